Context: an optimization exercise on an open-source flow, tuned for small area, a short achievable clock period and few clock cycles. The choices shown serve that exercise and are no tape-out recipe. In this exercise RTL edits were held to simulation tests only and were not proved equivalent to the original. Runs are listed by start time; runs that overlapped did not see each other's results, and the first one shown may already differ from the original design. Not every run is shown, and edits may drop behaviour that the tests do not exercise. No activity file was given, so power comes from the tool's default toggle rates.

==> flow/design.v <==
`timescale 1ns / 1ps
package ehsk_pkg;
  localparam logic [1:0] REQ_DATA    = 2'd0;
  localparam logic [1:0] REQ_PROCESS = 2'd1;
  localparam logic [1:0] REQ_KEY     = 2'd2;
  localparam logic [1:0] REQ_TICK    = 2'd3;
  localparam logic [1:0] ACT_PRESS   = 2'd0;
  localparam logic [1:0] ACT_RELEASE = 2'd1;
  localparam logic [1:0] ACT_TAP     = 2'd2;
  localparam logic [2:0] CFG_TIMEOUT  = 3'd0;
  localparam logic [2:0] CFG_GROUP    = 3'd1;
  localparam logic [2:0] CFG_STICKY   = 3'd2;
  localparam logic [2:0] CFG_TOPREQ   = 3'd3;
  localparam logic [2:0] CFG_QREL     = 3'd4;
  localparam logic [2:0] CFG_ACOUNT   = 3'd5;
  localparam logic [2:0] CFG_AKEY0    = 3'd6;
  localparam logic [2:0] CFG_AKEY1    = 3'd7;
  localparam logic [15:0] DEFAULT_TIMEOUT = 16'd180;
  localparam int unsigned CFG_DW = 32;
  typedef struct packed {
    logic [1:0]         req_type;
    logic               sensor_sel;
    logic [2:0]         layer;
    logic [2:0]         top_layer;
    logic signed [15:0] delta_whole;
    logic signed [15:0] delta_fraction;
    logic               trigger_mode;
    logic [15:0]        key_page;
    logic [15:0]        key_id;
    logic               key_pressed;
  } req_t;
  typedef struct packed {
    logic       out_sensor;
    logic [2:0] out_layer;
    logic [1:0] action;
    logic       direction;
    logic       last;
  } res_t;
  typedef struct packed {
    logic load;       
    logic data_wr;    
    logic proc_rd;    
    logic mod_start;  
    logic mod_step;   
    logic proc_wr;    
    logic scan_rd;    
    logic scan_wr;    
    logic scan_inc;   
    logic emit;       
  } cmd_t;
  typedef struct packed {
    logic in_range;
    logic mod_done;
    logic scan_end;
    logic key_hit;
    logic has_result;  
  } sts_t;
endpackage
`timescale 1ns / 1ps
module ehsk_ctrl (
  input  logic            clk_i,
  input  logic            rst_ni,
  input  logic            start_i,
  input  logic [1:0]      req_type_i,
  input  ehsk_pkg::sts_t  sts_i,
  output ehsk_pkg::cmd_t  cmd_o,
  output logic            busy_o
);
  localparam logic [2:0] S_IDLE = 3'd0;
  localparam logic [2:0] S_DISP = 3'd1;
  localparam logic [2:0] S_PRD  = 3'd2;
  localparam logic [2:0] S_MOD  = 3'd3;
  localparam logic [2:0] S_PWR  = 3'd4;
  localparam logic [2:0] S_SRD  = 3'd5;
  localparam logic [2:0] S_SWR  = 3'd6;
  localparam logic [2:0] S_EMIT = 3'd7;
  logic [2:0] state_q, state_d;
  logic [1:0] req_q;
  always_ff @(posedge clk_i or negedge rst_ni) begin
    if (!rst_ni) begin
      state_q <= S_IDLE;
      req_q   <= ehsk_pkg::REQ_DATA;
    end else begin
      state_q <= state_d;
      if (start_i && state_q == S_IDLE) req_q <= req_type_i;
    end
  end
  always_comb begin
    state_d = state_q;
    cmd_o   = '0;
    unique case (state_q)
      S_IDLE: begin
        if (start_i) begin
          cmd_o.load = 1'b1;
          state_d = S_DISP;
        end
      end
      S_DISP: begin
        case (req_q)
          ehsk_pkg::REQ_DATA: begin
            cmd_o.data_wr = 1'b1;
            state_d = S_IDLE;
          end
          ehsk_pkg::REQ_PROCESS: begin
            if (sts_i.in_range) begin
              cmd_o.proc_rd = 1'b1;
              state_d = S_PRD;
            end else begin
              state_d = S_IDLE;
            end
          end
          ehsk_pkg::REQ_KEY: state_d = sts_i.key_hit ? S_SRD : S_IDLE;
          default: state_d = S_SRD;
        endcase
      end
      S_PRD: begin
        cmd_o.mod_start = 1'b1;
        state_d = S_MOD;
      end
      S_MOD: begin
        if (sts_i.mod_done) begin
          state_d = S_PWR;
        end else begin
          cmd_o.mod_step = 1'b1;
        end
      end
      S_PWR: begin
        cmd_o.proc_wr = 1'b1;
        state_d = S_EMIT;
      end
      S_SRD: begin
        cmd_o.scan_rd = 1'b1;
        state_d = S_SWR;
      end
      S_SWR: begin
        cmd_o.scan_wr = 1'b1;
        cmd_o.scan_inc = 1'b1;
        state_d = S_EMIT;
      end
      S_EMIT: begin
        if (sts_i.has_result) begin
          cmd_o.emit = 1'b1;
        end else if (req_q == ehsk_pkg::REQ_PROCESS || sts_i.scan_end) begin
          state_d = S_IDLE;
        end else begin
          state_d = S_SRD;
        end
      end
      default: state_d = S_IDLE;
    endcase
  end
  assign busy_o = (state_q != S_IDLE);
endmodule
`timescale 1ns / 1ps
module ehsk_dpath #(
  parameter int unsigned SENSORS       = 2,
  parameter int unsigned LAYERS        = 8,
  parameter int unsigned ALLOW_ENTRIES = 2
) (
  input  logic                          clk_i,
  input  logic                          rst_ni,
  input  ehsk_pkg::req_t                req_i,
  input  logic                          cfg_we_i,
  input  logic [2:0]                    cfg_idx_i,
  input  logic [ehsk_pkg::CFG_DW-1:0]   cfg_data_i,
  input  ehsk_pkg::cmd_t                cmd_i,
  output ehsk_pkg::sts_t                sts_o,
  output logic                          res_valid_o,
  output ehsk_pkg::res_t                res_o
);
  localparam int unsigned ENTRIES = SENSORS * LAYERS;
  localparam int unsigned EW = (ENTRIES > 1) ? $clog2(ENTRIES) : 1;
  logic [15:0] timeout_q, group_q;
  logic        sticky_q, topreq_q, qrel_q;
  logic [1:0]  acount_q;
  logic [31:0] akey0_q, akey1_q;
  always_ff @(posedge clk_i or negedge rst_ni) begin
    if (!rst_ni) begin
      timeout_q <= ehsk_pkg::DEFAULT_TIMEOUT;
      group_q   <= 16'd5;
      sticky_q  <= 1'b0;
      topreq_q  <= 1'b1;
      qrel_q    <= 1'b0;
      acount_q  <= 2'd0;
      akey0_q   <= '0;
      akey1_q   <= '0;
    end else if (cfg_we_i) begin
      unique case (cfg_idx_i)
        ehsk_pkg::CFG_TIMEOUT: timeout_q <= cfg_data_i[15:0];
        ehsk_pkg::CFG_GROUP:   group_q   <= cfg_data_i[15:0];
        ehsk_pkg::CFG_STICKY:  sticky_q  <= cfg_data_i[0];
        ehsk_pkg::CFG_TOPREQ:  topreq_q  <= cfg_data_i[0];
        ehsk_pkg::CFG_QREL:    qrel_q    <= cfg_data_i[0];
        ehsk_pkg::CFG_ACOUNT:  acount_q  <= cfg_data_i[1:0];
        ehsk_pkg::CFG_AKEY0:   akey0_q   <= cfg_data_i;
        ehsk_pkg::CFG_AKEY1:   akey1_q   <= cfg_data_i;
        default: ;
      endcase
    end
  end
  ehsk_pkg::req_t r_q;
  always_ff @(posedge clk_i) begin
    if (cmd_i.load) r_q <= req_i;
  end
  logic [1:0]  pend_q  [ENTRIES];
  logic        hact_q  [ENTRIES];
  logic        hdir_q  [ENTRIES];
  logic [15:0] step_q  [ENTRIES];
  logic [15:0] timer_q [ENTRIES];
  logic in_range, gate_ok;
  logic [EW-1:0] addr;
  assign in_range = ({31'd0, r_q.sensor_sel} < SENSORS) && ({29'd0, r_q.layer} < LAYERS);
  assign addr = EW'(32'(r_q.sensor_sel) * LAYERS + 32'(r_q.layer));
  assign gate_ok = !topreq_q || (r_q.layer == r_q.top_layer);
  logic is_mod, allowed, key_hit;
  logic [31:0] keyv;
  assign keyv = {r_q.key_page, r_q.key_id};
  assign is_mod = (r_q.key_page == 16'd7) && (r_q.key_id >= 16'hE0) && (r_q.key_id <= 16'hE7);
  assign allowed = (ALLOW_ENTRIES >= 1 && acount_q >= 2'd1 && akey0_q == keyv) ||
                   (ALLOW_ENTRIES >= 2 && acount_q >= 2'd2 && akey1_q == keyv);
  assign key_hit = r_q.key_pressed && !is_mod && qrel_q && !allowed;
  logic [1:0]  w_pend_q;
  logic        w_hact_q, w_hdir_q;
  logic [15:0] w_step_q, w_rem_q;
  logic [4:0]  m_cnt_q;
  logic        m_busy_q;
  logic [EW:0] sidx_q;
  logic [EW-1:0] sidx;
  assign sidx = sidx_q[EW-1:0];
  logic        s_hact_q, s_hdir_q;
  logic [15:0] s_timer_q;
  logic [7:0]            rq_q [4];   
  logic [2:0]  rcnt_q;
  logic [1:0]  rhead_q;
  logic [15:0] stepn;
  assign stepn = w_step_q + 16'd1;
  logic [15:0] quo_q;    
  logic [16:0] rem_sh;
  assign rem_sh = {w_rem_q, quo_q[15]};
  logic proc_dir;
  assign proc_dir = (w_pend_q != 2'd1);
  function automatic ehsk_pkg::res_t mk(input logic [EW-1:0] e, input logic [1:0] a, input logic d);
    ehsk_pkg::res_t r;
    logic hi;
    hi = (32'(e) >= LAYERS);
    r.out_sensor = hi;
    r.out_layer  = 3'(32'(e) - (hi ? LAYERS : 32'd0));
    r.action     = a;
    r.direction  = d;
    r.last       = 1'b0;
    mk = r;
  endfunction
  always_ff @(posedge clk_i or negedge rst_ni) begin
    if (!rst_ni) begin
      for (int i = 0; i < ENTRIES; i++) begin
        pend_q[i] <= '0; hact_q[i] <= 1'b0; hdir_q[i] <= 1'b0;
        step_q[i] <= '0; timer_q[i] <= '0;
      end
      rcnt_q  <= '0;
      rhead_q <= '0;
      sidx_q  <= '0;
      m_cnt_q <= '0;
      m_busy_q <= 1'b0;
    end else begin
      if (cmd_i.load) begin
        sidx_q <= '0;
        rcnt_q <= '0;
        rhead_q <= '0;
      end
      if (cmd_i.data_wr && in_range) begin
        if (!gate_ok) begin
          pend_q[addr] <= 2'd0;
          step_q[addr] <= '0;
        end else begin
          logic [15:0] d;
          d = (r_q.delta_whole != 0) ? r_q.delta_whole : r_q.delta_fraction;
          pend_q[addr] <= (d == 0) ? 2'd0 : (d[15] ? 2'd2 : 2'd1);
        end
      end
      if (cmd_i.proc_rd) begin
        w_pend_q <= pend_q[addr];
        w_hact_q <= hact_q[addr];
        w_hdir_q <= hdir_q[addr];
        w_step_q <= step_q[addr];
      end
      if (cmd_i.mod_start) begin
        w_rem_q  <= '0;
        quo_q    <= stepn;
        m_cnt_q  <= 5'd0;
        m_busy_q <= gate_ok && r_q.trigger_mode && (w_pend_q != 2'd0) && (group_q != 0);
      end
      if (cmd_i.mod_step) begin
        if (rem_sh >= {1'b0, group_q}) w_rem_q <= 16'(rem_sh - {1'b0, group_q});
        else                           w_rem_q <= rem_sh[15:0];
        quo_q   <= {quo_q[14:0], 1'b0};
        m_cnt_q <= m_cnt_q + 5'd1;
        if (m_cnt_q == 5'd15) m_busy_q <= 1'b0;
      end
      if (cmd_i.proc_wr) begin
        logic [2:0] n;
        n = '0;
        pend_q[addr] <= 2'd0;
        if (!gate_ok) begin
          if (w_hact_q) begin
            rq_q[n[1:0]] <= mk(addr, ehsk_pkg::ACT_RELEASE, w_hdir_q); n = n + 3'd1;
          end
          hact_q[addr] <= 1'b0;
          step_q[addr] <= '0;
          timer_q[addr] <= '0;
        end else if (r_q.trigger_mode && w_pend_q != 2'd0) begin
          if (group_q == 0) step_q[addr] <= '0;
          else begin
            step_q[addr] <= stepn;
            if (w_rem_q == 0) begin
              rq_q[n[1:0]] <= mk(addr, ehsk_pkg::ACT_TAP, proc_dir); n = n + 3'd1;
            end
          end
          if (!w_hact_q) begin
            hact_q[addr] <= 1'b1;
            hdir_q[addr] <= proc_dir;
            rq_q[n[1:0]] <= mk(addr, ehsk_pkg::ACT_PRESS, proc_dir); n = n + 3'd1;
          end else if (!sticky_q && w_hdir_q != proc_dir) begin
            rq_q[n[1:0]] <= mk(addr, ehsk_pkg::ACT_RELEASE, w_hdir_q); n = n + 3'd1;
            hdir_q[addr] <= proc_dir;
            rq_q[n[1:0]] <= mk(addr, ehsk_pkg::ACT_PRESS, proc_dir); n = n + 3'd1;
          end
          timer_q[addr] <= (timeout_q != 0) ? timeout_q : ehsk_pkg::DEFAULT_TIMEOUT;
        end
        rcnt_q <= n;
        rhead_q <= '0;
      end
      if (cmd_i.scan_rd) begin
        s_hact_q  <= hact_q[sidx];
        s_hdir_q  <= hdir_q[sidx];
        s_timer_q <= timer_q[sidx];
      end
      if (cmd_i.scan_wr) begin
        rhead_q <= '0;
        if (r_q.req_type == ehsk_pkg::REQ_KEY) begin
          pend_q[sidx] <= 2'd0;
          hact_q[sidx] <= 1'b0;
          step_q[sidx] <= '0;
          timer_q[sidx] <= '0;
          if (s_hact_q) begin
            rq_q[0] <= mk(sidx, ehsk_pkg::ACT_RELEASE, s_hdir_q);
            rcnt_q <= 3'd1;
          end
        end else if (s_hact_q && s_timer_q != 0) begin
          timer_q[sidx] <= s_timer_q - 16'd1;
          if (s_timer_q == 16'd1) begin
            hact_q[sidx] <= 1'b0;
            step_q[sidx] <= '0;
            rq_q[0] <= mk(sidx, ehsk_pkg::ACT_RELEASE, s_hdir_q);
            rcnt_q <= 3'd1;
          end
        end
      end
      if (cmd_i.scan_inc) sidx_q <= sidx_q + 1'b1;
      if (cmd_i.emit) begin
        rcnt_q  <= rcnt_q - 3'd1;
        rhead_q <= rhead_q + 2'd1;
      end
    end
  end
  logic later;
  always_comb begin
    later = 1'b0;
    for (int i = 0; i < ENTRIES; i++) begin
      if (i >= 32'(sidx_q)) begin
        if (r_q.req_type == ehsk_pkg::REQ_KEY) later = later | hact_q[i];
        else later = later | (hact_q[i] && timer_q[i] == 16'd1);
      end
    end
  end
  logic is_last;
  assign is_last = (rcnt_q == 3'd1) &&
                   (r_q.req_type == ehsk_pkg::REQ_PROCESS || !later);
  always_comb begin
    res_o = rq_q[rhead_q];
    res_o.last = is_last;
  end
  assign res_valid_o = cmd_i.emit;
  assign sts_o.in_range   = in_range;
  assign sts_o.mod_done   = !m_busy_q;
  assign sts_o.scan_end   = (sidx_q == (EW+1)'(ENTRIES));
  assign sts_o.key_hit    = key_hit;
  assign sts_o.has_result = (rcnt_q != 0);
endmodule
`timescale 1ns / 1ps
module encoder_hold_step_keyer #(
  parameter int unsigned SENSORS       = 2,
  parameter int unsigned LAYERS        = 8,
  parameter int unsigned ALLOW_ENTRIES = 2
) (
  input  logic                        clk_i,
  input  logic                        rst_ni,
  input  logic                        start,
  output logic                        busy,
  input  logic [74:0]                 req_i,
  output logic                        res_valid_o,
  output logic [7:0]                  res_o,
  input  logic                        cfg_we_i,
  input  logic [2:0]                  cfg_idx_i,
  input  logic [31:0]                 cfg_data_i
);
  ehsk_pkg::cmd_t cmd;
  ehsk_pkg::sts_t sts;
  ehsk_pkg::req_t req_s;
  ehsk_pkg::res_t res_s;
  assign req_s = ehsk_pkg::req_t'(req_i);
  assign res_o = res_s;
  ehsk_ctrl u_ctrl (
    .clk_i(clk_i), .rst_ni(rst_ni), .start_i(start),
    .req_type_i(req_s.req_type), .sts_i(sts), .cmd_o(cmd), .busy_o(busy)
  );
  ehsk_dpath #(.SENSORS(SENSORS), .LAYERS(LAYERS), .ALLOW_ENTRIES(ALLOW_ENTRIES)) u_dp (
    .clk_i(clk_i), .rst_ni(rst_ni), .req_i(req_s),
    .cfg_we_i(cfg_we_i), .cfg_idx_i(cfg_idx_i), .cfg_data_i(cfg_data_i),
    .cmd_i(cmd), .sts_o(sts), .res_valid_o(res_valid_o), .res_o(res_s)
  );
endmodule
==> flow/run.sh <==
#!/bin/bash
# synth_recipe.tcl (not shown) runs the flow's synth.tcl, then flattens the netlist and writes it again
# the make line also repeats each setting of config.mk as NAME=value (left out here)
make -C /OpenROAD-flow-scripts/flow DESIGN_CONFIG=/design/flow/config.mk WORK_HOME=/design/flow/orfs CLKGATE_MAP_FILE= SYNTH_SCRIPT=/design/flow/synth_recipe.tcl finish
==> flow/config.mk <==
export PLATFORM = sky130hd
export DESIGN_NAME = encoder_hold_step_keyer
export DESIGN_NICKNAME = encoder_hold_step_keyer
export VERILOG_FILES = /design/flow/design.v
export SDC_FILE = /design/flow/constraint.sdc
export NUM_CORES = 4
export LEC_CHECK = 0
export CAP_MARGIN = 20
export CORE_MARGIN = 2
export CORE_UTILIZATION = 40
export SLEW_MARGIN = 20
==> flow/constraint.sdc <==
create_clock -name core_clock -period 6.0 [get_ports {clk_i}]
set_input_delay 1.2000 -clock core_clock [delete_from_list [all_inputs] [get_ports {clk_i}]]
set_output_delay 1.2000 -clock core_clock [all_outputs]
set_load 0.01 [all_outputs]
==> results.txt, run 1 <==
----------------------------------------------------
[Global routing]
  Antenna violations before repair ... 12
  Total overflow reported by the global router ... 0
  Global-route wire length before repair ... approximately 280 mm
  Total GRT Usage ... around 35%
  Busiest metal layer after global routing ... met2
  Met1 routing resource usage after global routing ... between 40 and 50%
  Via count of the first global-routing pass ... between 30000 and 40000
  Maximum number of pins on one net before global-route repair ... roughly 140
  Met3 track demand over resource in global routing ... 9.63%
  Met2 capacity usage during global routing ... slightly above 50%

[CTS]
  Clk latency of the worst-skew pair ... about 730 ps
  Deepest level of the CTS H-tree ... 3
  Post-cts hold buffer count ... 0
  Maximum buffer depth of the clock tree ... 3
  Buffers inserted during post-CTS setup optimization ... 0
  Cell chosen for the clock root ... clkbuf_16
  Number of cells upsized or downsized after cts ... 0
  Number of clock sinks ... 868
  Clock buffers created by TritonCTS ... 96
  CTS tree ... done
  Clock transition at the register clock pins on the worst setup and hold paths after CTS ... ~70 ps

[Setup path]
  Top fanout value on the critical path ... 10
  Cell repeated most along the worst path ... o21ai_0
  Kind of end point of the critical path ... primary output
  Worst setup SP type ... register
  Crit Reg-Reg Startpoint ... u_dp.r_q[69]
  Crit-path cells ... inv_1 > ha_1 > o21bai_1 > o21ai_0 > o22ai_1 > nor3_1 > o2111ai_1 > o21ai_0 > clkdlybuf4s50_1
  Largest stage delay on the critical path ... between 800 and 900 ps
  Type of the worst setup path ... reg -> out
  Arrival time of data at the critical path endpoint ... between 4000 and 5000 ps
  Required time of the critical path ... around 4800 ps
  Worst setup startpoint ... u_dp.sidx_q[1]
  Slowest-stage cell, CP ... o21ai_0
  End of the worst register-to-register path ... u_dp.rq_q[1][5]
  R2r worst-path depth ... 5
  Worst setup path end ... res_o[0]
  Reg2reg setup slack ... between 1500 and 2000 ps

[Timing]
  Final Setup Violations ... 0
  Endpoints failing hold ... 0
  Clock period minus worst slack ... about 5600 ps
  Worst slew margin relative to its limit ... 16.4%
  Worst-Margin Slew ... between 1000 and 1500 ps
  Unrepaired setup endpoints after global routing ... no
  Number of max-slew violations in the final report ... 0
  Maximum operating frequency ... 0.179 GHz
  Largest clock skew in the final design ... 39.2 ps
  Part of the cycle the worst path needs ... around 93%
  Final sum of negative setup slack ... 0 ps

[Logic synthesis]
  Compound-cell area share of the yosys netlist ... between 20% and 30%
  Number of enable flip-flop cells after synthesis ... between 150 and 200
  Mapped Area ... around 43000 um2
  Number of distinct standard cells referenced by the synthesized netlist ... 88
  Number of warnings printed during yosys synthesis ... 8
  Mux cell area share after synthesis ... under 10%
  Most used flip-flop cell after synthesis ... dfrtp_1
  Post-synthesis average cell area ... a little over 10 um2
  Fraction of synthesis flops using an asynchronous set or reset pin ... between 80% and 90%
  Cell count after synthesis ... about 4200
  Adder-cell area share of the yosys netlist ... roughly 1.0%
  Post-synthesis sequential area ratio ... around 52%
  Dominant combinational cell family by area after synthesis ... compound AO/OA/AOI/OAI gates
  Simple-gate area share of the yosys netlist ... about 14%
  Flops & latches, synth ... just under 900
  Post-synthesis share of cell area spent on xor and xnor gates ... 2.33%

[Detailed routing]
  Post-route DRC ... 0
  Overall via count from detail_route ... approximately 40000
  Average wire per standard cell ... about 35 um
  First-pass iteration count of the detailed router ... 7
  Antenna viol nets, final ... 0
  Via density per instance ... ~7
  Routed wire length ... around 200 mm
  First-iteration detailed-routing DRC count ... 6622

[Die]
  Height of the chip ... around 330 um
  Overall die area ... 111000 um2
  Initial core utilization ... about 40%
  Die width ... between 300 and 400 um
  Standard cell core area ... 107000 um2
  I/O pins ... between 100 and 150
  Number of placement rows ... 120

[Placed design]
  HPWL Detailed ... about 140 mm
  Placer Congestion ... approximately 1.0
  I/O Buffers ... about 120
  Placed Instances ... ~5600

[Pwr]
  Leak pwr ... approximately 20 nW
  Total power of the final layout ... ~0.019 W
  Power density over the cells ... about 370 nW/um2
  Maximum ir drop on the vdd rail ... approximately 0.24 mV

[Outcome]
  Outcome ... complete, no violations

[Cells and area]
  Footprint of the multi-input gates ... between 15000 and 20000 um2
  Post-synthesis to final-layout area growth ... 14.7%
  Post-layout net count ... about 4400
  Proportion of layout cells with a drive suffix above 1 ... 11.3%
  Area of all sequential standard cells ... between 20000 and 25000 um2
  Fill cells ... approximately 10000
  Filler-free cell count of the finished design ... between 5000 and 6000

[Hold path]
  Path category of the worst min-delay check ... in -> async

[Flow run]
  Number of violations of the max-capacitance limit ... 0

----------------------------------------------------
-- per-stage QoR --
stage / hold WS (ps) / cell area [um2] / setup slack [ps] / utilization, %
CTS: 404 / 49500 / 697 / 46.2
detailed placement: 472 / 46300 / 1460 / 43.2
global route: 398 / 49500 / 297 / 46.3
finish: 394 / 49500 / 412 / 46.3
floorplan: 450 / 43200 / 2200 / -
global placement: 463 / 46200 / 1410 / 43.2
-- worst min-delay path by stage --
stage,from,cells after the start,slack [ps],end
after floorplan,u_dp.m_cnt_q[4],2,450,u_dp.m_cnt_q[4]
after global placement,u_dp.m_cnt_q[4],2,460,u_dp.m_cnt_q[4]
after detailed placement,u_dp.m_cnt_q[4],2,470,u_dp.m_cnt_q[4]
after CTS,rst_ni,1,400,u_dp.akey1_q[29]
after global routing,rst_ni,1,400,u_dp.akey1_q[29]
final,rst_ni,1,390,u_dp.akey0_q[9]
-- state kept, by name, indices dropped and copies added, names as in the netlist, 3 cells and up --
| signal | count |
|---|---|
| u_dp.step_q | 256 |
| u_dp.timer_q | 256 |
| u_dp.r_q | 75 |
| u_dp.akey0_q | 32 |
| u_dp.akey1_q | 32 |
| u_dp.pend_q | 32 |
| u_dp.rq_q | 25 |
| u_dp.group_q | 16 |
| u_dp.hact_q | 16 |
| u_dp.hdir_q | 16 |
| u_dp.quo_q | 16 |
| u_dp.s_timer_q | 16 |
| u_dp.timeout_q | 16 |
| u_dp.w_rem_q | 16 |
| u_dp.w_step_q | 16 |
| u_dp.m_cnt_q | 5 |
| u_dp.sidx_q | 5 |
| u_ctrl.state_q | 3 |
| u_dp.rcnt_q | 3 |
-- Yosys cell counts, drive strengths merged, types with 6 or more instances --
cell type / number / area share [%]
a211oi: 24 / 0.42
nor3b: 9 / 0.17
a221oi: 88 / 1.8
nand2: 249 / 2.2
o211ai: 7 / 0.12
inv: 56 / 0.49
ha: 33 / 0.96
nand4: 60 / 0.87
o21ai: 144 / 1.7
nand3: 64 / 0.75
nor2: 534 / 5.0
mux2i: 34 / 0.79
mux2: 86 / 2.2
and2: 44 / 0.64
a41oi: 16 / 0.32
nor4b: 19 / 0.39
o22ai: 188 / 2.7
and3: 31 / 0.45
nand2b: 15 / 0.22
a31oi: 48 / 0.70
a21oi: 159 / 1.9
dfstp: 7 / 0.43
buf: 85 / 1.2
o221ai: 15 / 0.30
xor2: 78 / 1.6
a22oi: 626 / 11
or4: 6 / 0.12
a222oi: 26 / 0.60
clkbuf: 247 / 2.1
a32oi: 20 / 0.41
nor3: 46 / 0.54
o22a: 19 / 0.39
dfrtp: 691 / 40
or2: 6 / 0.087
edfxtp: 170 / 12
nor2b: 17 / 0.25
nor4: 91 / 1.4
a22o: 41 / 0.83
xnor2: 37 / 0.75
o21a: 6 / 0.10
-- cell families (layout without fill, tap and decap cells) --
group	Yosys count	after routing
fa+ha+maj	34	34
xor+xnor	115	115
flops	868	868
compound gates	1466	1466
simple gates	1215	1215
other cells	1	9
mux	120	120
buf+inv	389	508
-- critical path: cells and delay by family (launching register included) --
| kind | cells | cell delay [ps] |
|---|---|---|
| AO/OA/AOI/OAI | 5 | 1690 |
| buffers and inverters | 2 | 920 |
| flip-flops | 1 | 490 |
| adder cells (fa/ha/maj) | 1 | 350 |
| AND/OR/NAND/NOR | 1 | 210 |
-- cell usage in the layout (no fill, tap or decap), drive strengths merged, types with 20 or more instances in the layout --
| cell type | Yosys | final |
|---|---|---|
| dfrtp | 691 | 691 |
| a22oi | 626 | 626 |
| nor2 | 534 | 534 |
| nand2 | 249 | 249 |
| o22ai | 188 | 188 |
| edfxtp | 170 | 170 |
| a21oi | 159 | 159 |
| buf | 85 | 153 |
| o21ai | 144 | 144 |
| clkbuf | 247 | 140 |
| clkdlybuf4s50 | 0 | 122 |
| nor4 | 91 | 91 |
| a221oi | 88 | 88 |
| mux2 | 86 | 86 |
| xor2 | 78 | 78 |
| nand3 | 64 | 64 |
| nand4 | 60 | 60 |
| inv | 56 | 60 |
| a31oi | 48 | 48 |
| nor3 | 46 | 46 |
| and2 | 44 | 44 |
| a22o | 41 | 41 |
| xnor2 | 37 | 37 |
| mux2i | 34 | 34 |
| ha | 33 | 33 |
| and3 | 31 | 31 |
| a222oi | 26 | 26 |
| clkinv | 1 | 25 |
| a211oi | 24 | 24 |
| a32oi | 20 | 20 |
-- metal layers --
layer,wire [um],up-vias
li1,-,16300
met1,78100,20200
met2,83800,3078
met3,24000,756
met4,14400,14
met5,85,-
-- power breakdown --
part	total, W	switching (W)	internal, W
Sequential	0.00803	0.00109	0.00694
Clock	0.00619	0.00265	0.00354
Combinational	0.00432	0.00279	0.00152
Total	0.0185	0.00653	0.0120
-- layout make-up --
cell class / instances / area share, %
Multi-Input combinational cell: 2956 / 39.0
Antenna cell: 3 / 0.0152
Clock buffer: 140 / 5.63
Timing Repair Buffer: 275 / 4.91
Tap cell: 1403 / 3.54
Sequential cell: 868 / 45.6
Inverter: 57 / 0.434
Clock inverter: 36 / 0.924
Testbench counts, summed over its fixed seeds: cycles 169,495.
==> inputs of run 2 (changes only) <==
==> flow/design.v (replaced) <==
`timescale 1ns / 1ps
package ehsk_pkg;
  localparam logic [1:0] REQ_DATA    = 2'd0;
  localparam logic [1:0] REQ_PROCESS = 2'd1;
  localparam logic [1:0] REQ_KEY     = 2'd2;
  localparam logic [1:0] REQ_TICK    = 2'd3;
  localparam logic [1:0] ACT_PRESS   = 2'd0;
  localparam logic [1:0] ACT_RELEASE = 2'd1;
  localparam logic [1:0] ACT_TAP     = 2'd2;
  localparam logic [2:0] CFG_TIMEOUT  = 3'd0;
  localparam logic [2:0] CFG_GROUP    = 3'd1;
  localparam logic [2:0] CFG_STICKY   = 3'd2;
  localparam logic [2:0] CFG_TOPREQ   = 3'd3;
  localparam logic [2:0] CFG_QREL     = 3'd4;
  localparam logic [2:0] CFG_ACOUNT   = 3'd5;
  localparam logic [2:0] CFG_AKEY0    = 3'd6;
  localparam logic [2:0] CFG_AKEY1    = 3'd7;
  localparam logic [15:0] DEFAULT_TIMEOUT = 16'd180;
  localparam int unsigned CFG_DW = 32;
  typedef struct packed {
    logic [1:0]         req_type;
    logic               sensor_sel;
    logic [2:0]         layer;
    logic [2:0]         top_layer;
    logic signed [15:0] delta_whole;
    logic signed [15:0] delta_fraction;
    logic               trigger_mode;
    logic [15:0]        key_page;
    logic [15:0]        key_id;
    logic               key_pressed;
  } req_t;
  typedef struct packed {
    logic       out_sensor;
    logic [2:0] out_layer;
    logic [1:0] action;
    logic       direction;
    logic       last;
  } res_t;
  typedef struct packed {
    logic load;       
    logic data_wr;    
    logic proc_rd;    
    logic mod_start;  
    logic mod_step;   
    logic proc_wr;    
    logic scan_rd;    
    logic scan_wr;    
    logic scan_inc;   
    logic emit;       
  } cmd_t;
  typedef struct packed {
    logic in_range;
    logic mod_done;
    logic scan_end;
    logic key_hit;
    logic has_result;  
  } sts_t;
endpackage
`timescale 1ns / 1ps
`timescale 1ns / 1ps
`timescale 1ns / 1ps
module encoder_hold_step_keyer #(
  parameter int unsigned SENSORS       = 2,
  parameter int unsigned LAYERS        = 8,
  parameter int unsigned ALLOW_ENTRIES = 2
) (
  input  logic                        clk_i,
  input  logic                        rst_ni,
  input  logic                        start,
  output logic                        busy,
  input  logic [74:0]                 req_i,
  output logic                        res_valid_o,
  output logic [7:0]                  res_o,
  input  logic                        cfg_we_i,
  input  logic [2:0]                  cfg_idx_i,
  input  logic [31:0]                 cfg_data_i
);
  localparam int N = 16;
  localparam logic [1:0] A_PRESS = 2'd0, A_REL = 2'd1, A_TAP = 2'd2;
  logic [15:0] tvm1_q;    
  logic [15:0] grp_q;
  logic        sticky_q, topreq_q, qrel_q;
  logic [1:0]  acount_q;
  logic [31:0] akey0_q, akey1_q;
  logic        grp_we;
  assign grp_we = cfg_we_i && (cfg_idx_i == 3'd1);
  always_ff @(posedge clk_i or negedge rst_ni) begin
    if (!rst_ni) begin
      tvm1_q   <= 16'd179;
      grp_q    <= 16'd5;
      sticky_q <= 1'b0;
      topreq_q <= 1'b1;
      qrel_q   <= 1'b0;
      acount_q <= 2'd0;
      akey0_q  <= '0;
      akey1_q  <= '0;
    end else if (cfg_we_i) begin
      case (cfg_idx_i)
        3'd0: tvm1_q   <= ((cfg_data_i[15:0] != 16'd0) ? cfg_data_i[15:0] : 16'd180) - 16'd1;
        3'd1: grp_q    <= cfg_data_i[15:0];
        3'd2: sticky_q <= cfg_data_i[0];
        3'd3: topreq_q <= cfg_data_i[0];
        3'd4: qrel_q   <= cfg_data_i[0];
        3'd5: acount_q <= cfg_data_i[1:0];
        3'd6: akey0_q  <= cfg_data_i;
        default: akey1_q <= cfg_data_i;
      endcase
    end
  end
  logic g_nz, g_is1;
  assign g_nz  = (grp_q != 16'd0);
  assign g_is1 = (grp_q == 16'd1);
  logic         busy_q, valid_q, stall_q;
  logic [7:0]   res_q;
  logic [3:0]   e_q;                   
  logic         q_rel, q_prs, q_dir;   
  logic [N-1:0] m_q;                   
  logic [1:0]   pend_q [N];
  logic [N-1:0] held_q, hdir_q, x_q, tn_q, dirty_q, inc_q;
  logic [15:0]  sp_q [N];              
  logic [15:0]  dl_q [N];              
  logic [15:0]  t_q;                   
  assign busy        = busy_q;
  assign res_valid_o = valid_q;
  assign res_o       = res_q;
  logic take;
  assign take = start && !busy_q;
  logic [1:0]  w_ty;
  logic [3:0]  w_e;
  logic        w_gate, w_trig, w_kh;
  logic [1:0]  w_pn;
  logic [15:0] i_d;
  logic [31:0] i_key;
  logic        i_mod, i_alw;
  assign i_d   = (req_i[65:50] != 16'd0) ? req_i[65:50] : req_i[49:34];
  assign w_pn  = (i_d == 16'd0) ? 2'd0 : (i_d[15] ? 2'd2 : 2'd1);
  assign i_key = req_i[32:1];
  assign i_mod = (req_i[32:17] == 16'd7) && (req_i[16:1] >= 16'hE0) && (req_i[16:1] <= 16'hE7);
  assign i_alw = (acount_q >= 2'd1 && akey0_q == i_key) || (acount_q >= 2'd2 && akey1_q == i_key);
  assign w_kh  = req_i[0] && !i_mod && qrel_q && !i_alw;
  assign w_ty   = stall_q ? 2'd1 : req_i[74:73];
  assign w_e    = stall_q ? e_q : req_i[72:69];
  assign w_gate = stall_q || !topreq_q || (req_i[71:69] == req_i[68:66]);
  assign w_trig = stall_q || req_i[33];
  logic apply;
  assign apply = take || (stall_q && !dirty_q[e_q]);
  logic is_data, is_proc, is_key, is_tick;
  assign is_data = apply && (w_ty == 2'd0);
  assign is_proc = apply && (w_ty == 2'd1);
  assign is_key  = apply && (w_ty == 2'd2) && w_kh;
  assign is_tick = apply && (w_ty == 2'd3);
  logic [1:0] s_pend;
  logic       s_held, s_hdir, s_tn, s_dirty;
  assign s_pend  = pend_q[w_e];
  assign s_held  = held_q[w_e];
  assign s_hdir  = hdir_q[w_e];
  assign s_tn    = tn_q[w_e];
  assign s_dirty = dirty_q[w_e];
  logic p_trig, p_need, stall, p_tap, p_prs, p_rp, p_rel, p_dir;
  assign p_trig = is_proc && w_gate && w_trig && (s_pend != 2'd0);
  assign p_dir  = s_pend[1];
  assign p_need = p_trig && g_nz;
  assign stall  = p_need && s_dirty;
  assign p_tap  = p_need && s_tn;
  assign p_prs  = p_trig && !s_held;
  assign p_rp   = p_trig && s_held && !sticky_q && (s_hdir != p_dir);
  assign p_rel  = is_proc && !w_gate && s_held;
  logic act;
  assign act = apply && !stall;
  function automatic logic [4:0] low1(input logic [N-1:0] m);
    logic [3:0] ix;
    logic [N-1:0] rest;
    ix = '0;
    for (int i = N - 1; i >= 0; i--) if (m[i]) ix = 4'(i);
    rest = m & (m - 1'b1);
    low1 = {ix, (rest == '0)};
  endfunction
  logic [4:0] tk_l, ky_l, mq_l;
  assign tk_l = low1(x_q);
  assign ky_l = low1(held_q);
  assign mq_l = low1(m_q);
  logic        dv_rd, dv_it;
  logic [3:0]  dv_idx;
  logic [15:0] dv_rem, dv_quo;
  logic [4:0]  dv_left;   
  logic [3:0] dj;
  always_comb begin
    dj = '0;
    for (int i = N - 1; i >= 0; i--) if (dirty_q[i]) dj = 4'(i);
    if (stall_q) dj = e_q;
  end
  logic [15:0] rd_sp, rd_s;
  logic        rd_inc, rd_one;
  assign rd_sp  = sp_q[dv_idx];
  assign rd_inc = inc_q[dv_idx];
  assign rd_s   = rd_sp + {15'd0, rd_inc};
  assign rd_one = rd_inc ? (rd_sp == 16'd0) : (rd_sp == 16'd1);
  logic [16:0] dv_sh, dv_sub;
  logic [15:0] dv_nrem;
  logic        dv_skip;
  assign dv_sh   = {dv_rem, dv_quo[15]};
  assign dv_sub  = dv_sh - {1'b0, grp_q};
  assign dv_nrem = dv_sub[16] ? dv_sh[15:0] : dv_sub[15:0];
  assign dv_skip = (dv_rem == 16'd0) && (dv_quo[15:12] == 4'd0) && (dv_left > 5'd4);
  logic dv_done;
  assign dv_done = dv_it && !dv_skip && (dv_left == 5'd1);
  logic [N-1:0] sel, clr;
  always_comb begin
    for (int i = 0; i < N; i++) begin
      sel[i] = (w_e == 4'(i));
      clr[i] = act && ((sel[i] && (((is_data || is_proc) && !w_gate) || (p_trig && !g_nz)))
                       || is_key || (is_tick && x_q[i]));
    end
  end
  logic [15:0] t_inc, t_dl;
  assign t_inc = t_q + 16'd1;
  assign t_dl  = t_q + tvm1_q;
  logic rd_ok;
  assign rd_ok = dv_rd && dirty_q[dv_idx] && !clr[dv_idx] && !grp_we;
  always_ff @(posedge clk_i or negedge rst_ni) begin
    if (!rst_ni) begin
      busy_q  <= 1'b0;
      valid_q <= 1'b0;
      stall_q <= 1'b0;
      q_rel   <= 1'b0;
      q_prs   <= 1'b0;
      m_q     <= '0;
      t_q     <= '0;
      held_q  <= '0;
      x_q     <= '0;
      tn_q    <= '0;
      dirty_q <= '0;
      inc_q   <= '0;
      for (int i = 0; i < N; i++) begin
        pend_q[i] <= '0;
        sp_q[i]   <= 16'd1;
      end
      dv_rd   <= 1'b0;
      dv_it   <= 1'b0;
      dv_idx  <= '0;
      dv_left <= '0;
    end else begin
      if (apply) begin
        stall_q <= stall;
        busy_q  <= stall;
        valid_q <= 1'b0;
        q_rel   <= 1'b0;
        q_prs   <= 1'b0;
        m_q     <= '0;
        if (is_proc) begin
          busy_q  <= stall || p_tap || p_prs || p_rp || p_rel;
          valid_q <= !stall && (p_tap || p_prs || p_rp || p_rel);
          q_rel   <= !stall && p_tap && p_rp;
          q_prs   <= !stall && ((p_tap && (p_prs || p_rp)) || (!p_tap && p_rp));
        end else if (is_key) begin
          busy_q  <= (held_q != '0);
          valid_q <= (held_q != '0);
          m_q     <= held_q & (held_q - 1'b1);
        end else if (is_tick) begin
          busy_q  <= (x_q != '0);
          valid_q <= (x_q != '0);
          m_q     <= x_q & (x_q - 1'b1);
        end
      end else if (busy_q && !stall_q) begin
        if (q_rel) q_rel <= 1'b0;
        else if (q_prs) q_prs <= 1'b0;
        else m_q <= m_q & (m_q - 1'b1);
        busy_q  <= q_rel || q_prs || (m_q != '0);
        valid_q <= q_rel || q_prs || (m_q != '0);
      end
      if (act && is_tick) t_q <= t_inc;
      for (int i = 0; i < N; i++) begin
        if (act && sel[i] && is_data) pend_q[i] <= w_gate ? w_pn : 2'd0;
        if (act && sel[i] && is_proc) pend_q[i] <= 2'd0;
        if (act && is_key)            pend_q[i] <= 2'd0;
        if (act && sel[i] && p_trig) begin
          held_q[i] <= 1'b1;
          x_q[i]    <= (tvm1_q == 16'd0);
        end
        if (act && ((sel[i] && is_proc && !w_gate) || is_key)) begin
          held_q[i] <= 1'b0;
          x_q[i]    <= 1'b0;
        end
        if (act && is_tick) begin
          held_q[i] <= held_q[i] && !x_q[i];
          x_q[i]    <= held_q[i] && !x_q[i] && (dl_q[i] == t_inc);
        end
        if (rd_ok && dv_idx == 4'(i)) begin
          sp_q[i]  <= rd_s;
          inc_q[i] <= 1'b0;
          if (rd_one) begin
            tn_q[i]    <= g_is1;
            dirty_q[i] <= 1'b0;
          end
        end
        if (dv_done && dv_idx == 4'(i)) begin
          tn_q[i]    <= (dv_nrem == 16'd0);
          dirty_q[i] <= 1'b0;
        end
        if (act && sel[i] && p_need) begin
          inc_q[i]   <= 1'b1;
          dirty_q[i] <= 1'b1;
        end
        if (clr[i]) begin
          sp_q[i]    <= 16'd1;
          inc_q[i]   <= 1'b0;
          dirty_q[i] <= 1'b0;
          tn_q[i]    <= g_is1;
        end
        if (grp_we) dirty_q[i] <= 1'b1;
      end
      if (dv_rd) begin
        dv_rd   <= 1'b0;
        dv_it   <= rd_ok && !rd_one;
        dv_left <= 5'd16;
      end else if (dv_it) begin
        dv_left <= dv_left - (dv_skip ? 5'd4 : 5'd1);
        if (dv_done || clr[dv_idx] || grp_we) dv_it <= 1'b0;
      end else if (dirty_q != '0 && !grp_we) begin
        dv_rd  <= 1'b1;
        dv_idx <= dj;
      end
    end
  end
  always_ff @(posedge clk_i) begin
    if (apply) begin
      e_q   <= w_e;
      q_dir <= p_dir;
      if (is_proc) begin
        if (p_rel)      res_q <= {w_e, A_REL, s_hdir, 1'b1};
        else if (p_tap) res_q <= {w_e, A_TAP, p_dir, !(p_prs || p_rp)};
        else if (p_prs) res_q <= {w_e, A_PRESS, p_dir, 1'b1};
        else            res_q <= {w_e, A_REL, s_hdir, 1'b0};
      end else if (w_ty == 2'd2) res_q <= {ky_l[4:1], A_REL, hdir_q[ky_l[4:1]], ky_l[0]};
      else                       res_q <= {tk_l[4:1], A_REL, hdir_q[tk_l[4:1]], tk_l[0]};
    end else if (busy_q && !stall_q) begin
      if (q_rel)      res_q <= {e_q, A_REL, !q_dir, 1'b0};
      else if (q_prs) res_q <= {e_q, A_PRESS, q_dir, 1'b1};
      else            res_q <= {mq_l[4:1], A_REL, hdir_q[mq_l[4:1]], mq_l[0]};
    end
    for (int i = 0; i < N; i++) begin
      if (act && sel[i] && (p_prs || p_rp)) hdir_q[i] <= p_dir;
      if (act && sel[i] && p_trig) dl_q[i] <= t_dl;
    end
    if (dv_rd) begin
      dv_rem <= '0;
      dv_quo <= rd_s;
    end else if (dv_it) begin
      if (dv_skip) dv_quo <= {dv_quo[11:0], 4'd0};
      else begin
        dv_rem <= dv_nrem;
        dv_quo <= {dv_quo[14:0], 1'b0};
      end
    end
  end
endmodule
==> results.txt, run 2 <==
----------------------------------------------------
[Outcome]
  Outcome ... complete, no violations

[Setup path]
  Worst setup SP type ... input port
  Cell repeated most along the worst path ... buf_4
  Worst setup startpoint ... req_i[69]
  Crit Reg-Reg Startpoint ... e_q[0]
  Cell class contributing the biggest share of worst-path delay ... buffers and inverters
  Slowest-stage cell, CP ... clkdlybuf4s50_1
  Critical path depth in cells ... 15
  Required time of the critical path ... around 6600 ps
  R2r worst-path depth ... 15
  Reg2reg setup slack ... between 700 and 800 ps
  Crit-path cells ... clkdlybuf4s50_1 > mux2i_4 > inv_2 > buf_4 > nand4_1 > o22ai_1 > o211ai_1 > a21oi_1 > a41oi_1 > nor4_1 > o2111ai_2 > buf_4 > nor4_2 > buf_4 > mux2i_1
  Count of buffer and inverter cells on the critical path ... 5
  Kind of end point of the critical path ... register
  Top fanout value on the critical path ... 37
  Arrival time of data at the critical path endpoint ... roughly 5900 ps
  End of the worst register-to-register path ... sp_q[0][7]
  Worst setup path end ... sp_q[14][10]
  Type of the worst setup path ... in -> reg
  Largest stage delay on the critical path ... roughly 700 ps

[Cells and area]
  Post-synthesis to final-layout area growth ... 16.7%
  Filler-free cell count of the finished design ... about 5900
  Registers with the most flip-flops ... dl_q: 256 flops, sp_q: 256 flops
  Post-layout net count ... about 4500
  Area of all sequential standard cells ... between 20000 and 25000 um2
  Fill cells ... around 10000
  Core Util, Final ... 47.2%
  Footprint of the multi-input gates ... between 20000 and 25000 um2
  Leading cell types in the layout, fill and taps excluded ... 508 x nand2_1, 488 x dfrtp_1, 301 x edfxtp_1, 295 x mux2i_1, 260 x nor2_1
  Commonest non-fill, non-tap cell in the layout ... nand2_1
  Proportion of layout cells with a drive suffix above 1 ... around an eighth

[Global routing]
  Maximum number of pins on one net before global-route repair ... 140
  Total overflow reported by the global router ... 0
  Global-route wire length before repair ... 221 mm
  Antenna violations before repair ... 4
  Via count of the first global-routing pass ... about 34000
  Total GRT Usage ... about a quarter

[Timing]
  Endpoints failing hold ... 0
  Number of max-slew violations in the final report ... 0
  Maximum operating frequency ... between 0.15 and 0.2 GHz
  Largest clock skew in the final design ... 44.4 ps
  Final Worst Setup Slack ... about 730 ps
  Part of the cycle the worst path needs ... 87.9%
  Final Setup Violations ... 0
  Final sum of negative setup slack ... 0 ps
  Worst slew margin relative to its limit ... between 20% and 30%
  Clock period minus worst slack ... about 5300 ps
  Hold_ws ... 491 ps
  Unrepaired setup endpoints after global routing ... no
  Worst-Margin Slew ... 1110 ps

[CTS]
  Post-cts hold buffer count ... 0
  Maximum buffer depth of the clock tree ... 3
  Cell chosen for the clock root ... clkbuf_16
  CTS tree ... done
  Number of cells upsized or downsized after cts ... 0
  Number of clock sinks ... approximately 830
  Deepest level of the CTS H-tree ... 3
  Clk latency of the worst-skew pair ... between 700 and 800 ps
  Buffers inserted during post-CTS setup optimization ... 0
  Clock buffers created by TritonCTS ... 94
  Clock transition at the register clock pins on the worst setup and hold paths after CTS ... 60 ps

[Hold path]
  Path category of the worst min-delay check ... in -> async

[Logic synthesis]
  Leading cell types by total area after synthesis ... dfrtp_1 28%, edfxtp_1 20%, mux2i_1 6.7%
  Post-synthesis average cell area ... ~10 um2
  Number of enable flip-flop cells after synthesis ... ~300
  Most area-hungry cell type in the Yosys netlist ... dfrtp_1
  Synth top area share ... ~28%
  Mapped Area ... between 40000 and 50000 um2
  Most frequent cells after synthesis ... 508 x nand2_1, 492 x dfrtp_1, 301 x edfxtp_1
  Number of warnings printed during yosys synthesis ... 4
  Most used flip-flop cell after synthesis ... dfrtp_1
  Post-synthesis sequential area ratio ... about half
  Number of distinct standard cells referenced by the synthesized netlist ... 94
  Fraction of synthesis flops using an asynchronous set or reset pin ... between 60% and 70%
  Cell with the most instances after synthesis ... nand2_1
  Flops & latches, synth ... roughly 830
  Cell count after synthesis ... 4201

[Pwr]
  Clock share of power ... roughly 24%
  Pint ... roughly 0.014 W
  Maximum ir drop on the vdd rail ... between 0.2 and 0.3 mV
  Net switching fraction of the power ... about two fifths
  Sequential Power Share ... 36.6%
  Switching power of the nets ... just under 0.01 W
  Leak pwr ... a little under 20 nW
  Gate power share ... 39.2%
  Power density over the cells ... about 470 nW/um2

[Die]
  Overall die area ... roughly 110000 um2
  I/O pins ... ~120
  Die width ... between 300 and 400 um
  Height of the chip ... roughly 340 um
  Number of placement rows ... around 120
  Initial core utilization ... roughly two fifths
  Standard cell core area ... around 110000 um2

[Detailed routing]
  Via density per instance ... between 5 and 6
  First-iteration detailed-routing DRC count ... ~3800
  Post-route DRC ... 0
  Antenna viol nets, final ... 0
  First-pass iteration count of the detailed router ... 5
  Average wire per standard cell ... around 25 um
  Routed wire length ... 148 mm
  Overall via count from detail_route ... approximately 35000

[Placed design]
  Pre-CTS setup slack ... 151 ps
  Placed Instances ... between 5000 and 6000
  Placer Congestion ... between 0.9 and 1
  I/O Buffers ... about 120
  HPWL Detailed ... 102 mm

[Flow run]
  Number of violations of the max-capacitance limit ... 0

----------------------------------------------------
[run 2: cell types whose count changed after synthesis, sizes merged, moves of 131 or more]
cell,change
o22ai,-146
nand2,+261
edfxtp,+131
nor2,-248
mux2i,+265
xor2,+159
dfrtp,-199
a22oi,-566
[run 2: logic make-up (layout without fill, tap and decap cells)]
family	Yosys count	after routing	share of synthesized area (%)
AND/OR/NAND/NOR	1342	1342	14.5
XOR/XNOR	402	402	7.98
adder cells (fa/ha/maj)	47	47	1.33
AO/OA/AOI/OAI	807	807	12.2
other	0	1	0
buffers and inverters	369	594	3.50
multiplexers	401	401	9.90
flip-flops	833	833	50.6
[run 2: worst register-to-register path: cells and delay by family (launching register included)]
family	cells	cell delay [ps]
compound gates	5	1410
buf+inv	3	570
flops	1	650
mux	3	1340
simple gates	4	1140
[run 2: per-layer routing]
| layer | GRT usage, % | routed length [um] | up-vias |
|---|---|---|---|
| met5 | 0 | 9 | - |
| met4 | 9.85 | 5520 | 2 |
| met3 | 5.06 | 12300 | 302 |
| met1 | 36.3 | 63600 | 17300 |
| met2 | 40.2 | 66900 | 1524 |
| li1 | - | - | 15600 |
[run 2: layout make-up]
class                   instances  area share [%]
diodes                          1         0.00486
multi-input cells            2999            40.4
clock buffers                 129            5.18
clock inverters                42           0.906
well taps                    1476            3.59
inverters                      95           0.693
repair buffers                328            5.93
flip-flops and latches        833            43.3
[run 2: worst min-delay path by stage]
stage	cells after the start	to
after floorplan	2	sticky_q
after global placement	2	acount_q[0]
after detailed placement	2	sp_q[10][0]
after CTS	2	sp_q[10][0]
after global routing	2	acount_q[0]
final	1	pend_q[6][1]
[run 2: per-stage QoR]
step	cell area, um2	power (W)
floorplan	44100	0.0145
global placement	48300	0.0183
detailed placement	48300	0.0184
CTS	51500	0.0243
global route	51500	0.0256
finish	51500	0.0244
[run 2: power by group through the flow]
stage | Combinational, W | Sequential (W) | Clock (W)
after floorplan | 0.00626 | 0.00828 | 0
after global placement | 0.00930 | 0.00895 | 0
after detailed placement | 0.00939 | 0.00896 | 0
after CTS | 0.00944 | 0.00887 | 0.00599
after global routing | 0.0103 | 0.00905 | 0.00622
final | 0.00956 | 0.00893 | 0.00591
Testbench counts for the RTL of run 2, summed over its fixed seeds: cycles 13,426.
==> inputs of run 3 (changes only) <==
==> flow/design.v (replaced) <==
`timescale 1ns / 1ps
package ehsk_pkg;
  localparam logic [1:0] REQ_DATA    = 2'd0;
  localparam logic [1:0] REQ_PROCESS = 2'd1;
  localparam logic [1:0] REQ_KEY     = 2'd2;
  localparam logic [1:0] REQ_TICK    = 2'd3;
  localparam logic [1:0] ACT_PRESS   = 2'd0;
  localparam logic [1:0] ACT_RELEASE = 2'd1;
  localparam logic [1:0] ACT_TAP     = 2'd2;
  localparam logic [2:0] CFG_TIMEOUT  = 3'd0;
  localparam logic [2:0] CFG_GROUP    = 3'd1;
  localparam logic [2:0] CFG_STICKY   = 3'd2;
  localparam logic [2:0] CFG_TOPREQ   = 3'd3;
  localparam logic [2:0] CFG_QREL     = 3'd4;
  localparam logic [2:0] CFG_ACOUNT   = 3'd5;
  localparam logic [2:0] CFG_AKEY0    = 3'd6;
  localparam logic [2:0] CFG_AKEY1    = 3'd7;
  localparam logic [15:0] DEFAULT_TIMEOUT = 16'd180;
  localparam int unsigned CFG_DW = 32;
  typedef struct packed {
    logic [1:0]         req_type;
    logic               sensor_sel;
    logic [2:0]         layer;
    logic [2:0]         top_layer;
    logic signed [15:0] delta_whole;
    logic signed [15:0] delta_fraction;
    logic               trigger_mode;
    logic [15:0]        key_page;
    logic [15:0]        key_id;
    logic               key_pressed;
  } req_t;
  typedef struct packed {
    logic       out_sensor;
    logic [2:0] out_layer;
    logic [1:0] action;
    logic       direction;
    logic       last;
  } res_t;
  typedef struct packed {
    logic load;       
    logic data_wr;    
    logic proc_rd;    
    logic mod_start;  
    logic mod_step;   
    logic proc_wr;    
    logic scan_rd;    
    logic scan_wr;    
    logic scan_inc;   
    logic emit;       
  } cmd_t;
  typedef struct packed {
    logic in_range;
    logic mod_done;
    logic scan_end;
    logic key_hit;
    logic has_result;  
  } sts_t;
endpackage
`timescale 1ns / 1ps
`timescale 1ns / 1ps
`timescale 1ns / 1ps
module encoder_hold_step_keyer #(
  parameter int unsigned SENSORS       = 2,
  parameter int unsigned LAYERS        = 8,
  parameter int unsigned ALLOW_ENTRIES = 2
) (
  input  logic                        clk_i,
  input  logic                        rst_ni,
  input  logic                        start,
  output logic                        busy,
  input  logic [74:0]                 req_i,
  output logic                        res_valid_o,
  output logic [7:0]                  res_o,
  input  logic                        cfg_we_i,
  input  logic [2:0]                  cfg_idx_i,
  input  logic [31:0]                 cfg_data_i
);
  localparam int N = 16;
  localparam logic [1:0] A_PRESS = 2'd0, A_REL = 2'd1, A_TAP = 2'd2;
  logic [15:0] tvm1_q;    
  logic [15:0] grp_q;
  logic        sticky_q, topreq_q, qrel_q;
  logic [1:0]  acount_q;
  logic [31:0] akey0_q, akey1_q;
  logic        grp_we;
  assign grp_we = cfg_we_i && (cfg_idx_i == 3'd1);
  always_ff @(posedge clk_i or negedge rst_ni) begin
    if (!rst_ni) begin
      tvm1_q   <= 16'd179;
      grp_q    <= 16'd5;
      sticky_q <= 1'b0;
      topreq_q <= 1'b1;
      qrel_q   <= 1'b0;
      acount_q <= 2'd0;
      akey0_q  <= '0;
      akey1_q  <= '0;
    end else if (cfg_we_i) begin
      case (cfg_idx_i)
        3'd0: tvm1_q   <= ((cfg_data_i[15:0] != 16'd0) ? cfg_data_i[15:0] : 16'd180) - 16'd1;
        3'd1: grp_q    <= cfg_data_i[15:0];
        3'd2: sticky_q <= cfg_data_i[0];
        3'd3: topreq_q <= cfg_data_i[0];
        3'd4: qrel_q   <= cfg_data_i[0];
        3'd5: acount_q <= cfg_data_i[1:0];
        3'd6: akey0_q  <= cfg_data_i;
        default: akey1_q <= cfg_data_i;
      endcase
    end
  end
  logic g_nz, g_is1, tv_one;
  assign g_nz   = (grp_q != 16'd0);
  assign g_is1  = (grp_q == 16'd1);
  assign tv_one = (tvm1_q == 16'd0);
  logic         busy_q, valid_q, stall_q;
  logic [7:0]   res_q;
  logic [3:0]   e_q;                   
  logic         q_rel, q_prs, q_dir;   
  logic [N-1:0] m_q;                   
  logic [2:0]   sc_q;                  
  logic [1:0]   pend_q [N];
  logic [N-1:0] held_q, hdir_q, x_q, tn_q, dirty_q, inc_q, z_q;
  logic [15:0]  sp_q [N];              
  logic [3:0]   ph_q;
  logic [15:0]  dl_q [N];              
  logic [15:0]  t_q;                   
  assign busy        = busy_q;
  assign res_valid_o = valid_q;
  assign res_o       = res_q;
  logic        tk;
  assign tk = start && !busy_q;
  logic [1:0]  i_ty;
  logic [3:0]  i_e;
  logic        i_gate, i_trig, i_kh;
  logic [1:0]  i_pn;
  logic [15:0] i_d;
  logic [31:0] i_key;
  logic        i_mod, i_alw;
  assign i_ty   = req_i[74:73];
  assign i_e    = req_i[72:69];
  assign i_gate = !topreq_q || (req_i[71:69] == req_i[68:66]);
  assign i_trig = req_i[33];
  assign i_d    = (req_i[65:50] != 16'd0) ? req_i[65:50] : req_i[49:34];
  assign i_pn   = (i_d == 16'd0) ? 2'd0 : (i_d[15] ? 2'd2 : 2'd1);
  assign i_key  = req_i[32:1];
  assign i_mod  = (req_i[32:17] == 16'd7) && (req_i[16:1] >= 16'hE0) && (req_i[16:1] <= 16'hE7);
  assign i_alw  = (acount_q >= 2'd1 && akey0_q == i_key) || (acount_q >= 2'd2 && akey1_q == i_key);
  assign i_kh   = req_i[0] && !i_mod && qrel_q && !i_alw;
  logic t_data, t_proc, t_pgt, t_ng, t_key, t_tick;
  assign t_data = tk && (i_ty == 2'd0);
  assign t_proc = tk && (i_ty == 2'd1);
  assign t_pgt  = t_proc && i_gate && i_trig;
  assign t_ng   = t_proc && !i_gate;
  assign t_key  = tk && (i_ty == 2'd2) && i_kh;
  assign t_tick = tk && (i_ty == 2'd3);
  logic [N-1:0] i_sel;
  always_comb for (int i = 0; i < N; i++) i_sel[i] = (i_e == 4'(i));
  logic [N-1:0] c_pn, c_st, c_prs, c_rp, c_tap, c_re, c_xn;
  logic [N-1:0] pg, trg, st, clr;
  logic [15:0]  t_inc, t_dl;
  assign t_inc = t_q + 16'd1;
  assign t_dl  = t_q + tvm1_q;
  always_comb begin
    for (int i = 0; i < N; i++) begin
      c_pn[i]  = (pend_q[i] != 2'd0);
      c_st[i]  = g_nz && c_pn[i] && dirty_q[i];
      c_prs[i] = c_pn[i] && !held_q[i];
      c_rp[i]  = c_pn[i] && held_q[i] && !sticky_q && (hdir_q[i] != pend_q[i][1]);
      c_tap[i] = c_pn[i] && g_nz && tn_q[i];
      c_re[i]  = stall_q && (e_q == 4'(i)) && !dirty_q[i];
      c_xn[i]  = held_q[i] && !x_q[i] && (dl_q[i] == t_inc);
      pg[i]  = (t_pgt && i_sel[i]) || c_re[i];
      st[i]  = t_pgt && i_sel[i] && c_st[i];
      trg[i] = pg[i] && c_pn[i] && !c_st[i];
      clr[i] = (t_data && i_sel[i] && !i_gate) || (t_ng && i_sel[i]) || (trg[i] && !g_nz)
               || t_key || (t_tick && x_q[i]);
    end
  end
  function automatic logic [4:0] low1(input logic [N-1:0] m);
    logic [3:0] ix;
    logic [N-1:0] rest;
    ix = '0;
    for (int i = N - 1; i >= 0; i--) if (m[i]) ix = 4'(i);
    rest = m & (m - 1'b1);
    low1 = {ix, (rest == '0)};
  endfunction
  logic [4:0] tk_l, ky_l, mq_l;
  assign tk_l = low1(x_q);
  assign ky_l = low1(held_q);
  assign mq_l = low1(m_q);
  logic tk_dir, ky_dir, mq_dir;
  assign tk_dir = hdir_q[tk_l[4:1]];
  assign ky_dir = hdir_q[ky_l[4:1]];
  assign mq_dir = hdir_q[mq_l[4:1]];
  logic [8:0] pb [N];
  logic [1:0] nb [N];   
  always_comb begin
    for (int i = 0; i < N; i++) begin
      logic d, tap, prs, rp;
      d = pend_q[i][1]; tap = c_tap[i]; prs = c_prs[i]; rp = c_rp[i];
      pb[i][8] = c_st[i];
      pb[i][7] = tap || prs || rp;
      if (tap)      pb[i][6:3] = {A_TAP, d, !(prs || rp)};
      else if (prs) pb[i][6:3] = {A_PRESS, d, 1'b1};
      else          pb[i][6:3] = {A_REL, !d, 1'b0};
      pb[i][2] = tap && rp;
      pb[i][1] = (tap && (prs || rp)) || (!tap && rp);
      pb[i][0] = d;
      nb[i] = {held_q[i], hdir_q[i]};
    end
  end
  logic [8:0] s_pb;
  logic [1:0] s_nb;
  logic s_prs, s_rp;
  assign s_pb  = pb[i_e];
  assign s_nb  = nb[i_e];
  assign s_prs = c_prs[i_e];
  assign s_rp  = c_rp[i_e];
  logic re_go, re_tap;
  assign re_go  = stall_q && !dirty_q[e_q];
  assign re_tap = tn_q[e_q];
  logic        dv_it;
  logic [3:0]  dv_idx;
  logic [15:0] dv_rem, dv_quo;
  logic [4:0]  dv_left;   
  logic [15:0] rd_sp, rd_s;
  logic        rd_inc, rd_one, rd_z;
  assign rd_z   = z_q[ph_q];
  assign rd_sp  = sp_q[0];
  assign rd_inc = inc_q[ph_q];
  logic [15:0] rd_sp1;
  logic        rd_is0, rd_is1;
  assign rd_sp1 = rd_sp + 16'd1;
  assign rd_is0 = (rd_sp == 16'd0);
  assign rd_is1 = (rd_sp == 16'd1);
  always_comb begin
    case ({rd_z, rd_inc})
      2'b00:   begin rd_s = rd_sp;  rd_one = rd_is1; end
      2'b01:   begin rd_s = rd_sp1; rd_one = rd_is0; end
      2'b10:   begin rd_s = 16'd1;  rd_one = 1'b1;   end
      default: begin rd_s = 16'd2;  rd_one = 1'b0;   end
    endcase
  end
  logic [16:0] dv_sh, dv_sub;
  logic [15:0] dv_nrem;
  logic        dv_skip;
  assign dv_sh   = {dv_rem, dv_quo[15]};
  assign dv_sub  = dv_sh - {1'b0, grp_q};
  assign dv_nrem = dv_sub[16] ? dv_sh[15:0] : dv_sub[15:0];
  logic dv_r0;    
  assign dv_r0 = (dv_sh == 17'd0) || (dv_sh == {1'b0, grp_q});
  assign dv_skip = (dv_rem == 16'd0) && (dv_quo[15:12] == 4'd0) && (dv_left > 5'd4);
  logic dv_done;
  assign dv_done = dv_it && !dv_skip && (dv_left == 5'd1);
  logic rd_ok;
  assign rd_ok = !dv_it && dirty_q[ph_q];
  logic grp_we_q, dv_kill;
  assign dv_kill = z_q[dv_idx] || grp_we_q;
  always_ff @(posedge clk_i or negedge rst_ni) begin
    if (!rst_ni) begin
      busy_q  <= 1'b0;
      valid_q <= 1'b0;
      stall_q <= 1'b0;
      q_rel   <= 1'b0;
      q_prs   <= 1'b0;
      m_q     <= '0;
      t_q     <= '0;
      held_q  <= '0;
      x_q     <= '0;
      tn_q    <= '0;
      dirty_q <= '0;
      inc_q   <= '0;
      z_q     <= '1;
      for (int i = 0; i < N; i++) pend_q[i] <= '0;
      dv_it   <= 1'b0;
      grp_we_q <= 1'b0;
      ph_q    <= '0;
      dv_idx  <= '0;
      dv_left <= '0;
    end else begin
      if (tk) begin
        busy_q  <= 1'b0;
        valid_q <= 1'b0;
        stall_q <= 1'b0;
        q_rel   <= 1'b0;
        q_prs   <= 1'b0;
        m_q     <= '0;
        case (i_ty)
          2'd1: begin
            if (i_gate && i_trig) begin
              stall_q <= s_pb[8];
              busy_q  <= s_pb[8] || s_pb[7];
              valid_q <= !s_pb[8] && s_pb[7];
              q_rel   <= !s_pb[8] && s_pb[2];
              q_prs   <= !s_pb[8] && s_pb[1];
            end else if (!i_gate) begin
              busy_q  <= s_nb[1];
              valid_q <= s_nb[1];
            end
          end
          2'd2: if (i_kh) begin
            busy_q  <= (held_q != '0);
            valid_q <= (held_q != '0);
            m_q     <= held_q & (held_q - 1'b1);
          end
          2'd3: begin
            busy_q  <= (x_q != '0);
            valid_q <= (x_q != '0);
            m_q     <= x_q & (x_q - 1'b1);
          end
          default: ;
        endcase
      end else if (stall_q) begin
        if (re_go) begin
          stall_q <= 1'b0;
          busy_q  <= re_tap || sc_q[2] || sc_q[1];
          valid_q <= re_tap || sc_q[2] || sc_q[1];
          q_rel   <= re_tap && sc_q[1];
          q_prs   <= (re_tap && (sc_q[2] || sc_q[1])) || (!re_tap && sc_q[1]);
        end
      end else if (busy_q) begin
        if (q_rel) q_rel <= 1'b0;
        else if (q_prs) q_prs <= 1'b0;
        else m_q <= m_q & (m_q - 1'b1);
        busy_q  <= q_rel || q_prs || (m_q != '0);
        valid_q <= q_rel || q_prs || (m_q != '0);
      end
      if (t_tick) t_q <= t_inc;
      for (int i = 0; i < N; i++) begin
        if (t_data && i_sel[i]) pend_q[i] <= i_gate ? i_pn : 2'd0;
        if ((t_proc && i_sel[i] && !st[i]) || c_re[i] || t_key) pend_q[i] <= 2'd0;
        if (trg[i]) begin
          held_q[i] <= 1'b1;
          x_q[i]    <= tv_one;
        end
        if ((t_ng && i_sel[i]) || t_key) begin
          held_q[i] <= 1'b0;
          x_q[i]    <= 1'b0;
        end
        if (t_tick) begin
          held_q[i] <= held_q[i] && !x_q[i];
          x_q[i]    <= c_xn[i];
        end
        if (rd_ok && ph_q == 4'(i)) begin
          z_q[i]   <= 1'b0;
          inc_q[i] <= 1'b0;
          if (rd_one) begin
            tn_q[i]    <= g_is1;
            dirty_q[i] <= 1'b0;
          end
        end
        if (dv_done && !dv_kill && dv_idx == 4'(i)) begin
          tn_q[i]    <= dv_r0;
          dirty_q[i] <= 1'b0;
        end
        if (trg[i] && g_nz) begin
          inc_q[i]   <= 1'b1;
          dirty_q[i] <= 1'b1;
        end
        if (clr[i]) begin
          z_q[i]     <= 1'b1;
          inc_q[i]   <= 1'b0;
          dirty_q[i] <= 1'b0;
          tn_q[i]    <= g_is1;
        end
        if (grp_we) dirty_q[i] <= 1'b1;
      end
      ph_q <= ph_q + 4'd1;
      grp_we_q <= grp_we;
      if (dv_it) begin
        dv_left <= dv_left - (dv_skip ? 5'd4 : 5'd1);
        if (dv_done || dv_kill) dv_it <= 1'b0;
      end else if (rd_ok) begin
        dv_it   <= !rd_one;
        dv_idx  <= ph_q;
        dv_left <= 5'd16;
      end
    end
  end
  always_ff @(posedge clk_i) begin
    if (tk) begin
      e_q   <= i_e;
      q_dir <= s_pb[0];
      sc_q  <= {s_prs, s_rp, s_pb[0]};
      case (i_ty)
        2'd1: if (!i_gate) res_q <= {i_e, A_REL, s_nb[0], 1'b1};
              else         res_q <= {i_e, s_pb[6:3]};
        2'd2:              res_q <= {ky_l[4:1], A_REL, ky_dir, ky_l[0]};
        default:           res_q <= {tk_l[4:1], A_REL, tk_dir, tk_l[0]};
      endcase
    end else if (stall_q) begin
      if (re_tap)         res_q <= {e_q, A_TAP, sc_q[0], !(sc_q[2] || sc_q[1])};
      else if (sc_q[2])   res_q <= {e_q, A_PRESS, sc_q[0], 1'b1};
      else                res_q <= {e_q, A_REL, !sc_q[0], 1'b0};
    end else if (busy_q) begin
      if (q_rel)          res_q <= {e_q, A_REL, !q_dir, 1'b0};
      else if (q_prs)     res_q <= {e_q, A_PRESS, q_dir, 1'b1};
      else                res_q <= {mq_l[4:1], A_REL, mq_dir, mq_l[0]};
    end
    for (int i = 0; i < N; i++) begin
      if (trg[i] && (c_prs[i] || c_rp[i])) hdir_q[i] <= pend_q[i][1];
      if (trg[i]) dl_q[i] <= t_dl;
    end
    for (int i = 0; i < N - 1; i++) sp_q[i] <= sp_q[i + 1];
    sp_q[N - 1] <= rd_ok ? rd_s : sp_q[0];
    if (rd_ok) begin
      dv_rem <= '0;
      dv_quo <= rd_s;
    end else if (dv_it) begin
      if (dv_skip) dv_quo <= {dv_quo[11:0], 4'd0};
      else begin
        dv_rem <= dv_nrem;
        dv_quo <= {dv_quo[14:0], 1'b0};
      end
    end
  end
endmodule
--- a/flow/config.mk
+++ b/flow/config.mk
@@ -10,2 +10,4 @@
 export CORE_UTILIZATION = 40
+export SETUP_SLACK_MARGIN = 2.4
 export SLEW_MARGIN = 20
+export TNS_END_PERCENT = 5
==> results.txt, run 3 <==
----------------------------------------------------
[Setup path]
  Cell class contributing the biggest share of worst-path delay ... simple AND/OR/NAND/NOR gates
  Largest stage delay on the critical path ... 490 ps
  Crit Reg-Reg Startpoint ... grp_q[0]
  Worst setup SP type ... input port
  Top fanout value on the critical path ... 13
  Kind of end point of the critical path ... register
  Required time of the critical path ... 6540 ps
  Slowest-stage cell, CP ... clkdlybuf4s50_1
  Cell repeated most along the worst path ... buf_4
  Arrival time of data at the critical path endpoint ... between 4000 and 5000 ps
  Reg2reg setup slack ... approximately 2400 ps
  Crit-path cells ... clkdlybuf4s50_1 > xor2_1 > nor4_2 > nand4_1 > o31ai_2 > nor3_1 > buf_4 > nor2_2 > buf_4 > nand2_1 > o32a_1
  Type of the worst setup path ... in -> reg
  Count of buffer and inverter cells on the critical path ... 3
  Worst setup startpoint ... req_i[8]

[Die]
  Height of the chip ... approximately 320 um
  Overall die area ... 104000 um2
  Initial core utilization ... ~40%
  Standard cell core area ... just over 100000 um2
  I/O pins ... between 100 and 150
  Die width ... between 300 and 400 um
  Number of placement rows ... 117

[Detailed routing]
  Via density per instance ... approximately 5.9
  Post-route DRC ... 0
  Overall via count from detail_route ... about 32000
  First-iteration detailed-routing DRC count ... 3374
  Routed wire length ... ~150 mm
  Average wire per standard cell ... ~27 um
  First-pass iteration count of the detailed router ... 6
  Antenna viol nets, final ... 0

[Timing]
  Endpoints failing hold ... 0
  Clock period minus worst slack ... between 3000 and 4000 ps
  Part of the cycle the worst path needs ... about 62%
  Worst-Margin Slew ... between 1000 and 1500 ps
  Unrepaired setup endpoints after global routing ... yes
  Final sum of negative setup slack ... 0 ps
  Number of max-slew violations in the final report ... 0
  Maximum operating frequency ... between 0.2 and 0.3 GHz
  Largest clock skew in the final design ... between 40 and 50 ps
  Worst slew margin relative to its limit ... approximately a quarter
  Final Setup Violations ... 0

[Placed design]
  Placer Congestion ... around 1.0
  I/O Buffers ... 123
  Placed Instance Area ... 44300 um2
  HPWL Detailed ... approximately 110 mm

[Logic synthesis]
  Number of enable flip-flop cells after synthesis ... just over 300
  Leading cell types by total area after synthesis ... edfxtp_1 22%, dfrtp_1 16%, dfxtp_1 13%
  Most area-hungry cell type in the Yosys netlist ... edfxtp_1
  Cell with the most instances after synthesis ... nand2_1
  Most frequent cells after synthesis ... 336 x nand2_1, 303 x edfxtp_1, 272 x dfxtp_1
  Number of warnings printed during yosys synthesis ... 6
  Cell count after synthesis ... roughly 3800
  Number of distinct standard cells referenced by the synthesized netlist ... a little over 100
  Fraction of synthesis flops using an asynchronous set or reset pin ... between 30 and 40%
  Most used flip-flop cell after synthesis ... edfxtp_1
  Flops & latches, synth ... between 800 and 900
  Synth top area share ... about 22%
  Post-synthesis sequential area ratio ... between 50% and 60%
  Mapped Area ... between 40000 and 50000 um2
  Post-synthesis average cell area ... around 11 um2

[Cells and area]
  Fill cells ... roughly 9300
  Post-synthesis to final-layout area growth ... 18.6%
  Commonest non-fill, non-tap cell in the layout ... nand2_1
  Post-route cell area ... a little under 50000 um2
  Registers with the most flip-flops ... dl_q: 256 flops, sp_q: 256 flops
  Proportion of layout cells with a drive suffix above 1 ... between 10% and 20%
  Leading cell types in the layout, fill and taps excluded ... 331 x nand2_1, 303 x edfxtp_1, 272 x dfxtp_1, 252 x dfrtp_1, 245 x nor2_1
  Post-layout net count ... between 4000 and 5000
  Core Util, Final ... 47.6%

[Global routing]
  Total GRT Usage ... around 28%
  Antenna violations before repair ... 7
  Global-route wire length before repair ... 215 mm
  Total overflow reported by the global router ... 0
  Maximum number of pins on one net before global-route repair ... between 100 and 150
  Via count of the first global-routing pass ... 31200

[Hold path]
  Start point of the worst min-delay path ... sp_q[3][2]
  Path category of the worst min-delay check ... reg -> reg

[Pwr]
  Power density over the cells ... between 300 and 400 nW/um2
  Maximum ir drop on the vdd rail ... between 0.3 and 0.4 mV
  Leak pwr ... ~18 nW

[CTS]
  Deepest level of the CTS H-tree ... 3
  Clock buffers created by TritonCTS ... 88
  Maximum buffer depth of the clock tree ... 3
  Post-cts hold buffer count ... 0
  CTS tree ... done
  Clk latency of the worst-skew pair ... 680 ps
  Clock transition at the register clock pins on the worst setup and hold paths after CTS ... approximately 60 ps
  Cell chosen for the clock root ... clkbuf_16
  Number of clock sinks ... 855

[Flow run]
  Number of violations of the max-capacitance limit ... 0

[Outcome]
  Outcome ... complete, no violations

----------------------------------------------------
[run 3: changes by cell type in the layout (fill, tap and decap cells not counted), moves of 28 or more]
cell and delta:
dfxtp_1 +256, nand2_1 -177, o21ai_0 +61, dfrtp_1 -236, a21o_1 +28, nand3_1 +37, a22oi_1 -32, buf_4 -43
a211oi_1 -44, mux2i_1 -221
[run 3: report_power, final]
part	switching [W]	leakage [nW]	internal, W
clock	0.00235	1.40	0.00314
combinational	0.00309	8.09	0.00187
sequential	0.000966	8.45	0.00710
[run 3: per-layer routing]
layer  wire, um  vias to the layer above  part of all wire, %  GRT usage [%]
met4       7780                        2                  5.3           13.5
li1           -                    14300                    -              -
met2      66200                     1386                   45           43.8
met3      11600                      361                  7.9           5.34
met1      62000                    15900                   42           37.8
met5         15                        -                0.010              0
[run 3: cell families after synthesis]
kind of cell	Yosys count	share of synthesized area, %
and+or+nand+nor	1230	15.3
buffers and inverters	278	2.68
DFF	855	53.0
xor gates and xnor gates	410	8.81
AOI/OAI and AO/OA	814	13.1
adders and majority gates	52	1.62
muxes	177	5.56
[run 3: cell type report]
class                   count  area (um2)  share of cell area, %
diodes                      3        7.51                 0.0155
clock buffers             139        2560                   5.29
clock inverters            27         358                  0.740
inverters                  84         323                  0.668
multi-input cells        2685       19100                   39.4
flip-flops and latches    855       21600                   44.7
well taps                1368        1710                   3.54
repair buffers            285        2730                   5.66
[run 3: through the flow]
step           std cells  worst slack [ps]  hold slack [ps]  power, W
5_1_grt             5443              2210              326    0.0193
4_1_cts             5437              2110              322    0.0185
6_report            5446              2280              313    0.0185
3_5_place_dp        5231               897              312    0.0129
2_1_floorplan       3816              2180              310    0.0108
3_3_place_gp        5230               930              311    0.0129
[run 3: path summary, 6_finish.rpt]
kind,depth (start not counted),endpoint
worst max register to register,12,res_q[1]
worst min register to register,0,sp_q[2][2]
min in group asynchronous,1,busy_q
worst min-delay path,0,sp_q[2][2]
worst max-delay path,11,x_q[12]
max in group asynchronous,2,ph_q[1]
[run 3: what timing repair did]
item,CTS,global route
pin swaps,8,6
setup buffers,38,5
gates cloned,2,1
setup endpoints to repair,445,223
resized for setup,55,57
Testbench counts for the RTL of run 3, summed over its fixed seeds: cycles 13,660.
==> inputs of run 4 (changes only) <==
--- a/flow/config.mk
+++ b/flow/config.mk
@@ -10,3 +10,3 @@
 export CORE_UTILIZATION = 40
-export SETUP_SLACK_MARGIN = 2.4
+export SETUP_SLACK_MARGIN = 2.8
 export SLEW_MARGIN = 20
==> results.txt, run 4 <==
----------------------------------------------------
[Outcome]
  Outcome ... complete, no violations

[Placed design]
  HPWL Detailed ... just over 100 mm
  I/O Buffers ... 123
  Placer Congestion ... between 1 and 1.5

[Logic synthesis]
  Post-synthesis sequential area ratio ... 53.0%
  Number of enable flip-flop cells after synthesis ... between 300 and 400
  Flops & latches, synth ... between 800 and 900
  Number of warnings printed during yosys synthesis ... 6
  Post-synthesis average cell area ... between 10 and 15 um2
  Mapped Area ... a little over 40000 um2
  Cell with the most instances after synthesis ... nand2_1
  Most used flip-flop cell after synthesis ... edfxtp_1
  Most frequent cells after synthesis ... 336 x nand2_1, 303 x edfxtp_1, 272 x dfxtp_1
  Fraction of synthesis flops using an asynchronous set or reset pin ... about a third
  Leading cell types by total area after synthesis ... edfxtp_1 22%, dfrtp_1 16%, dfxtp_1 13%
  Cell count after synthesis ... between 3000 and 4000
  Synth top area share ... between 20% and 30%
  Most area-hungry cell type in the Yosys netlist ... edfxtp_1
  Number of distinct standard cells referenced by the synthesized netlist ... between 100 and 150

[Cells and area]
  Commonest non-fill, non-tap cell in the layout ... nand2_1
  Proportion of layout cells with a drive suffix above 1 ... 18.5%
  Leading cell types in the layout, fill and taps excluded ... 319 x nand2_1, 303 x edfxtp_1, 272 x dfxtp_1, 248 x dfrtp_1, 233 x nor2_1
  Post-synthesis to final-layout area growth ... 23.0%
  Post-layout net count ... 4222
  Registers with the most flip-flops ... dl_q: 256 flops, sp_q: 256 flops

[Detailed routing]
  Routed wire length ... about 150 mm
  Antenna viol nets, final ... 0
  Topmost layer with routed signal wires ... met5
  Post-route DRC ... 0
  Metal1 wirelength ... around 63 mm
  Met3 wire len ... roughly 13 mm
  Via density per instance ... a little under 6
  First-pass iteration count of the detailed router ... 6
  Overall via count from detail_route ... around 33000
  Average wire per standard cell ... between 20 and 30 um
  Met2 WL post-DR ... about 64 mm
  First-iteration detailed-routing DRC count ... around 3700

[Setup path]
  Cell class contributing the biggest share of worst-path delay ... compound AO/OA/AOI/OAI gates
  Type of the worst setup path ... reg -> reg
  Worst setup startpoint ... held_q[12]
  Slowest-stage cell, CP ... a2111oi_0
  Worst setup SP type ... register
  Crit-path cells ... buf_4 > nor2b_1 > a2111oi_0 > o41ai_2 > a211o_1 > o31ai_1 > mux2_2 > o41ai_1 > or4b_1
  Count of buffer and inverter cells on the critical path ... 1
  Crit Reg-Reg Startpoint ... held_q[12]
  Kind of end point of the critical path ... register
  Required time of the critical path ... 6560 ps
  Top fanout value on the critical path ... 12
  Arrival time of data at the critical path endpoint ... ~4100 ps
  Largest stage delay on the critical path ... ~600 ps

[CTS]
  CTS tree ... done
  Clk latency of the worst-skew pair ... 690 ps
  Clock buffers created by TritonCTS ... 89
  Clock transition at the register clock pins on the worst setup and hold paths after CTS ... around 60 ps
  Cell chosen for the clock root ... clkbuf_16
  Number of clock sinks ... approximately 860
  Deepest level of the CTS H-tree ... 3
  Maximum buffer depth of the clock tree ... 3

[Timing]
  Endpoints failing hold ... 0
  Worst slew margin relative to its limit ... a little under a third
  Maximum operating frequency ... about 0.28 GHz
  Number of max-slew violations in the final report ... 0
  Worst-Margin Slew ... approximately 1000 ps
  Unrepaired setup endpoints after global routing ... yes
  Final Setup Violations ... 0
  Part of the cycle the worst path needs ... about 60%
  Final sum of negative setup slack ... 0 ps
  Clock period minus worst slack ... between 3000 and 4000 ps
  Largest clock skew in the final design ... between 30 and 40 ps

[Pwr]
  Power density over the cells ... about 380 nW/um2
  Total power of the final layout ... 0.0192 W
  Maximum ir drop on the vdd rail ... 0.293 mV
  Leak pwr ... roughly 19 nW

[Die]
  Standard cell core area ... between 100000 and 150000 um2
  Overall die area ... between 100000 and 150000 um2
  Initial core utilization ... approximately two fifths
  Height of the chip ... 323 um
  Number of placement rows ... 117
  Die width ... about 320 um
  I/O pins ... ~120

[Hold path]
  Path category of the worst min-delay check ... reg -> reg
  Start point of the worst min-delay path ... sp_q[15][13]

[Global routing]
  Via count of the first global-routing pass ... 31300
  Total GRT Usage ... 28.0%
  Antenna violations before repair ... 8
  Global-route wire length before repair ... 216 mm
  Total overflow reported by the global router ... 0
  Maximum number of pins on one net before global-route repair ... 109

[Flow run]
  Number of violations of the max-capacitance limit ... 0

----------------------------------------------------
run 4: where the power goes:
| part | internal, W | switching (W) | leakage, nW | total (W) |
|---|---|---|---|---|
| Clock | 0.00335 | 0.00242 | 1.51 | 0.00577 |
| Combinational | 0.00206 | 0.00327 | 8.74 | 0.00533 |
| Sequential | 0.00711 | 0.00100 | 8.45 | 0.00811 |
run 4: per-stage QoR:
stage | instances | worst slack (ps) | utilization, % | instance area (um2) | hold slack (ps)
5_1_grt | 5508 | 2460 | 49.4 | 50100 | 321
2_1_floorplan | 3816 | 2600 | - | 41100 | 310
3_3_place_gp | 5230 | 1020 | 43.8 | 44400 | 310
6_report | 5510 | 2470 | 49.4 | 50100 | 316
3_5_place_dp | 5232 | 1000 | 43.8 | 44400 | 312
4_1_cts | 5459 | 2550 | 48.4 | 49100 | 319
run 4: worst register-to-register path, stage by stage (launching register included):
cell and delay (ps):
dfrtp_1 490, buf_4 270, nor2b_1 160, a2111oi_0 600, o41ai_2 210, a211o_1 340
o31ai_1 230, mux2_2 430, o41ai_1 480, or4b_1 200
run 4: cell type report:
class,instances,area (um2)
Antenna cell,6,15.0
Clock buffer,124,2580
Clock inverter,44,503
Fill cell,9109,51300
Inverter,84,323
Multi-Input combinational cell,2686,19900
Sequential cell,855,21600
Tap cell,1368,1710
Timing Repair Buffer,343,3460
run 4: worst paths after layout:
path	endpoint	cells past startpoint	slack, ps
setup / recovery	res_q[1]	9	2470
hold / removal	sp_q[14][13]	0	320
setup reg to reg	res_q[1]	9	2470
hold reg to reg	sp_q[14][13]	0	320
max in group asynchronous	ph_q[0]	2	4150
min in group asynchronous	pend_q[2][1]	1	420
run 4: logic make-up (layout without fill, tap and decap cells):
group           after synthesis  count (layout)  share of synthesized area, %
buf+inv                     278             595                          2.68
other cells                   0               6                             0
flops                       855             855                          53.0
compound gates              814             816                          13.1
fa+ha+maj                    52              52                          1.62
xor+xnor                    410             410                          8.81
mux                         177             178                          5.56
simple gates               1230            1230                          15.3
run 4: per-layer routing:
| layer | track usage (%) | vias up |
|---|---|---|
| met2 | 42.0 | 1686 |
| met4 | 14.5 | 2 |
| li1 | - | 14500 |
| met3 | 5.67 | 432 |
| met1 | 38.5 | 16200 |
| met5 | 0 | - |
run 4: timing repair:
action	in CTS	in global routing
endpoints found under the setup margin	545	389
hold buffers	0	0
pin swaps	35	48
setup buffers	53	40
resized for setup	219	136
cloned	6	4
==> inputs of run 5 (changes only) <==
==> flow/flow/run.sh (new file) <==
#!/bin/bash
# The standard layout (standard.sh), with plain sky130_fd_sc_hd__buf_4 cells as
# the input and output port buffers instead of the delay-cell buffers that
# buffer_ports picks by default. Every port still gets its own buffer.
set -euo pipefail
bash standard.sh "BUFFER_PORTS_ARGS=-buffer_cell sky130_fd_sc_hd__buf_4" finish > make_finish.log 2>&1
==> flow/standard.sh (new file) <==
#!/bin/bash
# synth_recipe.tcl (not shown) runs the flow's synth.tcl, then flattens the netlist and writes it again
# the make line also repeats each setting of config.mk as NAME=value (left out here)
make -C /OpenROAD-flow-scripts/flow DESIGN_CONFIG=/design/flow/config.mk WORK_HOME=/design/flow/orfs CLKGATE_MAP_FILE= SYNTH_SCRIPT=/design/flow/synth_recipe.tcl "${@:-finish}"
--- a/flow/config.mk
+++ b/flow/config.mk
@@ -7,2 +7,3 @@
 export LEC_CHECK = 0
+export ABC_CLOCK_PERIOD_IN_PS = 3000
 export CAP_MARGIN = 20
removed: flow/run.sh
==> results.txt, run 5 <==
----------------------------------------------------
[Timing]
  Final Worst Setup Slack ... roughly 2600 ps
  Largest clock skew in the final design ... just over 40 ps
  Maximum operating frequency ... 0.292 GHz
  Worst slew margin relative to its limit ... a little under a third
  Endpoints failing hold ... 0
  Worst-Margin Slew ... roughly 1000 ps
  Hold_ws ... around 310 ps
  Final sum of negative setup slack ... 0 ps
  Clock period minus worst slack ... 3420 ps
  Unrepaired setup endpoints after global routing ... yes
  Part of the cycle the worst path needs ... a little under three fifths
  Number of max-slew violations in the final report ... 0
  Final Setup Violations ... 0

[CTS]
  Clock transition at the register clock pins on the worst setup and hold paths after CTS ... ~60 ps
  Clock buffers created by TritonCTS ... 90
  Clk latency of the worst-skew pair ... 690 ps
  Number of clock sinks ... roughly 860
  CTS tree ... done
  Maximum buffer depth of the clock tree ... 3
  Cell chosen for the clock root ... clkbuf_16
  Deepest level of the CTS H-tree ... 3

[Detailed routing]
  Routed wire length ... ~150 mm
  Topmost layer with routed signal wires ... met5
  Post-route DRC ... 0
  Via density per instance ... between 5 and 6
  Overall via count from detail_route ... 32600
  Metal1 wirelength ... about 62 mm
  Antenna viol nets, final ... 0
  Met3 wire len ... between 10 and 15 mm
  First-iteration detailed-routing DRC count ... about 3800
  Met2 WL post-DR ... approximately 65 mm
  Average wire per standard cell ... 27.4 um
  First-pass iteration count of the detailed router ... 6

[Pwr]
  Leak pwr ... 18.2 nW
  Maximum ir drop on the vdd rail ... 0.380 mV
  Power density over the cells ... 393 nW/um2
  Clock share of power ... between 20 and 30%
  Net switching fraction of the power ... 35.5%
  Switching power of the nets ... about 0.0068 W
  Gate power share ... around 28%
  Pint ... 0.0123 W
  Sequential Power Share ... 42.6%
  Total power of the final layout ... around 0.019 W

[Logic synthesis]
  Number of distinct standard cells referenced by the synthesized netlist ... between 100 and 150
  Fraction of synthesis flops using an asynchronous set or reset pin ... 32.7%
  Synth top area share ... around 22%
  Most frequent cells after synthesis ... 336 x nand2_1, 303 x edfxtp_1, 272 x dfxtp_1
  Mapped Area ... slightly above 40000 um2
  Flops & latches, synth ... approximately 860
  Number of enable flip-flop cells after synthesis ... about 300
  Cell count after synthesis ... roughly 3800
  Leading cell types by total area after synthesis ... edfxtp_1 22%, dfrtp_1 16%, dfxtp_1 13%
  Most area-hungry cell type in the Yosys netlist ... edfxtp_1
  Post-synthesis average cell area ... roughly 11 um2
  Post-synthesis sequential area ratio ... a little over half
  Most used flip-flop cell after synthesis ... edfxtp_1
  Cell with the most instances after synthesis ... nand2_1
  Number of warnings printed during yosys synthesis ... 6

[Hold path]
  Instance count along the most critical hold path ... 0
  Path category of the worst min-delay check ... reg -> reg

[Cells and area]
  Leading cell types in the layout, fill and taps excluded ... 330 x nand2_1, 303 x edfxtp_1, 275 x buf_4, 272 x dfxtp_1, 239 x dfrtp_1
  Fill cells ... ~9200
  Post-layout net count ... 4183
  Area of all sequential standard cells ... approximately 22000 um2
  Post-route cell area ... around 49000 um2
  Ant. Diodes ... 0
  Proportion of layout cells with a drive suffix above 1 ... between 10% and 20%
  Registers with the most flip-flops ... dl_q: 256 flops, sp_q: 256 flops
  Commonest non-fill, non-tap cell in the layout ... nand2_1
  Footprint of the multi-input gates ... slightly below 20000 um2
  Post-synthesis to final-layout area growth ... 19.3%

[Flow run]
  Number of violations of the max-capacitance limit ... 0

[Die]
  Height of the chip ... roughly 320 um
  Number of placement rows ... between 100 and 150
  Standard cell core area ... 101000 um2
  Die width ... approximately 320 um
  I/O pins ... 124
  Initial core utilization ... approximately two fifths
  Overall die area ... around 100000 um2

[Placed design]
  Placed Instance Area ... between 40000 and 50000 um2
  Pre-CTS setup slack ... ~1200 ps
  Placer Congestion ... 1.09
  HPWL Detailed ... ~110 mm
  I/O Buffers ... 123

[Setup path]
  Worst setup SP type ... input port
  Arrival time of data at the critical path endpoint ... ~4000 ps
  Required time of the critical path ... roughly 6600 ps
  Kind of end point of the critical path ... register
  Type of the worst setup path ... in -> reg
  Top fanout value on the critical path ... 17
  R2r worst-path depth ... 8

[Global routing]
  Maximum number of pins on one net before global-route repair ... approximately 130
  Total overflow reported by the global router ... 0
  Total GRT Usage ... ~28%
  Global-route wire length before repair ... 217 mm
  Antenna violations before repair ... 5
  Via count of the first global-routing pass ... 31400

[Outcome]
  Outcome ... complete, no violations

----------------------------------------------------
==> run 5: worst paths after layout <==
path                                endpoint       start  slack, ps
worst max-delay path               inc_q[10]    req_i[8]       2580
worst min-delay path              sp_q[5][0]  sp_q[6][0]        310
worst max register to register      res_q[0]    sticky_q       2610
worst min register to register    sp_q[5][0]  sp_q[6][0]        310
max in group asynchronous            ph_q[0]      rst_ni       4030
min in group asynchronous       pend_q[8][0]      rst_ni        480
==> run 5: final cells by class <==
cell class / instances / area share (%)
sequential: 855 / 44.5
multi-input combinational: 2687 / 39.8
clock buffer: 127 / 5.38
timing repair buffer: 302 / 5.24
tap: 1368 / 3.52
clock inverter: 40 / 0.911
inverter: 84 / 0.656
==> run 5: power by group through the flow <==
stage                     Clock [W]  Sequential [W]  Combinational (W)
final                       0.00568         0.00813            0.00527
after global routing        0.00599         0.00817            0.00564
after CTS                   0.00578         0.00806            0.00512
after detailed placement          0         0.00814            0.00493
after global placement            0         0.00814            0.00490
after floorplan                   0         0.00760            0.00324
==> run 5: stage by stage <==
| stage | std cells | utilization [%] |
|---|---|---|
| 2_1_floorplan | 3816 | - |
| 5_1_grt | 5463 | 47.9 |
| 3_3_place_gp | 5219 | 43.4 |
| 6_report | 5463 | 47.9 |
| 4_1_cts | 5442 | 47.4 |
| 3_5_place_dp | 5219 | 43.4 |
==> run 5: kinds of logic after synthesis <==
kind of cell	Yosys count	synth area share, %
compound gates	814	13.1
xor+xnor	410	8.81
fa+ha+maj	52	1.62
buf+inv	278	2.68
flops	855	53.0
mux	177	5.56
simple gates	1230	15.3
==> run 5: what timing repair did <==
action | in CTS | in global routing
hold buffers | 0 | 0
gates resized for setup | 111 | 65
pin swaps | 14 | 23
endpoints found under the setup margin | 486 | 289
gates cloned | 4 | 4
setup buffers | 52 | 17
==> run 5: critical path, stage by stage <==
cell	delay, ps
buf_4	130
xor2_1	150
nor4_1	450
nand4_1	240
o31ai_4	360
or3_4	320
nand2_1	240
nor3_1	690
o21bai_1	200
==> run 5: metal layers <==
layer | GRT usage [%] | vias up
met3 | 4.96 | 395
li1 | - | 14400
met4 | 14.7 | 4
met2 | 42.8 | 1736
met1 | 39.0 | 16000
met5 | 0 | -
==> inputs of run 6 (changes only) <==
--- a/flow/design.v
+++ b/flow/design.v
@@ -79,3 +79,4 @@
   localparam logic [1:0] A_PRESS = 2'd0, A_REL = 2'd1, A_TAP = 2'd2;
-  logic [15:0] tvm1_q;    
+  logic [15:0] tv_q;      
+  logic        g_nz, g_is1, tv_one;   
   logic [15:0] grp_q;
@@ -88,4 +89,7 @@
     if (!rst_ni) begin
-      tvm1_q   <= 16'd179;
+      tv_q     <= 16'd180;
+      tv_one   <= 1'b0;
       grp_q    <= 16'd5;
+      g_nz     <= 1'b1;
+      g_is1    <= 1'b0;
       sticky_q <= 1'b0;
@@ -98,4 +102,11 @@
       case (cfg_idx_i)
-        3'd0: tvm1_q   <= ((cfg_data_i[15:0] != 16'd0) ? cfg_data_i[15:0] : 16'd180) - 16'd1;
-        3'd1: grp_q    <= cfg_data_i[15:0];
+        3'd0: begin
+          tv_q   <= (cfg_data_i[15:0] != 16'd0) ? cfg_data_i[15:0] : 16'd180;
+          tv_one <= (cfg_data_i[15:0] == 16'd1);
+        end
+        3'd1: begin
+          grp_q  <= cfg_data_i[15:0];
+          g_nz   <= (cfg_data_i[15:0] != 16'd0);
+          g_is1  <= (cfg_data_i[15:0] == 16'd1);
+        end
         3'd2: sticky_q <= cfg_data_i[0];
@@ -109,6 +120,2 @@
   end
-  logic g_nz, g_is1, tv_one;
-  assign g_nz   = (grp_q != 16'd0);
-  assign g_is1  = (grp_q == 16'd1);
-  assign tv_one = (tvm1_q == 16'd0);
   logic         busy_q, valid_q, stall_q;
@@ -122,5 +129,6 @@
   logic [15:0]  sp_q [N];              
-  logic [3:0]   ph_q;
+  logic [N-1:0] oh_q;                  
   logic [15:0]  dl_q [N];              
-  logic [15:0]  t_q;                   
+  logic [15:0]  u_q;                   
+  logic [15:0]  w_q;                   
   assign busy        = busy_q;
@@ -158,5 +166,4 @@
   logic [N-1:0] pg, trg, st, clr;
-  logic [15:0]  t_inc, t_dl;
-  assign t_inc = t_q + 16'd1;
-  assign t_dl  = t_q + tvm1_q;
+  logic [15:0]  t_dl;
+  assign t_dl  = w_q + tv_q;
   always_comb begin
@@ -169,3 +176,3 @@
       c_re[i]  = stall_q && (e_q == 4'(i)) && !dirty_q[i];
-      c_xn[i]  = held_q[i] && !x_q[i] && (dl_q[i] == t_inc);
+      c_xn[i]  = held_q[i] && !x_q[i] && (dl_q[i] == u_q);
       pg[i]  = (t_pgt && i_sel[i]) || c_re[i];
@@ -221,3 +228,3 @@
   logic        dv_it;
-  logic [3:0]  dv_idx;
+  logic [N-1:0] dv_oh;    
   logic [15:0] dv_rem, dv_quo;
@@ -226,5 +233,5 @@
   logic        rd_inc, rd_one, rd_z;
-  assign rd_z   = z_q[ph_q];
+  assign rd_z   = |(z_q & oh_q);
   assign rd_sp  = sp_q[0];
-  assign rd_inc = inc_q[ph_q];
+  assign rd_inc = |(inc_q & oh_q);
   logic [15:0] rd_sp1;
@@ -254,5 +261,5 @@
   logic rd_ok;
-  assign rd_ok = !dv_it && dirty_q[ph_q];
+  assign rd_ok = !dv_it && |(dirty_q & oh_q);
   logic grp_we_q, dv_kill;
-  assign dv_kill = z_q[dv_idx] || grp_we_q;
+  assign dv_kill = |(z_q & dv_oh) || grp_we_q;
   always_ff @(posedge clk_i or negedge rst_ni) begin
@@ -265,3 +272,4 @@
       m_q     <= '0;
-      t_q     <= '0;
+      u_q     <= 16'd1;
+      w_q     <= 16'hFFFF;
       held_q  <= '0;
@@ -275,4 +283,4 @@
       grp_we_q <= 1'b0;
-      ph_q    <= '0;
-      dv_idx  <= '0;
+      oh_q    <= 16'd1;
+      dv_oh   <= '0;
       dv_left <= '0;
@@ -326,3 +334,6 @@
       end
-      if (t_tick) t_q <= t_inc;
+      if (t_tick) begin
+        u_q <= u_q + 16'd1;
+        w_q <= w_q + 16'd1;
+      end
       for (int i = 0; i < N; i++) begin
@@ -342,11 +353,11 @@
         end
-        if (rd_ok && ph_q == 4'(i)) begin
+        if (oh_q[i] && inc_q[i]) begin
           z_q[i]   <= 1'b0;
           inc_q[i] <= 1'b0;
-          if (rd_one) begin
-            tn_q[i]    <= g_is1;
-            dirty_q[i] <= 1'b0;
-          end
         end
-        if (dv_done && !dv_kill && dv_idx == 4'(i)) begin
+        if (rd_ok && oh_q[i] && rd_one) begin
+          tn_q[i]    <= g_is1;
+          dirty_q[i] <= 1'b0;
+        end
+        if (dv_done && !dv_kill && dv_oh[i]) begin
           tn_q[i]    <= dv_r0;
@@ -366,3 +377,3 @@
       end
-      ph_q <= ph_q + 4'd1;
+      oh_q <= {oh_q[N-2:0], oh_q[N-1]};
       grp_we_q <= grp_we;
@@ -373,3 +384,3 @@
         dv_it   <= !rd_one;
-        dv_idx  <= ph_q;
+        dv_oh   <= oh_q;
         dv_left <= 5'd16;
@@ -403,3 +414,3 @@
     for (int i = 0; i < N - 1; i++) sp_q[i] <= sp_q[i + 1];
-    sp_q[N - 1] <= rd_ok ? rd_s : sp_q[0];
+    sp_q[N - 1] <= rd_s;
     if (rd_ok) begin
--- a/flow/config.mk
+++ b/flow/config.mk
@@ -11,3 +11,3 @@
 export CORE_UTILIZATION = 40
-export SETUP_SLACK_MARGIN = 2.8
+export SETUP_SLACK_MARGIN = 3.0
 export SLEW_MARGIN = 20
==> results.txt, run 6 <==
----------------------------------------------------
[Outcome]
  Outcome ... complete, no violations

[Cells and area]
  Post-synthesis to final-layout area growth ... 17.4%
  Footprint of the multi-input gates ... ~18000 um2
  Proportion of layout cells with a drive suffix above 1 ... a little under a fifth
  Post-layout net count ... 4056
  Fill cells ... ~9300
  Registers with the most flip-flops ... dl_q: 256 flops, sp_q: 256 flops
  Area of all sequential standard cells ... roughly 23000 um2
  Commonest non-fill, non-tap cell in the layout ... edfxtp_1
  Leading cell types in the layout, fill and taps excluded ... 303 x edfxtp_1, 278 x nand2_1, 273 x xnor2_1, 272 x dfxtp_1, 270 x dfrtp_1

[CTS]
  Deepest level of the CTS H-tree ... 3
  CTS tree ... done
  Number of clock sinks ... around 900
  Clock transition at the register clock pins on the worst setup and hold paths after CTS ... 60 ps
  Cell chosen for the clock root ... clkbuf_16
  Clock buffers created by TritonCTS ... 93
  Post-cts hold buffer count ... 0
  Clk latency of the worst-skew pair ... slightly above 700 ps
  Maximum buffer depth of the clock tree ... 3

[Global routing]
  Global-route wire length before repair ... around 210 mm
  Maximum number of pins on one net before global-route repair ... about 130
  Total overflow reported by the global router ... 0
  Via count of the first global-routing pass ... a little over 30000
  Total GRT Usage ... 26.7%
  Antenna violations before repair ... 5

[Logic synthesis]
  Cell with the most instances after synthesis ... edfxtp_1
  Number of distinct standard cells referenced by the synthesized netlist ... approximately 100
  Most frequent cells after synthesis ... 303 x edfxtp_1, 301 x nand2_1, 281 x dfrtp_1
  Post-synthesis sequential area ratio ... between 50% and 60%
  Cell count after synthesis ... 3748
  Number of enable flip-flop cells after synthesis ... about 300
  Number of warnings printed during yosys synthesis ... 6
  Most area-hungry cell type in the Yosys netlist ... edfxtp_1
  Fraction of synthesis flops using an asynchronous set or reset pin ... ~36%
  Mapped Area ... approximately 40000 um2
  Post-synthesis average cell area ... ~11 um2
  Leading cell types by total area after synthesis ... edfxtp_1 22%, dfrtp_1 17%, dfxtp_1 13%
  Most used flip-flop cell after synthesis ... edfxtp_1
  Flops & latches, synth ... around 900
  Synth top area share ... 22.1%

[Timing]
  Part of the cycle the worst path needs ... between 50% and 60%
  Unrepaired setup endpoints after global routing ... yes
  Worst-Margin Slew ... between 1000 and 1500 ps
  Largest clock skew in the final design ... 78.3 ps
  Worst slew margin relative to its limit ... between 20% and 30%
  Clock period minus worst slack ... 3210 ps
  Number of max-slew violations in the final report ... 0
  Maximum operating frequency ... between 0.3 and 0.4 GHz
  Final Setup Violations ... 0
  Final sum of negative setup slack ... 0 ps
  Endpoints failing hold ... 0

[Setup path]
  Arrival time of data at the critical path endpoint ... 3590 ps
  Largest stage delay on the critical path ... about 600 ps
  Slowest-stage cell, CP ... dfrtp_1
  Kind of end point of the critical path ... register
  Top fanout value on the critical path ... 9
  Required time of the critical path ... 6380 ps
  Crit-path cells ... mux2_2 > nor3b_4 > nor3b_1 > o21ai_1 > o21ai_0 > or3_1 > o311ai_1 > a31oi_1
  Reg2reg setup slack ... 2790 ps
  Type of the worst setup path ... reg -> reg
  Worst setup SP type ... register

[Die]
  Initial core utilization ... approximately 40%
  Number of placement rows ... 117
  Standard cell core area ... between 100000 and 150000 um2
  I/O pins ... roughly 120
  Die width ... approximately 320 um
  Overall die area ... between 100000 and 150000 um2
  Height of the chip ... approximately 320 um

[Pwr]
  Leak pwr ... roughly 18 nW
  Maximum ir drop on the vdd rail ... between 0.2 and 0.3 mV
  Total power of the final layout ... ~0.017 W
  Power density over the cells ... between 300 and 400 nW/um2

[Placed design]
  Placer Congestion ... just over 1
  I/O Buffers ... 123
  HPWL Detailed ... slightly below 100 mm

[Detailed routing]
  Antenna viol nets, final ... 0
  Average wire per standard cell ... between 20 and 30 um
  Overall via count from detail_route ... around 32000
  Routed wire length ... around 140 mm
  Via density per instance ... ~6
  First-pass iteration count of the detailed router ... 8
  Post-route DRC ... 0
  First-iteration detailed-routing DRC count ... a little under 4000

[Hold path]
  Path category of the worst min-delay check ... reg -> reg

[Flow run]
  Number of violations of the max-capacitance limit ... 0

----------------------------------------------------
-- run 6: cell families after synthesis --
group                      share of synthesized area (%)
and+or+nand+nor                                     13.4
AOI/OAI and AO/OA                                   13.4
DFF                                                 55.2
xor gates and xnor gates                            8.59
buffers and inverters                               2.85
muxes                                               4.94
adders and majority gates                           1.60
-- run 6: power breakdown --
part,total (W),internal (W),switching (W),leakage (nW)
combinational,0.00346,0.00130,0.00217,7.71
sequential,0.00783,0.00705,0.000774,8.92
clock,0.00605,0.00347,0.00258,1.57
-- run 6: routing by layer --
metal	global-route usage (%)	vias up	routed length (um)
li1	-	14000	-
met1	37.0	15900	60700
met2	41.0	1549	63500
met3	4.99	366	13300
met4	11.3	4	6520
met5	0	-	18
-- run 6: worst paths after layout --
kind	start	to	cells past startpoint
max in group asynchronous	rst_ni	tv_q[15]	2
hold reg to reg	sp_q[4][7]	sp_q[3][7]	0
setup reg to reg	pend_q[9][1]	res_q[0]	8
hold / removal	sp_q[4][7]	sp_q[3][7]	0
min in group asynchronous	rst_ni	u_q[5]	1
setup / recovery	pend_q[9][1]	res_q[0]	8
-- run 6: final cells by class --
| cell class | count | area share [%] |
|---|---|---|
| Sequential cell | 898 | 47.1 |
| Multi-Input combinational cell | 2550 | 37.4 |
| Clock buffer | 126 | 5.43 |
| Timing Repair Buffer | 255 | 4.33 |
| Tap cell | 1368 | 3.55 |
| Clock inverter | 46 | 1.30 |
| Inverter | 99 | 0.900 |
| Antenna cell | 2 | 0.0104 |
-- run 6: through the flow --
step | instance area (um2) | setup slack [ps] | util [%] | cells | hold slack [ps]
after CTS | 47600 | 2720 | 46.7 | 5317 | 319
after global routing | 48200 | 2810 | 47.3 | 5342 | 327
after detailed placement | 43900 | 1020 | 43.1 | 5119 | 312
after global placement | 43900 | 1160 | 43.1 | 5119 | 310
final | 48200 | 2790 | 47.3 | 5344 | 322
after floorplan | 41400 | 2890 | - | 3748 | 310
-- run 6: worst max-delay path: cells and delay by family, from the launching register on --
family / cells / cell delay, ps
muxes: 1 / 410
and+or+nand+nor: 3 / 980
AOI/OAI and AO/OA: 4 / 930
DFF: 1 / 600
-- run 6: what timing repair did --
action                                  4_1_cts  5_1_grt
hold endpoints to repair                      0        0
gates cloned                                  1        1
resized for setup                            54       90
endpoints found under the setup margin      495      388
pin swaps                                     9       19
setup buffers                                25       24
Testbench counts for the RTL of run 6, summed over its fixed seeds: cycles 13,660.
==> inputs of run 7 (changes only) <==
--- a/flow/config.mk
+++ b/flow/config.mk
@@ -10,4 +10,6 @@
 export CORE_MARGIN = 2
-export CORE_UTILIZATION = 40
-export SETUP_SLACK_MARGIN = 3.0
+export CORE_UTILIZATION = 70
+export CTS_BUF_LIST = sky130_fd_sc_hd__clkbuf_8
+export PLACE_DENSITY = 0.75
+export SETUP_SLACK_MARGIN = 3.2
 export SLEW_MARGIN = 20
==> results.txt, run 7 <==
----------------------------------------------------
[Placed design]
  HPWL Detailed ... slightly above 100 mm
  Placer Congestion ... 1.08
  I/O Buffers ... 123
  Placed Instances ... 4505
  Pre-CTS setup slack ... roughly 1200 ps

[Outcome]
  Failing step ... global routing (5_1_grt)
  Log Error ... [ERROR GRT-0232] Routing congestion too high. Check the congestion heatmap in the GUI.
  Outcome ... stopped before the end

[Logic synthesis]
  Most area-hungry cell type in the Yosys netlist ... edfxtp_1
  Number of distinct standard cells referenced by the synthesized netlist ... 104
  Synth top area share ... 22.1%
  Post-synthesis sequential area ratio ... a little under three fifths
  Cell with the most instances after synthesis ... edfxtp_1
  Most used flip-flop cell after synthesis ... edfxtp_1
  Flops & latches, synth ... approximately 900
  Number of warnings printed during yosys synthesis ... 6
  Number of enable flip-flop cells after synthesis ... between 300 and 400
  Mapped Area ... a little over 40000 um2
  Post-synthesis average cell area ... roughly 11 um2
  Cell count after synthesis ... about 3700
  Fraction of synthesis flops using an asynchronous set or reset pin ... 36.0%
  Most frequent cells after synthesis ... 303 x edfxtp_1, 301 x nand2_1, 281 x dfrtp_1
  Leading cell types by total area after synthesis ... edfxtp_1 22%, dfrtp_1 17%, dfxtp_1 13%

[CTS]
  Post-cts hold buffer count ... 0
  Clock buffers created by TritonCTS ... 138
  Number of clock sinks ... approximately 900
  Cell chosen for the clock root ... clkbuf_8
  Deepest level of the CTS H-tree ... 4
  Maximum buffer depth of the clock tree ... 3

[Global routing]
  Total GRT Usage ... around 77%
  Maximum number of pins on one net before global-route repair ... 155
  Total overflow reported by the global router ... 355

[Timing]
  Worst endpoint type ... sequential cell input
  Grt repair worst endpoint ... dl_q[7][14]$_DFFE_PP_/D

[Die]
  Number of placement rows ... 88
  I/O pins ... ~120
  Die width ... about 250 um
  Height of the chip ... about 250 um
  Initial core utilization ... between 70% and 80%

----------------------------------------------------
## run 7: logic make-up after synthesis
kind of cell	count (synthesis)	share of synthesized area, %
AND/OR/NAND/NOR	1084	13.4
flip-flops	898	55.2
AO/OA/AOI/OAI	835	13.4
XOR/XNOR	402	8.59
buffers and inverters	302	2.85
multiplexers	174	4.94
adder cells (fa/ha/maj)	53	1.60
## run 7: repair_timing
| action | CTS |
|---|---|
| setup buffers | 25 |
| cloned | 1 |
| endpoints found under the setup margin | 581 |
| resized for setup | 58 |
| pin swaps | 10 |
## run 7: routing by layer
metal | GRT usage, % | GRT overflow
met1 | 79.6 | 13
met4 | 71.4 | 147
met2 | 92.4 | 172
met5 | 31.9 | 6
met3 | 61.1 | 17
## run 7: per-stage QoR
stage	area (um2)	hold WS [ps]	util (%)
after floorplan	41400	310	-
after global placement	43000	311	74.3
after detailed placement	43000	312	74.3
after CTS	46300	313	80.0
## run 7: power groups by stage
stage	Combinational [W]	Clock [W]	Sequential [W]
after CTS	0.00341	0.00523	0.00778
after detailed placement	0.00319	0	0.00789
after global placement	0.00301	0	0.00786
after floorplan	0.00212	0	0.00743
## run 7: how the worst max path moves through the flow
stage	startpoint	end	slack [ps]	depth (start not counted)
detailed placement	req_i[74]	dirty_q[3]	1210	11
floorplan	req_i[73]	res_q[1]	2890	9
global placement	req_i[16]	x_q[2]	1330	11
CTS	g_nz	res_q[1]	2740	10
==> inputs of run 8 (changes only) <==
--- a/flow/config.mk
+++ b/flow/config.mk
@@ -10,5 +10,4 @@
 export CORE_MARGIN = 2
-export CORE_UTILIZATION = 70
+export CORE_UTILIZATION = 40
 export CTS_BUF_LIST = sky130_fd_sc_hd__clkbuf_8
-export PLACE_DENSITY = 0.75
 export SETUP_SLACK_MARGIN = 3.2
==> results.txt, run 8 <==
----------------------------------------------------
[Outcome]
  Outcome ... complete, no violations

[Logic synthesis]
  Most used flip-flop cell after synthesis ... edfxtp_1
  Cell count after synthesis ... 3748
  Cell with the most instances after synthesis ... edfxtp_1
  Most frequent cells after synthesis ... 303 x edfxtp_1, 301 x nand2_1, 281 x dfrtp_1
  Most area-hungry cell type in the Yosys netlist ... edfxtp_1
  Number of distinct standard cells referenced by the synthesized netlist ... between 100 and 150
  Flops & latches, synth ... approximately 900
  Fraction of synthesis flops using an asynchronous set or reset pin ... a little over a third
  Mapped Area ... 41100 um2
  Synth top area share ... 22.1%
  Number of enable flip-flop cells after synthesis ... roughly 300
  Post-synthesis average cell area ... roughly 11 um2
  Number of warnings printed during yosys synthesis ... 6
  Post-synthesis sequential area ratio ... between 50% and 60%
  Leading cell types by total area after synthesis ... edfxtp_1 22%, dfrtp_1 17%, dfxtp_1 13%

[Global routing]
  Total GRT Usage ... 26.9%
  Total overflow reported by the global router ... 0
  Maximum number of pins on one net before global-route repair ... between 100 and 150
  Via count of the first global-routing pass ... 31700
  Global-route wire length before repair ... approximately 210 mm
  Antenna violations before repair ... 6

[Cells and area]
  Leading cell types in the layout, fill and taps excluded ... 303 x edfxtp_1, 283 x buf_4, 279 x nand2_1, 276 x xnor2_1, 272 x dfxtp_1
  Post-synthesis to final-layout area growth ... 19.2%
  Proportion of layout cells with a drive suffix above 1 ... ~22%
  Post-layout net count ... about 4200
  Post-route cell area ... between 40000 and 50000 um2
  Registers with the most flip-flops ... dl_q: 256 flops, sp_q: 256 flops
  Filler-free cell count of the finished design ... 5515
  Commonest non-fill, non-tap cell in the layout ... edfxtp_1

[CTS]
  Deepest level of the CTS H-tree ... 4
  Clock buffers created by TritonCTS ... 150
  CTS tree ... done
  Maximum buffer depth of the clock tree ... 3
  Post-cts hold buffer count ... 0
  Clk latency of the worst-skew pair ... around 860 ps
  Cell chosen for the clock root ... clkbuf_8
  Clock transition at the register clock pins on the worst setup and hold paths after CTS ... around 60 ps
  Number of clock sinks ... 898

[Setup path]
  Top fanout value on the critical path ... 8
  Required time of the critical path ... roughly 6600 ps
  Worst setup SP type ... register
  Type of the worst setup path ... reg -> reg
  Kind of end point of the critical path ... register
  Arrival time of data at the critical path endpoint ... between 3000 and 4000 ps

[Timing]
  Clock period minus worst slack ... 3110 ps
  Final Setup Violations ... 0
  Worst-Margin Slew ... roughly 1100 ps
  Hold_ws ... ~310 ps
  Number of max-slew violations in the final report ... 0
  Maximum operating frequency ... approximately 0.32 GHz
  Unrepaired setup endpoints after global routing ... yes
  Final sum of negative setup slack ... 0 ps
  Worst slew margin relative to its limit ... roughly a quarter
  Endpoints failing hold ... 0
  Part of the cycle the worst path needs ... roughly 52%
  Largest clock skew in the final design ... slightly above 60 ps

[Die]
  Standard cell core area ... 102000 um2
  I/O pins ... approximately 120
  Die width ... 325 um
  Number of placement rows ... roughly 120
  Height of the chip ... 325 um
  Initial core utilization ... a little over 40%
  Overall die area ... 105000 um2

[Detailed routing]
  Average wire per standard cell ... ~26 um
  Overall via count from detail_route ... around 32000
  Via density per instance ... a little under 6
  Antenna viol nets, final ... 0
  First-pass iteration count of the detailed router ... 6
  Routed wire length ... around 150 mm
  First-iteration detailed-routing DRC count ... roughly 3600
  Post-route DRC ... 0

[Pwr]
  Leak pwr ... around 19 nW
  Power density over the cells ... around 350 nW/um2
  Maximum ir drop on the vdd rail ... between 0.2 and 0.3 mV

[Flow run]
  Number of violations of the max-capacitance limit ... 0

[Hold path]
  Path category of the worst min-delay check ... reg -> reg

[Placed design]
  Placed Instances ... between 5000 and 6000
  Placer Congestion ... 1.05
  HPWL Detailed ... 99.0 mm
  I/O Buffers ... 123
  Placed Instance Area ... 43900 um2

----------------------------------------------------
[run 8: cell counts after synthesis]
Identical to the previous run, type by type.
[run 8: power breakdown]
part	internal [W]	switching, W	total (W)
Combinational	0.00141	0.00216	0.00358
Sequential	0.00706	0.000841	0.00790
Clock	0.00303	0.00261	0.00564
Total	0.0115	0.00562	0.0171
[run 8: worst max-delay path, stage by stage (launching register included)]
cell      delay, ps
dfstp_2         560
ha_4            140
inv_2            30
fa_2            340
nor2b_2         130
o21ai_2          70
a21boi_2        180
o21ai_2          80
a211oi_2        270
nor3_2           80
o41ai_2         340
a21oi_1         150
xnor2_2         150
buf_6           140
buf_12          150
[run 8: per-layer routing]
layer	routed length, um	up-vias	track usage (%)
met1	60300	15900	36.3
met4	7100	6	12.3
met2	64400	1627	41.4
li1	-	14300	-
met3	13400	414	5.81
met5	45	-	0
[run 8: area by class of cell]
type / count / area [um2]
Inverter: 99 / 444
Clock buffer: 179 / 2460
Multi-Input combinational cell: 2549 / 18100
Clock inverter: 97 / 713
Antenna cell: 7 / 17.5
Timing Repair Buffer: 318 / 2780
Tap cell: 1368 / 1710
Sequential cell: 898 / 22700
Fill cell: 9490 / 52900
[run 8: cells by family (layout without fill, tap and decap cells)]
| family | after synthesis | after routing | synth area share [%] |
|---|---|---|---|
| buffers and inverters | 302 | 693 | 2.85 |
| other | 0 | 7 | 0 |
| AOI/OAI and AO/OA | 835 | 835 | 13.4 |
| DFF | 898 | 898 | 55.2 |
| and+or+nand+nor | 1084 | 1085 | 13.4 |
| muxes | 174 | 174 | 4.94 |
| xor gates and xnor gates | 402 | 402 | 8.59 |
| adders and majority gates | 53 | 53 | 1.60 |
[run 8: through the flow]
stage	util, %	power, W	setup slack, ps
after detailed placement	43.1	0.0111	1400
after CTS	47.2	0.0170	2780
after global placement	43.1	0.0111	1020
final	48.1	0.0171	2890
after floorplan	-	0.00954	2890
after global routing	48.1	0.0178	2800
[run 8: path summary, 6_finish.rpt]
kind | start | depth (start not counted) | end | slack (ps)
worst min-delay path | sp_q[13][3] | 0 | sp_q[12][3] | 310
worst max-delay path | w_q[0] | 14 | dl_q[0][14] | 2890
min in group asynchronous | rst_ni | 1 | m_q[6] | 430
worst max register to register | w_q[0] | 14 | dl_q[0][14] | 2890
worst min register to register | sp_q[13][3] | 0 | sp_q[12][3] | 310
max in group asynchronous | rst_ni | 2 | pend_q[9][0] | 4290
[run 8: timing repair]
item	4_1_cts	5_1_grt
pin swaps	16	31
setup buffers	49	48
gates cloned	3	5
resized for setup	114	102
setup endpoints to repair	501	404
==> inputs of run 9 (changes only) <==
--- a/flow/config.mk
+++ b/flow/config.mk
@@ -7,9 +7,8 @@
 export LEC_CHECK = 0
-export ABC_CLOCK_PERIOD_IN_PS = 3000
 export CAP_MARGIN = 20
 export CORE_MARGIN = 2
-export CORE_UTILIZATION = 40
+export CORE_UTILIZATION = 45
 export CTS_BUF_LIST = sky130_fd_sc_hd__clkbuf_8
-export SETUP_SLACK_MARGIN = 3.2
+export SETUP_SLACK_MARGIN = 3.4
 export SLEW_MARGIN = 20
-export TNS_END_PERCENT = 5
+export TNS_END_PERCENT = 10
==> results.txt, run 9 <==
----------------------------------------------------
[Outcome]
  Outcome ... complete, no violations

[Cells and area]
  Footprint of the multi-input gates ... 18900 um2
  Leading cell types in the layout, fill and taps excluded ... 311 x buf_4, 303 x edfxtp_1, 275 x xnor2_1, 272 x dfxtp_1, 258 x nand2_1
  Proportion of layout cells with a drive suffix above 1 ... roughly a quarter
  Post-synthesis to final-layout area growth ... 22.8%
  Area of all sequential standard cells ... approximately 23000 um2
  Filler-free cell count of the finished design ... approximately 5400
  Commonest non-fill, non-tap cell in the layout ... buf_4
  Fill cells ... between 7000 and 8000
  Registers with the most flip-flops ... dl_q: 256 flops, sp_q: 256 flops
  Post-layout net count ... 4249

[Placed design]
  I/O Buffers ... between 100 and 150
  Placed Instances ... around 4900
  Placer Congestion ... around 1.1
  HPWL Detailed ... just under 100 mm
  Pre-CTS setup slack ... about 1700 ps

[Setup path]
  Crit-path cells ... buf_4 > inv_1 > ha_1 > and2_1 > buf_4 > o21ai_4 > o21ai_2 > a211oi_2 > buf_4 > nand3_2 > mux2i_1 > mux2_4
  Arrival time of data at the critical path endpoint ... between 3000 and 4000 ps
  Count of buffer and inverter cells on the critical path ... 4
  Type of the worst setup path ... in -> reg
  Worst setup SP type ... input port
  Largest stage delay on the critical path ... around 450 ps
  Kind of end point of the critical path ... register
  Top fanout value on the critical path ... 23
  Required time of the critical path ... 6740 ps
  Cell class contributing the biggest share of worst-path delay ... compound AO/OA/AOI/OAI gates
  Cell repeated most along the worst path ... buf_4
  Slowest-stage cell, CP ... o21ai_4

[Die]
  Number of placement rows ... between 100 and 150
  Die width ... between 300 and 400 um
  Height of the chip ... a little over 300 um
  Overall die area ... about 94000 um2
  Standard cell core area ... ~90000 um2
  Initial core utilization ... a little under half
  I/O pins ... between 100 and 150

[Global routing]
  Via count of the first global-routing pass ... roughly 32000
  Total overflow reported by the global router ... 0
  Total GRT Usage ... a little under a third
  Antenna violations before repair ... 3
  Global-route wire length before repair ... between 200 and 250 mm
  Maximum number of pins on one net before global-route repair ... 140

[CTS]
  Clock transition at the register clock pins on the worst setup and hold paths after CTS ... ~60 ps
  Clk latency of the worst-skew pair ... roughly 850 ps
  Clock buffers created by TritonCTS ... 149
  CTS tree ... done
  Deepest level of the CTS H-tree ... 4
  Post-cts hold buffer count ... 0
  Cell chosen for the clock root ... clkbuf_8
  Maximum buffer depth of the clock tree ... 3
  Number of clock sinks ... about 900

[Timing]
  Unrepaired setup endpoints after global routing ... yes
  Largest clock skew in the final design ... 36.3 ps
  Worst-Margin Slew ... around 1300 ps
  Number of max-slew violations in the final report ... 0
  Part of the cycle the worst path needs ... 51.2%
  Endpoints failing hold ... 0
  Worst slew margin relative to its limit ... roughly 16%
  Maximum operating frequency ... between 0.3 and 0.4 GHz
  Final sum of negative setup slack ... 0 ps
  Final Worst Setup Slack ... between 2000 and 3000 ps
  Clock period minus worst slack ... 3070 ps
  Final Setup Violations ... 0

[Pwr]
  Power density over the cells ... approximately 340 nW/um2
  Clock share of power ... around a third
  Maximum ir drop on the vdd rail ... between 0.2 and 0.3 mV
  Sequential Power Share ... 45.2%
  Net switching fraction of the power ... between 30% and 40%
  Gate power share ... between 20% and 30%
  Leak pwr ... slightly below 20 nW
  Pint ... ~0.012 W
  Switching power of the nets ... between 0.005 and 0.006 W

[Detailed routing]
  Post-route DRC ... 0
  First-iteration detailed-routing DRC count ... between 4000 and 5000
  Via density per instance ... slightly above 6
  Overall via count from detail_route ... 33200
  First-pass iteration count of the detailed router ... 6
  Routed wire length ... around 150 mm
  Average wire per standard cell ... ~27 um
  Antenna viol nets, final ... 0

[Logic synthesis]
  Post-synthesis sequential area ratio ... 55.2%
  Flops & latches, synth ... roughly 900
  Leading cell types by total area after synthesis ... edfxtp_1 22%, dfrtp_1 17%, dfxtp_1 13%
  Number of distinct standard cells referenced by the synthesized netlist ... 104
  Number of warnings printed during yosys synthesis ... 6
  Synth top area share ... between 20% and 30%
  Most area-hungry cell type in the Yosys netlist ... edfxtp_1
  Fraction of synthesis flops using an asynchronous set or reset pin ... a little over a third
  Most used flip-flop cell after synthesis ... edfxtp_1
  Cell count after synthesis ... 3748
  Post-synthesis average cell area ... ~11 um2
  Mapped Area ... a little over 40000 um2
  Cell with the most instances after synthesis ... edfxtp_1
  Most frequent cells after synthesis ... 303 x edfxtp_1, 301 x nand2_1, 281 x dfrtp_1
  Number of enable flip-flop cells after synthesis ... between 300 and 400

[Flow run]
  Number of violations of the max-capacitance limit ... 0

[Hold path]
  Path category of the worst min-delay check ... reg -> reg

----------------------------------------------------
## run 9: final timing paths
path                             from           end  slack, ps  cells after the start
setup / recovery            req_i[74]       tn_q[6]       2930                     12
hold / removal             sp_q[5][0]    sp_q[4][0]        300                      0
setup reg to reg               w_q[0]  dl_q[15][14]       3000                     13
hold reg to reg            sp_q[5][0]    sp_q[4][0]        300                      0
max in group asynchronous      rst_ni  pend_q[6][1]       4220                      2
min in group asynchronous      rst_ni        u_q[7]        390                      1
## run 9: metal layers
layer,vias to the layer above,global-route usage (%),share of wire [%]
met2,1867,47.1,44
met4,0,16.1,5.8
li1,14400,-,-
met1,16400,41.4,40
met5,-,0,0
met3,509,7.08,10
## run 9: what timing repair did
| item | CTS | global route |
|---|---|---|
| gates resized for setup | 261 | 173 |
| pin swaps | 61 | 42 |
| gates cloned | 10 | 7 |
| setup buffers | 120 | 52 |
| setup endpoints to repair | 592 | 642 |
## run 9: power by group through the flow
stage,logic (W),clock network (W),registers [W]
6_report,0.00391,0.00559,0.00783
5_1_grt,0.00414,0.00596,0.00784
4_1_cts,0.00360,0.00570,0.00777
3_5_place_dp,0.00321,0,0.00791
3_3_place_gp,0.00318,0,0.00791
2_1_floorplan,0.00212,0,0.00743
## run 9: cell families (layout without fill, tap and decap cells)
logic type | Yosys count | in the layout | synth area share (%)
muxes | 174 | 174 | 4.94
AOI/OAI and AO/OA | 835 | 835 | 13.4
and+or+nand+nor | 1084 | 1085 | 13.4
xor gates and xnor gates | 402 | 402 | 8.59
buffers and inverters | 302 | 767 | 2.85
adders and majority gates | 53 | 53 | 1.60
other | 0 | 5 | 0
DFF | 898 | 898 | 55.2
## run 9: metrics by stage
stage	utilization (%)	cell area (um2)	total power, W	hold slack (ps)
detailed placement	48.4	43700	0.0111	312
finish	55.9	50500	0.0173	304
global placement	48.4	43700	0.0111	311
global route	55.9	50500	0.0179	323
CTS	54.4	49100	0.0171	320
floorplan	-	41400	0.00955	310
## run 9: layout make-up
class,count,share of cell area (%)
clock buffers,183,4.99
clock inverters,92,1.24
flip-flops and latches,898,45.1
multi-input cells,2549,37.4
inverters,99,0.900
well taps,1176,2.92
repair buffers,393,7.50
diodes,5,0.0248
==> inputs of run 10 (changes only) <==
--- a/flow/config.mk
+++ b/flow/config.mk
@@ -7,8 +7,8 @@
 export LEC_CHECK = 0
-export CAP_MARGIN = 20
+export CAP_MARGIN = 10
 export CORE_MARGIN = 2
-export CORE_UTILIZATION = 45
+export CORE_UTILIZATION = 40
 export CTS_BUF_LIST = sky130_fd_sc_hd__clkbuf_8
-export SETUP_SLACK_MARGIN = 3.4
-export SLEW_MARGIN = 20
-export TNS_END_PERCENT = 10
+export SETUP_SLACK_MARGIN = 3.2
+export SLEW_MARGIN = 10
+export TNS_END_PERCENT = 5
==> results.txt, run 10 <==
----------------------------------------------------
[Detailed routing]
  Antenna viol nets, final ... 0
  Via density per instance ... between 5 and 6
  Average wire per standard cell ... between 20 and 30 um
  First-iteration detailed-routing DRC count ... 3322
  Post-route DRC ... 0
  Routed wire length ... between 100 and 150 mm
  First-pass iteration count of the detailed router ... 9
  Overall via count from detail_route ... between 30000 and 40000

[Outcome]
  Outcome ... complete, no violations

[Logic synthesis]
  Post-synthesis share of cell area spent on xor and xnor gates ... 8.59%
  Post-synthesis sequential area ratio ... 55.2%
  Most used flip-flop cell after synthesis ... edfxtp_1
  Cell with the most instances after synthesis ... edfxtp_1
  Simple-gate area share of the yosys netlist ... between 10% and 20%
  Number of distinct standard cells referenced by the synthesized netlist ... ~100
  Fraction of synthesis flops using an asynchronous set or reset pin ... a little over a third
  Dominant combinational cell family by area after synthesis ... simple AND/OR/NAND/NOR gates
  Synth top area share ... approximately 22%
  Number of warnings printed during yosys synthesis ... 6
  Number of enable flip-flop cells after synthesis ... around 300
  Adder-cell area share of the yosys netlist ... under 10%
  Mux cell area share after synthesis ... under 10%
  Most frequent cells after synthesis ... 303 x edfxtp_1, 301 x nand2_1, 281 x dfrtp_1
  Post-synthesis average cell area ... between 10 and 15 um2
  Leading cell types by total area after synthesis ... edfxtp_1 22%, dfrtp_1 17%, dfxtp_1 13%
  Mapped Area ... 41100 um2
  Most area-hungry cell type in the Yosys netlist ... edfxtp_1
  Cell count after synthesis ... around 3700
  Flops & latches, synth ... approximately 900
  Compound-cell area share of the yosys netlist ... approximately 13%

[Cells and area]
  Filler-free cell count of the finished design ... approximately 5500
  Fill cells ... between 9000 and 10000
  Post-synthesis to final-layout area growth ... 18.7%
  Registers with the most flip-flops ... dl_q: 256 flops, sp_q: 256 flops
  Commonest non-fill, non-tap cell in the layout ... edfxtp_1
  Leading cell types in the layout, fill and taps excluded ... 303 x edfxtp_1, 279 x nand2_1, 276 x xnor2_1, 272 x dfxtp_1, 257 x buf_4
  Post-layout net count ... between 4000 and 5000
  Proportion of layout cells with a drive suffix above 1 ... between 20% and 30%

[Placed design]
  Placer Congestion ... 1.05
  Placed Instances ... 5126
  HPWL Detailed ... roughly 100 mm
  I/O Buffers ... ~120

[CTS]
  Maximum buffer depth of the clock tree ... 3
  CTS tree ... done
  Number of clock sinks ... around 900
  Clk latency of the worst-skew pair ... roughly 850 ps
  Deepest level of the CTS H-tree ... 4
  Cell chosen for the clock root ... clkbuf_8
  Clock transition at the register clock pins on the worst setup and hold paths after CTS ... about 60 ps
  Post-cts hold buffer count ... 0
  Clock buffers created by TritonCTS ... roughly 150

[Timing]
  Worst-Margin Slew ... around 1100 ps
  Clock period minus worst slack ... about 3300 ps
  Number of max-slew violations in the final report ... 0
  Endpoints failing hold ... 0
  Worst slew margin relative to its limit ... between 20 and 30%
  Unrepaired setup endpoints after global routing ... yes
  Maximum operating frequency ... around 0.31 GHz
  Final sum of negative setup slack ... 0 ps
  Part of the cycle the worst path needs ... a little over half
  Final Setup Violations ... 0
  Largest clock skew in the final design ... between 50 and 60 ps

[Die]
  I/O pins ... approximately 120
  Standard cell core area ... 102000 um2
  Number of placement rows ... between 100 and 150
  Height of the chip ... around 320 um
  Die width ... approximately 320 um
  Overall die area ... between 100000 and 150000 um2
  Initial core utilization ... around two fifths

[Setup path]
  Kind of end point of the critical path ... register
  Top fanout value on the critical path ... 8
  Cell repeated most along the worst path ... o21ai_2
  Type of the worst setup path ... reg -> reg
  Worst setup SP type ... register
  Crit-path cells ... ha_4 > inv_2 > fa_2 > nor2b_2 > o21ai_2 > a21boi_2 > o21ai_2 > a211oi_2 > nor3_2 > o41ai_2 > a21oi_2 > xnor2_4 > clkbuf_16
  Slowest-stage cell, CP ... dfstp_2
  Largest stage delay on the critical path ... roughly 560 ps
  Required time of the critical path ... roughly 6700 ps
  Arrival time of data at the critical path endpoint ... ~3900 ps

[Pwr]
  Maximum ir drop on the vdd rail ... between 0.2 and 0.3 mV
  Total power of the final layout ... 0.0172 W
  Power density over the cells ... around 350 nW/um2
  Leak pwr ... 18.6 nW

[Global routing]
  Global-route wire length before repair ... about 210 mm
  Met3 track demand over resource in global routing ... roughly 6.5%
  Met1 routing resource usage after global routing ... a little over a third
  Antenna violations before repair ... 5
  Total overflow reported by the global router ... 0
  Met2 capacity usage during global routing ... 41.0%
  Busiest metal layer after global routing ... met2
  Total GRT Usage ... 26.7%
  Via count of the first global-routing pass ... 31700
  Maximum number of pins on one net before global-route repair ... roughly 140

[Hold path]
  Path category of the worst min-delay check ... reg -> reg

[Flow run]
  Number of violations of the max-capacitance limit ... 0

----------------------------------------------------
-- run 10: cell counts after synthesis --
No cell type changed its count.
-- run 10: final timing paths --
kind,depth (start not counted),start,to,slack (ps)
max,13,w_q[0],dl_q[13][14],2740
max in group asynchronous,2,rst_ni,tv_q[14],4250
min reg2reg,0,sp_q[8][1],sp_q[7][1],310
max reg2reg,13,w_q[0],dl_q[13][14],2740
min in group asynchronous,1,rst_ni,m_q[6],420
min,0,sp_q[8][1],sp_q[7][1],310
-- run 10: logic make-up (layout without fill, tap and decap cells) --
| kind of cell | count (synthesis) | count (layout) |
|---|---|---|
| xor+xnor | 402 | 402 |
| compound gates | 835 | 835 |
| fa+ha+maj | 53 | 53 |
| simple gates | 1084 | 1085 |
| flops | 898 | 898 |
| other cells | 0 | 2 |
| mux | 174 | 174 |
| buf+inv | 302 | 679 |
-- run 10: layer usage --
metal / vias up / part of all wire [%]
met3: 420 / 9.1
met2: 1579 / 44
li1: 14300 / -
met5: - / 0.025
met1: 16000 / 41
met4: 6 / 4.9
-- run 10: final cells by class --
| type | instances | area, um2 | area share [%] |
|---|---|---|---|
| flip-flops and latches | 898 | 22700 | 46.6 |
| multi-input cells | 2549 | 18100 | 37.1 |
| repair buffers | 300 | 2590 | 5.31 |
| clock buffers | 182 | 2500 | 5.14 |
| well taps | 1368 | 1710 | 3.51 |
| clock inverters | 98 | 674 | 1.38 |
| inverters | 99 | 443 | 0.908 |
| diodes | 2 | 5.00 | 0.0103 |
-- run 10: metrics by stage --
| stage | worst slack (ps) | instance area [um2] | util [%] | hold slack, ps |
|---|---|---|---|---|
| 5_1_grt | 2660 | 48800 | 47.9 | 323 |
| 4_1_cts | 2820 | 48000 | 47.1 | 320 |
| 3_5_place_dp | 869 | 43900 | 43.1 | 312 |
| 3_3_place_gp | 1020 | 43900 | 43.1 | 311 |
| 2_1_floorplan | 2890 | 41400 | - | 310 |
| 6_report | 2740 | 48800 | 47.9 | 306 |
-- run 10: critical path: cells and delay by family, from the launching register on --
family | cells | cell delay, ps
buffers and inverters | 2 | 290
AO/OA/AOI/OAI | 6 | 1190
AND/OR/NAND/NOR | 2 | 240
XOR/XNOR | 1 | 330
flip-flops | 1 | 560
adder cells (fa/ha/maj) | 2 | 500
-- run 10: report_power, final --
part	internal (W)	total (W)	switching, W
Sequential	0.00706	0.00791	0.000849
Combinational	0.00144	0.00360	0.00216
Clock	0.00303	0.00565	0.00263
Total	0.0115	0.0172	0.00564
-- run 10: timing repair --
action / CTS / global route
gates cloned: 2 / 3
setup buffers: 45 / 38
endpoints found under the hold margin: 0 / 0
pin swaps: 22 / 26
endpoints found under the setup margin: 502 / 319
gates resized for setup: 99 / 126
==> inputs of run 11 (changes only) <==
--- a/flow/config.mk
+++ b/flow/config.mk
@@ -7,8 +7,8 @@
 export LEC_CHECK = 0
-export CAP_MARGIN = 10
+export CAP_MARGIN = 20
 export CORE_MARGIN = 2
 export CORE_UTILIZATION = 40
-export CTS_BUF_LIST = sky130_fd_sc_hd__clkbuf_8
+export CTS_BUF_LIST = sky130_fd_sc_hd__clkbuf_4 sky130_fd_sc_hd__clkbuf_8
 export SETUP_SLACK_MARGIN = 3.2
-export SLEW_MARGIN = 10
+export SLEW_MARGIN = 20
 export TNS_END_PERCENT = 5
==> results.txt, run 11 <==
----------------------------------------------------
[Logic synthesis]
  Number of distinct standard cells referenced by the synthesized netlist ... 104
  Synth top area share ... between 20% and 30%
  Cell count after synthesis ... about 3700
  Post-synthesis sequential area ratio ... 55.2%
  Cell with the most instances after synthesis ... edfxtp_1
  Most used flip-flop cell after synthesis ... edfxtp_1
  Post-synthesis average cell area ... roughly 11 um2
  Mapped Area ... roughly 41000 um2
  Number of warnings printed during yosys synthesis ... 6
  Leading cell types by total area after synthesis ... edfxtp_1 22%, dfrtp_1 17%, dfxtp_1 13%
  Number of enable flip-flop cells after synthesis ... slightly above 300
  Flops & latches, synth ... around 900
  Most area-hungry cell type in the Yosys netlist ... edfxtp_1
  Fraction of synthesis flops using an asynchronous set or reset pin ... a little over a third
  Most frequent cells after synthesis ... 303 x edfxtp_1, 301 x nand2_1, 281 x dfrtp_1

[Timing]
  Largest clock skew in the final design ... between 60 and 70 ps
  Final Setup Violations ... 0
  Worst-Margin Slew ... 990 ps
  Number of max-slew violations in the final report ... 0
  Final sum of negative setup slack ... 0 ps
  Maximum operating frequency ... 0.313 GHz
  Endpoints failing hold ... 0
  Clock period minus worst slack ... approximately 3200 ps
  Worst slew margin relative to its limit ... around a third
  Unrepaired setup endpoints after global routing ... yes
  Part of the cycle the worst path needs ... 53.2%

[Detailed routing]
  First-pass iteration count of the detailed router ... 6
  Via density per instance ... ~5.9
  Post-route DRC ... 0
  Routed wire length ... between 100 and 150 mm
  Met2 WL post-DR ... approximately 65 mm
  Topmost layer with routed signal wires ... met5
  First-iteration detailed-routing DRC count ... ~3300
  Average wire per standard cell ... 26.3 um
  Overall via count from detail_route ... approximately 32000
  Met3 wire len ... roughly 13 mm
  Metal1 wirelength ... 60.4 mm
  Antenna viol nets, final ... 0

[CTS]
  Number of clock sinks ... between 800 and 900
  Post-cts hold buffer count ... 0
  Clk latency of the worst-skew pair ... ~850 ps
  CTS tree ... done
  Clock transition at the register clock pins on the worst setup and hold paths after CTS ... roughly 70 ps
  Deepest level of the CTS H-tree ... 4
  Clock buffers created by TritonCTS ... 150
  Maximum buffer depth of the clock tree ... 3
  Cell chosen for the clock root ... clkbuf_8

[Die]
  Initial core utilization ... 40.3%
  Overall die area ... about 110000 um2
  Number of placement rows ... approximately 120
  Die width ... around 320 um
  Standard cell core area ... 102000 um2
  I/O pins ... 124
  Height of the chip ... ~320 um

[Global routing]
  Via count of the first global-routing pass ... 31600
  Antenna violations before repair ... 8
  Global-route wire length before repair ... between 200 and 250 mm
  Maximum number of pins on one net before global-route repair ... roughly 140
  Total GRT Usage ... a little over a quarter
  Total overflow reported by the global router ... 0

[Setup path]
  Type of the worst setup path ... reg -> reg
  Arrival time of data at the critical path endpoint ... between 3000 and 4000 ps
  Kind of end point of the critical path ... register
  R2r worst-path depth ... 10
  End of the worst register-to-register path ... tn_q[6]
  Top fanout value on the critical path ... 23
  Crit Reg-Reg Startpoint ... busy_q
  Worst setup path end ... tn_q[6]
  Worst setup startpoint ... busy_q
  Worst setup SP type ... register
  Required time of the critical path ... just under 7000 ps
  Reg2reg setup slack ... 2810 ps

[Pwr]
  Maximum ir drop on the vdd rail ... 0.276 mV
  Gate power share ... 20.5%
  Power density over the cells ... 357 nW/um2
  Clock share of power ... 34.1%
  Pint ... 0.0118 W
  Leak pwr ... approximately 19 nW
  Switching power of the nets ... 0.00562 W
  Sequential Power Share ... around 45%
  Net switching fraction of the power ... about a third

[Cells and area]
  Post-route cell area ... roughly 49000 um2
  Fill cells ... 9493
  Proportion of layout cells with a drive suffix above 1 ... between 20 and 25%
  Area of all sequential standard cells ... approximately 23000 um2
  Post-synthesis to final-layout area growth ... 18.6%
  Registers with the most flip-flops ... dl_q: 256 flops, sp_q: 256 flops
  Footprint of the multi-input gates ... about 18000 um2
  Commonest non-fill, non-tap cell in the layout ... edfxtp_1
  Post-layout net count ... about 4200
  Leading cell types in the layout, fill and taps excluded ... 303 x edfxtp_1, 280 x nand2_1, 276 x xnor2_1, 272 x dfxtp_1, 264 x buf_4

[Placed design]
  I/O Buffers ... 123
  Placer Congestion ... between 1 and 1.5
  HPWL Detailed ... 99.0 mm
  Placed Instance Area ... around 44000 um2

[Outcome]
  Outcome ... complete, no violations

[Flow run]
  Number of violations of the max-capacitance limit ... 0

[Hold path]
  Path category of the worst min-delay check ... reg -> reg

----------------------------------------------------
run 11: logic make-up (layout without fill, tap and decap cells):
logic type,count (synthesis),count (layout),share of synthesized area [%]
mux,174,174,4.94
compound gates,835,835,13.4
simple gates,1084,1085,13.4
other cells,0,2,0
xor+xnor,402,402,8.59
flops,898,898,55.2
buf+inv,302,668,2.85
fa+ha+maj,53,53,1.60
run 11: area by class of cell:
class / count / share of cell area (%)
Tap cell: 1368 / 3.51
Timing Repair Buffer: 293 / 5.11
Clock inverter: 49 / 1.09
Sequential cell: 898 / 46.6
Inverter: 99 / 0.901
Clock buffer: 227 / 5.79
Multi-Input combinational cell: 2549 / 36.9
Antenna cell: 2 / 0.0103
run 11: power by group through the flow:
stage	clock (W)	sequential (W)	combinational, W
after floorplan	0	0.00743	0.00212
after global placement	0	0.00798	0.00311
after detailed placement	0	0.00798	0.00314
after CTS	0.00606	0.00784	0.00340
after global routing	0.00633	0.00791	0.00383
final	0.00593	0.00790	0.00357
run 11: worst max-delay path, stage by stage (launching register included):
cell,delay (ps)
dfrtp_1,500
nand2b_1,250
inv_6,140
and2_1,210
buf_4,270
o21ai_4,370
o21ai_2,150
a211oi_4,370
inv_1,90
a221oi_2,320
mux2_2,380
run 11: layer usage:
| metal | GRT usage (%) | up-vias |
|---|---|---|
| met1 | 36.0 | 15900 |
| met4 | 12.2 | 6 |
| met5 | 0 | - |
| met3 | 6.03 | 403 |
| li1 | - | 14200 |
| met2 | 41.4 | 1584 |
run 11: metrics by stage:
stage | hold slack, ps | cells | power, W | setup slack, ps | util, %
finish | 308 | 5485 | 0.0174 | 2810 | 47.8
floorplan | 310 | 3748 | 0.00954 | 2890 | -
global route | 308 | 5484 | 0.0181 | 2810 | 47.8
global placement | 311 | 5126 | 0.0111 | 1020 | 43.1
CTS | 315 | 5454 | 0.0173 | 2770 | 47.2
detailed placement | 312 | 5127 | 0.0111 | 1400 | 43.1
run 11: worst min path at each step:
| stage | start | endpoint | slack [ps] | cells past startpoint |
|---|---|---|---|---|
| floorplan | sp_q[1][0] | sp_q[0][0] | 310 | 0 |
| global placement | sp_q[15][12] | sp_q[14][12] | 310 | 0 |
| detailed placement | sp_q[10][10] | sp_q[9][10] | 310 | 0 |
| CTS | sp_q[9][0] | sp_q[8][0] | 320 | 0 |
| global route | sp_q[9][0] | sp_q[8][0] | 310 | 0 |
| finish | sp_q[13][3] | sp_q[12][3] | 310 | 0 |
run 11: timing repair:
item | 4_1_cts | 5_1_grt
pin swaps | 13 | 18
hold endpoints to repair | 0 | 0
setup buffers | 49 | 26
gates resized for setup | 88 | 92
cloned | 2 | 3
setup endpoints to repair | 501 | 420
==> inputs of run 12 (changes only) <==
--- a/flow/config.mk
+++ b/flow/config.mk
@@ -10,5 +10,5 @@
 export CORE_UTILIZATION = 40
-export CTS_BUF_LIST = sky130_fd_sc_hd__clkbuf_4 sky130_fd_sc_hd__clkbuf_8
+export CTS_BUF_LIST = sky130_fd_sc_hd__clkbuf_8
 export SETUP_SLACK_MARGIN = 3.2
 export SLEW_MARGIN = 20
-export TNS_END_PERCENT = 5
+export TNS_END_PERCENT = 30
==> results.txt, run 12 <==
----------------------------------------------------
[Timing]
  Endpoints failing hold ... 0
  Largest clock skew in the final design ... roughly 60 ps
  Final Setup Violations ... 0
  Part of the cycle the worst path needs ... a little over half
  Number of max-slew violations in the final report ... 0
  Maximum operating frequency ... between 0.3 and 0.4 GHz
  Worst slew margin relative to its limit ... 23.0%
  Unrepaired setup endpoints after global routing ... yes
  Worst-Margin Slew ... 1150 ps
  Clock period minus worst slack ... 3150 ps
  Final sum of negative setup slack ... 0 ps

[Setup path]
  Kind of end point of the critical path ... register
  Slowest-stage cell, CP ... dfstp_2
  Worst setup SP type ... register
  Required time of the critical path ... about 6500 ps
  Type of the worst setup path ... reg -> reg
  Largest stage delay on the critical path ... 560 ps
  Crit Reg-Reg Startpoint ... w_q[0]
  Top fanout value on the critical path ... 16
  Cell class contributing the biggest share of worst-path delay ... compound AO/OA/AOI/OAI gates
  Reg2reg setup slack ... around 2900 ps
  End of the worst register-to-register path ... dl_q[13][14]
  R2r worst-path depth ... 13
  Arrival time of data at the critical path endpoint ... around 3700 ps
  Crit-path cells ... ha_4 > inv_2 > fa_2 > nor2b_1 > o21ai_1 > a21boi_2 > o21ai_2 > a211oi_2 > nor3_2 > o41ai_2 > a21oi_2 > xnor2_2 > buf_12
  Count of buffer and inverter cells on the critical path ... 2
  Critical path depth in cells ... 13

[Die]
  I/O pins ... 124
  Number of placement rows ... roughly 120
  Height of the chip ... ~320 um
  Initial core utilization ... 40.3%
  Die width ... ~320 um
  Standard cell core area ... a little over 100000 um2
  Overall die area ... ~110000 um2

[Logic synthesis]
  Synth top area share ... between 20 and 25%
  Most area-hungry cell type in the Yosys netlist ... edfxtp_1
  Adder-cell area share of the yosys netlist ... under 10%
  Cell with the most instances after synthesis ... edfxtp_1
  Number of enable flip-flop cells after synthesis ... 303
  Leading cell types by total area after synthesis ... edfxtp_1 22%, dfrtp_1 17%, dfxtp_1 13%
  Simple-gate area share of the yosys netlist ... 13.4%
  Most frequent cells after synthesis ... 303 x edfxtp_1, 301 x nand2_1, 281 x dfrtp_1
  Flops & latches, synth ... 898
  Post-synthesis sequential area ratio ... approximately 55%
  Most used flip-flop cell after synthesis ... edfxtp_1
  Cell count after synthesis ... between 3000 and 4000
  Post-synthesis average cell area ... between 10 and 15 um2
  Fraction of synthesis flops using an asynchronous set or reset pin ... around 36%
  Mapped Area ... 41100 um2
  Mux cell area share after synthesis ... just under 5%
  Dominant combinational cell family by area after synthesis ... simple AND/OR/NAND/NOR gates
  Post-synthesis share of cell area spent on xor and xnor gates ... under 10%
  Number of warnings printed during yosys synthesis ... 6
  Number of distinct standard cells referenced by the synthesized netlist ... about 100
  Compound-cell area share of the yosys netlist ... 13.4%

[Cells and area]
  Filler-free cell count of the finished design ... about 5500
  Registers with the most flip-flops ... dl_q: 256 flops, sp_q: 256 flops
  Footprint of the multi-input gates ... 18700 um2
  Proportion of layout cells with a drive suffix above 1 ... about a quarter
  Area of all sequential standard cells ... approximately 23000 um2
  Fill cells ... 9233
  Post-layout net count ... between 4000 and 5000
  Commonest non-fill, non-tap cell in the layout ... edfxtp_1
  Post-synthesis to final-layout area growth ... 21.2%
  Leading cell types in the layout, fill and taps excluded ... 303 x edfxtp_1, 295 x buf_4, 277 x xnor2_1, 272 x dfxtp_1, 260 x nand2_1

[Pwr]
  Power density over the cells ... roughly 340 nW/um2
  Leak pwr ... 19.1 nW
  Maximum ir drop on the vdd rail ... roughly 0.27 mV

[Detailed routing]
  First-pass iteration count of the detailed router ... 6
  Post-route DRC ... 0
  Average wire per standard cell ... between 20 and 30 um
  Routed wire length ... around 150 mm
  Overall via count from detail_route ... approximately 33000
  Antenna viol nets, final ... 0
  First-iteration detailed-routing DRC count ... between 3000 and 4000
  Via density per instance ... ~6.0

[CTS]
  Cell chosen for the clock root ... clkbuf_8
  Clock transition at the register clock pins on the worst setup and hold paths after CTS ... 60 ps
  Number of clock sinks ... roughly 900
  CTS tree ... done
  Clock buffers created by TritonCTS ... 148
  Deepest level of the CTS H-tree ... 4
  Maximum buffer depth of the clock tree ... 3
  Post-cts hold buffer count ... 0
  Clk latency of the worst-skew pair ... approximately 840 ps

[Placed design]
  I/O Buffers ... about 120
  Placed Instances ... 5120
  Placer Congestion ... 1.06
  HPWL Detailed ... 99.5 mm

[Hold path]
  Start point of the worst min-delay path ... sp_q[15][12]
  Path category of the worst min-delay check ... reg -> reg
  Instance count along the most critical hold path ... 0
  Endpoint of the worst hold-timing path ... sp_q[14][12]

[Outcome]
  Outcome ... complete, no violations

[Global routing]
  Total overflow reported by the global router ... 0
  Global-route wire length before repair ... around 210 mm
  Antenna violations before repair ... 6
  Total GRT Usage ... between 20% and 30%
  Maximum number of pins on one net before global-route repair ... 128
  Via count of the first global-routing pass ... ~31000

[Flow run]
  Number of violations of the max-capacitance limit ... 0

----------------------------------------------------
## run 12: cell counts after synthesis
Identical to the previous run, type by type.
## run 12: final cells by class
class                      instances  area share (%)
antenna                            2          0.0100
clock buffer                     170            4.70
clock inverter                    94            1.31
inverter                          99           0.932
multi-input combinational       2549            37.5
sequential                       898            45.7
tap                             1368            3.44
timing repair buffer             349            6.46
## run 12: layer usage
layer  track usage, %  up-vias  share of wire, %
li1                 -    14400                 -
met1             35.9    16200                41
met2             40.7     1895                43
met3             6.38      523               9.8
met4             15.1        2               6.1
met5                0        -            0.0068
## run 12: logic make-up (layout without fill, tap and decap cells)
group / after synthesis / in the layout
XOR/XNOR: 402 / 402
other: 0 / 2
flip-flops: 898 / 898
buffers and inverters: 302 / 712
AO/OA/AOI/OAI: 835 / 835
adder cells (fa/ha/maj): 53 / 53
multiplexers: 174 / 174
AND/OR/NAND/NOR: 1084 / 1085
## run 12: repair_timing
action | 4_1_cts | 5_1_grt
setup buffers | 68 | 65
gates cloned | 3 | 7
endpoints found under the hold margin | 0 | 0
pin swaps | 30 | 42
gates resized for setup | 187 | 168
endpoints found under the setup margin | 498 | 305
## run 12: how the worst max path moves through the flow
stage	endpoint	start
floorplan	hdir_q[5]	req_i[71]
global placement	held_q[13]	req_i[70]
detailed placement	held_q[13]	req_i[70]
CTS	dl_q[13][14]	w_q[0]
global route	dl_q[13][14]	w_q[0]
finish	dl_q[13][14]	w_q[0]
## run 12: where the power goes
group | switching [W] | leakage (nW) | total (W) | internal, W
logic | 0.00229 | 8.45 | 0.00374 | 0.00144
clock network | 0.00257 | 1.73 | 0.00542 | 0.00285
registers | 0.000756 | 8.88 | 0.00782 | 0.00707
## run 12: stage by stage
step | area [um2] | total power [W] | setup slack (ps) | hold WS, ps | util [%]
6_report | 49800 | 0.0170 | 2850 | 308 | 48.9
5_1_grt | 49800 | 0.0176 | 2790 | 318 | 48.9
4_1_cts | 48400 | 0.0168 | 2910 | 295 | 47.5
3_5_place_dp | 44000 | 0.0111 | 1360 | 312 | 43.2
3_3_place_gp | 44000 | 0.0111 | 1290 | 310 | 43.2
2_1_floorplan | 41500 | 0.00957 | 2890 | 310 | -
==> inputs of run 13 (changes only) <==
--- a/flow/config.mk
+++ b/flow/config.mk
@@ -7,3 +7,3 @@
 export LEC_CHECK = 0
-export CAP_MARGIN = 20
+export CAP_MARGIN = 10
 export CORE_MARGIN = 2
@@ -11,4 +11,4 @@
 export CTS_BUF_LIST = sky130_fd_sc_hd__clkbuf_8
-export SETUP_SLACK_MARGIN = 3.2
-export SLEW_MARGIN = 20
-export TNS_END_PERCENT = 30
+export SETUP_SLACK_MARGIN = 3.0
+export SLEW_MARGIN = 10
+export TNS_END_PERCENT = 5
==> results.txt, run 13 <==
----------------------------------------------------
[Outcome]
  Outcome ... complete, no violations

[Setup path]
  Type of the worst setup path ... reg -> reg
  Crit Reg-Reg Startpoint ... oh_q[8]
  Slowest-stage cell, CP ... dfrtp_1
  Worst setup SP type ... register
  Cell class contributing the biggest share of worst-path delay ... compound AO/OA/AOI/OAI gates
  Crit-path cells ... a22oi_1 > nand4_1 > nor3_1 > buf_4 > o41a_1 > nor2_4 > buf_12 > buf_4 > a221oi_2 > mux2_2
  Count of buffer and inverter cells on the critical path ... 3
  Top fanout value on the critical path ... 11
  Largest stage delay on the critical path ... around 550 ps
  Kind of end point of the critical path ... register
  End of the worst register-to-register path ... tn_q[6]
  Reg2reg setup slack ... about 2800 ps
  Required time of the critical path ... just under 7000 ps
  Arrival time of data at the critical path endpoint ... ~4000 ps
  Cell repeated most along the worst path ... buf_4
  R2r worst-path depth ... 10

[Detailed routing]
  First-iteration detailed-routing DRC count ... roughly 3700
  Routed wire length ... 144 mm
  Via density per instance ... approximately 5.9
  Post-route DRC ... 0
  Overall via count from detail_route ... ~32000
  Antenna viol nets, final ... 0
  Average wire per standard cell ... 26.6 um
  First-pass iteration count of the detailed router ... 6

[Timing]
  Number of max-slew violations in the final report ... 0
  Final sum of negative setup slack ... 0 ps
  Maximum operating frequency ... between 0.3 and 0.4 GHz
  Part of the cycle the worst path needs ... 52.9%
  Final Setup Violations ... 0
  Endpoints failing hold ... 0
  Unrepaired setup endpoints after global routing ... yes
  Largest clock skew in the final design ... approximately 67 ps
  Worst-Margin Slew ... around 1100 ps
  Worst slew margin relative to its limit ... around 27%
  Clock period minus worst slack ... around 3200 ps

[Global routing]
  Total GRT Usage ... between 20% and 30%
  Maximum number of pins on one net before global-route repair ... 127
  Via count of the first global-routing pass ... approximately 31000
  Antenna violations before repair ... 6
  Total overflow reported by the global router ... 0
  Global-route wire length before repair ... ~210 mm

[CTS]
  CTS tree ... done
  Number of clock sinks ... 898
  Clk latency of the worst-skew pair ... ~870 ps
  Clock transition at the register clock pins on the worst setup and hold paths after CTS ... about 70 ps
  Cell chosen for the clock root ... clkbuf_8
  Maximum buffer depth of the clock tree ... 3
  Deepest level of the CTS H-tree ... 4
  Clock buffers created by TritonCTS ... ~150

[Logic synthesis]
  Fraction of synthesis flops using an asynchronous set or reset pin ... 36.0%
  Synth top area share ... 22.1%
  Post-synthesis sequential area ratio ... a little under three fifths
  Flops & latches, synth ... roughly 900
  Most used flip-flop cell after synthesis ... edfxtp_1
  Number of enable flip-flop cells after synthesis ... roughly 300
  Most area-hungry cell type in the Yosys netlist ... edfxtp_1
  Mapped Area ... between 40000 and 50000 um2
  Most frequent cells after synthesis ... 303 x edfxtp_1, 301 x nand2_1, 281 x dfrtp_1
  Cell with the most instances after synthesis ... edfxtp_1
  Leading cell types by total area after synthesis ... edfxtp_1 22%, dfrtp_1 17%, dfxtp_1 13%
  Number of distinct standard cells referenced by the synthesized netlist ... 104
  Post-synthesis average cell area ... ~11 um2
  Cell count after synthesis ... roughly 3700
  Number of warnings printed during yosys synthesis ... 6

[Hold path]
  Endpoint of the worst hold-timing path ... sp_q[5][7]
  Start point of the worst min-delay path ... sp_q[6][7]
  Instance count along the most critical hold path ... 0
  Path category of the worst min-delay check ... reg -> reg

[Flow run]
  Number of violations of the max-capacitance limit ... 0

[Cells and area]
  Core Util, Final ... ~47%
  Area of all sequential standard cells ... 22700 um2
  Proportion of layout cells with a drive suffix above 1 ... 19.3%
  Registers with the most flip-flops ... dl_q: 256 flops, sp_q: 256 flops
  Footprint of the multi-input gates ... 17900 um2
  Post-layout net count ... ~4000
  Commonest non-fill, non-tap cell in the layout ... edfxtp_1
  Leading cell types in the layout, fill and taps excluded ... 303 x edfxtp_1, 280 x nand2_1, 273 x xnor2_1, 272 x dfxtp_1, 271 x dfrtp_1
  Post-synthesis to final-layout area growth ... 16.1%
  Fill cells ... approximately 9500

[Pwr]
  Power density over the cells ... ~350 nW/um2
  Leak pwr ... 18.3 nW
  Maximum ir drop on the vdd rail ... around 0.27 mV

[Placed design]
  Placer Congestion ... 1.04
  HPWL Detailed ... about 100 mm
  I/O Buffers ... 123

[Die]
  Height of the chip ... approximately 320 um
  Die width ... 325 um
  Overall die area ... ~110000 um2
  I/O pins ... about 120
  Initial core utilization ... approximately two fifths
  Standard cell core area ... roughly 100000 um2
  Number of placement rows ... between 100 and 150

----------------------------------------------------
[run 13: cell counts after synthesis]
Identical to the previous run, type by type.
[run 13: stage by stage]
| step | cells | hold slack [ps] | worst slack (ps) | power (W) | area (um2) |
|---|---|---|---|---|---|
| 4_1_cts | 5417 | 289 | 2710 | 0.0167 | 47400 |
| 6_report | 5427 | 296 | 2830 | 0.0168 | 47700 |
| 2_1_floorplan | 3748 | 310 | 2890 | 0.00954 | 41400 |
| 5_1_grt | 5425 | 304 | 2760 | 0.0174 | 47700 |
| 3_3_place_gp | 5119 | 310 | 1160 | 0.0111 | 43900 |
| 3_5_place_dp | 5119 | 312 | 1000 | 0.0111 | 43900 |
[run 13: how the worst max path moves through the flow]
stage | startpoint | cells past startpoint | endpoint | slack, ps
floorplan | start | 11 | tn_q[6] | 2890
global placement | req_i[73] | 10 | dirty_q[6] | 1160
detailed placement | req_i[73] | 10 | dirty_q[6] | 1000
CTS | g_nz | 11 | res_q[1] | 2710
global route | w_q[0] | 13 | dl_q[0][14] | 2760
finish | oh_q[8] | 10 | tn_q[6] | 2830
[run 13: layout make-up]
class                           instances  area share (%)
Tap cell                             1368            3.59
Antenna cell                            3          0.0157
Sequential cell                       898            47.6
Multi-Input combinational cell       2549            37.4
Inverter                               99           0.910
Clock inverter                         98            1.32
Timing Repair Buffer                  237            4.12
Clock buffer                          175            5.05
[run 13: repair_timing]
item                                    4_1_cts  5_1_grt
endpoints found under the setup margin      470      295
gates resized for setup                      37       69
pin swaps                                     7        7
hold buffers                                  0        0
setup buffers                                23        7
cloned                                        2        0
hold endpoints to repair                      0        0
[run 13: kinds of logic after synthesis]
kind of cell             after synthesis  share of synthesized area [%]
multiplexers                         174                           4.94
AO/OA/AOI/OAI                        835                           13.4
adder cells (fa/ha/maj)               53                           1.60
buffers and inverters                302                           2.85
AND/OR/NAND/NOR                     1084                           13.4
flip-flops                           898                           55.2
XOR/XNOR                             402                           8.59
[run 13: routing by layer]
metal	share of wire, %	vias to the layer above	track usage [%]
met5	0	-	0
li1	-	14100	-
met4	4.6	0	12.3
met2	44	1656	40.8
met1	42	15900	36.8
met3	9.4	381	6.54
[run 13: power breakdown]
group / leakage, nW / total [W] / internal, W / switching (W)
Clock: 1.78 / 0.00547 / 0.00285 / 0.00262
Combinational: 7.56 / 0.00346 / 0.00130 / 0.00216
Sequential: 8.92 / 0.00784 / 0.00706 / 0.000787
Total: 18.3 / 0.0168 / 0.0112 / 0.00557

==> what the ideal ports hide <==
The results above use ideal ports. As a check the final layouts listed here were re-extracted and re-timed, cells and wires unchanged.
Step 1, drivers: a clkbuf_16 drives clk_i and a buf_2 each remaining input, both assumed.
Step 2 moves the port delays by t, midway between the first and last clock arrival at a register: inputs arrive t later, outputs are due t later. That takes back most of the time a late clock gives input paths.
a / b / c = no drivers / after step 1 / after step 2; a / b = the first two.
run | t (ns) | setup WS [ns] | worst slew at a driven data input, ns | cell pins on the clock port's net
run 1 | 0.780 | 0.412 / 0.346 / 1.127 | 0.07 | 1
run 2 | 0.768 | 0.728 / 0.770 / 0.001 | 0.06 | 1
run 3 | 0.730 | 2.275 / 2.321 / 1.591 | 0.08 | 1
run 4 | 0.742 | 2.469 / 2.469 / 1.793 | 0.09 | 1
run 5 | 0.742 | 2.581 / 2.613 / 1.875 | 0.08 | 1
run 6 | 0.748 | 2.792 / 2.792 / 2.119 | 0.08 | 1
run 8 | 0.899 | 2.892 / 2.892 / 2.065 | 0.21 | 1
run 9 | 0.897 | 2.925 / 2.948 / 2.051 | 0.20 | 1
run 10 | 0.886 | 2.741 / 2.741 / 1.908 | 0.07 | 1
run 11 | 0.892 | 2.809 / 2.809 / 1.960 | 0.06 | 1
run 12 | 0.873 | 2.851 / 2.851 / 2.119 | 0.19 | 1
run 13 | 0.895 | 2.828 / 2.828 / 1.980 | 0.08 | 1
After both steps setup and hold are still met in every run listed. For run 9, which loses most, drivers alone change the setup slack by +0.023 ns; drivers and shift together by -0.874 ns.
